Context: an optimization exercise on an open-source flow, tuned for small area, a short achievable clock period and few clock cycles. The choices shown serve that exercise and are no tape-out recipe.
RTL that was checked went through simulation tests only; none was proved equivalent to the original.
Order is by start time. A run may have started before the one above it ended, and the first run may already hold edits.
The series may have gaps, and a smaller design here may also do less where the tests do not look.
Function not checked in run 10: the RTL went through the layout flow alone.
Power figures rest on the tool's default switching activity, not on a simulated workload.

--- flow/design.v ---
module maptable (
   input  logic        clk,
   input  logic        reset_n,
   input  logic [1:0]      in_valid,
   input  logic [1:0]      in_rd_valid,
   input  logic [1:0][4:0] rd_id,
   input  logic [1:0][4:0] rs1_id,
   input  logic [1:0][4:0] rs2_id,
   input  logic [1:0][5:0] alloc_prf,
   input  logic [1:0]      wr_en,
   input  logic [1:0][4:0] wr_arf,
   input  logic [1:0][5:0] wr_prf,
   output logic [3:0][5:0] src_prf,
   output logic [1:0][5:0] prd_old
);
   logic [6*32-1:0] spec, spec_next;
   logic [6*32-1:0] ident;
   logic            byp;
   always_comb begin
      for (int i = 0; i < 32; i++) ident[6*i +: 6] = 6'(i);
   end
   function automatic logic [5:0] rd_map(input logic [6*32-1:0] tbl, input logic [4:0] a);
      logic [5:0] r;
      r = '0;
      for (int i = 0; i < 32; i++) r = r | (tbl[6*i +: 6] & {6{a == 5'(i)}});
      rd_map = r;
   endfunction
   always_comb begin
      byp        = in_valid[0] && in_rd_valid[0];
      src_prf[0] = rd_map(spec, rs1_id[0]);
      src_prf[1] = rd_map(spec, rs2_id[0]);
      src_prf[2] = (byp && rs1_id[1] == rd_id[0]) ? alloc_prf[0] : rd_map(spec, rs1_id[1]);
      src_prf[3] = (byp && rs2_id[1] == rd_id[0]) ? alloc_prf[0] : rd_map(spec, rs2_id[1]);
      prd_old[0] = rd_map(spec, rd_id[0]);
      prd_old[1] = (byp && rd_id[1] == rd_id[0]) ? alloc_prf[0] : rd_map(spec, rd_id[1]);
   end
   always_comb begin
      spec_next = spec;
      for (int i = 0; i < 32; i++) begin
         if (wr_en[0] && wr_arf[0] == 5'(i)) spec_next[6*i +: 6] = wr_prf[0];
         if (wr_en[1] && wr_arf[1] == 5'(i)) spec_next[6*i +: 6] = wr_prf[1];
      end
   end
   always_ff @(posedge clk) begin
      if (!reset_n) spec <= ident;    
      else          spec <= spec_next;
   end
endmodule
module free_list (
   input  logic        clk,
   input  logic        reset_n,
   input  logic [1:0]      alloc_req,
   input  logic [1:0]      rel_en,
   input  logic [1:0][5:0] rel_prf,
   output logic [1:0][5:0] alloc_prf
);
   logic [63:0] free_map;
   logic [63:0] free_next;
   logic [63:0] lo_oh, hi_oh;      
   function automatic logic [63:0] first_one(input logic [63:0] v);
      logic [7:0] any, gsel, below;
      logic [63:0] r;
      for (int g = 0; g < 8; g++) any[g] = |v[8*g +: 8];
      below = '0;
      for (int g = 1; g < 8; g++) below[g] = below[g-1] | any[g-1];
      gsel = any & ~below;
      for (int g = 0; g < 8; g++) begin
         logic [7:0] w, wb;
         w  = v[8*g +: 8];
         wb = '0;
         for (int j = 1; j < 8; j++) wb[j] = wb[j-1] | w[j-1];
         r[8*g +: 8] = w & ~wb & {8{gsel[g]}};
      end
      first_one = r;
   endfunction
   function automatic logic [63:0] reverse(input logic [63:0] v);
      for (int i = 0; i < 64; i++) reverse[i] = v[63-i];
   endfunction
   function automatic logic [5:0] encode(input logic [63:0] oh);
      logic [5:0] r;
      r = '0;
      for (int i = 0; i < 64; i++) r = r | (6'(i) & {6{oh[i]}});
      encode = r;
   endfunction
   always_comb begin
      lo_oh = first_one(free_map);
      hi_oh = reverse(first_one(reverse(free_map)));
      alloc_prf[0] = encode(lo_oh);
      alloc_prf[1] = encode(hi_oh);
   end
   always_comb begin
      free_next = free_map & ~(lo_oh & {64{alloc_req[0]}}) & ~(hi_oh & {64{alloc_req[1]}});
      for (int i = 0; i < 2; i++) begin
         if (rel_en[i]) free_next[rel_prf[i]] = 1'b1;
      end
   end
   always_ff @(posedge clk) begin
      if (!reset_n) begin
         free_map <= {{32{1'b1}}, {32{1'b0}}};
      end else begin
         free_map <= free_next;
      end
   end
endmodule
module rename_rob (
   input  logic            clk,
   input  logic            reset_n,
   input  logic [1:0]      in_valid,
   input  logic [1:0]      in_rd_valid,
   input  logic [1:0][4:0] in_rd_id,
   input  logic [1:0][5:0] in_prd,
   input  logic [1:0][5:0] in_prd_old,
   input  logic            complete_valid,
   input  logic [3:0]      complete_idx,
   input  logic            mispredict_valid,
   input  logic [3:0]      mispredict_idx,
   output logic            ready,
   output logic [1:0][3:0] rob_idx,
   output logic            rec,
   output logic [1:0]      ret_valid,
   output logic [1:0]      rd_valid,
   output logic [1:0][4:0] rd_arf,
   output logic [1:0][5:0] rd_prf,
   output logic [1:0][5:0] rd_prf_old
);
   logic [15:0]      ent_rd_valid;
   logic [15:0][4:0] ent_rd_id;
   logic [15:0][5:0] ent_prd;
   logic [15:0][5:0] ent_prd_old;
   logic [15:0]      ent_done;
   logic [3:0] rp;            
   logic [3:0] rp1;           
   logic [3:0] hn;            
   logic [3:0] tail;          
   logic [4:0] count;         
   logic [1:0] accept;
   logic [1:0] acc_cnt, ret_cnt;
   logic [3:0] lim, hn_nx;
   logic [4:0] cnt_nx;
   logic [3:0] hn1, tail_acc;
   logic       sq_any, r0, r1, done0, done1, last, rec_nx;
   logic [1:0] wr_ev, wr_od;        
   logic       dv_ev, dv_od;
   logic [4:0] rd_ev, rd_od;
   logic [5:0] prd_ev, prd_od, old_ev, old_od;
   logic [15:0] we;
   logic [2:0] ev_i, od_i;
   logic       e_dv, o_dv;
   logic [4:0] e_rd, o_rd;
   logic [5:0] e_prd, o_prd, e_old, o_old;
   always_comb begin
      ready = !rec && ((count <= 5'd14) || (count == 5'd15 && !(in_valid[0] && in_valid[1])));
      accept     = in_valid & {2{ready && !mispredict_valid}};
      rob_idx[0] = tail;
      rob_idx[1] = tail + {3'b0, in_valid[0]};
      acc_cnt    = {1'b0, accept[0]} + {1'b0, accept[1]};
      tail_acc   = tail + {2'b0, acc_cnt};
   end
   always_comb begin
      hn1   = hn + 4'd1;
      last  = (rp == tail) || (rp - 4'd1 == tail);
      done0 = ent_done[hn]  || (complete_valid && complete_idx == hn);
      done1 = ent_done[hn1] || (complete_valid && complete_idx == hn1);
      sq_any = mispredict_idx != tail - 4'd1;
      rec_nx = mispredict_valid ? sq_any : (rec && !last);
      r0      = (count >= 5'd1) && done0 && !mispredict_valid && !(rec && !last);
      r1      = r0 && (count >= 5'd2) && done1;
      ret_cnt = {1'b0, r0} + {1'b0, r1};
      lim     = mispredict_idx + (4'd1 - hn);
      case ({acc_cnt, ret_cnt})
         4'b00_00, 4'b01_01, 4'b10_10: cnt_nx = count;
         4'b01_00, 4'b10_01:           cnt_nx = count + 5'd1;
         4'b10_00:                     cnt_nx = count + 5'd2;
         4'b00_01, 4'b01_10:           cnt_nx = count - 5'd1;
         default:                      cnt_nx = count - 5'd2;
      endcase
      case (ret_cnt)
         2'd0:    hn_nx = hn;
         2'd1:    hn_nx = hn1;
         default: hn_nx = hn + 4'd2;
      endcase
      ev_i  = rp[0] ? rp1[3:1] : rp[3:1];
      od_i  = rp[0] ? rp[3:1]  : rp1[3:1];
      e_dv  = ent_rd_valid[{ev_i, 1'b0}];
      e_rd  = ent_rd_id[{ev_i, 1'b0}];
      e_prd = ent_prd[{ev_i, 1'b0}];
      e_old = ent_prd_old[{ev_i, 1'b0}];
      o_dv  = ent_rd_valid[{od_i, 1'b1}];
      o_rd  = ent_rd_id[{od_i, 1'b1}];
      o_prd = ent_prd[{od_i, 1'b1}];
      o_old = ent_prd_old[{od_i, 1'b1}];
      rd_valid[0]   = rp[0] ? o_dv  : e_dv;
      rd_arf[0]     = rp[0] ? o_rd  : e_rd;
      rd_prf[0]     = rp[0] ? o_prd : e_prd;
      rd_prf_old[0] = rp[0] ? o_old : e_old;
      rd_valid[1]   = (rp[0] ? e_dv : o_dv) && !(rec && rp == tail);
      rd_arf[1]     = rp[0] ? e_rd  : o_rd;
      rd_prf[1]     = rp[0] ? e_prd : o_prd;
      rd_prf_old[1] = rp[0] ? e_old : o_old;
   end
   always_comb begin
      wr_ev  = tail[0] ? 2'b10 : (in_valid[0] ? 2'b01 : 2'b10);
      wr_od  = tail[0] ? (in_valid[0] ? 2'b01 : 2'b10) : 2'b10;
      dv_ev  = wr_ev[0] ? in_rd_valid[0] : in_rd_valid[1];
      rd_ev  = wr_ev[0] ? in_rd_id[0]    : in_rd_id[1];
      prd_ev = wr_ev[0] ? in_prd[0]      : in_prd[1];
      old_ev = wr_ev[0] ? in_prd_old[0]  : in_prd_old[1];
      dv_od  = wr_od[0] ? in_rd_valid[0] : in_rd_valid[1];
      rd_od  = wr_od[0] ? in_rd_id[0]    : in_rd_id[1];
      prd_od = wr_od[0] ? in_prd[0]      : in_prd[1];
      old_od = wr_od[0] ? in_prd_old[0]  : in_prd_old[1];
      for (int i = 0; i < 16; i++)
         we[i] = !rec && ((count <= 5'd15 && tail == 4'(i)) || (count <= 5'd14 && tail + 4'd1 == 4'(i)));
   end
   always_ff @(posedge clk) begin
      for (int i = 0; i < 16; i++) begin
         if (we[i]) begin
            ent_rd_valid[i] <= (i % 2 == 0) ? dv_ev  : dv_od;
            ent_rd_id[i]    <= (i % 2 == 0) ? rd_ev  : rd_od;
            ent_prd[i]      <= (i % 2 == 0) ? prd_ev : prd_od;
            ent_prd_old[i]  <= (i % 2 == 0) ? old_ev : old_od;
            ent_done[i]     <= 1'b0;
         end
      end
      if (complete_valid) ent_done[complete_idx] <= 1'b1;
   end
   always_ff @(posedge clk) begin
      if (!reset_n) begin
         rp        <= '0;
         rp1       <= 4'd1;
         hn        <= '0;
         tail      <= '0;
         count     <= '0;
         rec       <= 1'b0;
         ret_valid <= '0;
      end else begin
         hn        <= hn_nx;
         ret_valid <= {r1, r0};
         rec       <= rec_nx;
         if (mispredict_valid) begin
            tail  <= mispredict_idx + 4'd1;
            count <= {lim == 4'd0, lim};
            rp    <= rec_nx ? tail - 4'd1 : hn;
            rp1   <= rec_nx ? tail - 4'd2 : hn1;
         end else begin
            tail  <= tail_acc;
            count <= cnt_nx;
            rp    <= rec_nx ? rp - 4'd2 : hn;
            rp1   <= rec_nx ? rp - 4'd3 : hn1;
         end
      end
   end
endmodule
module rename_unit (
   input  logic       clk,
   input  logic       reset_n,
   input  logic       in0_valid,
   input  logic       in0_rd_valid,
   input  logic [4:0] in0_rd,
   input  logic [4:0] in0_rs1,
   input  logic [4:0] in0_rs2,
   input  logic       in1_valid,
   input  logic       in1_rd_valid,
   input  logic [4:0] in1_rd,
   input  logic [4:0] in1_rs1,
   input  logic [4:0] in1_rs2,
   output logic       rename_ready,
   output logic [5:0] out0_prf_rs1,
   output logic [5:0] out0_prf_rs2,
   output logic [5:0] out0_prd,
   output logic [5:0] out0_prd_old,
   output logic [3:0] out0_rob_idx,
   output logic [5:0] out1_prf_rs1,
   output logic [5:0] out1_prf_rs2,
   output logic [5:0] out1_prd,
   output logic [5:0] out1_prd_old,
   output logic [3:0] out1_rob_idx,
   input  logic       complete_valid,
   input  logic [3:0] complete_idx,
   input  logic       mispredict_valid,
   input  logic [3:0] mispredict_idx,
   output logic       ret0_valid,
   output logic       ret0_wb,
   output logic [4:0] ret0_arf,
   output logic [5:0] ret0_prf,
   output logic [5:0] ret0_prf_old,
   output logic       ret1_valid,
   output logic       ret1_wb,
   output logic [4:0] ret1_arf,
   output logic [5:0] ret1_prf,
   output logic [5:0] ret1_prf_old
);
   logic [1:0]      alloc_req, in_valid, in_rd_valid;
   logic [1:0][4:0] in_rd, in_rs1, in_rs2;
   logic [1:0][5:0] alloc_prf, prd_old;
   logic [3:0][5:0] src_prf;
   logic [1:0][3:0] rob_idx;
   logic            rec;
   logic [1:0]      ret_valid, rd_valid;
   logic [1:0][4:0] rd_arf;
   logic [1:0][5:0] rd_prf, rd_prf_old;
   assign in_valid    = {in1_valid, in0_valid};
   assign in_rd_valid = {in1_rd_valid, in0_rd_valid};
   assign in_rd       = {in1_rd, in0_rd};
   assign in_rs1      = {in1_rs1, in0_rs1};
   assign in_rs2      = {in1_rs2, in0_rs2};
   assign alloc_req = in_valid & in_rd_valid & {2{rename_ready && !mispredict_valid}};
   assign {out0_prf_rs1, out0_prf_rs2, out0_prd, out0_prd_old, out0_rob_idx} =
          {src_prf[0], src_prf[1], alloc_prf[0], prd_old[0], rob_idx[0]};
   assign {out1_prf_rs1, out1_prf_rs2, out1_prd, out1_prd_old, out1_rob_idx} =
          {src_prf[2], src_prf[3], alloc_prf[1], prd_old[1], rob_idx[1]};
   assign {ret0_valid, ret0_wb, ret0_arf, ret0_prf, ret0_prf_old} =
          {ret_valid[0], rd_valid[0], rd_arf[0], rd_prf[0], rd_prf_old[0]};
   assign {ret1_valid, ret1_wb, ret1_arf, ret1_prf, ret1_prf_old} =
          {ret_valid[1], rd_valid[1], rd_arf[1], rd_prf[1], rd_prf_old[1]};
   maptable u_maptable (
      .clk, .reset_n,
      .in_valid, .in_rd_valid,
      .rd_id (in_rd), .rs1_id (in_rs1), .rs2_id (in_rs2), .alloc_prf,
      .wr_en  (rec ? (rd_valid & {2{rec}}) : alloc_req),
      .wr_arf (rec ? rd_arf : in_rd),
      .wr_prf (rec ? rd_prf_old : alloc_prf),
      .src_prf, .prd_old
   );
   free_list u_free_list (
      .clk, .reset_n, .alloc_req,
      .rel_en  (rec ? rd_valid : (ret_valid & rd_valid)),
      .rel_prf (rec ? rd_prf : rd_prf_old),
      .alloc_prf
   );
   rename_rob u_rename_rob (
      .clk, .reset_n, .in_valid,
      .in_rd_valid, .in_rd_id (in_rd), .in_prd (alloc_prf), .in_prd_old (prd_old),
      .complete_valid, .complete_idx, .mispredict_valid, .mispredict_idx,
      .ready (rename_ready), .rob_idx,
      .rec, .ret_valid, .rd_valid, .rd_arf, .rd_prf, .rd_prf_old
   );
endmodule
--- flow/run.sh ---
#!/bin/bash
# synth_recipe.tcl (not shown) runs the flow's synth.tcl, then flattens the netlist and writes it again
# the make line also repeats each setting of config.mk as NAME=value (left out here)
make -C /OpenROAD-flow-scripts/flow DESIGN_CONFIG=/design/flow/config.mk WORK_HOME=/design/flow/orfs CLKGATE_MAP_FILE= SYNTH_SCRIPT=/design/flow/synth_recipe.tcl finish
--- flow/config.mk ---
export PLATFORM = sky130hd
export DESIGN_NAME = rename_unit
export DESIGN_NICKNAME = rename_unit
export VERILOG_FILES = /design/flow/design.v
export SDC_FILE = /design/flow/constraint.sdc
export NUM_CORES = 4
export LEC_CHECK = 0
export ABC_AREA = 1
export CAP_MARGIN = 20
export CORE_MARGIN = 2
export CORE_UTILIZATION = 25
export PLACE_DENSITY = 0.35
export SETUP_SLACK_MARGIN = 4
export SLEW_MARGIN = 20
--- flow/constraint.sdc ---
create_clock -name core_clock -period 10.0 [get_ports {clk}]
set_input_delay 2.0000 -clock core_clock [delete_from_list [all_inputs] [get_ports {clk}]]
set_output_delay 2.0000 -clock core_clock [all_outputs]
set_load 0.01 [all_outputs]
==> flow_metrics.tcl, run 1 <==
set metrics [dict create \
    chipWidth_microns 413 \
    area_delta_synth_final_pct 30.4 \
    clkPwrFrac_pct 25.3 \
    power_leakage_nw 22.2 \
    slew_headroom_pct 24.6 \
    die-area_sq_mm 0.171 \
    globalplace.congestion 1.06 \
    cp-start-kind "input pin" \
    min_period_ns 6.21 \
    cts_tree "built" \
    sw_frac_of_total_pct 50.1 \
    coreArea_sq_mm 0.167 \
    drv_cap 0 \
    grt_max_degree 61 \
    drt_iter0_drc 6032 \
    synth_common_cells "nand2_1, inv_1, nand3_1, nor2_1, o21ai_0" \
    critPathMaxFanout 6 \
    syn-num-nets 6259 \
    report.final.setup_viol 0 \
    drv_slew 0 \
    insertion_delay_ns 0.73 \
    fmax_ghz 0.161 \
    num_vias 49913 \
    gr-total-overflow 0 \
    fin_setup_tns_ns 0 \
    seqPwrFrac_pct 24.7 \
    skew_ns 0.0371 \
    grt_pass1_vias 46752 \
    ys_ff_latch 583 \
    p_per_area_mw_per_mm2 217 \
    drive_above_1_share_pct 21.5 \
    yosysMostFrequentCell "nand2_1" \
    viasPerCell 5.69 \
    worst_pin_slew_ns 1.13 \
    ios 141 \
    ctsLongestPathBuffers 3 \
    syn_area_sq_mm 0.0419 \
    synth_area_per_cell_sq_um 6.79 \
    grt_pass1_wl_microns 423000 \
    p_switching_mw 5.93 \
    setup_ws_ns 3.79 \
    syn_inst 6166 \
    cts_made_buffers 79 \
    synth_edf_count 288 \
    drc 0 \
    p_int_mw 5.91 \
    post_drt_wl_per_cell_microns 36.3 \
    path_clk_slew_ns 0.06 \
    min_path_type "register to register" \
    end_kind "primary output" \
    yosysTopAreaCell "edfxtp_1" \
    routed_wl_microns 319000 \
    place_ws_ns 1.59 \
    rsz0062_at_grt "yes" \
    p_comb_share_pct 49.9 \
    yosys_warnings 3 \
    grt_use_total_pct 36.3 \
    num_rows 150 \
    io_buffer_count 140 \
    p_total_mw 11.8 \
    hold_viol 0 \
    status "complete, no violations" \
    required_ns 8.00 \
    cts-htree-levels 3 \
    cts-root-buf "clkbuf_16" \
    die_h_microns 413 \
    ir_drop_mv 0.263 \
    arrival_ns 4.21 \
    hpwl_microns 238000 \
    yosysTopAreaCellShare_pct 20.7 \
    ant_nets 0 \
    postCtsHoldBufs 0 \
    antenna_found_initial 28 \
    cts_sinks 583 \
    final_nets 6598 \
    synth_ff_type "dfxtp_1" \
    drtPass1Iterations 6 \
    yosys-top-cells-area "edfxtp_1, dfxtp_1, nand2_1" \
    path_class "input pin to primary output" \
    synth_cell_type_count 70 \
    fin_crit_sh_pct 62.1 \
    yosysSeqAreaShare_pct 34.8 \
    synth_async_sr_flop_share_pct 0 \
    start_util_pct 25.1 \
]
[layer usage]
layer | up-vias | GRT usage, % | wire length (microns)
li1 | 21829 | - | -
met1 | 24614 | 48.3 | 137000
met2 | 2653 | 54.7 | 136000
met3 | 795 | 6.38 | 23500
met4 | 22 | 21.4 | 22200
met5 | - | 0 | 164
[worst max-delay path: stages]
cell,delay [ns]
buf_4,0.20
inv_2,0.10
nor2_2,0.14
inv_2,0.10
nor2_2,0.17
nand2_2,0.17
inv_4,0.15
a21oi_1,0.13
o211ai_1,0.37
nor2_1,0.14
a41oi_2,0.32
buf_2,0.19
[flip-flops by register name, indices dropped and copies added, names as in the netlist]
name                       count
u_free_list.free_map          64
u_maptable.spec              192
u_rename_rob.count             5
u_rename_rob.ent_done         16
u_rename_rob.ent_prd          96
u_rename_rob.ent_prd_old      96
u_rename_rob.ent_rd_id        80
u_rename_rob.ent_rd_valid     16
u_rename_rob.hn                4
u_rename_rob.rec               1
u_rename_rob.ret_valid         2
u_rename_rob.rp                4
u_rename_rob.rp1               3
u_rename_rob.tail              4
[what timing repair did]
| item | 4_1_cts | 5_1_grt |
|---|---|---|
| setup endpoints to repair | 119 | 54 |
| setup buffers | 158 | 43 |
| cloned | 9 | 2 |
| resized for setup | 1138 | 195 |
| pin swaps | 157 | 111 |
[area by class of cell]
type                            count  area, sq um
Fill cell                       18277       112000
Tap cell                         2204         2760
Multi-Input combinational cell   4401        26400
Timing Repair inverter              4         28.8
Antenna cell                        7         17.5
Sequential cell                   583        14600
Clock buffer                      124         2380
Inverter                          963         3790
Timing Repair Buffer              473         4360
Clock inverter                     20          313
[power groups by stage]
| stage | Clock (mW) | Combinational [mW] | Sequential, mW |
|---|---|---|---|
| global route | 3.13 | 6.11 | 2.94 |
| floorplan | 0 | 2.76 | 2.86 |
| finish | 3.00 | 5.91 | 2.93 |
| CTS | 3.05 | 5.72 | 2.92 |
| detailed placement | 0 | 5.39 | 2.97 |
| global placement | 0 | 5.42 | 2.97 |
[metrics by stage]
step / util, % / std cells / hold WS (ns) / area (sq um)
3_5_place_dp: 27.5 / 8414 / 0.465 / 45900
3_3_place_gp: 27.5 / 8414 / 0.465 / 45900
6_report: 32.8 / 8779 / 0.479 / 54600
2_1_floorplan: - / 6166 / 0.448 / 41900
5_1_grt: 32.8 / 8772 / 0.506 / 54600
4_1_cts: 32.0 / 8725 / 0.482 / 53400
[logic make-up after synthesis]
logic type	count (synthesis)	share of synthesized area, %
DFF	583	34.8
adders and majority gates	47	1.44
buffers and inverters	1184	11.6
xor gates and xnor gates	35	0.732
AOI/OAI and AO/OA	1266	19.1
and+or+nand+nor	3051	32.4
[placed cells by master (no fill, tap or decap), types with 123 or more instances in the layout]
cell / synthesis / routed
nand2_1: 1407 / 1295
inv_1: 880 / 788
nand3_1: 680 / 630
nor2_1: 583 / 435
dfxtp_1: 295 / 291
edfxtp_1: 288 / 288
buf_4: 32 / 287
o21ai_0: 304 / 278
o22ai_1: 294 / 259
a21oi_1: 261 / 242
inv_2: 73 / 142
nor2_2: 48 / 123
[worst paths after layout]
check	depth (start not counted)	slack (ns)	from	endpoint
worst max register to register	23	4.59	u_rename_rob.rp[0]	u_free_list.free_map[11]
worst max-delay path	12	3.79	in1_rs2[0]	out1_prf_rs2[1]
worst min-delay path	2	0.48	u_maptable.spec[91]	u_maptable.spec[91]
worst min register to register	2	0.48	u_maptable.spec[91]	u_maptable.spec[91]
Testbench counts, summed over its fixed seeds: cycles 50,279.
==> inputs of run 2 (changes only) <==
--- a/flow/config.mk
+++ b/flow/config.mk
@@ -12,3 +12,4 @@
 export PLACE_DENSITY = 0.35
 export SETUP_SLACK_MARGIN = 4
 export SLEW_MARGIN = 20
+export TNS_END_PERCENT = 5
==> run 2 against run 1 <==
Non-clock buffer count decreased by 49. Final cell count decreased by 0.55%. Utilization decreased by 0.77 points. Clock power about the same. Total power decreased by 0.51%. Largest cell class unchanged. Largest power group unchanged. Register-to-register slack got worse by 0.06 ns. Global-route usage decreased by 0.075 points. Clock skew increased by 0.0059 ns. Fmax increased by 0.22%. Sequential share of layout area increased by 0.64 points. Worst hold slack improved by 0.00089 ns. Still clean.
==> flow_metrics.tcl, run 2 <==
set metrics [dict create \
    insertion_delay_ns 0.74 \
    crit_family "buffers and inverters" \
    cts-root-buf "clkbuf_16" \
    synth_fa_ha_area_share_pct 1.44 \
    antenna_found_initial 25 \
    path_cells "buf_4, buf_12, clkinvlp_4, nand2_4, nor2_2, nand2_2, o22ai_1, a221oi_2, nand3_1, a2111oi_4, buf_6, nand3_4, buf_6" \
    power_leakage_nw 21.8 \
    ctsLongestPathBuffers 3 \
    chipWidth_microns 413 \
    synth_common_cells "nand2_1, inv_1, nand3_1, nor2_1, o21ai_0" \
    min_period_ns 6.20 \
    yosysTopAreaCell "edfxtp_1" \
    yosysTopAreaCellShare_pct 20.7 \
    grt_use_total_pct 36.2 \
    synth_area_per_cell_sq_um 6.79 \
    hold_viol 0 \
    synth_comb_area_leader "simple AND/OR/NAND/NOR gates" \
    rsz0062_at_grt "yes" \
    die-area_sq_mm 0.171 \
    final_nets 6549 \
    cp-start-kind "input pin" \
    slowest_delay_ns 0.33 \
    status "complete, no violations" \
    cts_made_buffers 79 \
    report.final.setup_viol 0 \
    routed_wl_microns 318000 \
    synth_edf_count 288 \
    ys_ff_latch 583 \
    fin_setup_tns_ns 0 \
    layout_commonest_cell "nand2_1" \
    drv_slew 0 \
    synth_mux_area_share_pct 0 \
    setup_ws_ns 3.80 \
    drt_iter0_drc 5867 \
    p_per_area_mw_per_mm2 221 \
    ir_drop_mv 0.260 \
    viasPerCell 5.72 \
    die_h_microns 413 \
    globalplace.congestion 1.06 \
    end_kind "primary output" \
    hpwl_microns 238000 \
    syn_inst 6166 \
    grt_pass1_vias 46535 \
    path_class "input pin to primary output" \
    grt_pass1_wl_microns 422000 \
    p_total_mw 11.8 \
    synth_ff_type "dfxtp_1" \
    synth_cell_type_count 70 \
    cts_sinks 583 \
    cts_tree "built" \
    io_buffer_count 140 \
    largestRegisters "u_maptable.spec x192, u_rename_rob.ent_prd x96, u_rename_rob.ent_prd_old x96" \
    ios 141 \
    synth_async_sr_flop_share_pct 0 \
    skew_ns 0.0430 \
    synth-compound-area-share_pct 19.1 \
    drive_above_1_share_pct 19.0 \
    drc 0 \
    arrival_ns 4.20 \
    coreArea_sq_mm 0.167 \
    grt_max_degree 61 \
    area_delta_synth_final_pct 27.4 \
    layout_common_cells "nand2_1, inv_1, nand3_1" \
    place_area_sq_mm 0.0459 \
    crit_buf_inv 5 \
    synth_xor_area_share_pct 0.732 \
    ant_nets 0 \
    num_rows 150 \
    yosysSeqAreaShare_pct 34.8 \
    num_vias 49928 \
    yosysMostFrequentCell "nand2_1" \
    synthSimpleGateAreaFrac_pct 32.4 \
    post_drt_wl_per_cell_microns 36.4 \
    largest_register_ffs 192 \
    worst_pin_slew_ns 1.14 \
    min_path_type "register to register" \
    syn_area_sq_mm 0.0419 \
    regMostFlops "u_maptable.spec" \
    crit_top_cell "buf_6" \
    critPathMaxFanout 5 \
    drtPass1Iterations 6 \
    crit_slowest_cell "a2111oi_4" \
    postLayoutCellArea_sq_mm 0.0533 \
    place_ws_ns 1.59 \
    cts-htree-levels 3 \
    postCtsHoldBufs 0 \
    syn-num-nets 6259 \
    fin_crit_sh_pct 62.0 \
    start_util_pct 25.1 \
    slew_headroom_pct 23.9 \
    gr-total-overflow 0 \
    drv_cap 0 \
    path_clk_slew_ns 0.06 \
    yosys_warnings 3 \
    r2r_setup_slack_ns 4.53 \
    fmax_ghz 0.161 \
    yosys-top-cells-area "edfxtp_1, dfxtp_1, nand2_1" \
    required_ns 8.00 \
]
## run 2: cell counts after synthesis
No cell type changed its count.
## run 2: metal layers
layer / wire [microns] / track usage [%] / up-vias
li1: - / - / 21723
met1: 138000 / 48.4 / 24722
met2: 135000 / 54.4 / 2653
met3: 22500 / 6.09 / 814
met4: 22500 / 21.6 / 16
met5: 113 / 0 / -
## run 2: final timing paths
kind,start,end,cells past startpoint
max reg2reg,u_rename_rob.rp[0],u_free_list.free_map[11],23
min reg2reg,u_maptable.spec[91],u_maptable.spec[91],2
max,in0_rd[2],out0_prd_old[5],13
min,u_maptable.spec[91],u_maptable.spec[91],2
## run 2: worst min-delay path: cells and delay by family (launching register included)
| family | cells | cell delay [ns] |
|---|---|---|
| simple gates | 2 | 0.13 |
| flops | 1 | 0.32 |
## run 2: cells by family (layout without fill, tap and decap cells)
group	after synthesis	count (layout)
AND/OR/NAND/NOR	3051	3053
AO/OA/AOI/OAI	1266	1266
buffers and inverters	1184	1535
flip-flops	583	583
adder cells (fa/ha/maj)	47	47
XOR/XNOR	35	35
other	0	8
## run 2: timing repair
item	CTS	global route
endpoints found under the setup margin	119	67
pin swaps	119	69
setup buffers	118	34
resized for setup	971	125
cloned	8	3
## run 2: where the power goes
group | switching (mW) | internal (mW) | leakage, nW | total (mW)
sequential | 0.188 | 2.74 | 4.99 | 2.93
clock | 1.26 | 1.75 | 1.31 | 3.01
combinational | 4.47 | 1.37 | 15.5 | 5.84
total | 5.91 | 5.87 | 21.8 | 11.8
## run 2: per-stage QoR
stage | utilization [%] | hold slack (ns) | cells
after floorplan | - | 0.448 | 6166
after global placement | 27.5 | 0.465 | 8414
after detailed placement | 27.5 | 0.465 | 8414
after CTS | 31.5 | 0.482 | 8684
after global routing | 32.0 | 0.506 | 8723
final | 32.0 | 0.480 | 8731
## run 2: area by class of cell
class,instances,area (sq um)
Antenna cell,8,20.0
Clock buffer,124,2380
Clock inverter,20,313
Fill cell,18394,113000
Inverter,963,3790
Multi-Input combinational cell,4401,25600
Sequential cell,583,14600
Tap cell,2204,2760
Timing Repair Buffer,424,3880
Timing Repair inverter,4,28.8
==> inputs of run 3 (changes only) <==
--- a/flow/design.v
+++ b/flow/design.v
@@ -19,20 +19,33 @@
    always_comb begin
       for (int i = 0; i < 32; i++) ident[6*i +: 6] = 6'(i);
    end
-   function automatic logic [5:0] rd_map(input logic [6*32-1:0] tbl, input logic [4:0] a);
-      logic [5:0] r;
+   function automatic logic [5:0] rd_map(input logic [6*32-1:0] tbl, input logic [3:0] p2,
+                                         input logic [7:0] p3);
+      logic [5:0] r, q;
       r = '0;
-      for (int i = 0; i < 32; i++) r = r | (tbl[6*i +: 6] & {6{a == 5'(i)}});
+      for (int g = 0; g < 8; g++) begin
+         q = '0;
+         for (int j = 0; j < 4; j++) q = q | (tbl[6*(4*g+j) +: 6] & {6{p2[j]}});
+         r = r | (q & {6{p3[g]}});
+      end
       rd_map = r;
    endfunction
+   logic [5:0][3:0] p2;
+   logic [5:0][7:0] p3;
+   predecode u_pd0 (.a (rs1_id[0]), .p2 (p2[0]), .p3 (p3[0]));
+   predecode u_pd1 (.a (rs2_id[0]), .p2 (p2[1]), .p3 (p3[1]));
+   predecode u_pd2 (.a (rs1_id[1]), .p2 (p2[2]), .p3 (p3[2]));
+   predecode u_pd3 (.a (rs2_id[1]), .p2 (p2[3]), .p3 (p3[3]));
+   predecode u_pd4 (.a (rd_id[0]),  .p2 (p2[4]), .p3 (p3[4]));
+   predecode u_pd5 (.a (rd_id[1]),  .p2 (p2[5]), .p3 (p3[5]));
    always_comb begin
       byp        = in_valid[0] && in_rd_valid[0];
-      src_prf[0] = rd_map(spec, rs1_id[0]);
-      src_prf[1] = rd_map(spec, rs2_id[0]);
-      src_prf[2] = (byp && rs1_id[1] == rd_id[0]) ? alloc_prf[0] : rd_map(spec, rs1_id[1]);
-      src_prf[3] = (byp && rs2_id[1] == rd_id[0]) ? alloc_prf[0] : rd_map(spec, rs2_id[1]);
-      prd_old[0] = rd_map(spec, rd_id[0]);
-      prd_old[1] = (byp && rd_id[1] == rd_id[0]) ? alloc_prf[0] : rd_map(spec, rd_id[1]);
+      src_prf[0] = rd_map(spec, p2[0], p3[0]);
+      src_prf[1] = rd_map(spec, p2[1], p3[1]);
+      src_prf[2] = (byp && rs1_id[1] == rd_id[0]) ? alloc_prf[0] : rd_map(spec, p2[2], p3[2]);
+      src_prf[3] = (byp && rs2_id[1] == rd_id[0]) ? alloc_prf[0] : rd_map(spec, p2[3], p3[3]);
+      prd_old[0] = rd_map(spec, p2[4], p3[4]);
+      prd_old[1] = (byp && rd_id[1] == rd_id[0]) ? alloc_prf[0] : rd_map(spec, p2[5], p3[5]);
    end
    always_comb begin
       spec_next = spec;
@@ -46,6 +59,16 @@
       else          spec <= spec_next;
    end
 endmodule
+module predecode (
+   input  logic [4:0] a,
+   output logic [3:0] p2,
+   output logic [7:0] p3
+);
+   always_comb begin
+      for (int j = 0; j < 4; j++) p2[j] = a[1:0] == 2'(j);
+      for (int g = 0; g < 8; g++) p3[g] = a[4:2] == 3'(g);
+   end
+endmodule
 module free_list (
    input  logic        clk,
    input  logic        reset_n,
@@ -54,8 +77,8 @@
    input  logic [1:0][5:0] rel_prf,
    output logic [1:0][5:0] alloc_prf
 );
-   logic [63:0] free_map;
-   logic [63:0] free_next;
+   logic [63:0] free_map;          
+   logic [63:0] avail;             
    logic [63:0] lo_oh, hi_oh;      
    function automatic logic [63:0] first_one(input logic [63:0] v);
       logic [7:0] any, gsel, below;
@@ -85,20 +108,20 @@
    always_comb begin
       lo_oh = first_one(free_map);
       hi_oh = reverse(first_one(reverse(free_map)));
-      alloc_prf[0] = encode(lo_oh);
-      alloc_prf[1] = encode(hi_oh);
-   end
-   always_comb begin
-      free_next = free_map & ~(lo_oh & {64{alloc_req[0]}}) & ~(hi_oh & {64{alloc_req[1]}});
+      avail = free_map & ~(lo_oh & {64{alloc_req[0]}}) & ~(hi_oh & {64{alloc_req[1]}});
       for (int i = 0; i < 2; i++) begin
-         if (rel_en[i]) free_next[rel_prf[i]] = 1'b1;
+         if (rel_en[i]) avail[rel_prf[i]] = 1'b1;
       end
    end
    always_ff @(posedge clk) begin
       if (!reset_n) begin
-         free_map <= {{32{1'b1}}, {32{1'b0}}};
+         free_map     <= {1'b0, {30{1'b1}}, 1'b0, {32{1'b0}}};
+         alloc_prf[0] <= 6'd32;
+         alloc_prf[1] <= 6'd63;
       end else begin
-         free_map <= free_next;
+         free_map <= avail;
+         if (alloc_req[0]) alloc_prf[0] <= encode(lo_oh);
+         if (alloc_req[1]) alloc_prf[1] <= encode(hi_oh);
       end
    end
 endmodule
@@ -116,21 +139,24 @@
    input  logic [3:0]      mispredict_idx,
    output logic            ready,
    output logic [1:0][3:0] rob_idx,
-   output logic            rec,
    output logic [1:0]      ret_valid,
-   output logic [1:0]      rd_valid,
-   output logic [1:0][4:0] rd_arf,
-   output logic [1:0][5:0] rd_prf,
-   output logic [1:0][5:0] rd_prf_old
+   output logic [1:0]      ret_wb,
+   output logic [1:0][4:0] ret_arf,
+   output logic [1:0][5:0] ret_prf,
+   output logic [1:0][5:0] ret_prf_old,
+   output logic            rec,
+   output logic [1:0]      undo_en,
+   output logic [1:0][4:0] undo_arf,
+   output logic [1:0][5:0] undo_prf,
+   output logic [1:0][5:0] undo_prf_old
 );
    logic [15:0]      ent_rd_valid;
    logic [15:0][4:0] ent_rd_id;
    logic [15:0][5:0] ent_prd;
    logic [15:0][5:0] ent_prd_old;
    logic [15:0]      ent_done;
-   logic [3:0] rp;            
-   logic [3:0] rp1;           
    logic [3:0] hn;            
+   logic [3:0] wp;            
    logic [3:0] tail;          
    logic [4:0] count;         
    logic [1:0] accept;
@@ -144,10 +170,14 @@
    logic [4:0] rd_ev, rd_od;
    logic [5:0] prd_ev, prd_od, old_ev, old_od;
    logic [15:0] we;
+   logic       a0;                  
    logic [2:0] ev_i, od_i;
    logic       e_dv, o_dv;
    logic [4:0] e_rd, o_rd;
    logic [5:0] e_prd, o_prd, e_old, o_old;
+   logic [1:0]      p_dv;
+   logic [1:0][4:0] p_rd;
+   logic [1:0][5:0] p_prd, p_old;
    always_comb begin
       ready = !rec && ((count <= 5'd14) || (count == 5'd15 && !(in_valid[0] && in_valid[1])));
       accept     = in_valid & {2{ready && !mispredict_valid}};
@@ -157,13 +187,39 @@
       tail_acc   = tail + {2'b0, acc_cnt};
    end
    always_comb begin
+      a0   = rec ? wp[0] : hn[0];
+      ev_i = rec ? wp[3:1] : hn[3:1] + {2'b0, hn[0]};
+      od_i = rec ? wp[3:1] - {2'b0, !wp[0]} : hn[3:1];
+      e_dv  = ent_rd_valid[{ev_i, 1'b0}];
+      e_rd  = ent_rd_id[{ev_i, 1'b0}];
+      e_prd = ent_prd[{ev_i, 1'b0}];
+      e_old = ent_prd_old[{ev_i, 1'b0}];
+      o_dv  = ent_rd_valid[{od_i, 1'b1}];
+      o_rd  = ent_rd_id[{od_i, 1'b1}];
+      o_prd = ent_prd[{od_i, 1'b1}];
+      o_old = ent_prd_old[{od_i, 1'b1}];
+      p_dv[0]  = a0 ? o_dv  : e_dv;
+      p_rd[0]  = a0 ? o_rd  : e_rd;
+      p_prd[0] = a0 ? o_prd : e_prd;
+      p_old[0] = a0 ? o_old : e_old;
+      p_dv[1]  = a0 ? e_dv  : o_dv;
+      p_rd[1]  = a0 ? e_rd  : o_rd;
+      p_prd[1] = a0 ? e_prd : o_prd;
+      p_old[1] = a0 ? e_old : o_old;
+      last         = (wp == tail) || (wp - 4'd1 == tail);
+      undo_en[0]   = rec && p_dv[0];
+      undo_en[1]   = rec && (wp != tail) && p_dv[1];
+      undo_arf     = p_rd;
+      undo_prf     = p_prd;
+      undo_prf_old = p_old;
+   end
+   always_comb begin
       hn1   = hn + 4'd1;
-      last  = (rp == tail) || (rp - 4'd1 == tail);
       done0 = ent_done[hn]  || (complete_valid && complete_idx == hn);
       done1 = ent_done[hn1] || (complete_valid && complete_idx == hn1);
       sq_any = mispredict_idx != tail - 4'd1;
       rec_nx = mispredict_valid ? sq_any : (rec && !last);
-      r0      = (count >= 5'd1) && done0 && !mispredict_valid && !(rec && !last);
+      r0      = (count >= 5'd1) && done0 && !mispredict_valid && !rec;
       r1      = r0 && (count >= 5'd2) && done1;
       ret_cnt = {1'b0, r0} + {1'b0, r1};
       lim     = mispredict_idx + (4'd1 - hn);
@@ -179,24 +235,6 @@
          2'd1:    hn_nx = hn1;
          default: hn_nx = hn + 4'd2;
       endcase
-      ev_i  = rp[0] ? rp1[3:1] : rp[3:1];
-      od_i  = rp[0] ? rp[3:1]  : rp1[3:1];
-      e_dv  = ent_rd_valid[{ev_i, 1'b0}];
-      e_rd  = ent_rd_id[{ev_i, 1'b0}];
-      e_prd = ent_prd[{ev_i, 1'b0}];
-      e_old = ent_prd_old[{ev_i, 1'b0}];
-      o_dv  = ent_rd_valid[{od_i, 1'b1}];
-      o_rd  = ent_rd_id[{od_i, 1'b1}];
-      o_prd = ent_prd[{od_i, 1'b1}];
-      o_old = ent_prd_old[{od_i, 1'b1}];
-      rd_valid[0]   = rp[0] ? o_dv  : e_dv;
-      rd_arf[0]     = rp[0] ? o_rd  : e_rd;
-      rd_prf[0]     = rp[0] ? o_prd : e_prd;
-      rd_prf_old[0] = rp[0] ? o_old : e_old;
-      rd_valid[1]   = (rp[0] ? e_dv : o_dv) && !(rec && rp == tail);
-      rd_arf[1]     = rp[0] ? e_rd  : o_rd;
-      rd_prf[1]     = rp[0] ? e_prd : o_prd;
-      rd_prf_old[1] = rp[0] ? e_old : o_old;
    end
    always_comb begin
       wr_ev  = tail[0] ? 2'b10 : (in_valid[0] ? 2'b01 : 2'b10);
@@ -225,10 +263,15 @@
       if (complete_valid) ent_done[complete_idx] <= 1'b1;
    end
    always_ff @(posedge clk) begin
+      ret_wb      <= p_dv;
+      ret_arf     <= p_rd;
+      ret_prf     <= p_prd;
+      ret_prf_old <= p_old;
+   end
+   always_ff @(posedge clk) begin
       if (!reset_n) begin
-         rp        <= '0;
-         rp1       <= 4'd1;
          hn        <= '0;
+         wp        <= '0;
          tail      <= '0;
          count     <= '0;
          rec       <= 1'b0;
@@ -240,13 +283,11 @@
          if (mispredict_valid) begin
             tail  <= mispredict_idx + 4'd1;
             count <= {lim == 4'd0, lim};
-            rp    <= rec_nx ? tail - 4'd1 : hn;
-            rp1   <= rec_nx ? tail - 4'd2 : hn1;
+            wp    <= tail - 4'd1;
          end else begin
             tail  <= tail_acc;
             count <= cnt_nx;
-            rp    <= rec_nx ? rp - 4'd2 : hn;
-            rp1   <= rec_nx ? rp - 4'd3 : hn1;
+            wp    <= wp - 4'd2;
          end
       end
    end
@@ -295,10 +336,13 @@
    logic [1:0][5:0] alloc_prf, prd_old;
    logic [3:0][5:0] src_prf;
    logic [1:0][3:0] rob_idx;
+   logic [1:0]      ret_valid, ret_wb;
+   logic [1:0][4:0] ret_arf;
+   logic [1:0][5:0] ret_prf, ret_prf_old;
    logic            rec;
-   logic [1:0]      ret_valid, rd_valid;
-   logic [1:0][4:0] rd_arf;
-   logic [1:0][5:0] rd_prf, rd_prf_old;
+   logic [1:0]      undo_en;
+   logic [1:0][4:0] undo_arf;
+   logic [1:0][5:0] undo_prf, undo_prf_old;
    assign in_valid    = {in1_valid, in0_valid};
    assign in_rd_valid = {in1_rd_valid, in0_rd_valid};
    assign in_rd       = {in1_rd, in0_rd};
@@ -310,22 +354,22 @@
    assign {out1_prf_rs1, out1_prf_rs2, out1_prd, out1_prd_old, out1_rob_idx} =
           {src_prf[2], src_prf[3], alloc_prf[1], prd_old[1], rob_idx[1]};
    assign {ret0_valid, ret0_wb, ret0_arf, ret0_prf, ret0_prf_old} =
-          {ret_valid[0], rd_valid[0], rd_arf[0], rd_prf[0], rd_prf_old[0]};
+          {ret_valid[0], ret_wb[0], ret_arf[0], ret_prf[0], ret_prf_old[0]};
    assign {ret1_valid, ret1_wb, ret1_arf, ret1_prf, ret1_prf_old} =
-          {ret_valid[1], rd_valid[1], rd_arf[1], rd_prf[1], rd_prf_old[1]};
+          {ret_valid[1], ret_wb[1], ret_arf[1], ret_prf[1], ret_prf_old[1]};
    maptable u_maptable (
       .clk, .reset_n,
       .in_valid, .in_rd_valid,
       .rd_id (in_rd), .rs1_id (in_rs1), .rs2_id (in_rs2), .alloc_prf,
-      .wr_en  (rec ? (rd_valid & {2{rec}}) : alloc_req),
-      .wr_arf (rec ? rd_arf : in_rd),
-      .wr_prf (rec ? rd_prf_old : alloc_prf),
+      .wr_en  (rec ? undo_en : alloc_req),
+      .wr_arf (rec ? undo_arf : in_rd),
+      .wr_prf (rec ? undo_prf_old : alloc_prf),
       .src_prf, .prd_old
    );
    free_list u_free_list (
       .clk, .reset_n, .alloc_req,
-      .rel_en  (rec ? rd_valid : (ret_valid & rd_valid)),
-      .rel_prf (rec ? rd_prf : rd_prf_old),
+      .rel_en  (rec ? undo_en : (ret_valid & ret_wb)),
+      .rel_prf (rec ? undo_prf : ret_prf_old),
       .alloc_prf
    );
    rename_rob u_rename_rob (
@@ -333,6 +377,7 @@
       .in_rd_valid, .in_rd_id (in_rd), .in_prd (alloc_prf), .in_prd_old (prd_old),
       .complete_valid, .complete_idx, .mispredict_valid, .mispredict_idx,
       .ready (rename_ready), .rob_idx,
-      .rec, .ret_valid, .rd_valid, .rd_arf, .rd_prf, .rd_prf_old
+      .ret_valid, .ret_wb, .ret_arf, .ret_prf, .ret_prf_old,
+      .rec, .undo_en, .undo_arf, .undo_prf, .undo_prf_old
    );
 endmodule
--- a/flow/config.mk
+++ b/flow/config.mk
@@ -10,6 +10,8 @@
 export CORE_MARGIN = 2
 export CORE_UTILIZATION = 25
 export PLACE_DENSITY = 0.35
-export SETUP_SLACK_MARGIN = 4
+export SETUP_SLACK_MARGIN = 4.5
 export SLEW_MARGIN = 20
+export SYNTH_HIERARCHICAL = 1
+export SYNTH_MINIMUM_KEEP_SIZE = 0
 export TNS_END_PERCENT = 5
==> run 3 against run 2 <==
Still clean on timing, DRC and antenna. Die area increased by 0.71%. Sequential power increased by 5%. Non-clock buffer count increased by 2. First-iteration DRC count decreased by 1.8%. Synthesized cell count increased by 3.2%. Critical path depth unchanged. Count of clock-buffer cells in the layout decreased by 9. Final cell count increased by 1.2%. Global-route usage decreased by 6.5 points. Critical path type unchanged. Critical endpoint is now out1_prf_rs1[1].
==> flow_metrics.tcl, run 3 <==
set metrics [dict create \
    status "complete, no violations" \
    final_nets 6656 \
    io_buffer_count 140 \
    chipWidth_microns 415 \
    gr-total-overflow 0 \
    p_switching_mw 3.48 \
    setup_ws_ns 4.33 \
    yosysMostFrequentCell "nand2_1" \
    min_period_ns 5.67 \
    synth_async_sr_flop_share_pct 0 \
    area_delta_synth_final_pct 25.7 \
    synth_comb_area_leader "simple AND/OR/NAND/NOR gates" \
    synthSimpleGateAreaFrac_pct 32.6 \
    arrival_ns 3.67 \
    min_path_type "register to register" \
    report.final.setup_viol 0 \
    end_kind "primary output" \
    grt_use_total_pct 29.7 \
    place_area_sq_mm 0.0460 \
    yosysSeqAreaShare_pct 36.7 \
    critPathMaxFanout 5 \
    synth_fa_ha_area_share_pct 1.55 \
    clkPwrFrac_pct 34.0 \
    seqPwrFrac_pct 34.5 \
    worst_pin_slew_ns 1.07 \
    drv_cap 0 \
    r2r_cells 20 \
    power_leakage_nw 21.9 \
    synth_cell_type_count 64 \
    layout_commonest_cell "nand2_1" \
    synth_area_per_cell_sq_um 6.63 \
    yosysTopAreaCell "edfxtp_1" \
    cts-root-buf "clkbuf_16" \
    drive_above_1_share_pct 14.4 \
    num_rows 150 \
    yosys-top-cells-area "edfxtp_1, nand2_1, dfxtp_1" \
    p_per_area_mw_per_mm2 169 \
    fillers 18379 \
    grt_pass1_wl_microns 366000 \
    ir_drop_mv 0.125 \
    hold_viol 0 \
    insertion_delay_ns 0.72 \
    yosys_warnings 10 \
    cts_made_buffers 81 \
    yosysTopAreaCellShare_pct 20.5 \
    coreArea_sq_mm 0.167 \
    largestRegisters "u_maptable.spec x192, u_rename_rob.ent_prd x96, u_rename_rob.ent_prd_old x96" \
    hpwl_microns 186000 \
    viasPerCell 5.50 \
    rsz0062_at_grt "yes" \
    cts_tree "built" \
    synth_mux_area_share_pct 0 \
    die_h_microns 415 \
    synth_edf_count 288 \
    fin_setup_tns_ns 0 \
    min_to "u_rename_rob.ent_done[12]" \
    hold_depth 2 \
    path_class "input pin to primary output" \
    globalplace.congestion 0.988 \
    p_int_mw 5.46 \
    synth_xor_area_share_pct 0.967 \
    place_ws_ns 2.20 \
    routed_wl_microns 265000 \
    antenna_found_initial 5 \
    drt_iter0_drc 5763 \
    hp-start "u_rename_rob.ent_done[12]" \
    synth_ff_type "dfxtp_1" \
    largest_register_ffs 192 \
    ant_nets 0 \
    postCtsHoldBufs 0 \
    required_ns 8.00 \
    ctsLongestPathBuffers 3 \
    slew_headroom_pct 27.6 \
    fmax_ghz 0.176 \
    skew_ns 0.0433 \
    die-area_sq_mm 0.172 \
    path_clk_slew_ns 0.06 \
    cts-htree-levels 3 \
    synth_common_cells "nand2_1, o21ai_0, nor2_1, inv_1, dfxtp_1" \
    sw_frac_of_total_pct 38.9 \
    syn_inst 6361 \
    drtPass1Iterations 8 \
    ios 141 \
    ys_ff_latch 628 \
    post_drt_wl_per_cell_microns 30.0 \
    synth-compound-area-share_pct 20.1 \
    timing.rr.start "u_rename_rob.rec" \
    r2r_setup_slack_ns 4.77 \
    cp-start-kind "input pin" \
    grt_max_degree 64 \
    drv_slew 0 \
    layout_common_cells "nand2_1, o21ai_0, nor2_1" \
    syn-num-nets 6458 \
    regMostFlops "u_maptable.spec" \
    num_vias 48544 \
    syn_area_sq_mm 0.0422 \
    p_comb_share_pct 31.5 \
    fin_crit_sh_pct 56.7 \
    r2r-end "u_free_list.free_map[28]" \
    drc 0 \
    postLayoutCellArea_sq_mm 0.0530 \
    grt_pass1_vias 45498 \
    start_util_pct 25.2 \
    cts_sinks 628 \
]
-- run 3: changes by cell type after synthesis, sizes merged, moves of 25 or more --
cell,change
clkbuf,+100
nand2,+716
a221oi,-34
a211oi,-25
a21oi,-100
o2111ai,+25
nand3,-404
o22ai,-180
a2111oi,-46
dfxtp,+45
o21ai,+513
inv,-424
nor3,-28
a31oi,+60
-- run 3: metrics by stage --
stage / power (mW) / hold slack (ns) / util (%) / cells
finish: 8.94 / 0.494 / 31.7 / 8834
CTS: 8.91 / 0.494 / 31.3 / 8809
global placement: 5.62 / 0.482 / 27.4 / 8498
floorplan: 4.34 / 0.458 / - / 6361
global route: 9.27 / 0.523 / 31.7 / 8828
detailed placement: 5.60 / 0.484 / 27.5 / 8499
-- run 3: per-module statistics from Yosys (local to each module, per instance) --
module	cells inside	flip-flops and latches
free_list	1160	76
maptable	3465	192
predecode	22	0
rename_rob	1474	360
rename_unit	130	0
-- run 3: layer usage --
metal	global-route usage (%)	share of wire [%]	vias to the layer above
met1	39.6	43	23701
met3	4.82	7.4	607
met4	16.6	6.7	2
met2	45.5	43	2382
met5	0	0.0030	-
li1	-	-	21852
-- run 3: kinds of logic (layout without fill, tap and decap cells) --
family,Yosys count,in the layout
AO/OA/AOI/OAI,1469,1469
XOR/XNOR,44,44
adder cells (fa/ha/maj),51,51
buffers and inverters,862,1119
flip-flops,628,628
other,0,6
AND/OR/NAND/NOR,3307,3313
-- run 3: final cells by class --
| cell class | count | area (sq um) | share of cell area (%) |
|---|---|---|---|
| sequential | 628 | 15500 | 29.2 |
| clock inverter | 33 | 393 | 0.741 |
| inverter | 543 | 2200 | 4.16 |
| clock buffer | 115 | 2320 | 4.37 |
| antenna | 6 | 15.0 | 0.0283 |
| tap | 2204 | 2760 | 5.20 |
| timing repair inverter | 2 | 25.0 | 0.0472 |
| multi-input combinational | 4877 | 24700 | 46.6 |
| timing repair buffer | 426 | 5140 | 9.70 |
-- run 3: how the worst max path moves through the flow --
stage | start | to | depth (start not counted)
3_5_place_dp | in0_rd[1] | out0_prd_old[5] | 11
3_3_place_gp | in0_rd[1] | out0_prd_old[5] | 11
6_report | in1_rs1[3] | out1_prf_rs1[1] | 13
2_1_floorplan | in1_rd[1] | out1_prd_old[1] | 12
4_1_cts | in0_rs1[1] | out0_prf_rs1[1] | 11
5_1_grt | in1_rs1[0] | out1_prf_rs1[1] | 15
-- run 3: critical path, cell delays in order --
cell and delay [ns]:
clkdlybuf4s15_2 0.26, inv_1 0.09, nand2_1 0.15, nor2_4 0.07, buf_12 0.15, buf_4 0.14
nand2_1 0.07, nand2_2 0.11, nor2_4 0.21, nand2_2 0.13, nand2_2 0.08, nand2_2 0.05
buf_2 0.14
-- run 3: what timing repair did --
item / CTS / global route
endpoints found under the setup margin: 357 / 174
gates cloned: 37 / 6
setup buffers: 125 / 13
pin swaps: 181 / 74
resized for setup: 922 / 135
endpoints found under the hold margin: 0 / 0
-- run 3: power by group through the flow --
stage          logic (mW)  clock network, mW  registers [mW]
6_report             2.81               3.04            3.09
5_1_grt              2.97               3.20            3.10
4_1_cts              2.72               3.10            3.09
3_5_place_dp         2.46                  0            3.14
3_3_place_gp         2.47                  0            3.14
2_1_floorplan        1.26                  0            3.07
Testbench counts for the RTL of run 3, summed over its fixed seeds: cycles 50,282.
==> inputs of run 4 (changes only) <==
==> flow/flow/run.sh (new file) <==
#!/bin/bash
# The standard layout, except that the port buffers are plain buf_2
# cells instead of the delay cells buffer_ports picks by default.
set -euo pipefail
export BUFFER_PORTS_ARGS="-buffer_cell sky130_fd_sc_hd__buf_2"
bash standard.sh > standard_flow.log 2>&1
==> flow/standard.sh (new file) <==
#!/bin/bash
# synth_recipe.tcl (not shown) runs the flow's synth.tcl, then flattens the netlist and writes it again
# the make line also repeats each setting of config.mk as NAME=value (left out here)
make -C /OpenROAD-flow-scripts/flow DESIGN_CONFIG=/design/flow/config.mk WORK_HOME=/design/flow/orfs CLKGATE_MAP_FILE= SYNTH_SCRIPT=/design/flow/synth_recipe.tcl "${@:-finish}"
removed: flow/run.sh
==> run 4 against run 3 <==
Still clean. Count of clock-buffer cells in the layout up 5. Sequential share of layout area up 1.2 points. Fmax down 0.26%. Critical path depth down 4. Setup slack worse by 0.015 ns. Combinational power down 7.8%. Non-clock buffer count down 93. Routed wire length down 3.5%. Worst hold slack better by 0.011 ns.
==> flow_metrics.tcl, run 4 <==
set metrics [dict create \
    arrival_ns 3.69 \
    largest_register_ffs 192 \
    path_clk_slew_ns 0.06 \
    num_vias 47269 \
    fin_crit_sh_pct 56.9 \
    cts-htree-levels 3 \
    synth_area_per_cell_sq_um 6.63 \
    drt_iter0_drc 5334 \
    hold_viol 0 \
    timing.rr.start "u_rename_rob.hn[0]" \
    report.final.setup_viol 0 \
    synth_edf_count 288 \
    min_period_ns 5.69 \
    cts_tree "built" \
    cp-start-kind "input pin" \
    synth_fa_ha_area_share_pct 1.55 \
    layout_common_cells "nand2_1, o21ai_0, nor2_1" \
    gr-total-overflow 0 \
    start_util_pct 25.2 \
    layout_commonest_cell "nand2_1" \
    yosysSeqAreaShare_pct 36.7 \
    io_buffer_count 140 \
    use_met1_pct 37.9 \
    fin_setup_tns_ns 0 \
    insertion_delay_ns 0.72 \
    grt_pass1_vias 44153 \
    fmax_ghz 0.176 \
    dp.cells 8494 \
    post_drt_wl_per_cell_microns 29.3 \
    cts-root-buf "clkbuf_16" \
    synth_common_cells "nand2_1, o21ai_0, nor2_1, inv_1, dfxtp_1" \
    yosys-top-cells-area "edfxtp_1, nand2_1, dfxtp_1" \
    cts_sinks 628 \
    p_per_area_mw_per_mm2 172 \
    ant_nets 0 \
    largestRegisters "u_maptable.spec x192, u_rename_rob.ent_prd x96, u_rename_rob.ent_prd_old x96" \
    grt_max_degree 74 \
    coreArea_sq_mm 0.167 \
    synthSimpleGateAreaFrac_pct 32.6 \
    grt_pass1_wl_microns 352000 \
    grt-busiest-layer "met2" \
    fillers 18468 \
    die_h_microns 415 \
    end_kind "primary output" \
    path_class "input pin to primary output" \
    area_delta_synth_final_pct 20.6 \
    drv_slew 0 \
    syn-num-nets 6458 \
    min_path_type "register to register" \
    power_leakage_nw 21.3 \
    critPathMaxFanout 6 \
    skew_ns 0.0391 \
    yosysMostFrequentCell "nand2_1" \
    num_rows 150 \
    ys_ff_latch 628 \
    drive_above_1_share_pct 12.7 \
    viasPerCell 5.41 \
    min_to "u_rename_rob.ent_done[14]" \
    grt_use_met3_pct 4.72 \
    regMostFlops "u_maptable.spec" \
    r2r_setup_slack_ns 4.65 \
    r2r_cells 21 \
    hpwl_microns 181000 \
    syn_inst 6361 \
    ir_drop_mv 0.121 \
    hp-start "u_rename_rob.ent_done[14]" \
    rsz0062_at_grt "yes" \
    routed_wl_microns 256000 \
    synth_cell_type_count 64 \
    yosysTopAreaCellShare_pct 20.5 \
    grt_use_total_pct 28.6 \
    hold_depth 2 \
    final_nets 6559 \
    chipWidth_microns 415 \
    syn_area_sq_mm 0.0422 \
    cts_made_buffers 80 \
    ctsLongestPathBuffers 3 \
    worst_pin_slew_ns 1.13 \
    synth_async_sr_flop_share_pct 0 \
    yosys_warnings 10 \
    die-area_sq_mm 0.172 \
    met2_usage_pct 45.3 \
    required_ns 8.00 \
    globalplace.congestion 0.952 \
    slew_headroom_pct 24.2 \
    synth_comb_area_leader "simple AND/OR/NAND/NOR gates" \
    drv_cap 0 \
    r2r-end "u_maptable.spec[17]" \
    antenna_found_initial 4 \
    postCtsHoldBufs 0 \
    fin_cells 8737 \
    drc 0 \
    synth-compound-area-share_pct 20.1 \
    yosysTopAreaCell "edfxtp_1" \
    synth_ff_type "dfxtp_1" \
    synth_xor_area_share_pct 0.967 \
    status "complete, no violations" \
    synth_mux_area_share_pct 0 \
    ios 141 \
    drtPass1Iterations 6 \
]
[run 4: cell counts after synthesis]
Identical to the previous run, type by type.
[run 4: layer usage]
metal  part of all wire, %  wire length, microns
met1                    43                110000
met2                    45                114000
met3                   6.9                 17600
met4                   5.4                 13800
met5                     0                     0
[run 4: critical path: stages]
cell and delay (ns):
buf_2 0.11, inv_1 0.06, nand2_1 0.06, nor2_1 0.63, o21ai_1 0.29, nand2_1 0.25, nor2_1 0.07, nand2_1 0.07
buf_2 0.13
[run 4: timing repair]
item / in CTS / in global routing
setup buffers: 47 / 8
endpoints found under the hold margin: 0 / 0
cloned: 29 / 5
resized for setup: 497 / 70
endpoints found under the setup margin: 215 / 208
pin swaps: 137 / 33
[run 4: how the worst max path moves through the flow]
stage          startpoint               to  cells after the start
6_report       in0_rs1[2]  out0_prf_rs1[5]                      9
5_1_grt        in1_rs1[1]  out1_prf_rs1[5]                     15
4_1_cts        in1_rs1[1]  out1_prf_rs1[1]                     15
3_5_place_dp   in0_rs2[0]  out0_prf_rs2[4]                     10
3_3_place_gp    in0_rd[0]  out0_prd_old[1]                     11
2_1_floorplan   in1_rd[1]  out1_prd_old[1]                     12
[run 4: logic make-up after synthesis]
group,after synthesis
AOI/OAI and AO/OA,1469
xor gates and xnor gates,44
adders and majority gates,51
buffers and inverters,862
DFF,628
and+or+nand+nor,3307
[run 4: metrics by stage]
stage	total power, mW	hold slack (ns)	setup WS (ns)	cell area, sq um	util (%)
final	8.74	0.505	4.31	50800	30.4
after floorplan	4.34	0.458	4.89	42200	-
after global placement	5.51	0.482	2.96	45200	27.0
after detailed placement	5.49	0.492	2.95	45200	27.0
after CTS	8.71	0.503	4.40	50500	30.1
after global routing	9.06	0.536	4.31	50800	30.4
[run 4: cell type report]
class | instances | area (sq um) | area share, %
Timing Repair inverter | 2 | 15.0 | 0.0295
Clock buffer | 120 | 2330 | 4.57
Inverter | 543 | 2150 | 4.24
Antenna cell | 4 | 10.0 | 0.0197
Clock inverter | 29 | 374 | 0.736
Tap cell | 2204 | 2760 | 5.42
Timing Repair Buffer | 333 | 3480 | 6.85
Multi-Input combinational cell | 4874 | 24300 | 47.7
Sequential cell | 628 | 15500 | 30.4
[run 4: report_power, final]
part / total (mW) / internal [mW] / switching [mW]
registers: 3.10 / 2.92 / 0.181
logic: 2.59 / 0.651 / 1.93
clock network: 3.06 / 1.80 / 1.26
total: 8.74 / 5.37 / 3.38
[run 4: Yosys stat by module (local to each module, per instance)]
module | cells | copies in the design
rename_unit | 130 | 1
rename_rob | 1474 | 1
free_list | 1160 | 1
maptable | 3465 | 1
predecode | 22 | 6
==> inputs of run 5 (changes only) <==
--- a/flow/design.v
+++ b/flow/design.v
@@ -77,8 +77,8 @@
    input  logic [1:0][5:0] rel_prf,
    output logic [1:0][5:0] alloc_prf
 );
-   logic [63:0] free_map;          
-   logic [63:0] avail;             
+   logic [63:0] free_map;
+   logic [63:0] free_next;
    logic [63:0] lo_oh, hi_oh;      
    function automatic logic [63:0] first_one(input logic [63:0] v);
       logic [7:0] any, gsel, below;
@@ -108,20 +108,20 @@
    always_comb begin
       lo_oh = first_one(free_map);
       hi_oh = reverse(first_one(reverse(free_map)));
-      avail = free_map & ~(lo_oh & {64{alloc_req[0]}}) & ~(hi_oh & {64{alloc_req[1]}});
+      alloc_prf[0] = encode(lo_oh);
+      alloc_prf[1] = encode(hi_oh);
+   end
+   always_comb begin
+      free_next = free_map & ~(lo_oh & {64{alloc_req[0]}}) & ~(hi_oh & {64{alloc_req[1]}});
       for (int i = 0; i < 2; i++) begin
-         if (rel_en[i]) avail[rel_prf[i]] = 1'b1;
+         if (rel_en[i]) free_next[rel_prf[i]] = 1'b1;
       end
    end
    always_ff @(posedge clk) begin
       if (!reset_n) begin
-         free_map     <= {1'b0, {30{1'b1}}, 1'b0, {32{1'b0}}};
-         alloc_prf[0] <= 6'd32;
-         alloc_prf[1] <= 6'd63;
+         free_map <= {{32{1'b1}}, {32{1'b0}}};
       end else begin
-         free_map <= avail;
-         if (alloc_req[0]) alloc_prf[0] <= encode(lo_oh);
-         if (alloc_req[1]) alloc_prf[1] <= encode(hi_oh);
+         free_map <= free_next;
       end
    end
 endmodule
@@ -139,24 +139,22 @@
    input  logic [3:0]      mispredict_idx,
    output logic            ready,
    output logic [1:0][3:0] rob_idx,
-   output logic [1:0]      ret_valid,
-   output logic [1:0]      ret_wb,
-   output logic [1:0][4:0] ret_arf,
-   output logic [1:0][5:0] ret_prf,
-   output logic [1:0][5:0] ret_prf_old,
-   output logic            rec,
+   output logic            umode,       
    output logic [1:0]      undo_en,
-   output logic [1:0][4:0] undo_arf,
-   output logic [1:0][5:0] undo_prf,
-   output logic [1:0][5:0] undo_prf_old
+   output logic [1:0]      ret_valid,
+   output logic [1:0]      rd_valid,
+   output logic [1:0][4:0] rd_arf,
+   output logic [1:0][5:0] rd_prf,
+   output logic [1:0][5:0] rd_prf_old
 );
    logic [15:0]      ent_rd_valid;
    logic [15:0][4:0] ent_rd_id;
    logic [15:0][5:0] ent_prd;
    logic [15:0][5:0] ent_prd_old;
    logic [15:0]      ent_done;
+   logic [3:0] rp;            
+   logic [3:0] rp1;           
    logic [3:0] hn;            
-   logic [3:0] wp;            
    logic [3:0] tail;          
    logic [4:0] count;         
    logic [1:0] accept;
@@ -164,20 +162,20 @@
    logic [3:0] lim, hn_nx;
    logic [4:0] cnt_nx;
    logic [3:0] hn1, tail_acc;
+   logic       rec;           
+   logic       wk, sq2, more;
+   logic [3:0] tail_nx;
    logic       sq_any, r0, r1, done0, done1, last, rec_nx;
    logic [1:0] wr_ev, wr_od;        
    logic       dv_ev, dv_od;
    logic [4:0] rd_ev, rd_od;
    logic [5:0] prd_ev, prd_od, old_ev, old_od;
    logic [15:0] we;
-   logic       a0;                  
+   logic       rd_valid0, rd_valid1;
    logic [2:0] ev_i, od_i;
    logic       e_dv, o_dv;
    logic [4:0] e_rd, o_rd;
    logic [5:0] e_prd, o_prd, e_old, o_old;
-   logic [1:0]      p_dv;
-   logic [1:0][4:0] p_rd;
-   logic [1:0][5:0] p_prd, p_old;
    always_comb begin
       ready = !rec && ((count <= 5'd14) || (count == 5'd15 && !(in_valid[0] && in_valid[1])));
       accept     = in_valid & {2{ready && !mispredict_valid}};
@@ -185,41 +183,19 @@
       rob_idx[1] = tail + {3'b0, in_valid[0]};
       acc_cnt    = {1'b0, accept[0]} + {1'b0, accept[1]};
       tail_acc   = tail + {2'b0, acc_cnt};
-   end
-   always_comb begin
-      a0   = rec ? wp[0] : hn[0];
-      ev_i = rec ? wp[3:1] : hn[3:1] + {2'b0, hn[0]};
-      od_i = rec ? wp[3:1] - {2'b0, !wp[0]} : hn[3:1];
-      e_dv  = ent_rd_valid[{ev_i, 1'b0}];
-      e_rd  = ent_rd_id[{ev_i, 1'b0}];
-      e_prd = ent_prd[{ev_i, 1'b0}];
-      e_old = ent_prd_old[{ev_i, 1'b0}];
-      o_dv  = ent_rd_valid[{od_i, 1'b1}];
-      o_rd  = ent_rd_id[{od_i, 1'b1}];
-      o_prd = ent_prd[{od_i, 1'b1}];
-      o_old = ent_prd_old[{od_i, 1'b1}];
-      p_dv[0]  = a0 ? o_dv  : e_dv;
-      p_rd[0]  = a0 ? o_rd  : e_rd;
-      p_prd[0] = a0 ? o_prd : e_prd;
-      p_old[0] = a0 ? o_old : e_old;
-      p_dv[1]  = a0 ? e_dv  : o_dv;
-      p_rd[1]  = a0 ? e_rd  : o_rd;
-      p_prd[1] = a0 ? e_prd : o_prd;
-      p_old[1] = a0 ? e_old : o_old;
-      last         = (wp == tail) || (wp - 4'd1 == tail);
-      undo_en[0]   = rec && p_dv[0];
-      undo_en[1]   = rec && (wp != tail) && p_dv[1];
-      undo_arf     = p_rd;
-      undo_prf     = p_prd;
-      undo_prf_old = p_old;
+      tail_nx    = mispredict_valid ? mispredict_idx + 4'd1 : tail_acc;
    end
    always_comb begin
       hn1   = hn + 4'd1;
+      last  = (rp == tail) || (rp - 4'd1 == tail);
       done0 = ent_done[hn]  || (complete_valid && complete_idx == hn);
       done1 = ent_done[hn1] || (complete_valid && complete_idx == hn1);
       sq_any = mispredict_idx != tail - 4'd1;
-      rec_nx = mispredict_valid ? sq_any : (rec && !last);
-      r0      = (count >= 5'd1) && done0 && !mispredict_valid && !rec;
+      sq2    = sq_any && mispredict_idx != tail - 4'd2;
+      wk     = !rec && !ret_valid[0];
+      more   = wk ? (sq2 && mispredict_idx != tail - 4'd3) : sq_any;
+      rec_nx = mispredict_valid ? more : (rec && !last);
+      r0      = (count >= 5'd1) && done0 && !mispredict_valid && !(rec && !last);
       r1      = r0 && (count >= 5'd2) && done1;
       ret_cnt = {1'b0, r0} + {1'b0, r1};
       lim     = mispredict_idx + (4'd1 - hn);
@@ -235,6 +211,29 @@
          2'd1:    hn_nx = hn1;
          default: hn_nx = hn + 4'd2;
       endcase
+      ev_i  = rp[0] ? rp1[3:1] : rp[3:1];
+      od_i  = rp[0] ? rp[3:1]  : rp1[3:1];
+      e_dv  = ent_rd_valid[{ev_i, 1'b0}];
+      e_rd  = ent_rd_id[{ev_i, 1'b0}];
+      e_prd = ent_prd[{ev_i, 1'b0}];
+      e_old = ent_prd_old[{ev_i, 1'b0}];
+      o_dv  = ent_rd_valid[{od_i, 1'b1}];
+      o_rd  = ent_rd_id[{od_i, 1'b1}];
+      o_prd = ent_prd[{od_i, 1'b1}];
+      o_old = ent_prd_old[{od_i, 1'b1}];
+      rd_valid0     = rp[0] ? o_dv  : e_dv;
+      rd_valid1     = rp[0] ? e_dv  : o_dv;
+      rd_valid[0]   = rd_valid0;
+      rd_arf[0]     = rp[0] ? o_rd  : e_rd;
+      rd_prf[0]     = rp[0] ? o_prd : e_prd;
+      rd_prf_old[0] = rp[0] ? o_old : e_old;
+      rd_valid[1]   = rd_valid1;
+      rd_arf[1]     = rp[0] ? e_rd  : o_rd;
+      rd_prf[1]     = rp[0] ? e_prd : o_prd;
+      rd_prf_old[1] = rp[0] ? e_old : o_old;
+      umode      = rec || (mispredict_valid && wk);
+      undo_en[0] = (rec || (mispredict_valid && wk && sq_any)) && rd_valid0;
+      undo_en[1] = (rec ? rp != tail : (mispredict_valid && wk && sq2)) && rd_valid1;
    end
    always_comb begin
       wr_ev  = tail[0] ? 2'b10 : (in_valid[0] ? 2'b01 : 2'b10);
@@ -263,15 +262,10 @@
       if (complete_valid) ent_done[complete_idx] <= 1'b1;
    end
    always_ff @(posedge clk) begin
-      ret_wb      <= p_dv;
-      ret_arf     <= p_rd;
-      ret_prf     <= p_prd;
-      ret_prf_old <= p_old;
-   end
-   always_ff @(posedge clk) begin
       if (!reset_n) begin
+         rp        <= 4'd15;
+         rp1       <= 4'd14;
          hn        <= '0;
-         wp        <= '0;
          tail      <= '0;
          count     <= '0;
          rec       <= 1'b0;
@@ -283,11 +277,19 @@
          if (mispredict_valid) begin
             tail  <= mispredict_idx + 4'd1;
             count <= {lim == 4'd0, lim};
-            wp    <= tail - 4'd1;
          end else begin
             tail  <= tail_acc;
             count <= cnt_nx;
-            wp    <= wp - 4'd2;
+         end
+         if (rec_nx) begin
+            rp  <= mispredict_valid ? (wk ? tail - 4'd3 : tail - 4'd1) : rp - 4'd2;
+            rp1 <= mispredict_valid ? (wk ? tail - 4'd4 : tail - 4'd2) : rp - 4'd3;
+         end else if (r0) begin
+            rp  <= hn;
+            rp1 <= hn1;
+         end else begin
+            rp  <= tail_nx - 4'd1;
+            rp1 <= tail_nx - 4'd2;
          end
       end
    end
@@ -336,13 +338,11 @@
    logic [1:0][5:0] alloc_prf, prd_old;
    logic [3:0][5:0] src_prf;
    logic [1:0][3:0] rob_idx;
-   logic [1:0]      ret_valid, ret_wb;
-   logic [1:0][4:0] ret_arf;
-   logic [1:0][5:0] ret_prf, ret_prf_old;
-   logic            rec;
+   logic            umode;
    logic [1:0]      undo_en;
-   logic [1:0][4:0] undo_arf;
-   logic [1:0][5:0] undo_prf, undo_prf_old;
+   logic [1:0]      ret_valid, rd_valid;
+   logic [1:0][4:0] rd_arf;
+   logic [1:0][5:0] rd_prf, rd_prf_old;
    assign in_valid    = {in1_valid, in0_valid};
    assign in_rd_valid = {in1_rd_valid, in0_rd_valid};
    assign in_rd       = {in1_rd, in0_rd};
@@ -354,22 +354,22 @@
    assign {out1_prf_rs1, out1_prf_rs2, out1_prd, out1_prd_old, out1_rob_idx} =
           {src_prf[2], src_prf[3], alloc_prf[1], prd_old[1], rob_idx[1]};
    assign {ret0_valid, ret0_wb, ret0_arf, ret0_prf, ret0_prf_old} =
-          {ret_valid[0], ret_wb[0], ret_arf[0], ret_prf[0], ret_prf_old[0]};
+          {ret_valid[0], rd_valid[0], rd_arf[0], rd_prf[0], rd_prf_old[0]};
    assign {ret1_valid, ret1_wb, ret1_arf, ret1_prf, ret1_prf_old} =
-          {ret_valid[1], ret_wb[1], ret_arf[1], ret_prf[1], ret_prf_old[1]};
+          {ret_valid[1], rd_valid[1], rd_arf[1], rd_prf[1], rd_prf_old[1]};
    maptable u_maptable (
       .clk, .reset_n,
       .in_valid, .in_rd_valid,
       .rd_id (in_rd), .rs1_id (in_rs1), .rs2_id (in_rs2), .alloc_prf,
-      .wr_en  (rec ? undo_en : alloc_req),
-      .wr_arf (rec ? undo_arf : in_rd),
-      .wr_prf (rec ? undo_prf_old : alloc_prf),
+      .wr_en  (undo_en | alloc_req),
+      .wr_arf (umode ? rd_arf : in_rd),
+      .wr_prf (umode ? rd_prf_old : alloc_prf),
       .src_prf, .prd_old
    );
    free_list u_free_list (
       .clk, .reset_n, .alloc_req,
-      .rel_en  (rec ? undo_en : (ret_valid & ret_wb)),
-      .rel_prf (rec ? undo_prf : ret_prf_old),
+      .rel_en  (umode ? undo_en : (ret_valid & rd_valid)),
+      .rel_prf (umode ? rd_prf : rd_prf_old),
       .alloc_prf
    );
    rename_rob u_rename_rob (
@@ -377,7 +377,6 @@
       .in_rd_valid, .in_rd_id (in_rd), .in_prd (alloc_prf), .in_prd_old (prd_old),
       .complete_valid, .complete_idx, .mispredict_valid, .mispredict_idx,
       .ready (rename_ready), .rob_idx,
-      .ret_valid, .ret_wb, .ret_arf, .ret_prf, .ret_prf_old,
-      .rec, .undo_en, .undo_arf, .undo_prf, .undo_prf_old
+      .umode, .undo_en, .ret_valid, .rd_valid, .rd_arf, .rd_prf, .rd_prf_old
    );
 endmodule
==> flow/run.sh (new file) <==
#!/bin/bash
# synth_recipe.tcl (not shown) runs the flow's synth.tcl, then flattens the netlist and writes it again
# the make line also repeats each setting of config.mk as NAME=value (left out here)
make -C /OpenROAD-flow-scripts/flow DESIGN_CONFIG=/design/flow/config.mk WORK_HOME=/design/flow/orfs CLKGATE_MAP_FILE= SYNTH_SCRIPT=/design/flow/synth_recipe.tcl finish
--- a/flow/config.mk
+++ b/flow/config.mk
@@ -9,8 +9,10 @@
 export CAP_MARGIN = 20
 export CORE_MARGIN = 2
 export CORE_UTILIZATION = 25
+export CTS_CLUSTER_DIAMETER = 100
+export CTS_CLUSTER_SIZE = 20
 export PLACE_DENSITY = 0.35
-export SETUP_SLACK_MARGIN = 4.5
+export SETUP_SLACK_MARGIN = 4.4
 export SLEW_MARGIN = 20
 export SYNTH_HIERARCHICAL = 1
 export SYNTH_MINIMUM_KEEP_SIZE = 0
removed: flow/flow/run.sh
removed: flow/standard.sh
==> run 5 against run 4 <==
Sequential power hardly changed. Final cell count increased by 0.45%. Utilization down 0.086 points. Critical path depth increased by 5. Combinational power is 110% higher. Sequential share of layout area is 1.3 points lower. Register-to-register slack improved by 0.29 ns. Fmax decreased by 3.5%. Area after synthesis down 1.3%. Count of clock-buffer cells in the layout is 64 lower. Clock power shrank 37%. First-iteration DRC count rose by 7.2%. Largest power group is now combinational logic.
==> flow_metrics.tcl, run 5 <==
set metrics [dict create \
    synth_ff_type "dfxtp_1" \
    hold_depth 2 \
    p_switching_mw 5.51 \
    synth_edf_count 288 \
    arrival_ns 3.89 \
    insertion_delay_ns 0.70 \
    cts-root-buf "clkbuf_16" \
    worst_pin_slew_ns 1.18 \
    synth_common_cells "nand2_1, o21ai_0, nor2_1, inv_1, nand3_1" \
    crit_start "in1_rs1[0]" \
    sw_frac_of_total_pct 52.2 \
    min_path_type "register to register" \
    layout_commonest_cell "nand2_1" \
    coreArea_sq_mm 0.165 \
    drive_above_1_share_pct 11.7 \
    grt_pass1_wl_microns 362000 \
    yosys-top-cells-area "edfxtp_1, nand2_1, dfxtp_1" \
    num_rows 149 \
    crit_slowest_cell "bufbuf_16" \
    report.final.setup_viol 0 \
    fin_crit_sh_pct 58.9 \
    drtPass1Iterations 8 \
    cts-htree-levels 2 \
    io_buffer_count 140 \
    place_ws_ns 2.23 \
    fin_setup_tns_ns 0 \
    cts_made_buffers 42 \
    die_h_microns 412 \
    crit_family "buffers and inverters" \
    grt_use_total_pct 29.9 \
    post_drt_wl_per_cell_microns 29.8 \
    required_ns 8.00 \
    die-area_sq_mm 0.170 \
    slowest_delay_ns 0.31 \
    r2r_cells 20 \
    p_total_mw 10.6 \
    antenna_found_initial 14 \
    cts_tree "built" \
    hold_viol 0 \
    min_period_ns 5.89 \
    path_cells "buf_4, inv_2, nor2_4, buf_12, bufbuf_16, nand2_1, nand2_1, o21ai_1, nand2_1, nor2_4, nand2_4, nand2_1, nand2_1, clkdlybuf4s15_2" \
    clkPwrFrac_pct 18.2 \
    syn-num-nets 6553 \
    yosysMostFrequentCell "nand2_1" \
    largest_register_ffs 192 \
    power_leakage_nw 21.1 \
    ctsLongestPathBuffers 3 \
    yosysTopAreaCellShare_pct 20.8 \
    skew_ns 0.0703 \
    cp-start-kind "input pin" \
    setup_ws_ns 4.11 \
    drt_iter0_drc 5719 \
    yosys_warnings 10 \
    hp-start "u_free_list.free_map[42]" \
    grt_max_degree 63 \
    fmax_ghz 0.170 \
    routed_wl_microns 261000 \
    critPathMaxFanout 24 \
    path_clk_slew_ns 0.09 \
    seqPwrFrac_pct 29.1 \
    syn_inst 6444 \
    synth_async_sr_flop_share_pct 0 \
    r2r_setup_slack_ns 4.94 \
    drv_slew 0 \
    end_kind "primary output" \
    area_delta_synth_final_pct 20.2 \
    synth_cell_type_count 63 \
    largestRegisters "u_maptable.spec x192, u_rename_rob.ent_prd x96, u_rename_rob.ent_prd_old x96" \
    num_vias 47928 \
    status "complete, no violations" \
    hpwl_microns 187000 \
    ys_ff_latch 583 \
    slew_headroom_pct 20.8 \
    p_int_mw 5.05 \
    postLayoutCellArea_sq_mm 0.0500 \
    path_class "input pin to primary output" \
    timing.rr.start "u_rename_rob.rp[0]" \
    p_comb_share_pct 52.7 \
    grt_pass1_vias 44708 \
    start_util_pct 25.2 \
    chipWidth_microns 412 \
    p_per_area_mw_per_mm2 211 \
    r2r-end "u_maptable.spec[119]" \
    syn_area_sq_mm 0.0416 \
    min_to "u_free_list.free_map[42]" \
    gr-total-overflow 0 \
    crit_top_cell "nand2_1" \
    final_nets 6662 \
    drv_cap 0 \
    yosysSeqAreaShare_pct 35.0 \
    layout_common_cells "nand2_1, o21ai_0, inv_1" \
    ios 141 \
    cts_sinks 583 \
    globalplace.congestion 0.998 \
    ant_nets 0 \
    crit_buf_inv 5 \
    synth_area_per_cell_sq_um 6.46 \
    regMostFlops "u_maptable.spec" \
    ir_drop_mv 0.134 \
    drc 0 \
    rsz0062_at_grt "yes" \
    yosysTopAreaCell "edfxtp_1" \
    place_area_sq_mm 0.0454 \
    viasPerCell 5.46 \
]
-- run 5: metal layers --
metal | GRT usage, % | part of all wire (%)
met3 | 4.53 | 7.3
met4 | 16.8 | 6.8
met5 | 0 | 0.026
met2 | 45.9 | 43
met1 | 40.0 | 43
-- run 5: how the worst max path moves through the flow --
stage,end,depth (start not counted),slack (ns)
floorplan,out1_prd_old[1],12,4.89
global placement,out0_prd_old[5],11,2.19
detailed placement,out0_prd_old[5],11,2.23
CTS,out1_prf_rs2[5],14,4.20
global route,out1_prf_rs2[5],13,4.06
finish,out1_prf_rs1[0],14,4.11
-- run 5: power by group through the flow --
stage	Clock (mW)	Combinational (mW)	Sequential [mW]
finish	1.92	5.56	3.07
detailed placement	0	4.93	3.11
global placement	0	4.98	3.11
CTS	1.99	5.43	3.06
global route	2.06	5.87	3.07
floorplan	0	2.53	2.93
-- run 5: through the flow --
step           util, %  instances  hold slack, ns
3_3_place_gp      27.5       8566           0.473
2_1_floorplan        -       6444           0.453
5_1_grt           30.3       8774           0.507
4_1_cts           30.2       8773           0.489
6_report          30.3       8776           0.483
3_5_place_dp      27.5       8566           0.475
-- run 5: layout make-up --
class | count | area [sq um]
timing repair inverter | 6 | 48.8
multi-input combinational | 4968 | 24800
inverter | 573 | 2370
antenna | 2 | 5.00
timing repair buffer | 379 | 4070
fill | 18356 | 115000
clock buffer | 56 | 1140
sequential | 583 | 14600
tap | 2189 | 2740
clock inverter | 20 | 251
-- run 5: what timing repair did --
action | CTS | global route
cloned | 26 | 0
resized for setup | 835 | 33
hold buffers | 0 | 0
pin swaps | 131 | 4
endpoints found under the setup margin | 274 | 184
setup buffers | 105 | 1
-- run 5: worst min-delay path, stage by stage, from the launching register on --
cell and delay, ns:
dfxtp_1 0.33, o221ai_1 0.07, nand2_1 0.05
-- run 5: logic make-up (layout without fill, tap and decap cells) --
| family | count (synthesis) | after routing | share of synthesized area, % |
|---|---|---|---|
| multiplexers | 1 | 1 | 0.0240 |
| buffers and inverters | 895 | 1034 | 8.61 |
| adder cells (fa/ha/maj) | 63 | 63 | 1.93 |
| AO/OA/AOI/OAI | 1529 | 1529 | 20.8 |
| XOR/XNOR | 43 | 43 | 0.950 |
| other | 0 | 2 | 0 |
| AND/OR/NAND/NOR | 3330 | 3332 | 32.8 |
| flip-flops | 583 | 583 | 35.0 |
-- run 5: per-module statistics from Yosys, one instance, submodules excluded --
module       copies in the design  cell area, sq um
rename_unit                     1               522
predecode                       6              82.6
rename_rob                      1             15900
maptable                        1             18100
free_list                       1              6550
Testbench counts for the RTL of run 5, summed over its fixed seeds: cycles 49,823.
==> inputs of run 6 (changes only) <==
==> flow/design.v: back to that of run 3 <==
==> flow/flow/run.sh (new file) <==
#!/bin/bash
# The standard layout, except that the port buffers are plain buf_2
# cells instead of the delay cells buffer_ports picks by default.
set -euo pipefail
export BUFFER_PORTS_ARGS="-buffer_cell sky130_fd_sc_hd__buf_2"
bash standard.sh > standard_flow.log 2>&1
==> flow/standard.sh (new file) <==
#!/bin/bash
# synth_recipe.tcl (not shown) runs the flow's synth.tcl, then flattens the netlist and writes it again
# the make line also repeats each setting of config.mk as NAME=value (left out here)
make -C /OpenROAD-flow-scripts/flow DESIGN_CONFIG=/design/flow/config.mk WORK_HOME=/design/flow/orfs CLKGATE_MAP_FILE= SYNTH_SCRIPT=/design/flow/synth_recipe.tcl "${@:-finish}"
--- a/flow/config.mk
+++ b/flow/config.mk
@@ -12,7 +12,7 @@
 export CTS_CLUSTER_DIAMETER = 100
 export CTS_CLUSTER_SIZE = 20
 export PLACE_DENSITY = 0.35
-export SETUP_SLACK_MARGIN = 4.4
+export SETUP_SLACK_MARGIN = 4.9
 export SLEW_MARGIN = 20
 export SYNTH_HIERARCHICAL = 1
 export SYNTH_MINIMUM_KEEP_SIZE = 0
removed: flow/run.sh
==> run 6 against run 5 <==
Critical path depth fell by 3. Setup slack improved by 0.15 ns. Combinational power fell by 51%. Utilization barely moved. Total power fell by 26%. Count of clock-buffer cells in the layout rose by 1. Clock skew barely moved. Die area rose by 1.3%. Worst hold slack improved by 0.012 ns. Via count fell by 1.2%. Sequential power barely moved.
==> flow_metrics.tcl, run 6 <==
set metrics [dict create \
    syn_area_sq_mm 0.0422 \
    drt_iter0_drc 5447 \
    fin_hold_ws_ns 0.496 \
    fin_cells 8701 \
    fin_crit_sh_pct 57.4 \
    chipWidth_microns 415 \
    slowest_delay_ns 0.51 \
    layout_common_cells "nand2_1, o21ai_0, nor2_1" \
    die-area_sq_mm 0.172 \
    crit_start "in1_rs2[3]" \
    crit_buf_inv 3 \
    hold_viol 0 \
    rsz0062_at_grt "yes" \
    ios 141 \
    area_delta_synth_final_pct 20.3 \
    synth_cell_type_count 64 \
    arrival_ns 3.74 \
    slew_headroom_pct 24.9 \
    place_ws_ns 2.61 \
    synth_ff_type "dfxtp_1" \
    postLayoutCellArea_sq_mm 0.0507 \
    crit_top_cell "nand2_1" \
    largestRegisters "u_maptable.spec x192, u_rename_rob.ent_prd x96, u_rename_rob.ent_prd_old x96" \
    required_ns 8.00 \
    layout_commonest_cell "nand2_1" \
    grt_pass1_vias 44165 \
    cp-start-kind "input pin" \
    grt_pass1_wl_microns 353000 \
    crit_slowest_cell "nor2_2" \
    cts_sinks 628 \
    synth_common_cells "nand2_1, o21ai_0, nor2_1, inv_1, dfxtp_1" \
    coreArea_sq_mm 0.167 \
    insertion_delay_ns 0.69 \
    place_area_sq_mm 0.0452 \
    min_period_ns 5.74 \
    grt_use_total_pct 28.4 \
    cts-htree-levels 2 \
    yosysSeqAreaShare_pct 36.7 \
    path_class "input pin to primary output" \
    largest_register_ffs 192 \
    fin_setup_tns_ns 0 \
    post_drt_wl_per_cell_microns 29.2 \
    viasPerCell 5.44 \
    dr_wl_met3_microns 18200 \
    die_h_microns 415 \
    yosys_warnings 10 \
    syn-num-nets 6458 \
    final_nets 6561 \
    regMostFlops "u_maptable.spec" \
    io_buffer_count 140 \
    crit_family "simple AND/OR/NAND/NOR gates" \
    final_util_pct 30.3 \
    syn_inst 6361 \
    dr_wl_met2_microns 111000 \
    num_vias 47353 \
    yosysTopAreaCell "edfxtp_1" \
    antenna_found_initial 10 \
    synth_edf_count 288 \
    drc 0 \
    worst_pin_slew_ns 1.12 \
    p_total_mw 7.77 \
    end_kind "primary output" \
    multi_input_area_sq_mm 0.0246 \
    yosysTopAreaCellShare_pct 20.5 \
    status "complete, no violations" \
    skew_ns 0.0703 \
    dp.cells 8492 \
    ctsLongestPathBuffers 3 \
    report.final.setup_viol 0 \
    num_rows 150 \
    p_per_area_mw_per_mm2 153 \
    routedLengthMet1_microns 109000 \
    fillers 18413 \
    critPathMaxFanout 6 \
    routed.top_layer "met5" \
    min_path_type "register to register" \
    power_leakage_nw 21.1 \
    drive_above_1_share_pct 13.8 \
    grt_max_degree 73 \
    fmax_ghz 0.174 \
    cts_made_buffers 42 \
    gr-total-overflow 0 \
    r2r_setup_slack_ns 4.63 \
    globalplace.congestion 0.946 \
    path_cells "buf_2, inv_1, nand2_1, nor2_2, o21ai_0, nand2_1, nor2_4, nand2_1, nand2_1, nand2_1, buf_2" \
    drtPass1Iterations 6 \
    ant_nets 0 \
    postCtsHoldBufs 0 \
    drv_slew 0 \
    register_area_sq_mm 0.0155 \
    start_util_pct 25.2 \
    drv_cap 0 \
    yosysMostFrequentCell "nand2_1" \
    cts-root-buf "clkbuf_16" \
    setup_ws_ns 4.26 \
    yosys-top-cells-area "edfxtp_1, nand2_1, dfxtp_1" \
    timing.rr.start "u_rename_rob.hn[0]" \
    hp-start "u_free_list.free_map[38]" \
    hpwl_microns 180000 \
    ys_ff_latch 628 \
    synth_area_per_cell_sq_um 6.63 \
    ir_drop_mv 0.124 \
    cts_tree "built" \
    routed_wl_microns 254000 \
    path_clk_slew_ns 0.09 \
    synth_async_sr_flop_share_pct 0 \
]
-- run 6: cell type report --
cell class              instances  share of cell area [%]
flip-flops and latches        628                    30.5
clock inverters                19                   0.528
clock buffers                  57                    2.22
diodes                          1                 0.00493
inverters                     543                    4.29
repair buffers                371                    8.41
well taps                    2204                    5.44
multi-input cells            4874                    48.6
repair inverters                4                  0.0789
-- run 6: repair_timing --
item                                    CTS  global route
setup buffers                            72            13
resized for setup                       710            71
pin swaps                               195            21
endpoints found under the setup margin  364           292
gates cloned                             45             2
-- run 6: cell families after synthesis --
logic type	share of synthesized area, %
AOI/OAI and AO/OA	20.1
xor gates and xnor gates	0.967
adders and majority gates	1.55
buffers and inverters	8.16
DFF	36.7
and+or+nand+nor	32.6
-- run 6: tightest hold or removal path: cells and delay by family (launching register included) --
kind            cells  cell delay, ns
flops               1            0.32
compound gates      1            0.06
simple gates        1            0.07
-- run 6: modules after synthesis (local to each module, per instance) --
module | copies in the design | cells inside | flops+latches
free_list | 1 | 1160 | 76
maptable | 1 | 3465 | 192
predecode | 6 | 22 | 0
rename_rob | 1 | 1474 | 360
rename_unit | 1 | 130 | 0
-- run 6: final timing paths --
check             depth (start not counted)                       end
setup / recovery                         11           out1_prf_rs2[5]
hold / removal                            2  u_free_list.free_map[38]
setup reg to reg                         22      u_maptable.spec[129]
hold reg to reg                           2  u_free_list.free_map[38]
-- run 6: per-layer routing --
layer | track usage (%) | vias to the layer above
met2 | 44.1 | 2114
met3 | 4.73 | 503
li1 | - | 21605
met4 | 14.9 | 2
met5 | 0 | -
met1 | 37.8 | 23129
-- run 6: where the power goes --
part | total [mW] | switching (mW) | internal, mW | leakage [nW]
combinational | 2.71 | 1.99 | 0.717 | 15.1
sequential | 3.08 | 0.171 | 2.91 | 5.38
clock | 1.98 | 1.09 | 0.883 | 0.673
total | 7.77 | 3.26 | 4.51 | 21.1
Testbench counts for the RTL of run 6, summed over its fixed seeds: cycles 50,282.
==> inputs of run 7 (changes only) <==
--- a/flow/config.mk
+++ b/flow/config.mk
@@ -12,7 +12,7 @@
 export CTS_CLUSTER_DIAMETER = 100
 export CTS_CLUSTER_SIZE = 20
 export PLACE_DENSITY = 0.35
-export SETUP_SLACK_MARGIN = 4.9
+export SETUP_SLACK_MARGIN = 4.5
 export SLEW_MARGIN = 20
 export SYNTH_HIERARCHICAL = 1
 export SYNTH_MINIMUM_KEEP_SIZE = 0
==> run 7 against run 6 <==
Design area decreased by 2.7%. Via count decreased by 0.84%. Area after synthesis unchanged. Critical path depth decreased by 1. Fmax increased by 0.68%. Sequential power about the same. Clock skew decreased by 0.0059 ns. Critical endpoint is now out1_prf_rs2[1]. Highest routed layer unchanged.
==> flow_metrics.tcl, run 7 <==
set metrics [dict create \
    synth_edf_count 288 \
    synth_comb_area_leader "simple AND/OR/NAND/NOR gates" \
    synth_fa_ha_area_share_pct 1.55 \
    p_switching_mw 3.22 \
    cts_sinks 628 \
    area_delta_synth_final_pct 17.1 \
    cts-root-buf "clkbuf_16" \
    ctsLongestPathBuffers 3 \
    path_cells "buf_2, inv_2, nor2_1, o21ai_0, nand2_1, nor2_1, nand2_2, nand2_1, nand2_1, buf_2" \
    synth_mux_area_share_pct 0 \
    start_util_pct 25.2 \
    slowest_delay_ns 0.48 \
    yosys-top-cells-area "edfxtp_1, nand2_1, dfxtp_1" \
    layout_commonest_cell "nand2_1" \
    num_rows 150 \
    die_h_microns 415 \
    status "complete, no violations" \
    syn_area_sq_mm 0.0422 \
    largest_register_ffs 192 \
    yosysTopAreaCell "edfxtp_1" \
    synthSimpleGateAreaFrac_pct 32.6 \
    globalplace.congestion 0.952 \
    arrival_ns 3.70 \
    io_buffer_count 140 \
    report.final.setup_viol 0 \
    grt_pass1_vias 43897 \
    routed_wl_microns 253000 \
    ys_ff_latch 628 \
    die-area_sq_mm 0.172 \
    sw_frac_of_total_pct 41.9 \
    drv_cap 0 \
    path_class "input pin to primary output" \
    yosysMostFrequentCell "nand2_1" \
    crit_slowest_cell "nor2_1" \
    p_comb_share_pct 33.3 \
    synth_ff_type "dfxtp_1" \
    largestRegisters "u_maptable.spec x192, u_rename_rob.ent_prd x96, u_rename_rob.ent_prd_old x96" \
    crit_buf_inv 3 \
    fmax_ghz 0.175 \
    path_clk_slew_ns 0.08 \
    chipWidth_microns 415 \
    p_int_mw 4.47 \
    p_total_mw 7.69 \
    ios 141 \
    end_kind "primary output" \
    worst_pin_slew_ns 1.13 \
    drt_iter0_drc 5256 \
    coreArea_sq_mm 0.167 \
    grt_use_total_pct 28.3 \
    num_vias 46954 \
    viasPerCell 5.43 \
    hpwl_microns 181000 \
    cts_tree "built" \
    hold_viol 0 \
    syn-num-nets 6458 \
    synth-compound-area-share_pct 20.1 \
    cts-htree-levels 2 \
    ir_drop_mv 0.138 \
    insertedDiodeCount 0 \
    syn_inst 6361 \
    crit_top_cell "nand2_1" \
    antenna_found_initial 8 \
    cts_made_buffers 43 \
    crit_family "simple AND/OR/NAND/NOR gates" \
    power_leakage_nw 20.6 \
    min_path_type "register to register" \
    final_nets 6512 \
    regMostFlops "u_maptable.spec" \
    drv_slew 0 \
    seqPwrFrac_pct 40.2 \
    synth_cell_type_count 64 \
    ant_nets 0 \
    insertion_delay_ns 0.70 \
    yosys_warnings 10 \
    postCtsHoldBufs 0 \
    drive_above_1_share_pct 11.7 \
    clkPwrFrac_pct 26.5 \
    post_drt_wl_per_cell_microns 29.2 \
    gr-total-overflow 0 \
    grt_max_degree 74 \
    rsz0062_at_grt "yes" \
    fin_crit_sh_pct 57.0 \
    required_ns 8.00 \
    grt_pass1_wl_microns 351000 \
    skew_ns 0.0643 \
    layout_common_cells "nand2_1, o21ai_0, nor2_1" \
    drc 0 \
    drtPass1Iterations 7 \
    min_period_ns 5.70 \
    fin_setup_tns_ns 0 \
    cp-start-kind "input pin" \
    slew_headroom_pct 24.2 \
    synth_common_cells "nand2_1, o21ai_0, nor2_1, inv_1, dfxtp_1" \
    critPathMaxFanout 7 \
    synth_async_sr_flop_share_pct 0 \
    p_per_area_mw_per_mm2 156 \
    yosysSeqAreaShare_pct 36.7 \
    synth_area_per_cell_sq_um 6.63 \
    yosysTopAreaCellShare_pct 20.5 \
    synth_xor_area_share_pct 0.967 \
]
==> run 7: power groups by stage <==
stage	Combinational [mW]	Clock, mW	Sequential (mW)
2_1_floorplan	1.26	0	3.07
3_3_place_gp	2.35	0	3.16
3_5_place_dp	2.33	0	3.15
4_1_cts	2.49	2.09	3.09
5_1_grt	2.72	2.17	3.10
6_report	2.56	2.04	3.09
==> run 7: metal layers <==
metal / part of all wire [%] / track usage (%)
met1: 44 / 37.7
met2: 45 / 44.8
met4: 5.6 / 13.7
met5: 0.013 / 0
met3: 6.2 / 4.06
==> run 7: layout make-up <==
type	count	area, sq um
multi-input combinational	4874	24200
tap	2204	2760
timing repair inverter	2	15.0
clock buffer	61	1170
fill	18572	118000
clock inverter	17	284
sequential	628	15500
timing repair buffer	323	3300
inverter	543	2150
==> run 7: path summary, 6_finish.rpt <==
| check | from | end | slack (ns) | depth (start not counted) |
|---|---|---|---|---|
| worst max register to register | u_rename_rob.rec | u_maptable.spec[14] | 4.74 | 19 |
| worst max-delay path | in1_rs2[4] | out1_prf_rs2[1] | 4.30 | 10 |
| worst min-delay path | u_rename_rob.ent_done[11] | u_rename_rob.ent_done[11] | 0.51 | 2 |
| worst min register to register | u_rename_rob.ent_done[11] | u_rename_rob.ent_done[11] | 0.51 | 2 |
==> run 7: logic make-up after synthesis <==
logic type      after synthesis
xor+xnor                     44
fa+ha+maj                    51
simple gates               3307
compound gates             1469
flops                       628
buf+inv                     862
==> run 7: metrics by stage <==
step / instances / hold WS, ns / setup WS (ns) / instance area (sq um) / utilization [%]
floorplan: 6361 / 0.458 / 4.89 / 42200 / -
finish: 8652 / 0.512 / 4.30 / 49400 / 29.5
global placement: 8494 / 0.482 / 2.96 / 45200 / 27.0
detailed placement: 8494 / 0.492 / 2.95 / 45200 / 27.0
global route: 8652 / 0.540 / 4.22 / 49400 / 29.5
CTS: 8648 / 0.507 / 4.40 / 49200 / 29.4
==> run 7: worst register-to-register path: stages, from the launching register on <==
cell      delay (ns)
dfxtp_4         0.64
inv_2           0.22
nand2_1         0.16
o21ai_4         0.07
buf_6           0.21
inv_4           0.46
buf_6           0.41
nor2_1          0.08
o221ai_1        0.22
nand2_1         0.22
o21ai_1         0.22
nand2_1         0.13
nand2_1         0.29
nand2_1         0.18
nor2_1          0.59
nand2_1         0.49
o21ai_2         0.29
nor2_1          0.07
o21ai_0         0.17
inv_1           0.05
==> run 7: Yosys stat by module, one instance, submodules excluded <==
module | cell area (sq um) | times used | flip-flops and latches
predecode | 82.6 | 6 | 0
maptable | 18100 | 1 | 192
rename_rob | 16000 | 1 | 360
rename_unit | 528 | 1 | 0
free_list | 7050 | 1 | 76
==> run 7: what timing repair did <==
action | in CTS | in global routing
resized for setup | 506 | 23
endpoints found under the setup margin | 224 | 165
setup buffers | 47 | 3
endpoints found under the hold margin | 0 | 0
gates cloned | 29 | 0
pin swaps | 140 | 1
==> inputs of run 8 (changes only) <==
--- a/flow/config.mk
+++ b/flow/config.mk
@@ -8,10 +8,10 @@
 export ABC_AREA = 1
 export CAP_MARGIN = 20
 export CORE_MARGIN = 2
-export CORE_UTILIZATION = 25
+export CORE_UTILIZATION = 35
 export CTS_CLUSTER_DIAMETER = 100
 export CTS_CLUSTER_SIZE = 20
-export PLACE_DENSITY = 0.35
+export PLACE_DENSITY = 0.45
 export SETUP_SLACK_MARGIN = 4.5
 export SLEW_MARGIN = 20
 export SYNTH_HIERARCHICAL = 1
==> run 8 against run 7 <==
Clock skew is 0.019 ns lower. Design area is 2.9% lower. Count of clock-buffer cells in the layout is 1 lower. Critical path depth is 3 higher. Register-to-register slack worse by 0.29 ns. Still clean. Setup slack worse by 0.0082 ns. Critical path type unchanged. Synthesized cell count stayed put. Die area is 28% lower. Sequential cell count stayed put. Largest cell class unchanged. Sequential share of layout area is 0.95 points higher.
==> flow_metrics.tcl, run 8 <==
set metrics [dict create \
    required_ns 8.00 \
    layout_commonest_cell "nand2_1" \
    path_cells "buf_6, inv_1, nor2_4, buf_12, nand2_1, nand2_1, o21ai_2, nand2_2, nor2_4, nand2_4, nand2_1, nand2_1, buf_2" \
    final_nets 6491 \
    yosysTopAreaCellShare_pct 20.5 \
    yosys-top-cells-area "edfxtp_1, nand2_1, dfxtp_1" \
    drc 0 \
    slew_headroom_pct 25.0 \
    synth_async_sr_flop_share_pct 0 \
    ir_drop_mv 0.122 \
    final_util_pct 40.0 \
    ios 141 \
    crit_top_cell "nand2_1" \
    cp-start-kind "input pin" \
    syn_inst 6361 \
    cts_sinks 628 \
    synth_edf_count 288 \
    largestRegisters "u_maptable.spec x192, u_rename_rob.ent_prd x96, u_rename_rob.ent_prd_old x96" \
    ant_nets 0 \
    worst_pin_slew_ns 1.11 \
    coreArea_sq_mm 0.120 \
    fin_crit_sh_pct 57.1 \
    slowest_delay_ns 0.27 \
    drt_iter0_drc 6178 \
    die-area_sq_mm 0.123 \
    insertion_delay_ns 0.67 \
    cts-root-buf "clkbuf_16" \
    crit_buf_inv 4 \
    drv_slew 0 \
    ctsLongestPathBuffers 3 \
    min_period_ns 5.71 \
    crit_slowest_cell "nor2_4" \
    grt_pass1_vias 42877 \
    skew_ns 0.0454 \
    yosysMostFrequentCell "nand2_1" \
    gr-total-overflow 0 \
    globalplace.congestion 1.07 \
    hpwl_microns 165000 \
    sw_frac_of_total_pct 41.1 \
    seqPwrFrac_pct 41.3 \
    path_class "input pin to primary output" \
    p_per_area_mw_per_mm2 155 \
    p_comb_share_pct 33.3 \
    grt_max_degree 73 \
    antenna_found_initial 11 \
    clkPwrFrac_pct 25.4 \
    yosysTopAreaCell "edfxtp_1" \
    regMostFlops "u_maptable.spec" \
    critPathMaxFanout 40 \
    p_switching_mw 3.06 \
    num_rows 127 \
    yosysSeqAreaShare_pct 36.7 \
    grt_pass1_wl_microns 326000 \
    io_buffer_count 140 \
    rsz0062_at_grt "yes" \
    fin_setup_tns_ns 0 \
    largest_register_ffs 192 \
    drv_cap 0 \
    synth_common_cells "nand2_1, o21ai_0, nor2_1, inv_1, dfxtp_1" \
    num_vias 47327 \
    fmax_ghz 0.175 \
    die_h_microns 351 \
    syn-num-nets 6458 \
    viasPerCell 5.89 \
    syn_area_sq_mm 0.0422 \
    end_kind "primary output" \
    yosys_warnings 10 \
    synth_area_per_cell_sq_um 6.63 \
    p_total_mw 7.43 \
    hold_viol 0 \
    crit_family "simple AND/OR/NAND/NOR gates" \
    cts_made_buffers 41 \
    drtPass1Iterations 8 \
    power_leakage_nw 20.3 \
    path_clk_slew_ns 0.09 \
    p_int_mw 4.38 \
    postCtsHoldBufs 0 \
    grt_use_total_pct 36.8 \
    area_delta_synth_final_pct 13.6 \
    layout_common_cells "nand2_1, o21ai_0, nor2_1" \
    routed_wl_microns 234000 \
    arrival_ns 3.71 \
    post_drt_wl_per_cell_microns 29.1 \
    synth_ff_type "dfxtp_1" \
    status "complete, no violations" \
    chipWidth_microns 351 \
    drive_above_1_share_pct 11.0 \
    synth_cell_type_count 64 \
    cts_tree "built" \
    report.final.setup_viol 0 \
    cts-htree-levels 2 \
    ys_ff_latch 628 \
    min_path_type "register to register" \
    start_util_pct 35.2 \
]
run 8: cell counts after synthesis:
No cell type changed its count.
run 8: worst register-to-register path: stages, from the launching register on:
cell	delay, ns
dfxtp_1	0.38
inv_1	0.11
ha_1	0.20
ha_1	0.38
o21ai_2	0.08
buf_4	0.26
inv_2	0.66
o21ai_0	0.23
o221ai_1	0.21
nand2_1	0.28
o21ai_1	0.34
nand2_1	0.10
nand2_1	0.25
nand2_1	0.19
nor2_2	0.72
nand2_1	0.44
nand2_1	0.29
inv_1	0.13
nand2_1	0.08
a21oi_1	0.08
run 8: cell families (layout without fill, tap and decap cells):
group                      after synthesis  count (layout)  share of synthesized area, %
AOI/OAI and AO/OA                     1469            1469                          20.1
xor gates and xnor gates                44              44                         0.967
adders and majority gates               51              51                          1.55
buffers and inverters                  862             924                          8.16
DFF                                    628             628                          36.7
other                                    0               1                             0
and+or+nand+nor                       3307            3309                          32.6
run 8: area by class of cell:
type	count	area [sq um]
Multi-Input combinational cell	4873	24100
Sequential cell	628	15500
Inverter	543	2150
Tap cell	1612	2020
Fill cell	12884	71700
Clock inverter	14	196
Antenna cell	1	2.50
Clock buffer	60	1130
Timing Repair Buffer	307	2900
run 8: per-stage QoR:
stage / std cells / instance area (sq um) / setup slack [ns] / hold slack [ns]
2_1_floorplan: 6361 / 42200 / 4.89 / 0.458
3_3_place_gp: 7898 / 44400 / 3.22 / 0.481
3_5_place_dp: 7899 / 44400 / 3.20 / 0.484
4_1_cts: 8022 / 47500 / 4.36 / 0.501
5_1_grt: 8037 / 47900 / 4.31 / 0.512
6_report: 8038 / 47900 / 4.29 / 0.499
run 8: final timing paths:
path                                  from                  endpoint  slack [ns]  cells past startpoint
setup / recovery                in1_rs1[0]           out1_prf_rs1[0]        4.29                     13
hold / removal    u_rename_rob.ent_done[2]  u_rename_rob.ent_done[2]        0.50                      2
setup reg to reg        u_rename_rob.wp[1]      u_maptable.spec[116]        4.45                     19
hold reg to reg   u_rename_rob.ent_done[2]  u_rename_rob.ent_done[2]        0.50                      2
run 8: power by group through the flow:
stage	combinational, mW	clock (mW)	sequential [mW]
after global routing	2.62	2.00	3.08
after global placement	2.24	0	3.12
after floorplan	1.26	0	3.07
after detailed placement	2.23	0	3.12
final	2.48	1.89	3.07
after CTS	2.36	1.92	3.06
run 8: routing by layer:
metal	track usage [%]	wire, microns	vias to the layer above
li1	-	-	21436
met1	48.5	95500	22416
met2	54.2	97500	2720
met3	7.67	21900	743
met4	24.2	18500	12
met5	0	107	-
run 8: per-module statistics from Yosys (local to each module, per instance):
module,times used,flip-flops and latches
free_list,1,76
maptable,1,192
predecode,6,0
rename_rob,1,360
rename_unit,1,0
run 8: timing repair:
item	in CTS	in global routing
setup endpoints to repair	236	197
setup buffers	31	11
hold endpoints to repair	0	0
cloned	18	4
pin swaps	58	42
resized for setup	340	84
==> inputs of run 9 (changes only) <==
--- a/flow/config.mk
+++ b/flow/config.mk
@@ -8,12 +8,12 @@
 export ABC_AREA = 1
 export CAP_MARGIN = 20
 export CORE_MARGIN = 2
-export CORE_UTILIZATION = 35
+export CORE_UTILIZATION = 25
 export CTS_CLUSTER_DIAMETER = 100
 export CTS_CLUSTER_SIZE = 20
-export PLACE_DENSITY = 0.45
+export PLACE_DENSITY = 0.35
 export SETUP_SLACK_MARGIN = 4.5
 export SLEW_MARGIN = 20
 export SYNTH_HIERARCHICAL = 1
 export SYNTH_MINIMUM_KEEP_SIZE = 0
-export TNS_END_PERCENT = 5
+export TNS_END_PERCENT = 0
==> run 9 against run 8 <==
Setup slack improved by 0.0044 ns. Combinational power increased by 2%. Register-to-register slack improved by 0.06 ns. Largest cell class unchanged. Non-clock buffer count decreased by 2. Fmax about the same. Via count decreased by 1.5%. First-iteration DRC count decreased by 12%. Sequential cell count unchanged. Highest routed layer is now met4.
==> flow_metrics.tcl, run 9 <==
set metrics [dict create \
    seqPwrFrac_pct 40.4 \
    num_vias 46626 \
    insertion_delay_ns 0.70 \
    fin_setup_tns_ns 0 \
    ctsLongestPathBuffers 3 \
    end_kind "primary output" \
    yosysSeqAreaShare_pct 36.7 \
    largest_register_ffs 192 \
    crit_slowest_cell "o21ai_2" \
    grt_pass1_vias 43646 \
    viasPerCell 5.40 \
    die_h_microns 415 \
    cts_made_buffers 43 \
    coreArea_sq_mm 0.167 \
    path_cells "buf_6, inv_1, nor2_1, inv_2, buf_4, buf_16, o21ai_0, o21ai_2, nand2_1, nor2_2, nand2_2, buf_2" \
    grt_max_degree 74 \
    crit_family "buffers and inverters" \
    report.final.setup_viol 0 \
    yosys-top-cells-area "edfxtp_1, nand2_1, dfxtp_1" \
    cts_tree "built" \
    fmax_ghz 0.175 \
    synth_area_per_cell_sq_um 6.63 \
    area_delta_synth_final_pct 15.7 \
    yosysTopAreaCellShare_pct 20.5 \
    post_drt_wl_per_cell_microns 29.1 \
    layout_common_cells "nand2_1, o21ai_0, nor2_1" \
    status "complete, no violations" \
    min_path_type "register to register" \
    fin_hold_ws_ns 0.509 \
    cts_sinks 628 \
    clkPwrFrac_pct 26.7 \
    yosys_warnings 10 \
    drive_above_1_share_pct 11.0 \
    cts-root-buf "clkbuf_16" \
    critPathMaxFanout 12 \
    final_nets 6494 \
    cp-start-kind "input pin" \
    arrival_ns 3.71 \
    yosysMostFrequentCell "nand2_1" \
    synth_cell_type_count 64 \
    p_per_area_mw_per_mm2 157 \
    syn-num-nets 6458 \
    worst_pin_slew_ns 1.16 \
    postCtsHoldBufs 0 \
    drt_iter0_drc 5438 \
    start_util_pct 25.2 \
    syn_inst 6361 \
    skew_ns 0.0666 \
    layout_commonest_cell "nand2_1" \
    ios 141 \
    path_clk_slew_ns 0.08 \
    slew_headroom_pct 21.7 \
    hold_viol 0 \
    crit_buf_inv 6 \
    drv_slew 0 \
    synth_edf_count 288 \
    chipWidth_microns 415 \
    hpwl_microns 181000 \
    drc 0 \
    grt_pass1_wl_microns 348000 \
    syn_area_sq_mm 0.0422 \
    ys_ff_latch 628 \
    synth_common_cells "nand2_1, o21ai_0, nor2_1, inv_1, dfxtp_1" \
    power_leakage_nw 20.3 \
    antenna_found_initial 8 \
    num_rows 150 \
    required_ns 8.00 \
    place_ws_ns 2.95 \
    die-area_sq_mm 0.172 \
    setup_ws_ns 4.29 \
    p_int_mw 4.44 \
    routed_wl_microns 251000 \
    cts-htree-levels 2 \
    io_buffer_count 140 \
    largestRegisters "u_maptable.spec x192, u_rename_rob.ent_prd x96, u_rename_rob.ent_prd_old x96" \
    path_class "input pin to primary output" \
    p_comb_share_pct 32.9 \
    globalplace.congestion 0.952 \
    min_period_ns 5.71 \
    p_switching_mw 3.21 \
    fin_crit_sh_pct 57.1 \
    p_total_mw 7.65 \
    drtPass1Iterations 6 \
    rsz0062_at_grt "yes" \
    drv_cap 0 \
    ir_drop_mv 0.139 \
    synth_async_sr_flop_share_pct 0 \
    yosysTopAreaCell "edfxtp_1" \
    gr-total-overflow 0 \
    slowest_delay_ns 0.26 \
    grt_use_total_pct 28.1 \
    ant_nets 0 \
    sw_frac_of_total_pct 41.9 \
    regMostFlops "u_maptable.spec" \
    synth_ff_type "dfxtp_1" \
]
[run 9: per-layer routing]
metal  track usage, %  share of wire (%)  wire length (microns)
met4             13.1                5.4                  13600
met2             44.9                 45                 113000
met5                0                  0                      0
met1             37.5                 44                 109000
met3             3.64                6.0                  15100
[run 9: worst paths after layout]
kind	to	depth (start not counted)	slack, ns	startpoint
setup / recovery	out0_prd_old[5]	12	4.29	in0_rd[1]
hold / removal	u_rename_rob.ent_done[5]	2	0.51	u_rename_rob.ent_done[5]
setup reg to reg	u_maptable.spec[143]	19	4.51	u_rename_rob.hn[0]
hold reg to reg	u_rename_rob.ent_done[5]	2	0.51	u_rename_rob.ent_done[5]
[run 9: kinds of logic (layout without fill, tap and decap cells)]
group                      count (synthesis)  in the layout  synth area share, %
adders and majority gates                 51             51                 1.55
AOI/OAI and AO/OA                       1469           1469                 20.1
and+or+nand+nor                         3307           3310                 32.6
buffers and inverters                    862            928                 8.16
xor gates and xnor gates                  44             44                0.967
other                                      0              1                    0
DFF                                      628            628                 36.7
[run 9: what timing repair did]
action	4_1_cts	5_1_grt
endpoints found under the setup margin	224	165
resized for setup	424	10
pin swaps	109	0
setup buffers	38	1
cloned	22	0
[run 9: cell type report]
cell class	count	area, sq um
Sequential cell	628	15500
Clock buffer	61	1170
Timing Repair Buffer	305	2840
Fill cell	18628	119000
Inverter	543	2140
Tap cell	2204	2760
Multi-Input combinational cell	4874	24100
Clock inverter	17	284
Timing Repair inverter	2	15.0
Antenna cell	1	2.50
[run 9: stage by stage]
| stage | area [sq um] | utilization (%) | cells |
|---|---|---|---|
| after floorplan | 42200 | - | 6361 |
| after global placement | 45200 | 27.0 | 8494 |
| after detailed placement | 45200 | 27.0 | 8494 |
| after CTS | 48700 | 29.1 | 8632 |
| after global routing | 48800 | 29.1 | 8634 |
| final | 48800 | 29.1 | 8635 |
[run 9: worst register-to-register path, cell delays in order, from the launching register on]
cell	delay, ns
dfxtp_1	0.32
buf_4	0.32
ha_1	0.41
nand2_1	0.17
nand2_4	0.23
inv_6	0.39
buf_4	0.40
nor2_1	0.10
o221ai_1	0.23
o21a_1	0.37
nand2_1	0.09
o21ai_1	0.16
nand2_1	0.08
nand2_1	0.19
nand2_1	0.08
inv_1	0.69
nand2_1	0.36
nor2_1	0.48
a21oi_1	0.16
a21oi_1	0.15
[run 9: power groups by stage]
stage / Sequential (mW) / Clock (mW) / Combinational [mW]
finish: 3.09 / 2.04 / 2.52
floorplan: 3.07 / 0 / 1.26
global route: 3.10 / 2.17 / 2.67
detailed placement: 3.15 / 0 / 2.33
CTS: 3.09 / 2.09 / 2.46
global placement: 3.16 / 0 / 2.35
[run 9: per-module statistics from Yosys, one instance, submodules excluded]
module | flops+latches | cells inside | times used
free_list | 76 | 1160 | 1
maptable | 192 | 3465 | 1
rename_unit | 0 | 130 | 1
predecode | 0 | 22 | 6
rename_rob | 360 | 1474 | 1
==> inputs of run 10 (changes only) <==
--- a/flow/design.v
+++ b/flow/design.v
@@ -144,7 +144,7 @@
    output logic [1:0][4:0] ret_arf,
    output logic [1:0][5:0] ret_prf,
    output logic [1:0][5:0] ret_prf_old,
-   output logic            rec,
+   output logic            umode,
    output logic [1:0]      undo_en,
    output logic [1:0][4:0] undo_arf,
    output logic [1:0][5:0] undo_prf,
@@ -155,6 +155,10 @@
    logic [15:0][5:0] ent_prd;
    logic [15:0][5:0] ent_prd_old;
    logic [15:0]      ent_done;
+   logic       rec;           
+   logic       now;           
+   logic       sq2;
+   logic [3:0] w;             
    logic [3:0] hn;            
    logic [3:0] wp;            
    logic [3:0] tail;          
@@ -187,9 +191,12 @@
       tail_acc   = tail + {2'b0, acc_cnt};
    end
    always_comb begin
-      a0   = rec ? wp[0] : hn[0];
-      ev_i = rec ? wp[3:1] : hn[3:1] + {2'b0, hn[0]};
-      od_i = rec ? wp[3:1] - {2'b0, !wp[0]} : hn[3:1];
+      now   = mispredict_valid && !ret_valid[0];
+      umode = rec || now;
+      w     = rec ? wp : tail - 4'd1;
+      a0    = umode ? w[0] : hn[0];
+      ev_i  = umode ? w[3:1] : hn[3:1] + {2'b0, hn[0]};
+      od_i  = umode ? w[3:1] - {2'b0, !w[0]} : hn[3:1];
       e_dv  = ent_rd_valid[{ev_i, 1'b0}];
       e_rd  = ent_rd_id[{ev_i, 1'b0}];
       e_prd = ent_prd[{ev_i, 1'b0}];
@@ -206,9 +213,11 @@
       p_rd[1]  = a0 ? e_rd  : o_rd;
       p_prd[1] = a0 ? e_prd : o_prd;
       p_old[1] = a0 ? e_old : o_old;
+      sq_any       = mispredict_idx != tail - 4'd1;
+      sq2          = sq_any && mispredict_idx != tail - 4'd2;
       last         = (wp == tail) || (wp - 4'd1 == tail);
-      undo_en[0]   = rec && p_dv[0];
-      undo_en[1]   = rec && (wp != tail) && p_dv[1];
+      undo_en[0]   = (rec || (now && sq_any)) && p_dv[0];
+      undo_en[1]   = (rec ? wp != tail : (now && sq2)) && p_dv[1];
       undo_arf     = p_rd;
       undo_prf     = p_prd;
       undo_prf_old = p_old;
@@ -217,8 +226,8 @@
       hn1   = hn + 4'd1;
       done0 = ent_done[hn]  || (complete_valid && complete_idx == hn);
       done1 = ent_done[hn1] || (complete_valid && complete_idx == hn1);
-      sq_any = mispredict_idx != tail - 4'd1;
-      rec_nx = mispredict_valid ? sq_any : (rec && !last);
+      rec_nx = mispredict_valid ? (now ? sq2 && mispredict_idx != tail - 4'd3 : sq_any)
+                                : (rec && !last);
       r0      = (count >= 5'd1) && done0 && !mispredict_valid && !rec;
       r1      = r0 && (count >= 5'd2) && done1;
       ret_cnt = {1'b0, r0} + {1'b0, r1};
@@ -283,7 +292,7 @@
          if (mispredict_valid) begin
             tail  <= mispredict_idx + 4'd1;
             count <= {lim == 4'd0, lim};
-            wp    <= tail - 4'd1;
+            wp    <= now ? tail - 4'd3 : tail - 4'd1;
          end else begin
             tail  <= tail_acc;
             count <= cnt_nx;
@@ -339,7 +348,7 @@
    logic [1:0]      ret_valid, ret_wb;
    logic [1:0][4:0] ret_arf;
    logic [1:0][5:0] ret_prf, ret_prf_old;
-   logic            rec;
+   logic            umode;
    logic [1:0]      undo_en;
    logic [1:0][4:0] undo_arf;
    logic [1:0][5:0] undo_prf, undo_prf_old;
@@ -361,15 +370,15 @@
       .clk, .reset_n,
       .in_valid, .in_rd_valid,
       .rd_id (in_rd), .rs1_id (in_rs1), .rs2_id (in_rs2), .alloc_prf,
-      .wr_en  (rec ? undo_en : alloc_req),
-      .wr_arf (rec ? undo_arf : in_rd),
-      .wr_prf (rec ? undo_prf_old : alloc_prf),
+      .wr_en  (undo_en | alloc_req),
+      .wr_arf (umode ? undo_arf : in_rd),
+      .wr_prf (umode ? undo_prf_old : alloc_prf),
       .src_prf, .prd_old
    );
    free_list u_free_list (
       .clk, .reset_n, .alloc_req,
-      .rel_en  (rec ? undo_en : (ret_valid & ret_wb)),
-      .rel_prf (rec ? undo_prf : ret_prf_old),
+      .rel_en  (umode ? undo_en : (ret_valid & ret_wb)),
+      .rel_prf (umode ? undo_prf : ret_prf_old),
       .alloc_prf
    );
    rename_rob u_rename_rob (
@@ -378,6 +387,6 @@
       .complete_valid, .complete_idx, .mispredict_valid, .mispredict_idx,
       .ready (rename_ready), .rob_idx,
       .ret_valid, .ret_wb, .ret_arf, .ret_prf, .ret_prf_old,
-      .rec, .undo_en, .undo_arf, .undo_prf, .undo_prf_old
+      .umode, .undo_en, .undo_arf, .undo_prf, .undo_prf_old
    );
 endmodule
==> run 10 against run 9 <==
Still clean on timing, DRC and antenna. Routed wire length is 1.9% higher. Utilization is 0.96 points higher. Non-clock buffer count is 74 higher. Fmax is 0.25% higher. Worst hold slack worse by 0.015 ns. Design area is 4.7% higher. Setup slack better by 0.014 ns.
==> flow_metrics.tcl, run 10 <==
set metrics [dict create \
    p_per_area_mw_per_mm2 209 \
    slew_headroom_pct 18.1 \
    die-area_sq_mm 0.174 \
    cts_tree "built" \
    drtPass1Iterations 5 \
    hp-start "u_rename_rob.ent_done[11]" \
    required_ns 8.00 \
    synth_async_sr_flop_share_pct 0 \
    ctsLongestPathBuffers 3 \
    final_util_pct 30.1 \
    cts-root-buf "clkbuf_16" \
    largestRegisters "u_maptable.spec x192, u_rename_rob.ent_prd x96, u_rename_rob.ent_prd_old x96" \
    start_util_pct 25.2 \
    chipWidth_microns 418 \
    critPathMaxFanout 6 \
    fillers 18735 \
    fin_cells 8882 \
    area_delta_synth_final_pct 19.4 \
    sw_frac_of_total_pct 50.6 \
    min_path_type "register to register" \
    clkPwrFrac_pct 19.1 \
    timing.rr.start "u_rename_rob.tail[1]" \
    arrival_ns 3.69 \
    ios 141 \
    viasPerCell 5.39 \
    cts-htree-levels 2 \
    path_class "input pin to primary output" \
    yosys-top-cells-area "edfxtp_1, nand2_1, dfxtp_1" \
    synth_edf_count 288 \
    fin_setup_tns_ns 0 \
    final_nets 6728 \
    slowest_delay_ns 0.62 \
    hpwl_microns 181000 \
    cp-start-kind "input pin" \
    ant_nets 0 \
    post_drt_wl_per_cell_microns 28.8 \
    crit_slowest_cell "nor2_1" \
    report.final.setup_viol 0 \
    grt_use_total_pct 27.6 \
    grt_pass1_vias 44303 \
    ys_ff_latch 628 \
    drive_above_1_share_pct 13.9 \
    drt_iter0_drc 5390 \
    path_clk_slew_ns 0.09 \
    skew_ns 0.0611 \
    synth_area_per_cell_sq_um 6.56 \
    fmax_ghz 0.176 \
    crit_buf_inv 3 \
    multi_input_area_sq_mm 0.0250 \
    postLayoutCellArea_sq_mm 0.0511 \
    coreArea_sq_mm 0.170 \
    status "complete, no violations" \
    postCtsHoldBufs 0 \
    yosys_warnings 10 \
    routed_wl_microns 256000 \
    synth_cell_type_count 62 \
    worst_pin_slew_ns 1.22 \
    yosysSeqAreaShare_pct 36.1 \
    hold_viol 0 \
    grt_max_degree 145 \
    num_vias 47866 \
    grt_pass1_wl_microns 347000 \
    die_h_microns 418 \
    yosysTopAreaCellShare_pct 20.2 \
    num_rows 151 \
    synth_ff_type "dfxtp_1" \
    syn_area_sq_mm 0.0428 \
    cts_made_buffers 44 \
    layout_commonest_cell "nand2_1" \
    fin_crit_sh_pct 56.9 \
    syn-num-nets 6623 \
    syn_inst 6521 \
    regMostFlops "u_maptable.spec" \
    p_int_mw 5.28 \
    crit_family "simple AND/OR/NAND/NOR gates" \
    largest_register_ffs 192 \
    ir_drop_mv 0.126 \
    place_area_sq_mm 0.0459 \
    drv_cap 0 \
    path_cells "buf_2, inv_1, nand2_1, nor2_1, o21ai_1, nand2_1, nor2_1, nand2_2, buf_2" \
    power_leakage_nw 21.6 \
    cts_sinks 628 \
    io_buffer_count 140 \
    gr-total-overflow 0 \
    globalplace.congestion 0.993 \
    layout_common_cells "nand2_1, o21ai_0, inv_1" \
    synth_common_cells "nand2_1, o21ai_0, inv_1, nor2_1, dfxtp_1" \
    crit_start "in0_rs1[2]" \
    p_comb_share_pct 48.8 \
    min_period_ns 5.69 \
    drv_slew 0 \
    end_kind "primary output" \
    yosysMostFrequentCell "nand2_1" \
    insertion_delay_ns 0.69 \
    register_area_sq_mm 0.0155 \
    rsz0062_at_grt "yes" \
    dp.cells 8673 \
    p_total_mw 10.7 \
    p_switching_mw 5.40 \
    drc 0 \
    yosysTopAreaCell "edfxtp_1" \
    antenna_found_initial 11 \
    seqPwrFrac_pct 32.1 \
]
-- run 10: cell types whose count changed after synthesis, moves of 14 or more --
cell / previous run / this run
nand2_1: 2133 / 2281
o21ai_0: 789 / 694
inv_1: 499 / 578
nor2_1: 626 / 553
o211ai_1: 52 / 125
o221ai_1: 85 / 31
nand3_1: 286 / 321
o21ai_1: 62 / 92
o21a_1: 21 / 1
o22ai_1: 114 / 133
buf_2: 67 / 81
-- run 10: area by class of cell --
type,count,share of cell area [%]
Multi-Input combinational cell,4955,49.0
Clock buffer,57,2.29
Inverter,618,4.85
Timing Repair Buffer,379,7.60
Tap cell,2218,5.43
Clock inverter,24,0.549
Antenna cell,3,0.0147
Sequential cell,628,30.3
-- run 10: Yosys stat by module (local to each module, per instance) --
| module | copies in the design | area, sq um | flip-flops and latches |
|---|---|---|---|
| maptable | 1 | 18100 | 192 |
| free_list | 1 | 7050 | 76 |
| predecode | 6 | 82.6 | 0 |
| rename_rob | 1 | 16600 | 360 |
| rename_unit | 1 | 524 | 0 |
-- run 10: logic make-up after synthesis --
group           share of synthesized area [%]
flops                                    36.1
fa+ha+maj                                1.67
buf+inv                                  8.74
xor+xnor                                 1.02
simple gates                             33.1
compound gates                           19.3
-- run 10: power groups by stage --
stage / Combinational, mW / Sequential (mW) / Clock, mW
detailed placement: 4.54 / 3.48 / 0
CTS: 4.90 / 3.42 / 2.09
global placement: 4.56 / 3.48 / 0
floorplan: 2.56 / 3.29 / 0
global route: 5.54 / 3.44 / 2.17
finish: 5.21 / 3.43 / 2.05
-- run 10: path summary, 6_finish.rpt --
check / end / slack, ns / cells after the start
worst max-delay path: out0_prf_rs1[0] / 4.31 / 9
worst max register to register: u_free_list.free_map[41] / 4.82 / 27
worst min-delay path: u_rename_rob.ent_done[11] / 0.49 / 2
worst min register to register: u_rename_rob.ent_done[11] / 0.49 / 2
-- run 10: metal layers --
metal | track usage, % | routed length (microns) | up-vias
met5 | 0 | 13 | -
met4 | 13.7 | 14900 | 2
met3 | 3.32 | 17700 | 470
met2 | 43.5 | 112000 | 2167
met1 | 37.3 | 111000 | 23236
li1 | - | - | 21991
-- run 10: per-stage QoR --
step,setup slack [ns],hold WS [ns]
after CTS,4.32,0.492
final,4.31,0.495
after floorplan,4.79,0.456
after global routing,4.32,0.538
after detailed placement,1.74,0.479
after global placement,1.79,0.475
-- run 10: worst register-to-register path, stage by stage, from the launching register on --
cell and delay (ns):
dfxtp_4 0.39, clkinvlp_4 0.15, ha_1 0.39, o21ai_0 0.19
inv_1 0.11, ha_1 0.19, ha_1 0.28, or2_1 0.26
o21ai_4 0.15, buf_12 0.24, inv_12 0.10, o21ai_0 0.11
o22ai_1 0.09, nand2_1 0.08, nand2_1 0.10, nand2_1 0.09
o21ai_1 0.16, nand2_1 0.12, nand2_1 0.13, inv_1 0.11
nand4_1 0.11, nor2_1 0.18, xor2_2 0.40, inv_1 0.15
nor2_2 0.15, buf_6 0.30, a22oi_1 0.25, nand3_1 0.13
-- run 10: timing repair --
item,in CTS,in global routing
gates cloned,10,28
setup endpoints to repair,292,292
setup buffers,60,26
resized for setup,456,246
pin swaps,75,67
==> inputs of run 11 (changes only) <==
==> flow/design.v: back to that of run 3 <==
--- a/flow/config.mk
+++ b/flow/config.mk
@@ -5,7 +5,6 @@
 export SDC_FILE = /design/flow/constraint.sdc
 export NUM_CORES = 4
 export LEC_CHECK = 0
-export ABC_AREA = 1
 export CAP_MARGIN = 20
 export CORE_MARGIN = 2
 export CORE_UTILIZATION = 25
==> run 11 against run 10 <==
Still clean on timing, DRC and antenna. Clock skew fell by 0.018 ns. Count of clock-buffer cells in the layout is 5 higher. Final cell count down 28%. Worst hold slack got worse by 0.0097 ns. Utilization decreased by 1.2 points. Clock power down 4%. Sequential share of layout area grew 3.4 points. Area after synthesis fell by 6.3%. Largest cell class unchanged.
==> flow_metrics.tcl, run 11 <==
set metrics [dict create \
    io_buffer_count 140 \
    fin_crit_sh_pct 59.9 \
    cts-htree-levels 2 \
    end_kind "primary output" \
    min_period_ns 5.99 \
    chipWidth_microns 404 \
    drc 0 \
    synthSimpleGateAreaFrac_pct 17.4 \
    worst_pin_slew_ns 1.41 \
    yosys_warnings 10 \
    grt_pass1_vias 36992 \
    skew_ns 0.0429 \
    crit_slowest_cell "a22oi_1" \
    final_util_pct 28.9 \
    synth-compound-area-share_pct 25.6 \
    antenna_found_initial 11 \
    synth_comb_area_leader "compound AO/OA/AOI/OAI gates" \
    crit_family "buffers and inverters" \
    ys_ff_latch 628 \
    path_cells "buf_6, nor2_4, buf_6, a22oi_1, nand2_1, a22oi_1, nand4_1, buf_4, buf_2" \
    ctsLongestPathBuffers 3 \
    synth_fa_ha_area_share_pct 1.63 \
    critPathMaxFanout 28 \
    required_ns 8.00 \
    drive_above_1_share_pct 18.5 \
    fin_setup_tns_ns 0 \
    die-area_sq_mm 0.164 \
    drtPass1Iterations 7 \
    synth_ff_type "dfxtp_1" \
    rsz0062_at_grt "yes" \
    largest_register_ffs 192 \
    drv_cap 0 \
    hold_viol 0 \
    viasPerCell 6.06 \
    layout_common_cells "nand2_1, a22oi_1, dfxtp_1" \
    synth_mux_area_share_pct 10.8 \
    status "complete, no violations" \
    synth_common_cells "a22oi_1, nand2_1, dfxtp_1, edfxtp_1, clkbuf_1" \
    insertion_delay_ns 0.68 \
    num_vias 38899 \
    yosysTopAreaCell "edfxtp_1" \
    grt_pass1_wl_microns 307000 \
    cts_made_buffers 43 \
    postCtsHoldBufs 0 \
    synth_async_sr_flop_share_pct 0 \
    ios 141 \
    final_nets 4405 \
    layout_commonest_cell "nand2_1" \
    hpwl_microns 151000 \
    syn_area_sq_mm 0.0401 \
    cts_tree "built" \
    die_h_microns 404 \
    p_per_area_mw_per_mm2 154 \
    globalplace.congestion 0.969 \
    yosysTopAreaCellShare_pct 21.6 \
    coreArea_sq_mm 0.159 \
    largestRegisters "u_maptable.spec x192, u_rename_rob.ent_prd x96, u_rename_rob.ent_prd_old x96" \
    yosysSeqAreaShare_pct 38.5 \
    synth_edf_count 288 \
    syn_inst 4332 \
    synth_xor_area_share_pct 1.35 \
    ant_nets 0 \
    cp-start-kind "input pin" \
    crit_buf_inv 4 \
    arrival_ns 3.99 \
    syn-num-nets 4429 \
    fmax_ghz 0.167 \
    cts-root-buf "clkbuf_16" \
    synth_area_per_cell_sq_um 9.25 \
    num_rows 146 \
    routed_wl_microns 222000 \
    power_leakage_nw 17.5 \
    path_clk_slew_ns 0.09 \
    ir_drop_mv 0.127 \
    start_util_pct 25.3 \
    path_class "input pin to primary output" \
    post_drt_wl_per_cell_microns 34.6 \
    drt_iter0_drc 5092 \
    yosys-top-cells-area "edfxtp_1, dfxtp_1, a22oi_1" \
    min_path_type "register to register" \
    slowest_delay_ns 0.41 \
    grt_use_total_pct 26.3 \
    grt_max_degree 141 \
    cts_sinks 628 \
    synth_cell_type_count 105 \
    report.final.setup_viol 0 \
    area_delta_synth_final_pct 14.6 \
    yosysMostFrequentCell "a22oi_1" \
    regMostFlops "u_maptable.spec" \
    gr-total-overflow 0 \
    slew_headroom_pct 5.16 \
    fillers 16678 \
    drv_slew 0 \
]
-- run 11: cell count changes in the layout (fill, tap and decap cells not counted), moves of 160 or more --
cell / before / now
nand2_1: 2191 / 702
a22oi_1: 21 / 665
inv_1: 550 / 80
o21ai_0: 569 / 132
nor2_1: 404 / 166
o21ai_1: 166 / 6
-- run 11: kinds of logic (layout without fill, tap and decap cells) --
family          after synthesis  count (layout)
compound gates             1365            1365
xor+xnor                     62              62
fa+ha+maj                    51              51
buf+inv                     441             442
flops                       628             628
mux                         318             318
other cells                   0               4
simple gates               1467            1476
-- run 11: per-module statistics from Yosys (local to each module, per instance) --
module       cell area (sq um)  cells inside  copies in the design
rename_unit                488            50                     1
maptable                 17100          2389                     1
free_list                 6070           827                     1
predecode                 87.6            12                     6
rename_rob               15900           994                     1
-- run 11: cell type report --
type / count / area, sq um / share of cell area [%]
repair buffers: 278 / 2410 / 5.25
inverters: 85 / 319 / 0.694
well taps: 2072 / 2590 / 5.64
clock buffers: 62 / 1150 / 2.50
diodes: 4 / 10.0 / 0.0218
clock inverters: 17 / 269 / 0.585
flip-flops and latches: 628 / 15500 / 33.6
multi-input cells: 3272 / 23700 / 51.7
-- run 11: final timing paths --
path	slack [ns]	cells after the start	start	endpoint
worst max-delay path	4.01	9	in0_rd[1]	out0_prd_old[4]
worst min register to register	0.48	2	u_rename_rob.ent_done[0]	u_rename_rob.ent_done[0]
worst max register to register	4.44	14	u_rename_rob.hn[1]	u_free_list.free_map[63]
worst min-delay path	0.48	2	u_rename_rob.ent_done[0]	u_rename_rob.ent_done[0]
-- run 11: layer usage --
layer	track usage [%]	vias to the layer above	part of all wire, %
met1	36.5	19885	44
met2	40.1	1926	44
met4	8.85	6	3.9
met5	0	-	0.016
li1	-	16713	-
met3	5.74	369	8.3
-- run 11: repair_timing --
item / in CTS / in global routing
setup endpoints to repair: 294 / 265
cloned: 24 / 0
pin swaps: 64 / 1
setup buffers: 27 / 1
resized for setup: 177 / 9
-- run 11: per-stage QoR --
| step | power (mW) | setup WS (ns) | cells | hold WS (ns) | instance area, sq um |
|---|---|---|---|---|---|
| 2_1_floorplan | 4.12 | 4.70 | 4332 | 0.430 | 40100 |
| 3_3_place_gp | 5.07 | 3.14 | 6283 | 0.471 | 43000 |
| 3_5_place_dp | 5.05 | 3.19 | 6283 | 0.470 | 43000 |
| 4_1_cts | 7.14 | 4.17 | 6413 | 0.487 | 45900 |
| 5_1_grt | 7.34 | 4.03 | 6414 | 0.506 | 45900 |
| 6_report | 7.07 | 4.01 | 6418 | 0.485 | 45900 |
-- run 11: where the power goes --
part,internal [mW],switching (mW)
Clock,0.874,1.09
Combinational,0.616,1.45
Sequential,2.88,0.155
Total,4.37,2.70
-- run 11: worst reg2reg max path: cells and delay by family (launching register included) --
| family | cells | cell delay [ns] |
|---|---|---|
| AO/OA/AOI/OAI | 4 | 1.45 |
| multiplexers | 4 | 1.44 |
| AND/OR/NAND/NOR | 3 | 0.84 |
| flip-flops | 1 | 0.66 |
| buffers and inverters | 2 | 0.60 |
| adder cells (fa/ha/maj) | 1 | 0.49 |
Testbench counts for the RTL of run 11, summed over its fixed seeds: cycles 50,282.
==> inputs of run 12 (changes only) <==
--- a/flow/config.mk
+++ b/flow/config.mk
@@ -11,7 +11,7 @@
 export CTS_CLUSTER_DIAMETER = 100
 export CTS_CLUSTER_SIZE = 20
 export PLACE_DENSITY = 0.35
-export SETUP_SLACK_MARGIN = 4.5
+export SETUP_SLACK_MARGIN = 4.8
 export SLEW_MARGIN = 20
 export SYNTH_HIERARCHICAL = 1
 export SYNTH_MINIMUM_KEEP_SIZE = 0
==> run 12 against run 11 <==
Setup slack got worse by 0.22 ns. Global-route usage is 0.31 points lower. Highest routed layer unchanged. Combinational power is essentially flat. Synthesized cell count is the same. Design area down 0.58%. Die area is the same. Non-clock buffer count fell by 1. Critical path depth grew 1. Final cell count hardly changed.
==> flow_metrics.tcl, run 12 <==
set metrics [dict create \
    status "complete, no violations" \
    hold_viol 0 \
    largestRegisters "u_maptable.spec x192, u_rename_rob.ent_prd x96, u_rename_rob.ent_prd_old x96" \
    dp.cells 6290 \
    path_clk_slew_ns 0.08 \
    cts-root-buf "clkbuf_16" \
    synth_async_sr_flop_share_pct 0 \
    grt_use_total_pct 25.9 \
    hold_depth 2 \
    layout_common_cells "nand2_1, a22oi_1, dfxtp_1" \
    fmax_ghz 0.161 \
    r2r_cells 16 \
    hp-start "u_rename_rob.ent_done[0]" \
    yosysSeqAreaShare_pct 38.5 \
    min_period_ns 6.20 \
    drv_cap 0 \
    drc 0 \
    min_to "u_rename_rob.ent_done[0]" \
    ant_nets 0 \
    yosysMostFrequentCell "a22oi_1" \
    syn-num-nets 4429 \
    p_per_area_mw_per_mm2 156 \
    viasPerCell 6.04 \
    seqPwrFrac_pct 42.2 \
    synth_common_cells "a22oi_1, nand2_1, dfxtp_1, edfxtp_1, clkbuf_1" \
    yosysTopAreaCellShare_pct 21.6 \
    postCtsHoldBufs 0 \
    power_leakage_nw 17.4 \
    multi_input_area_sq_mm 0.0235 \
    yosys_warnings 10 \
    fin_cells 6413 \
    p_int_mw 4.40 \
    antenna_found_initial 20 \
    fin_setup_tns_ns 0 \
    insertion_delay_ns 0.70 \
    synth_area_per_cell_sq_um 9.25 \
    syn_inst 4332 \
    io_buffer_count 140 \
    drv_slew 0 \
    chipWidth_microns 404 \
    arrival_ns 4.20 \
    hpwl_microns 150000 \
    skew_ns 0.0413 \
    cts_sinks 628 \
    drtPass1Iterations 8 \
    sw_frac_of_total_pct 38.4 \
    clkPwrFrac_pct 28.6 \
    area_delta_synth_final_pct 13.9 \
    grt_pass1_vias 36489 \
    worst_pin_slew_ns 1.20 \
    synth_cell_type_count 105 \
    cts_tree "built" \
    ctsLongestPathBuffers 3 \
    register_area_sq_mm 0.0155 \
    rsz0062_at_grt "yes" \
    end_kind "primary output" \
    r2r_setup_slack_ns 4.28 \
    slew_headroom_pct 20.1 \
    path_class "input pin to primary output" \
    gr-total-overflow 0 \
    cts-htree-levels 2 \
    p_comb_share_pct 29.2 \
    num_rows 146 \
    routed_wl_microns 219000 \
    cts_made_buffers 45 \
    syn_area_sq_mm 0.0401 \
    layout_commonest_cell "nand2_1" \
    start_util_pct 25.3 \
    synth_edf_count 288 \
    yosysTopAreaCell "edfxtp_1" \
    p_switching_mw 2.75 \
    ios 141 \
    die_h_microns 404 \
    fin_crit_sh_pct 62.0 \
    r2r-end "u_free_list.free_map[63]" \
    final_nets 4399 \
    synth_ff_type "dfxtp_1" \
    coreArea_sq_mm 0.159 \
    drive_above_1_share_pct 17.6 \
    required_ns 8.00 \
    grt_max_degree 86 \
    timing.rr.start "u_rename_rob.wp[1]" \
    largest_register_ffs 192 \
    ys_ff_latch 628 \
    cp-start-kind "input pin" \
    ir_drop_mv 0.128 \
    die-area_sq_mm 0.164 \
    critPathMaxFanout 7 \
    fillers 16693 \
    regMostFlops "u_maptable.spec" \
    num_vias 38740 \
    grt_pass1_wl_microns 304000 \
    globalplace.congestion 0.963 \
    drt_iter0_drc 4717 \
    post_drt_wl_per_cell_microns 34.2 \
    report.final.setup_viol 0 \
    min_path_type "register to register" \
    yosys-top-cells-area "edfxtp_1, dfxtp_1, a22oi_1" \
]
run 12: area by class of cell:
cell class | instances | area share, %
diodes | 4 | 0.0219
clock inverters | 21 | 0.649
repair buffers | 277 | 5.05
well taps | 2072 | 5.68
inverters | 85 | 0.698
multi-input cells | 3265 | 51.4
flip-flops and latches | 628 | 33.8
clock buffers | 61 | 2.67
run 12: how the worst max path moves through the flow:
stage / startpoint / to / slack, ns / cells after the start
finish: in1_rs1[0] / out1_prf_rs1[5] / 3.80 / 10
global route: in1_rd[4] / out1_prd_old[2] / 3.83 / 6
CTS: in1_rs1[1] / out1_prf_rs1[3] / 3.94 / 9
detailed placement: in0_rd[0] / out0_prd_old[3] / 3.32 / 7
global placement: in0_rd[0] / out0_prd_old[3] / 3.33 / 7
floorplan: in1_rd[1] / out1_prd_old[0] / 4.77 / 8
run 12: per-layer routing:
layer	vias to the layer above	routed length (microns)	track usage, %
li1	16685	-	-
met1	19915	96800	35.6
met2	1715	96700	40.0
met3	403	14700	4.42
met4	22	11200	11.2
met5	-	134	0
run 12: modules after synthesis (local to each module, per instance):
module	cell area [sq um]	copies in the design	cells inside
free_list	6070	1	827
maptable	17100	1	2389
predecode	87.6	6	12
rename_rob	15900	1	994
rename_unit	488	1	50
run 12: metrics by stage:
stage / utilization [%] / worst slack [ns] / total power, mW / area, sq um / hold WS, ns
2_1_floorplan: - / 4.77 / 4.12 / 40200 / 0.430
3_3_place_gp: 27.1 / 3.33 / 5.07 / 43000 / 0.466
3_5_place_dp: 27.1 / 3.32 / 5.06 / 43000 / 0.479
4_1_cts: 28.7 / 3.94 / 7.19 / 45600 / 0.493
5_1_grt: 28.8 / 3.83 / 7.40 / 45700 / 0.507
6_report: 28.8 / 3.80 / 7.15 / 45700 / 0.489
run 12: logic make-up (layout without fill, tap and decap cells):
kind of cell,count (synthesis),count (layout),share of synthesized area (%)
buffers and inverters,441,444,4.62
flip-flops,628,628,38.5
adder cells (fa/ha/maj),51,51,1.63
AND/OR/NAND/NOR,1467,1469,17.4
AO/OA/AOI/OAI,1365,1365,25.6
other,0,4,0
multiplexers,318,318,10.8
XOR/XNOR,62,62,1.35
run 12: what timing repair did:
item | 4_1_cts | 5_1_grt
pin swaps | 52 | 10
setup buffers | 19 | 2
endpoints found under the setup margin | 289 | 292
gates cloned | 16 | 0
gates resized for setup | 119 | 18
run 12: worst max-delay path, stage by stage:
cell	delay, ns
buf_12	0.13
and2_4	0.22
buf_12	0.17
buf_4	0.13
a22oi_1	0.13
nand2_1	0.25
a22oi_2	0.27
nand4_1	0.33
mux2_4	0.41
buf_6	0.13
run 12: power by group through the flow:
stage               registers, mW  logic [mW]  clock network (mW)
floorplan                    3.03        1.09                   0
finish                       3.02        2.09                2.05
global placement             3.08        2.00                   0
global route                 3.03        2.19                2.18
detailed placement           3.07        1.99                   0
CTS                          3.02        2.06                2.12
==> inputs of run 13 (changes only) <==
--- a/flow/config.mk
+++ b/flow/config.mk
@@ -7,11 +7,11 @@
 export LEC_CHECK = 0
 export CAP_MARGIN = 20
 export CORE_MARGIN = 2
-export CORE_UTILIZATION = 25
+export CORE_UTILIZATION = 35
 export CTS_CLUSTER_DIAMETER = 100
 export CTS_CLUSTER_SIZE = 20
-export PLACE_DENSITY = 0.35
-export SETUP_SLACK_MARGIN = 4.8
+export PLACE_DENSITY = 0.45
+export SETUP_SLACK_MARGIN = 4.5
 export SLEW_MARGIN = 20
 export SYNTH_HIERARCHICAL = 1
 export SYNTH_MINIMUM_KEEP_SIZE = 0
==> run 13 against run 12 <==
First-iteration DRC count up 12%. Sequential cell count unchanged. Clock power down 11%.
==> flow_metrics.tcl, run 13 <==
set metrics [dict create \
    routed_wl_microns 198000 \
    path_class "input pin to primary output" \
    yosysTopAreaCell "edfxtp_1" \
    synth_common_cells "a22oi_1, nand2_1, dfxtp_1, edfxtp_1, clkbuf_1" \
    rsz0062_at_grt "yes" \
    globalplace.congestion 1.01 \
    yosys-top-cells-area "edfxtp_1, dfxtp_1, a22oi_1" \
    fillers 11428 \
    arrival_ns 4.04 \
    crit_slowest_cell "nor3b_2" \
    min_period_ns 6.04 \
    drtPass1Iterations 8 \
    crit_start "in0_rs1[2]" \
    insertion_delay_ns 0.68 \
    fin_crit_sh_pct 60.4 \
    synthSimpleGateAreaFrac_pct 17.4 \
    regMostFlops "u_maptable.spec" \
    synth_xor_area_share_pct 1.35 \
    start_util_pct 35.2 \
    path_depth 5 \
    clkPwrFrac_pct 26.7 \
    num_rows 124 \
    grt_pass1_wl_microns 277000 \
    end_kind "primary output" \
    synth_comb_area_leader "compound AO/OA/AOI/OAI gates" \
    cts_made_buffers 41 \
    critPathMaxFanout 8 \
    register_area_sq_mm 0.0155 \
    yosysSeqAreaShare_pct 38.5 \
    skew_ns 0.0431 \
    timing.rr.start "u_rename_rob.hn[1]" \
    synth_fa_ha_area_share_pct 1.63 \
    p_switching_mw 2.57 \
    ios 141 \
    hpwl_microns 136000 \
    synth-compound-area-share_pct 25.6 \
    synth_cell_type_count 105 \
    io_buffer_count 140 \
    crit_buf_inv 2 \
    yosysTopAreaCellShare_pct 21.6 \
    p_per_area_mw_per_mm2 154 \
    area_delta_synth_final_pct 11.5 \
    report.final.setup_viol 0 \
    seqPwrFrac_pct 43.8 \
    syn_inst 4332 \
    syn-num-nets 4429 \
    synth_edf_count 288 \
    cp-start-kind "input pin" \
    multi_input_area_sq_mm 0.0236 \
    largestRegisters "u_maptable.spec x192, u_rename_rob.ent_prd x96, u_rename_rob.ent_prd_old x96" \
    slowest_delay_ns 0.97 \
    min_path_type "register to register" \
    drv_slew 0 \
    synth_ff_type "dfxtp_1" \
    hold_viol 0 \
    r2r_cells 14 \
    synth_area_per_cell_sq_um 9.25 \
    status "complete, no violations" \
    grt_max_degree 68 \
    viasPerCell 6.66 \
    yosys_warnings 10 \
    post_drt_wl_per_cell_microns 33.9 \
    path_cells "buf_2, nor3b_2, a22oi_1, nand4_1, buf_2" \
    crit_top_cell "buf_2" \
    synth_mux_area_share_pct 10.8 \
    ir_drop_mv 0.109 \
    coreArea_sq_mm 0.114 \
    yosysMostFrequentCell "a22oi_1" \
    postCtsHoldBufs 0 \
    grt_use_total_pct 32.5 \
    drive_above_1_share_pct 18.2 \
    sw_frac_of_total_pct 37.4 \
    crit_family "simple AND/OR/NAND/NOR gates" \
    die_h_microns 342 \
    ys_ff_latch 628 \
    slew_headroom_pct 20.5 \
    gr-total-overflow 0 \
    power_leakage_nw 17.3 \
    drv_cap 0 \
    grt_pass1_vias 36173 \
    layout_commonest_cell "nand2_1" \
    fin_hold_ws_ns 0.470 \
    worst_pin_slew_ns 1.19 \
    fin_setup_tns_ns 0 \
    layout_common_cells "nand2_1, a22oi_1, dfxtp_1" \
    cts_tree "built" \
    required_ns 8.00 \
    cts_sinks 628 \
    antenna_found_initial 9 \
    ant_nets 0 \
    p_int_mw 4.30 \
    ctsLongestPathBuffers 3 \
    die-area_sq_mm 0.117 \
    fmax_ghz 0.166 \
    r2r_setup_slack_ns 4.42 \
    cts-root-buf "clkbuf_16" \
    crit_path_end "out0_prf_rs1[0]" \
    largest_register_ffs 192 \
    final_nets 4391 \
    syn_area_sq_mm 0.0401 \
    cts-htree-levels 2 \
    drt_iter0_drc 5284 \
    synth_async_sr_flop_share_pct 0 \
    r2r-end "u_free_list.free_map[63]" \
    chipWidth_microns 342 \
    drc 0 \
    path_clk_slew_ns 0.09 \
    p_comb_share_pct 29.5 \
    num_vias 38931 \
    p_total_mw 6.87 \
]
run 13: cell types whose count changed in the layout (fill, tap and decap cells not counted), sizes merged, moves of 2 or more:
cell	before	now
and2	20	22
bufbuf	7	0
clkbuf	61	63
clkinvlp	4	1
inv	90	87
run 13: logic make-up (layout without fill, tap and decap cells):
family / count (synthesis) / after routing
mux: 318 / 318
other cells: 0 / 5
buf+inv: 441 / 432
simple gates: 1467 / 1469
flops: 628 / 628
compound gates: 1365 / 1365
xor+xnor: 62 / 62
fa+ha+maj: 51 / 51
run 13: final cells by class:
| cell class | instances | share of cell area (%) |
|---|---|---|
| Tap cell | 1512 | 4.23 |
| Clock inverter | 15 | 0.403 |
| Timing Repair Buffer | 273 | 4.76 |
| Clock buffer | 59 | 2.49 |
| Multi-Input combinational cell | 3265 | 52.8 |
| Sequential cell | 628 | 34.6 |
| Inverter | 85 | 0.714 |
| Antenna cell | 5 | 0.0280 |
run 13: per-layer routing:
metal	part of all wire (%)	global-route usage (%)
met5	0.0066	0
met2	43	49.0
met1	41	43.8
met3	9.2	6.60
met4	6.3	17.1
run 13: Yosys stat by module (local to each module, per instance):
module / flip-flops and latches / cells inside / copies in the design
maptable: 192 / 2389 / 1
rename_rob: 360 / 994 / 1
free_list: 76 / 827 / 1
rename_unit: 0 / 50 / 1
predecode: 0 / 12 / 6
run 13: power by group through the flow:
| stage | clock network, mW | logic (mW) | registers [mW] |
|---|---|---|---|
| 3_5_place_dp | 0 | 1.92 | 3.06 |
| 2_1_floorplan | 0 | 1.09 | 3.03 |
| 4_1_cts | 1.88 | 1.98 | 3.00 |
| 3_3_place_gp | 0 | 1.92 | 3.06 |
| 6_report | 1.83 | 2.03 | 3.00 |
| 5_1_grt | 1.95 | 2.11 | 3.02 |
run 13: repair_timing:
| action | in CTS | in global routing |
|---|---|---|
| pin swaps | 64 | 7 |
| gates resized for setup | 156 | 16 |
| setup endpoints to repair | 251 | 285 |
| endpoints found under the hold margin | 0 | 0 |
| cloned | 8 | 2 |
| setup buffers | 17 | 3 |
run 13: how the worst min path moves through the flow:
stage	startpoint	to	slack, ns	depth (start not counted)
global placement	u_rename_rob.ent_done[0]	u_rename_rob.ent_done[0]	0.45	2
floorplan	u_rename_rob.ent_done[0]	u_rename_rob.ent_done[0]	0.43	2
CTS	u_rename_rob.ent_done[0]	u_rename_rob.ent_done[0]	0.47	2
detailed placement	u_rename_rob.ent_done[0]	u_rename_rob.ent_done[0]	0.46	2
global route	u_rename_rob.ent_done[0]	u_rename_rob.ent_done[0]	0.50	2
finish	u_rename_rob.ent_done[0]	u_rename_rob.ent_done[0]	0.47	2
run 13: stage by stage:
step           setup WS [ns]  util [%]  area (sq um)  cells
2_1_floorplan           4.70         -         40100   4332
3_3_place_gp            3.49      37.0         42200   5731
3_5_place_dp            3.61      37.1         42300   5733
4_1_cts                 4.14      39.1         44600   5832
5_1_grt                 4.01      39.2         44700   5837
6_report                3.96      39.2         44700   5842
run 13: worst register-to-register path, delay by kind of cell (launching register included):
kind	cells	cell delay [ns]
buf+inv	2	0.72
mux	5	1.51
simple gates	3	1.03
fa+ha+maj	1	0.51
flops	1	0.65
compound gates	3	1.13
==> inputs of run 14 (changes only) <==
--- a/flow/design.v
+++ b/flow/design.v
@@ -38,6 +38,10 @@
    predecode u_pd3 (.a (rs2_id[1]), .p2 (p2[3]), .p3 (p3[3]));
    predecode u_pd4 (.a (rd_id[0]),  .p2 (p2[4]), .p3 (p3[4]));
    predecode u_pd5 (.a (rd_id[1]),  .p2 (p2[5]), .p3 (p3[5]));
+   logic [1:0][3:0] w2;
+   logic [1:0][7:0] w3;
+   predecode u_pw0 (.a (wr_arf[0]), .p2 (w2[0]), .p3 (w3[0]));
+   predecode u_pw1 (.a (wr_arf[1]), .p2 (w2[1]), .p3 (w3[1]));
    always_comb begin
       byp        = in_valid[0] && in_rd_valid[0];
       src_prf[0] = rd_map(spec, p2[0], p3[0]);
@@ -50,8 +54,8 @@
    always_comb begin
       spec_next = spec;
       for (int i = 0; i < 32; i++) begin
-         if (wr_en[0] && wr_arf[0] == 5'(i)) spec_next[6*i +: 6] = wr_prf[0];
-         if (wr_en[1] && wr_arf[1] == 5'(i)) spec_next[6*i +: 6] = wr_prf[1];
+         if (wr_en[0] && w2[0][i%4] && w3[0][i/4]) spec_next[6*i +: 6] = wr_prf[0];
+         if (wr_en[1] && w2[1][i%4] && w3[1][i/4]) spec_next[6*i +: 6] = wr_prf[1];
       end
    end
    always_ff @(posedge clk) begin
@@ -182,7 +186,7 @@
       ready = !rec && ((count <= 5'd14) || (count == 5'd15 && !(in_valid[0] && in_valid[1])));
       accept     = in_valid & {2{ready && !mispredict_valid}};
       rob_idx[0] = tail;
-      rob_idx[1] = tail + {3'b0, in_valid[0]};
+      rob_idx[1] = in_valid[0] ? tail + 4'd1 : tail;
       acc_cnt    = {1'b0, accept[0]} + {1'b0, accept[1]};
       tail_acc   = tail + {2'b0, acc_cnt};
    end
--- a/flow/config.mk
+++ b/flow/config.mk
@@ -11,7 +11,7 @@
 export CTS_CLUSTER_DIAMETER = 100
 export CTS_CLUSTER_SIZE = 20
 export PLACE_DENSITY = 0.45
-export SETUP_SLACK_MARGIN = 4.5
+export SETUP_SLACK_MARGIN = 4.2
 export SLEW_MARGIN = 20
 export SYNTH_HIERARCHICAL = 1
 export SYNTH_MINIMUM_KEEP_SIZE = 0
==> run 14 against run 13 <==
Sequential power hardly changed. Register-to-register slack worse by 0.25 ns. Clock skew grew 0.0020 ns. Largest cell class unchanged. Highest routed layer unchanged.
==> flow_metrics.tcl, run 14 <==
set metrics [dict create \
    layout_common_cells "a22oi_1, nand2_1, dfxtp_1" \
    drc 0 \
    crit_path_end "out0_prf_rs2[3]" \
    slowest_delay_ns 0.51 \
    ir_drop_mv 0.130 \
    routed_wl_microns 199000 \
    drv_slew 0 \
    die_h_microns 341 \
    drv_cap 0 \
    io_buffer_count 140 \
    slew_headroom_pct 19.9 \
    fin_setup_tns_ns 0 \
    cp-start-kind "input pin" \
    fin_cells 5808 \
    die-area_sq_mm 0.117 \
    post_drt_wl_per_cell_microns 34.3 \
    syn_area_sq_mm 0.0398 \
    arrival_ns 4.01 \
    critPathMaxFanout 48 \
    yosys_warnings 10 \
    fillers 11321 \
    cts_tree "built" \
    cts_sinks 628 \
    skew_ns 0.0450 \
    timing.rr.start "u_rename_rob.hn[1]" \
    path_cells "buf_2, nor2b_4, buf_4, a22oi_1, nand2_1, a22oi_1, nand4_1, buf_2" \
    p_int_mw 4.29 \
    p_comb_share_pct 27.6 \
    coreArea_sq_mm 0.113 \
    synth_cell_type_count 97 \
    regMostFlops "u_maptable.spec" \
    path_clk_slew_ns 0.09 \
    report.final.setup_viol 0 \
    cts-root-buf "clkbuf_16" \
    start_util_pct 35.4 \
    synth_async_sr_flop_share_pct 0 \
    syn-num-nets 4369 \
    ant_nets 0 \
    grt_use_total_pct 33.2 \
    path_class "input pin to primary output" \
    area_delta_synth_final_pct 11.3 \
    drtPass1Iterations 14 \
    power_leakage_nw 16.5 \
    synth_edf_count 288 \
    antenna_found_initial 15 \
    r2r-end "u_maptable.spec[159]" \
    min_period_ns 6.01 \
    r2r_setup_slack_ns 4.17 \
    min_path_type "register to register" \
    p_switching_mw 2.48 \
    ctsLongestPathBuffers 3 \
    layout_commonest_cell "a22oi_1" \
    dp.cells 5695 \
    final_util_pct 39.4 \
    insertion_delay_ns 0.69 \
    yosysTopAreaCellShare_pct 21.7 \
    cts_made_buffers 42 \
    seqPwrFrac_pct 44.4 \
    yosys-top-cells-area "edfxtp_1, dfxtp_1, a22oi_1" \
    num_vias 38589 \
    largestRegisters "u_maptable.spec x192, u_rename_rob.ent_prd x96, u_rename_rob.ent_prd_old x96" \
    drive_above_1_share_pct 16.5 \
    synth_ff_type "dfxtp_1" \
    cts-htree-levels 2 \
    grt_max_degree 69 \
    ios 141 \
    chipWidth_microns 341 \
    gr-total-overflow 0 \
    hold_viol 0 \
    num_rows 123 \
    drt_iter0_drc 5189 \
    largest_register_ffs 192 \
    end_kind "primary output" \
    p_per_area_mw_per_mm2 153 \
    viasPerCell 6.64 \
    grt_pass1_wl_microns 280000 \
    worst_pin_slew_ns 1.20 \
    ys_ff_latch 628 \
    fin_crit_sh_pct 60.1 \
    syn_inst 4273 \
    required_ns 8.00 \
    yosysSeqAreaShare_pct 38.8 \
    clkPwrFrac_pct 28.0 \
    globalplace.congestion 1.03 \
    fin_hold_ws_ns 0.483 \
    synth_area_per_cell_sq_um 9.32 \
    hpwl_microns 136000 \
    status "complete, no violations" \
    sw_frac_of_total_pct 36.6 \
    r2r_cells 12 \
    yosysTopAreaCell "edfxtp_1" \
    final_nets 4370 \
    postCtsHoldBufs 0 \
    grt_pass1_vias 35586 \
    rsz0062_at_grt "yes" \
    fmax_ghz 0.167 \
    crit_start "in0_rs2[1]" \
    crit_slowest_cell "buf_4" \
    synth_common_cells "a22oi_1, nand2_1, dfxtp_1, nor2_1, edfxtp_1" \
    yosysMostFrequentCell "a22oi_1" \
]
==> run 14: layer usage <==
| layer | wire, microns | GRT usage, % | vias to the layer above |
|---|---|---|---|
| met4 | 8390 | 12.4 | 22 |
| met3 | 22200 | 8.92 | 418 |
| met5 | 233 | 0.776 | - |
| met1 | 85200 | 46.8 | 19342 |
| met2 | 83400 | 48.2 | 2306 |
| li1 | - | - | 16501 |
==> run 14: how the worst min path moves through the flow <==
| stage | start | end | slack, ns | depth (start not counted) |
|---|---|---|---|---|
| 2_1_floorplan | u_rename_rob.ent_done[13] | u_rename_rob.ent_done[13] | 0.44 | 2 |
| 3_3_place_gp | u_rename_rob.ent_done[10] | u_rename_rob.ent_done[10] | 0.47 | 2 |
| 3_5_place_dp | u_rename_rob.ent_done[9] | u_rename_rob.ent_done[9] | 0.47 | 2 |
| 4_1_cts | u_rename_rob.ent_done[9] | u_rename_rob.ent_done[9] | 0.49 | 2 |
| 5_1_grt | u_rename_rob.ent_done[9] | u_rename_rob.ent_done[9] | 0.51 | 2 |
| 6_report | u_rename_rob.ent_done[9] | u_rename_rob.ent_done[9] | 0.48 | 2 |
==> run 14: timing repair <==
| action | 4_1_cts | 5_1_grt |
|---|---|---|
| cloned | 6 | 0 |
| pin swaps | 20 | 1 |
| setup endpoints to repair | 254 | 118 |
| setup buffers | 28 | 1 |
| gates resized for setup | 137 | 1 |
==> run 14: kinds of logic (layout without fill, tap and decap cells) <==
| family | Yosys count | in the layout | share of synthesized area, % |
|---|---|---|---|
| DFF | 628 | 628 | 38.8 |
| muxes | 352 | 352 | 11.7 |
| and+or+nand+nor | 1425 | 1431 | 17.2 |
| buffers and inverters | 418 | 445 | 4.54 |
| other | 0 | 2 | 0 |
| xor gates and xnor gates | 65 | 65 | 1.43 |
| adders and majority gates | 50 | 50 | 1.61 |
| AOI/OAI and AO/OA | 1335 | 1335 | 24.7 |
==> run 14: Yosys stat by module (local to each module, per instance) <==
module / area (sq um) / flip-flops and latches / times used / cells
maptable: 16800 / 192 / 1 / 2303
rename_unit: 488 / 0 / 1 / 50
rename_rob: 15800 / 360 / 1 / 997
free_list: 6070 / 76 / 1 / 827
predecode: 87.6 / 0 / 8 / 12
==> run 14: final cells by class <==
cell class	count	area, sq um	share of cell area [%]
clock buffers	63	1160	2.62
repair buffers	296	2030	4.58
well taps	1500	1880	4.23
multi-input cells	3233	23300	52.6
clock inverters	13	209	0.471
flip-flops and latches	628	15500	34.9
diodes	2	5.00	0.0113
inverters	73	275	0.621
==> run 14: per-stage QoR <==
stage	power (mW)	area (sq um)	worst slack (ns)
after floorplan	4.04	39800	4.83
after global placement	4.84	42100	3.17
after detailed placement	4.83	42100	3.18
after CTS	6.77	44300	4.12
after global routing	7.00	44300	3.87
final	6.76	44300	3.99
==> run 14: power groups by stage <==
stage          Combinational (mW)  Clock [mW]  Sequential [mW]
2_1_floorplan                1.03           0             3.01
3_3_place_gp                 1.78           0             3.06
3_5_place_dp                 1.77           0             3.06
4_1_cts                      1.83        1.94             3.00
5_1_grt                      1.96        2.03             3.01
6_report                     1.87        1.90             3.00
==> run 14: worst max-delay path: cells and delay by family <==
kind / cells / cell delay [ns]
AND/OR/NAND/NOR: 3 / 0.75
AO/OA/AOI/OAI: 2 / 0.35
buffers and inverters: 3 / 0.84
Testbench counts for the RTL of run 14, summed over its fixed seeds: cycles 50,282.
==> inputs of run 15 (changes only) <==
--- a/flow/config.mk
+++ b/flow/config.mk
@@ -11,7 +11,7 @@
 export CTS_CLUSTER_DIAMETER = 100
 export CTS_CLUSTER_SIZE = 20
 export PLACE_DENSITY = 0.45
-export SETUP_SLACK_MARGIN = 4.2
+export SETUP_SLACK_MARGIN = 4.5
 export SLEW_MARGIN = 20
 export SYNTH_HIERARCHICAL = 1
 export SYNTH_MINIMUM_KEEP_SIZE = 0
==> run 15 against run 14 <==
Global-route usage grew 0.20 points. Area after synthesis is the same. Design area grew 1.9%.
==> flow_metrics.tcl, run 15 <==
set metrics [dict create \
    synth_xor_area_share_pct 1.43 \
    grt_pass1_wl_microns 282000 \
    synth_ff_type "dfxtp_1" \
    drv_slew 0 \
    num_vias 38908 \
    path_class "input pin to primary output" \
    postLayoutCellArea_sq_mm 0.0452 \
    worst_pin_slew_ns 1.25 \
    cp-start-kind "input pin" \
    p_total_mw 6.81 \
    fin_hold_ws_ns 0.482 \
    layout_commonest_cell "a22oi_1" \
    fmax_ghz 0.171 \
    required_ns 8.00 \
    grt_max_degree 69 \
    hpwl_microns 136000 \
    area_delta_synth_final_pct 13.5 \
    grt_pass1_vias 35645 \
    min_period_ns 5.85 \
    crit_slowest_cell "a22oi_1" \
    slew_headroom_pct 16.7 \
    drv_cap 0 \
    gr-total-overflow 0 \
    die_h_microns 341 \
    critPathMaxFanout 48 \
    skew_ns 0.0455 \
    postCtsHoldBufs 0 \
    num_rows 123 \
    drtPass1Iterations 9 \
    cts-root-buf "clkbuf_16" \
    cts-htree-levels 2 \
    end_kind "primary output" \
    syn-num-nets 4369 \
    syn_area_sq_mm 0.0398 \
    ctsLongestPathBuffers 3 \
    report.final.setup_viol 0 \
    largest_register_ffs 192 \
    p_per_area_mw_per_mm2 151 \
    fillers 11254 \
    arrival_ns 3.85 \
    fin_setup_tns_ns 0 \
    synth-compound-area-share_pct 24.7 \
    synth_edf_count 288 \
    synth_common_cells "a22oi_1, nand2_1, dfxtp_1, nor2_1, edfxtp_1" \
    hold_depth 2 \
    drc 0 \
    synth_area_per_cell_sq_um 9.32 \
    cts_tree "built" \
    viasPerCell 6.68 \
    rsz0062_at_grt "yes" \
    synth_fa_ha_area_share_pct 1.61 \
    place_area_sq_mm 0.0421 \
    die-area_sq_mm 0.117 \
    drive_above_1_share_pct 18.2 \
    post_drt_wl_per_cell_microns 34.4 \
    synth_async_sr_flop_share_pct 0 \
    syn_inst 4273 \
    synthSimpleGateAreaFrac_pct 17.2 \
    insertion_delay_ns 0.68 \
    cts_sinks 628 \
    routed_wl_microns 201000 \
    min_path_type "register to register" \
    regMostFlops "u_maptable.spec" \
    status "complete, no violations" \
    yosysTopAreaCellShare_pct 21.7 \
    synth_comb_area_leader "compound AO/OA/AOI/OAI gates" \
    path_cells "buf_2, and2_2, buf_6, a22oi_1, nand2_1, a22oi_1, nand4_1, buf_2" \
    io_buffer_count 140 \
    synth_cell_type_count 97 \
    ios 141 \
    chipWidth_microns 341 \
    globalplace.congestion 1.03 \
    yosysMostFrequentCell "a22oi_1" \
    ant_nets 0 \
    path_clk_slew_ns 0.09 \
    layout_common_cells "a22oi_1, nand2_1, dfxtp_1" \
    grt_use_total_pct 33.4 \
    largestRegisters "u_maptable.spec x192, u_rename_rob.ent_prd x96, u_rename_rob.ent_prd_old x96" \
    final_util_pct 40.1 \
    antenna_found_initial 15 \
    synth_mux_area_share_pct 11.7 \
    yosysSeqAreaShare_pct 38.8 \
    power_leakage_nw 16.7 \
    cts_made_buffers 42 \
    final_nets 4382 \
    coreArea_sq_mm 0.113 \
    slowest_delay_ns 0.30 \
    start_util_pct 35.4 \
    yosysTopAreaCell "edfxtp_1" \
    ys_ff_latch 628 \
    yosys-top-cells-area "edfxtp_1, dfxtp_1, a22oi_1" \
    fin_crit_sh_pct 58.5 \
    r2r_cells 15 \
    hold_viol 0 \
    yosys_warnings 10 \
    drt_iter0_drc 5323 \
    ir_drop_mv 0.129 \
]
-- run 15: worst paths after layout --
check / start / end / slack [ns]
setup / recovery: in0_rs2[0] / out0_prf_rs2[3] / 4.15
hold / removal: u_rename_rob.ent_done[9] / u_rename_rob.ent_done[9] / 0.48
setup reg to reg: u_rename_rob.wp[1] / u_free_list.free_map[12] / 4.41
hold reg to reg: u_rename_rob.ent_done[9] / u_rename_rob.ent_done[9] / 0.48
-- run 15: timing repair --
item / 4_1_cts / 5_1_grt
pin swaps: 67 / 0
endpoints found under the setup margin: 292 / 250
gates cloned: 12 / 0
setup buffers: 35 / 0
resized for setup: 285 / 4
-- run 15: layer usage --
layer | vias to the layer above | share of wire, % | global-route usage [%]
met5 | - | 0.085 | 0.531
li1 | 16545 | - | -
met2 | 2488 | 42 | 48.4
met4 | 16 | 4.3 | 12.6
met1 | 19403 | 42 | 46.9
met3 | 456 | 12 | 9.15
-- run 15: final cells by class --
class / count / area (sq um) / share of cell area [%]
diodes: 5 / 12.5 / 0.0277
clock buffers: 63 / 1160 / 2.57
clock inverters: 13 / 209 / 0.462
inverters: 73 / 275 / 0.609
multi-input cells: 3233 / 23800 / 52.6
flip-flops and latches: 628 / 15500 / 34.2
well taps: 1500 / 1880 / 4.15
repair buffers: 308 / 2400 / 5.32
-- run 15: per-module statistics from Yosys, one instance, submodules excluded --
module	cells inside	copies in the design	area (sq um)	flops+latches
predecode	12	8	87.6	0
rename_unit	50	1	488	0
rename_rob	997	1	15800	360
free_list	827	1	6070	76
maptable	2303	1	16800	192
-- run 15: report_power, final --
part	total [mW]	leakage [nW]	internal [mW]	switching (mW)
registers	3.00	5.37	2.87	0.134
clock network	1.90	0.648	0.849	1.05
logic	1.91	10.7	0.595	1.31
total	6.81	16.7	4.31	2.49
-- run 15: critical path: cells and delay by family --
family / cells / cell delay, ns
AO/OA/AOI/OAI: 2 / 0.50
AND/OR/NAND/NOR: 3 / 0.72
buffers and inverters: 3 / 0.58
-- run 15: logic make-up (layout without fill, tap and decap cells) --
logic type                 count (synthesis)  after routing
AOI/OAI and AO/OA                       1335           1335
xor gates and xnor gates                  65             65
adders and majority gates                 50             50
buffers and inverters                    418            457
DFF                                      628            628
muxes                                    352            352
other                                      0              5
and+or+nand+nor                         1425           1431
-- run 15: metrics by stage --
stage	setup slack, ns	instances
after global routing	4.11	5818
after floorplan	4.83	4273
after global placement	3.17	5695
after detailed placement	3.18	5695
after CTS	4.30	5818
final	4.15	5823
==> inputs of run 16 (changes only) <==
--- a/flow/config.mk
+++ b/flow/config.mk
@@ -7,10 +7,10 @@
 export LEC_CHECK = 0
 export CAP_MARGIN = 20
 export CORE_MARGIN = 2
-export CORE_UTILIZATION = 35
+export CORE_UTILIZATION = 45
 export CTS_CLUSTER_DIAMETER = 100
 export CTS_CLUSTER_SIZE = 20
-export PLACE_DENSITY = 0.45
+export PLACE_DENSITY = 0.55
 export SETUP_SLACK_MARGIN = 4.5
 export SLEW_MARGIN = 20
 export SYNTH_HIERARCHICAL = 1
==> run 16 against run 15 <==
Still clean. Die area is 22% lower. Routed wire length shrank 4.9%. Sequential power about the same. Fmax decreased by 0.81%. Critical path depth stayed put. Design area decreased by 0.23%. Sequential cell count unchanged. Via count is 0.72% higher. Sequential share of layout area rose by 0.082 points. Critical endpoint is now out0_prf_rs1[3]. Highest routed layer unchanged.
==> flow_metrics.tcl, run 16 <==
set metrics [dict create \
    num_rows 109 \
    p_per_area_mw_per_mm2 150 \
    drtPass1Iterations 12 \
    grt_pass1_vias 35573 \
    cp-start-kind "input pin" \
    hpwl_microns 129000 \
    grt_max_degree 112 \
    routedLengthMet1_microns 77400 \
    post_drt_wl_per_cell_microns 35.0 \
    routed_wl_microns 191000 \
    syn_inst 4273 \
    critPathMaxFanout 48 \
    largestRegisters "u_maptable.spec x192, u_rename_rob.ent_prd x96, u_rename_rob.ent_prd_old x96" \
    synth_ff_type "dfxtp_1" \
    synth_area_per_cell_sq_um 9.32 \
    syn-num-nets 4369 \
    chipWidth_microns 301 \
    ios 141 \
    setup_ws_ns 4.10 \
    report.final.setup_viol 0 \
    min_path_type "register to register" \
    synth_common_cells "a22oi_1, nand2_1, dfxtp_1, nor2_1, edfxtp_1" \
    io_buffer_count 140 \
    fin_setup_tns_ns 0 \
    hold_viol 0 \
    yosysSeqAreaShare_pct 38.8 \
    fillers 8262 \
    p_total_mw 6.77 \
    die_h_microns 301 \
    regMostFlops "u_maptable.spec" \
    final_util_pct 51.2 \
    dr_wl_met2_microns 76300 \
    power_leakage_nw 16.7 \
    place_area_sq_mm 0.0414 \
    synth_mux_area_share_pct 11.7 \
    yosys_warnings 10 \
    syn_area_sq_mm 0.0398 \
    path_class "input pin to primary output" \
    gr-total-overflow 0 \
    required_ns 8.00 \
    skew_ns 0.0357 \
    ys_ff_latch 628 \
    cts-htree-levels 2 \
    largest_register_ffs 192 \
    synth_async_sr_flop_share_pct 0 \
    area_delta_synth_final_pct 13.2 \
    die-area_sq_mm 0.0909 \
    final_nets 4352 \
    synth-compound-area-share_pct 24.7 \
    min_period_ns 5.90 \
    status "complete, no violations" \
    synth_comb_area_leader "compound AO/OA/AOI/OAI gates" \
    viasPerCell 7.19 \
    grt_use_total_pct 40.7 \
    coreArea_sq_mm 0.0881 \
    ctsLongestPathBuffers 3 \
    insertion_delay_ns 0.65 \
    cts_tree "built" \
    drv_slew 0 \
    routed.top_layer "met5" \
    postCtsHoldBufs 0 \
    cts-root-buf "clkbuf_16" \
    antenna_found_initial 7 \
    drc 0 \
    num_vias 39187 \
    postLayoutCellArea_sq_mm 0.0451 \
    dr_wl_met3_microns 26300 \
    layout_commonest_cell "nand2_1" \
    yosysMostFrequentCell "a22oi_1" \
    yosysTopAreaCellShare_pct 21.7 \
    grt_pass1_wl_microns 268000 \
    ant_nets 0 \
    synth_fa_ha_area_share_pct 1.61 \
    synth_edf_count 288 \
    globalplace.congestion 1.06 \
    synthSimpleGateAreaFrac_pct 17.2 \
    drt_iter0_drc 6369 \
    synth_xor_area_share_pct 1.43 \
    layout_common_cells "nand2_1, a22oi_1, dfxtp_1" \
    end_kind "primary output" \
    drive_above_1_share_pct 19.5 \
    slew_headroom_pct 11.6 \
    start_util_pct 45.2 \
    fin_crit_sh_pct 59.0 \
    rsz0062_at_grt "yes" \
    arrival_ns 3.90 \
    ir_drop_mv 0.175 \
    drv_cap 0 \
    place_ws_ns 3.09 \
    cts_sinks 628 \
    synth_cell_type_count 97 \
    yosys-top-cells-area "edfxtp_1, dfxtp_1, a22oi_1" \
    path_clk_slew_ns 0.08 \
    worst_pin_slew_ns 1.33 \
    yosysTopAreaCell "edfxtp_1" \
    fmax_ghz 0.169 \
    cts_made_buffers 40 \
]
==> run 16: cell count changes in the layout (fill, tap and decap cells not counted), sizes merged <==
cell / change
and2: +1
buf: -32
bufbuf: +3
bufinv: +2
clkbuf: -5
diode: -2
inv: -3
==> run 16: cell families (layout without fill, tap and decap cells) <==
group                      count (synthesis)  after routing
xor gates and xnor gates                  65             65
other                                      0              3
DFF                                      628            628
adders and majority gates                 50             50
buffers and inverters                    418            422
AOI/OAI and AO/OA                       1335           1335
muxes                                    352            352
and+or+nand+nor                         1425           1432
==> run 16: report_power, final <==
group | internal, mW | leakage [nW] | switching (mW)
combinational | 0.606 | 10.7 | 1.35
sequential | 2.87 | 5.37 | 0.141
clock | 0.823 | 0.598 | 0.985
==> run 16: critical path, cell delays in order <==
cell and delay [ns]:
buf_2 0.15, nor2b_4 0.13, clkbuf_8 0.27, a22oi_1 0.28, nand2_1 0.14, a22oi_2 0.40
nand4_1 0.23, buf_2 0.19
==> run 16: modules after synthesis, one instance, submodules excluded <==
module / cell area [sq um] / times used / flip-flops and latches
rename_unit: 488 / 1 / 0
maptable: 16800 / 1 / 192
free_list: 6070 / 1 / 76
predecode: 87.6 / 8 / 0
rename_rob: 15800 / 1 / 360
==> run 16: area by class of cell <==
class	count	area [sq um]	share of cell area, %
inverter	73	275	0.611
tap	1165	1460	3.23
clock inverter	12	196	0.436
timing repair buffer	279	2410	5.34
clock buffer	58	1070	2.37
multi-input combinational	3234	24200	53.7
antenna	3	7.51	0.0167
sequential	628	15500	34.3
==> run 16: path summary, 6_finish.rpt <==
check                             end  cells after the start                startpoint  slack [ns]
min reg2reg  u_rename_rob.ent_done[9]                      2  u_rename_rob.ent_done[9]        0.48
max reg2reg      u_maptable.spec[150]                     12          u_rename_rob.rec        4.27
min          u_rename_rob.ent_done[9]                      2  u_rename_rob.ent_done[9]        0.48
max                   out0_prf_rs1[3]                      8                in0_rs1[1]        4.10
==> run 16: stage by stage <==
stage / cells / hold slack (ns)
floorplan: 4273 / 0.444
global placement: 5314 / 0.467
detailed placement: 5314 / 0.468
CTS: 5445 / 0.480
global route: 5449 / 0.503
finish: 5452 / 0.476
==> run 16: what timing repair did <==
item	4_1_cts	5_1_grt
pin swaps	94	23
resized for setup	330	44
setup buffers	43	3
gates cloned	18	1
endpoints found under the setup margin	282	233
hold endpoints to repair	0	0
==> run 16: metal layers <==
layer	global-route usage [%]	vias to the layer above
met5	1.59	-
met4	17.5	2
met3	15.2	597
met2	56.4	2825
met1	56.3	19272
li1	-	16491

-- static timing again, ports no longer ideal --
The results above use ideal ports. As a check the final layouts listed here were re-extracted and re-timed, cells and wires unchanged.
Step 1 assumes that a clkbuf_16 drives the clock port and a buf_2 every other input.
Step 2 moves the port delays by t, midway between the first and last clock arrival at a register: inputs arrive t later, outputs are due t later. That takes back most of the time a late clock gives input paths.
Three values: ideal, step 1, step 2; two values: the first two.
| run | t (ns) | setup WS [ns] | hold WS [ns] | cell pins on the clock port's net |
|---|---|---|---|---|
| run 1 | 0.803 | 3.786 / 3.762 / 3.552 | 0.479 / 0.479 / 0.479 | 1 |
| run 2 | 0.807 | 3.800 / 3.681 / 3.604 | 0.480 / 0.480 / 0.480 | 1 |
| run 3 | 0.782 | 4.328 / 4.248 / 4.089 | 0.494 / 0.494 / 0.494 | 1 |
| run 4 | 0.778 | 4.313 / 4.278 / 4.278 | 0.505 / 0.505 / 0.505 | 1 |
| run 5 | 0.745 | 4.107 / 4.076 / 3.801 | 0.483 / 0.483 / 0.483 | 1 |
| run 6 | 0.734 | 4.259 / 4.211 / 4.211 | 0.496 / 0.496 / 0.496 | 1 |
| run 7 | 0.750 | 4.298 / 4.245 / 4.245 | 0.512 / 0.512 / 0.512 | 1 |
| run 8 | 0.732 | 4.290 / 4.162 / 4.162 | 0.499 / 0.499 / 0.499 | 1 |
| run 9 | 0.750 | 4.294 / 4.249 / 4.249 | 0.509 / 0.509 / 0.509 | 1 |
| run 10 | 0.744 | 4.309 / 4.252 / 3.842 | 0.495 / 0.495 / 0.495 | 1 |
| run 11 | 0.734 | 4.013 / 3.948 / 3.948 | 0.485 / 0.485 / 0.485 | 1 |
| run 12 | 0.759 | 3.798 / 3.730 / 3.730 | 0.489 / 0.489 / 0.489 | 1 |
| run 13 | 0.742 | 3.963 / 3.917 / 3.917 | 0.470 / 0.470 / 0.470 | 1 |
| run 14 | 0.738 | 3.994 / 3.969 / 3.865 | 0.483 / 0.483 / 0.483 | 1 |
| run 15 | 0.733 | 4.145 / 4.077 / 3.847 | 0.482 / 0.482 / 0.482 | 1 |
| run 16 | 0.705 | 4.097 / 4.037 / 4.037 | 0.476 / 0.476 / 0.476 | 1 |
After both steps setup and hold are still met in every run listed. For run 10, which loses most, drivers alone change the setup slack by -0.057 ns; drivers and shift together by -0.467 ns.
